Source: an optimization exercise on an open RTL-to-GDS flow (aim: a short achievable clock period and few clock cycles). Production flows keep margins and buffers that such runs may drop.
The RTL was checked by simulation tests, not by an equivalence proof against the original design.
Order is by start time. A run may have started before the one above it ended, and the first run may already hold edits.
Not every run is shown, and edits may drop behaviour that the tests do not exercise.
Power and IR drop assume default switching activity.

## design/flow/design.v

```verilog
package core_pkg;
    typedef logic [31:0] word_t;       
    typedef logic [31:0] inst_t;       
    typedef logic [4:0]  reg_addr_t;   
    typedef enum logic [2:0] {
        ALU_ADD,
        ALU_SUB,
        ALU_AND,
        ALU_OR,
        ALU_XOR
    } alu_op_t;
    typedef enum logic [1:0] {
        FWD_REG,   
        FWD_MM,    
        FWD_WB     
    } fwd_sel_t;
    typedef struct packed {
        logic  valid;
        word_t pc;
        inst_t inst;
    } id_t;
    typedef struct packed {
        logic      valid;
        word_t     pc;          
        alu_op_t   alu_op;
        reg_addr_t rs1;         
        reg_addr_t rs2;
        word_t     rs1_data;
        word_t     rs2_data;
        word_t     imm;         
        logic      use_imm;     
        reg_addr_t rd;
        logic      rd_en;
        logic      mem_re;
        logic      mem_we;
        logic      is_branch;
        logic      branch_ne;   
    } ex_t;
    typedef struct packed {
        logic      valid;
        word_t     result;      
        word_t     store_data;
        reg_addr_t rd;
        logic      rd_en;
        logic      mem_re;
        logic      mem_we;
    } mm_t;
    typedef struct packed {
        logic      valid;
        reg_addr_t rd;
        logic      rd_en;
        word_t     data;        
    } wb_t;
    localparam logic [6:0] OP_REG    = 7'b0110011;
    localparam logic [6:0] OP_IMM    = 7'b0010011;
    localparam logic [6:0] OP_LOAD   = 7'b0000011;
    localparam logic [6:0] OP_STORE  = 7'b0100011;
    localparam logic [6:0] OP_BRANCH = 7'b1100011;
endpackage
module fetch
#(
    parameter logic [31:0] RESET_PC = '0
) (
    input  logic  clk,
    input  logic  arst_n,
    input  logic  stall,
    input  logic  branch,
    input  core_pkg::word_t target,
    output core_pkg::word_t code_addr,
    input  core_pkg::inst_t code_data,
    output core_pkg::id_t   id
);
    core_pkg::word_t pc;
    assign code_addr = pc;   
    always_ff @(posedge clk or negedge arst_n) begin
        if (!arst_n) begin
            pc <= RESET_PC;
        end else if (branch) begin
            pc <= target;   
        end else if (!stall) begin
            pc <= pc + 32'd4;
        end
    end
    always_ff @(posedge clk or negedge arst_n) begin
        if (!arst_n) begin
            id <= '0;
        end else if (branch) begin
            id.valid <= 1'b0;   
        end else if (!stall) begin
            id.valid <= 1'b1;
            id.pc    <= pc;
            id.inst  <= code_data;
        end
    end
endmodule
module regfile
(
    input  logic      clk,
    input  logic      arst_n,
    input  core_pkg::reg_addr_t rs1_addr,
    input  core_pkg::reg_addr_t rs2_addr,
    output core_pkg::word_t     rs1_data,
    output core_pkg::word_t     rs2_data,
    input  core_pkg::wb_t       wb
);
    core_pkg::word_t regs [32];
    logic  we;
    assign we = wb.valid && wb.rd_en;
    always_ff @(posedge clk) begin
        if (arst_n && we) begin
            regs[wb.rd] <= wb.data;   
        end
    end
    function automatic logic [31:0] read_port(logic [4:0] addr);
        if (addr == 5'd0) read_port = 32'd0;                   
        else if (we && wb.rd == addr) read_port = wb.data;     
        else read_port = regs[addr];
    endfunction
    always_comb begin
        rs1_data = read_port(rs1_addr);
        rs2_data = read_port(rs2_addr);
    end
endmodule
module decode
(
    input  logic      clk,
    input  logic      arst_n,
    input  logic      stall,
    input  logic      branch,
    input  core_pkg::id_t       id,
    output core_pkg::reg_addr_t rs1_addr,
    output core_pkg::reg_addr_t rs2_addr,
    input  core_pkg::word_t     rs1_data,
    input  core_pkg::word_t     rs2_data,
    output core_pkg::ex_t       ex
);
    logic [6:0] opcode;
    logic [2:0] funct3;
    logic [6:0] funct7;
    core_pkg::reg_addr_t  rd;
    core_pkg::word_t      imm_i;
    core_pkg::word_t      imm_s;
    core_pkg::word_t      imm_b;
    logic       supported;   
    core_pkg::ex_t        nxt;
    assign opcode   = id.inst[6:0];
    assign rd       = id.inst[11:7];
    assign funct3   = id.inst[14:12];
    assign rs1_addr = id.inst[19:15];
    assign rs2_addr = id.inst[24:20];
    assign funct7   = id.inst[31:25];
    assign imm_i = {{20{id.inst[31]}}, id.inst[31:20]};
    assign imm_s = {{20{id.inst[31]}}, id.inst[31:25], id.inst[11:7]};
    assign imm_b = {{19{id.inst[31]}}, id.inst[31], id.inst[7],
                    id.inst[30:25], id.inst[11:8], 1'b0};   
    always_comb begin
        supported = 1'b0;
        nxt       = '0;
        nxt.pc       = id.pc;
        nxt.rs1      = rs1_addr;
        nxt.rs2      = rs2_addr;
        nxt.rs1_data = rs1_data;
        nxt.rs2_data = rs2_data;
        nxt.rd       = rd;
        nxt.imm      = imm_i;     
        nxt.alu_op   = core_pkg::ALU_ADD;   
        case (opcode)
            core_pkg::OP_REG: begin
                nxt.rd_en = 1'b1;
                case (funct3)
                    3'b000: begin
                        supported  = (funct7 == 7'h00) || (funct7 == 7'h20);
                        nxt.alu_op = funct7[5] ? core_pkg::ALU_SUB : core_pkg::ALU_ADD;
                    end
                    3'b100: begin
                        supported  = (funct7 == 7'h00);
                        nxt.alu_op = core_pkg::ALU_XOR;
                    end
                    3'b110: begin
                        supported  = (funct7 == 7'h00);
                        nxt.alu_op = core_pkg::ALU_OR;
                    end
                    3'b111: begin
                        supported  = (funct7 == 7'h00);
                        nxt.alu_op = core_pkg::ALU_AND;
                    end
                    default: supported = 1'b0;
                endcase
            end
            core_pkg::OP_IMM: begin
                supported   = (funct3 == 3'b000);   
                nxt.use_imm = 1'b1;
                nxt.rd_en   = 1'b1;
            end
            core_pkg::OP_LOAD: begin
                supported   = (funct3 == 3'b010);   
                nxt.use_imm = 1'b1;
                nxt.rd_en   = 1'b1;
                nxt.mem_re  = 1'b1;
            end
            core_pkg::OP_STORE: begin
                supported   = (funct3 == 3'b010);   
                nxt.use_imm = 1'b1;
                nxt.imm     = imm_s;
                nxt.mem_we  = 1'b1;
            end
            core_pkg::OP_BRANCH: begin
                supported     = (funct3 == 3'b000) || (funct3 == 3'b001);
                nxt.imm       = imm_b;
                nxt.is_branch = 1'b1;
                nxt.branch_ne = funct3[0];
            end
            default: supported = 1'b0;   
        endcase
        nxt.valid = id.valid && supported;
    end
    always_ff @(posedge clk or negedge arst_n) begin
        if (!arst_n) begin
            ex <= '0;
        end else if (stall || branch) begin
            ex.valid <= 1'b0;   
        end else begin
            ex <= nxt;
        end
    end
endmodule
module execute
(
    input  logic     clk,
    input  logic     arst_n,
    input  core_pkg::ex_t      ex,
    input  logic [1:0]       fwd_a,
    input  logic [1:0]       fwd_b,
    input  core_pkg::wb_t      wb,
    output logic     branch,
    output core_pkg::word_t    target,
    output core_pkg::mm_t      mm
);
    core_pkg::word_t op_a;
    core_pkg::word_t rs2_fwd;   
    core_pkg::word_t op_b;
    core_pkg::word_t result;
    always_comb begin
        case (fwd_a)
            core_pkg::FWD_MM:  op_a = mm.result;
            core_pkg::FWD_WB:  op_a = wb.data;
            default: op_a = ex.rs1_data;
        endcase
        case (fwd_b)
            core_pkg::FWD_MM:  rs2_fwd = mm.result;
            core_pkg::FWD_WB:  rs2_fwd = wb.data;
            default: rs2_fwd = ex.rs2_data;
        endcase
    end
    assign op_b = ex.use_imm ? ex.imm : rs2_fwd;
    always_comb begin
        case (ex.alu_op)
            core_pkg::ALU_SUB: result = op_a - op_b;
            core_pkg::ALU_AND: result = op_a & op_b;
            core_pkg::ALU_OR:  result = op_a | op_b;
            core_pkg::ALU_XOR: result = op_a ^ op_b;
            default: result = op_a + op_b;
        endcase
    end
    assign branch = ex.valid && ex.is_branch && ((op_a == rs2_fwd) != ex.branch_ne);
    assign target = ex.pc + ex.imm;
    always_ff @(posedge clk or negedge arst_n) begin
        if (!arst_n) begin
            mm <= '0;
        end else begin
            mm.valid      <= ex.valid;
            mm.result     <= result;
            mm.store_data <= rs2_fwd;
            mm.rd         <= ex.rd;
            mm.rd_en      <= ex.rd_en;
            mm.mem_re     <= ex.mem_re;
            mm.mem_we     <= ex.mem_we;
        end
    end
endmodule
module memory
(
    input  logic  clk,
    input  logic  arst_n,
    input  core_pkg::mm_t   mm,
    output core_pkg::word_t data_addr,
    output core_pkg::word_t data_wdata,
    output logic  data_we,
    output logic  data_re,
    input  core_pkg::word_t data_rdata,
    output core_pkg::wb_t   wb
);
    core_pkg::word_t rd_data;
    assign data_addr  = mm.result;    
    assign data_wdata = mm.store_data;
    assign data_we    = mm.valid && mm.mem_we;   
    assign data_re    = mm.valid && mm.mem_re;   
    assign rd_data = mm.mem_re ? data_rdata : mm.result;
    always_ff @(posedge clk or negedge arst_n) begin
        if (!arst_n) begin
            wb <= '0;
        end else begin
            wb.valid <= mm.valid;
            wb.rd    <= mm.rd;
            wb.rd_en <= mm.rd_en;
            wb.data  <= rd_data;
        end
    end
endmodule
module hazard_unit
(
    input  core_pkg::id_t      id,
    input  core_pkg::ex_t      ex,
    input  core_pkg::mm_t      mm,
    input  core_pkg::wb_t      wb,
    output logic     stall,
    output logic [1:0]       fwd_a,
    output logic [1:0]       fwd_b
);
    logic [6:0] id_op;
    core_pkg::reg_addr_t  id_rs1;
    core_pkg::reg_addr_t  id_rs2;
    logic       uses_rs1;
    logic       uses_rs2;
    logic       load_in_ex;
    assign id_op  = id.inst[6:0];
    assign id_rs1 = id.inst[19:15];
    assign id_rs2 = id.inst[24:20];
    assign uses_rs1 = (id_op == core_pkg::OP_REG) || (id_op == core_pkg::OP_IMM) ||
                      (id_op == core_pkg::OP_LOAD) || (id_op == core_pkg::OP_STORE) ||
                      (id_op == core_pkg::OP_BRANCH);
    assign uses_rs2 = (id_op == core_pkg::OP_REG) || (id_op == core_pkg::OP_STORE) ||
                      (id_op == core_pkg::OP_BRANCH);
    assign load_in_ex = ex.valid && ex.mem_re && ex.rd_en && (ex.rd != '0);
    assign stall = id.valid && load_in_ex &&
                   ((uses_rs1 && id_rs1 == ex.rd) || (uses_rs2 && id_rs2 == ex.rd));
    function automatic logic [1:0] pick(logic [4:0] rs);
        if (rs == 5'd0) pick = core_pkg::FWD_REG;
        else if (mm.valid && mm.rd_en && !mm.mem_re && mm.rd == rs) pick = core_pkg::FWD_MM;
        else if (wb.valid && wb.rd_en && wb.rd == rs) pick = core_pkg::FWD_WB;
        else pick = core_pkg::FWD_REG;
    endfunction
    assign fwd_a = pick(ex.rs1);
    assign fwd_b = pick(ex.rs2);
endmodule
module cpu
#(
    parameter logic [31:0] RESET_PC = '0
) (
    input  logic  clk,
    input  logic  arst_n,
    output core_pkg::word_t code_addr,
    input  core_pkg::inst_t code_data,
    output core_pkg::word_t data_addr,
    output core_pkg::word_t data_wdata,
    output logic  data_we,
    output logic  data_re,
    input  core_pkg::word_t data_rdata
);
    core_pkg::id_t       id;       
    core_pkg::ex_t       ex;       
    core_pkg::mm_t       mm;       
    core_pkg::wb_t       wb;       
    logic      stall;    
    logic      branch;   
    core_pkg::word_t     target;
    logic [1:0]           fwd_a;
    logic [1:0]           fwd_b;
    core_pkg::reg_addr_t rs1_addr;
    core_pkg::reg_addr_t rs2_addr;
    core_pkg::word_t     rs1_data;
    core_pkg::word_t     rs2_data;
    hazard_unit i_hazard_unit (
        .id, .ex, .mm, .wb,
        .stall,
        .fwd_a,
        .fwd_b
    );
    fetch #(
        .RESET_PC(RESET_PC)
    ) i_fetch (
        .clk, .arst_n,
        .stall, .branch, .target,
        .code_addr, .code_data,
        .id
    );
    regfile i_regfile (
        .clk, .arst_n,
        .rs1_addr, .rs2_addr,
        .rs1_data, .rs2_data,
        .wb   
    );
    decode i_decode (
        .clk, .arst_n,
        .stall, .branch,
        .id,
        .rs1_addr, .rs2_addr,
        .rs1_data, .rs2_data,
        .ex
    );
    execute i_execute (
        .clk, .arst_n,
        .ex, .fwd_a, .fwd_b, .wb,
        .branch, .target,
        .mm
    );
    memory i_memory (
        .clk, .arst_n,
        .mm,
        .data_addr, .data_wdata, .data_we, .data_re, .data_rdata,
        .wb
    );
endmodule
```

## design/flow/run.sh

```bash
#!/bin/bash
# synth_recipe.tcl (not shown) runs the flow's synth.tcl, then flattens the netlist and writes it again
# the make line also repeats each setting of config.mk as NAME=value (left out here)
make -C /OpenROAD-flow-scripts/flow DESIGN_CONFIG=/design/flow/config.mk WORK_HOME=/design/flow/orfs CLKGATE_MAP_FILE= SYNTH_SCRIPT=/design/flow/synth_recipe.tcl finish
```

## design/flow/config.mk

```make
export PLATFORM = sky130hd
export DESIGN_NAME = cpu
export DESIGN_NICKNAME = cpu
export VERILOG_FILES = /design/flow/design.v
export SDC_FILE = /design/flow/constraint.sdc
export NUM_CORES = 4
export LEC_CHECK = 0
export CAP_MARGIN = 20
export CORE_MARGIN = 2
export CORE_UTILIZATION = 40
export SLEW_MARGIN = 20
```

## design/flow/constraint.sdc

```tcl
create_clock -name core_clock -period 7.0 [get_ports {clk}]
set_input_delay 1.4000 -clock core_clock [delete_from_list [all_inputs] [get_ports {clk}]]
set_output_delay 1.4000 -clock core_clock [all_outputs]
set_load 0.01 [all_outputs]
```

==> flow_summary.yaml, run 1 <==
drt:
  drt_drc_violations_left: 0
  routed_via_density: 6.14
  dr_total_vias: 40901
  ant_nets: 0
  wl_per_cell_um: 30.8
  first_pass_iters: 7
  drt-total-wl_um: 205000
  drt_iter0_drc: 4680
timing:
  rsz0062_at_grt: "false"
  skew_ns: 0.0425
  tns_ns: 0
  slew_headroom_pct: 24.8
  timing.fmax_mhz: 159
  finalCriticalPeriod_ns: 6.28
  hold_viol_final: 0
  slew_violations: 0
  worst_slew_pin_slew_ns: 1.12
  setup_slack_ns: 0.724
  finalSetupViolCount: 0
  post-route-period-util_pct: 89.7
yosys:
  ys_seq_area_share_pct: 57.2
  synth_ff_type: "edfxtp_1"
  synthCells: 4180
  synth_cell_type_count: 77
  async_reset_ff_share_pct: 25.1
  syn_avg_cell_area_um2: 16.4
  syn_area_um2: 68700
  ys_seq_elements: 1367
  ys.warnings.count: 6
  synth_nets: 4385
  synth-edff-count: 1024
power_and_ir_drop:
  power_switching_w: 0.00616
  intPower_w: 0.0157
  switching_share_pct: 28.2
  p_comb_share_pct: 15.9
  pwr-share-seq_pct: 47.9
  irDropWorstVdd_mv: 0.275
  power_leakage_nw: 27.1
  powerDensity_nw_per_um2: 279
  p_clk_share_pct: 36.2
run:
  maxCapViolations: 0
critical_path:
  critPathArrivalTime_ns: 6.91
  reg2reg_depth: 23
  critical_path_class: "reg -> reg"
  reg2reg_from: "i_memory.wb[35]$_DFF_PN0_"
  cp-endpoint: "i_execute.mm[68]$_DFF_PN0_"
  r2r-end: "i_execute.mm[68]$_DFF_PN0_"
  crit_start: "i_memory.wb[35]$_DFF_PN0_"
  rrSetupSlack_ns: 0.72
  path_max_fanout: 18
  crit_required_ns: 7.64
  start_kind: "flip-flop"
  crit_path_end_kind: "flip-flop"
clock_network:
  cts_sinks: 1367
  cts_max_level: 4
  cts.hold.buffers_added: 0
  clk_latency_ns: 0.83
  clock_path_buffers: 3
  numCtsBuffers: 150
  clk_pin_slew_worst_paths_ns: 0.06
  cts-root-buf: "clkbuf_16"
  cts_tree: "done"
  cts_setup_buffers: 0
  post_cts_resized: 0
global_route:
  grt_overflow: 0
  grtUsageTotal_pct: 23.4
  grt_max_degree: 126
  grt_pass1_vias: 40879
  grt_pass1_wl_um: 296000
  antenna_found_initial: 5
cells_and_area:
  areaGrowthSynthToFinish_pct: 13.7
  nets: 4519
  fin_util_pct: 45.7
  drive_gt1_share_pct: 27.1
  diodes: 0
place:
  dp_slack_ns: 0.856
  port_buffers: 163
  gp_congestion: 0.924
  place_hpwl_um: 128000
die:
  initial_utilization_pct: 40.2
  ios: 164
  num_rows: 152
  die_w_um: 419
  die_h_um: 419
  die-area_um2: 175000
  core_area_um2: 171000
status:
  status: "timing/DRC/antenna clean"
worst_hold_path:
  holdPathStages: 0
  hp-class: "reg -> reg"
-- cell type report --
type	instances	area, µm²
multi-input cells	2368	27600
clock inverters	73	787
clock buffers	198	4110
inverters	113	424
repair buffers	314	3010
fillers	14673	93000
flip-flops and latches	1367	39400
well taps	2233	2790
-- cell usage after synthesis, types with 8 or more instances --
| cell type | instances | area share (%) |
|---|---|---|
| a21oi_1 | 108 | 0.79 |
| inv_1 | 113 | 0.62 |
| o22ai_1 | 13 | 0.12 |
| and3_1 | 17 | 0.15 |
| o221ai_1 | 12 | 0.15 |
| nor2_1 | 200 | 1.1 |
| a22oi_1 | 50 | 0.55 |
| a221o_1 | 9 | 0.13 |
| mux2_1 | 112 | 1.8 |
| ha_1 | 137 | 2.5 |
| o31ai_1 | 11 | 0.12 |
| buf_6 | 11 | 0.18 |
| a31oi_1 | 11 | 0.10 |
| buf_2 | 29 | 0.21 |
| clkbuf_1 | 161 | 0.88 |
| xnor2_1 | 118 | 1.5 |
| mux2_2 | 127 | 2.1 |
| edfxtp_1 | 1024 | 45 |
| nand4_1 | 22 | 0.20 |
| nand3_1 | 39 | 0.28 |
| nor2b_1 | 29 | 0.26 |
| o21ai_0 | 100 | 0.73 |
| a211oi_1 | 90 | 0.98 |
| buf_1 | 61 | 0.33 |
| nand2b_1 | 12 | 0.11 |
| nor3_1 | 18 | 0.13 |
| xor2_1 | 63 | 0.80 |
| buf_4 | 70 | 0.76 |
| dfrtp_1 | 343 | 12 |
| mux2i_1 | 117 | 1.7 |
| a21o_1 | 32 | 0.35 |
| o21ai_1 | 9 | 0.066 |
| o21a_1 | 8 | 0.087 |
| nand2_1 | 156 | 0.85 |
| mux4_2 | 630 | 21 |
| and2_1 | 15 | 0.14 |
-- critical path, stage by stage, from the launching register on --
cell	delay [ns]
dfrtp_1	0.60
xnor2_1	0.18
nand4_1	0.11
nor4_1	0.17
nand2_1	0.14
ha_2	0.45
buf_4	0.26
nor2b_1	0.25
o22ai_1	0.17
o32ai_1	0.52
nand3_1	0.22
nor3_1	0.28
a21oi_1	0.14
xnor2_1	0.18
ha_1	0.39
a21o_1	0.19
a21o_1	0.18
a221o_1	0.34
a31o_2	0.27
a41o_1	0.32
a41oi_1	0.30
o21ai_0	0.14
xnor2_1	0.17
o221ai_1	0.13
-- worst min-delay path by stage --
stage,start,to,slack [ns]
finish,i_decode.ex[2]$_DFFE_PN0P_,i_execute.mm[0]$_DFF_PN0_,0.38
global route,i_execute.mm[2]$_DFF_PN0_,i_memory.wb[32]$_DFF_PN0_,0.41
CTS,i_decode.ex[2]$_DFFE_PN0P_,i_execute.mm[0]$_DFF_PN0_,0.38
detailed placement,i_decode.ex[2]$_DFFE_PN0P_,i_execute.mm[0]$_DFF_PN0_,0.38
global placement,i_execute.mm[2]$_DFF_PN0_,i_memory.wb[32]$_DFF_PN0_,0.36
floorplan,i_decode.ex[2]$_DFFE_PN0P_,i_execute.mm[0]$_DFF_PN0_,0.35
-- metrics by stage --
stage,total power [W],hold slack (ns),cell area [µm²],instances
floorplan,0.0124,0.354,68700,4180
global placement,0.0140,0.359,73200,6393
detailed placement,0.0140,0.379,73300,6395
CTS,0.0219,0.383,78100,6666
global route,0.0225,0.411,78100,6666
finish,0.0218,0.380,78100,6666
-- power by group through the flow --
| stage | Clock [W] | Sequential, W | Combinational [W] |
|---|---|---|---|
| final | 0.00790 | 0.0105 | 0.00346 |
| after global routing | 0.00833 | 0.0105 | 0.00371 |
| after CTS | 0.00803 | 0.0104 | 0.00344 |
| after detailed placement | 0 | 0.0106 | 0.00343 |
| after global placement | 0 | 0.0106 | 0.00339 |
| after floorplan | 0 | 0.0107 | 0.00172 |
-- routing by layer --
layer	up-vias	wire, µm	track usage (%)
li1	17004	-	-
met1	21641	85500	33.3
met2	1932	96200	36.9
met3	322	17500	4.07
met4	2	5900	7.23
met5	-	7	0
-- flip-flops by register name, summed over array words and instances (netlist names) --
register / flops
i_fetch.id: 65
i_fetch.pc: 32
i_regfile.regs: 1024
i_decode.ex: 134
i_memory.wb: 39
i_execute.mm: 73
-- cells by family (layout without fill, tap and decap cells) --
logic type	Yosys count	count (layout)	synth area share (%)
muxes	986	986	26.3
AOI/OAI and AO/OA	506	506	4.88
buffers and inverters	445	698	2.99
adders and majority gates	139	139	2.55
DFF	1367	1367	57.2
and+or+nand+nor	555	555	3.75
xor gates and xnor gates	182	182	2.35
-- cells in the final DEF (no fill, tap or decap), types with 13 or more instances in the layout --
cell                n
a211oi_1           90
a21o_1             32
a21oi_1           108
a22oi_1            50
and2_1             15
and3_1             17
buf_12             16
buf_4             133
clkbuf_1           33
clkbuf_16         152
clkbuf_8           13
clkdlybuf4s50_1   162
clkinv_1           22
clkinv_2           21
dfrtp_1           327
edfxtp_1         1024
ha_1              135
inv_1             113
mux2_1            112
mux2_2            127
mux2i_1           117
mux4_2            630
nand2_1           156
nand3_1            37
nand4_1            22
nor2_1            165
nor2_4             35
nor2b_1            29
nor3_1             18
o21ai_0           100
o22ai_1            13
xnor2_1           118
xor2_1             63
Testbench counts, summed over its fixed seeds: cycles 136,561.
==> run 2: changes to the inputs <==
==> design/flow/design.v (replaced) <==
package core_pkg;
    typedef logic [31:0] word_t;       
    typedef logic [31:0] inst_t;       
    typedef logic [4:0]  reg_addr_t;   
    localparam logic [6:0] OP_REG    = 7'b0110011;
    localparam logic [6:0] OP_IMM    = 7'b0010011;
    localparam logic [6:0] OP_LOAD   = 7'b0000011;
    localparam logic [6:0] OP_STORE  = 7'b0100011;
    localparam logic [6:0] OP_BRANCH = 7'b1100011;
endpackage
module fetch (
    input  logic            clk,
    input  logic            arst_n,
    input  logic            hold,       
    input  logic            redirect,   
    input  core_pkg::word_t redir_pc,
    output core_pkg::word_t code_addr,
    input  core_pkg::inst_t code_data,
    output logic            d_valid,
    output core_pkg::word_t d_pc,
    output core_pkg::inst_t d_inst,
    output logic            d_pred      
);
    core_pkg::word_t pc;
    core_pkg::word_t pc_inc;
    core_pkg::word_t pc_hi_dec;
    core_pkg::word_t pred_pc;
    logic [13:0]     lo_sum;
    logic            is_bwd;
    assign code_addr = pc;
    assign is_bwd = (code_data[6:0] == core_pkg::OP_BRANCH) &&
                    (code_data[14:13] == 2'b00) && code_data[31];
    assign lo_sum = {1'b0, pc[12:0]} +
                    {1'b0, code_data[31], code_data[7], code_data[30:25], code_data[11:8], 1'b0};
    assign pc_inc    = pc + 32'd4;
    assign pc_hi_dec = {pc[31:13] - 19'd1, 13'd0};
    assign pred_pc   = {lo_sum[13] ? pc[31:13] : pc_hi_dec[31:13], lo_sum[12:0]};
    always_ff @(posedge clk or negedge arst_n) begin
        if (!arst_n) begin
            pc <= '0;
        end else if (redirect) begin
            pc <= redir_pc;
        end else if (!hold) begin
            pc <= is_bwd ? pred_pc : pc_inc;
        end
    end
    always_ff @(posedge clk or negedge arst_n) begin
        if (!arst_n) begin
            d_valid <= 1'b0;
        end else if (redirect) begin
            d_valid <= 1'b0;
        end else if (!hold) begin
            d_valid <= 1'b1;
        end
    end
    always_ff @(posedge clk) begin
        if (!hold) begin
            d_pc   <= pc;
            d_inst <= code_data;
            d_pred <= is_bwd;
        end
    end
endmodule
module regfile (
    input  logic                clk,
    input  core_pkg::reg_addr_t rs1_addr,
    input  core_pkg::reg_addr_t rs2_addr,
    output core_pkg::word_t     rs1_data,
    output core_pkg::word_t     rs2_data,
    input  logic                we,         
    input  core_pkg::reg_addr_t wa,
    input  core_pkg::word_t     wd
);
    core_pkg::word_t regs [1:31];
    always_ff @(posedge clk) begin
        if (we) regs[wa] <= wd;
    end
    function automatic logic [31:0] read_port(logic [4:0] addr);
        if (addr == 5'd0) read_port = 32'd0;
        else if (we && wa == addr) read_port = wd;
        else read_port = regs[addr];
    endfunction
    always_comb begin
        rs1_data = read_port(rs1_addr);
        rs2_data = read_port(rs2_addr);
    end
endmodule
module decode (
    input  logic                clk,
    input  logic                arst_n,
    input  logic                d_valid,
    input  core_pkg::word_t     d_pc,
    input  core_pkg::inst_t     d_inst,
    input  logic                d_pred,
    input  logic                kill,       
    output core_pkg::reg_addr_t rs1_addr,
    output core_pkg::reg_addr_t rs2_addr,
    input  core_pkg::word_t     rs1_data,
    input  core_pkg::word_t     rs2_data,
    output logic                e_valid,
    output logic                e_wr,
    output logic                e_load,
    output logic                e_store,
    output core_pkg::reg_addr_t e_rd,
    output logic                e_br,
    output logic                e_bwd,      
    output logic                e_bne,
    output logic                e_t4,       
    output logic                e_t8,       
    output core_pkg::word_t     e_alt,      
    output core_pkg::word_t     e_a,
    output core_pkg::word_t     e_b,
    output core_pkg::word_t     e_sd,
    output logic                e_sub,
    output logic                e_and,
    output logic                e_or,
    output logic                e_xor,
    output logic                e_fwd_a,
    output logic                e_fwd_b,
    output logic                e_fwd_sd,
    output logic                stall
);
    logic [6:0] opcode;
    logic [2:0] funct3;
    logic [6:0] funct7;
    core_pkg::reg_addr_t rd;
    logic is_r, is_addi, is_lw, is_sw, is_br, ok;
    logic f7_zero;
    logic r_add, r_sub, r_and, r_or, r_xor;
    core_pkg::word_t imm_i, imm_s, imm_b;
    logic fwd_a, fwd_b, fwd_sd;
    assign opcode   = d_inst[6:0];
    assign rd       = d_inst[11:7];
    assign funct3   = d_inst[14:12];
    assign rs1_addr = d_inst[19:15];
    assign rs2_addr = d_inst[24:20];
    assign funct7   = d_inst[31:25];
    assign imm_i = {{20{d_inst[31]}}, d_inst[31:20]};
    assign imm_s = {{20{d_inst[31]}}, d_inst[31:25], d_inst[11:7]};
    assign imm_b = {{19{d_inst[31]}}, d_inst[31], d_inst[7], d_inst[30:25], d_inst[11:8], 1'b0};
    assign f7_zero = (funct7 == 7'h00);
    assign r_add = (funct3 == 3'b000) && f7_zero;
    assign r_sub = (funct3 == 3'b000) && (funct7 == 7'h20);
    assign r_xor = (funct3 == 3'b100) && f7_zero;
    assign r_or  = (funct3 == 3'b110) && f7_zero;
    assign r_and = (funct3 == 3'b111) && f7_zero;
    assign is_r    = (opcode == core_pkg::OP_REG) && (r_add || r_sub || r_xor || r_or || r_and);
    assign is_addi = (opcode == core_pkg::OP_IMM) && (funct3 == 3'b000);
    assign is_lw   = (opcode == core_pkg::OP_LOAD) && (funct3 == 3'b010);
    assign is_sw   = (opcode == core_pkg::OP_STORE) && (funct3 == 3'b010);
    assign is_br   = (opcode == core_pkg::OP_BRANCH) && (funct3[2:1] == 2'b00);
    assign ok      = d_valid && (is_r || is_addi || is_lw || is_sw || is_br);
    hazard_unit i_hazard_unit (
        .d_ok(ok),
        .d_rs2_alu(is_r || is_br),
        .d_rs2_st(is_sw),
        .d_rs1(rs1_addr),
        .d_rs2(rs2_addr),
        .e_wr, .e_load, .e_rd,
        .stall, .fwd_a, .fwd_b, .fwd_sd
    );
    always_ff @(posedge clk or negedge arst_n) begin
        if (!arst_n) begin
            e_valid <= 1'b0;
            e_wr    <= 1'b0;
            e_load  <= 1'b0;
            e_store <= 1'b0;
            e_br    <= 1'b0;
        end else begin
            e_valid <= ok && !stall && !kill;
            e_wr    <= ok && !stall && !kill && (is_r || is_addi || is_lw) && (rd != 5'd0);
            e_load  <= ok && !stall && !kill && is_lw;
            e_store <= ok && !stall && !kill && is_sw;
            e_br    <= ok && !stall && !kill && is_br;
        end
    end
    always_ff @(posedge clk) begin
        e_rd     <= rd;
        e_bwd    <= d_pred;
        e_bne    <= funct3[0];
        e_t4     <= (imm_b == 32'd4);
        e_t8     <= (imm_b == 32'd8);
        e_alt    <= d_pc + (d_pred ? 32'd4 : imm_b);
        e_a      <= rs1_data;
        e_b      <= (is_r || is_br) ? rs2_data : (is_sw ? imm_s : imm_i);
        e_sd     <= rs2_data;
        e_sub    <= is_r && r_sub;
        e_and    <= is_r && r_and;
        e_or     <= is_r && r_or;
        e_xor    <= is_r && r_xor;
        e_fwd_a  <= fwd_a;
        e_fwd_b  <= fwd_b;
        e_fwd_sd <= fwd_sd;
    end
endmodule
module execute (
    input  logic            clk,
    input  logic            arst_n,
    input  logic            e_valid,
    input  logic            e_wr,
    input  logic            e_load,
    input  logic            e_store,
    input  core_pkg::reg_addr_t e_rd,
    input  logic            e_br,
    input  logic            e_bwd,
    input  logic            e_bne,
    input  logic            e_t4,
    input  logic            e_t8,
    input  core_pkg::word_t e_alt,
    input  core_pkg::word_t e_a,
    input  core_pkg::word_t e_b,
    input  core_pkg::word_t e_sd,
    input  logic            e_sub,
    input  logic            e_and,
    input  logic            e_or,
    input  logic            e_xor,
    input  logic            e_fwd_a,
    input  logic            e_fwd_b,
    input  logic            e_fwd_sd,
    input  logic            d_pred_live,   
    input  core_pkg::word_t data_rdata,
    output logic            kill,          
    output logic            redirect,      
    output core_pkg::word_t redir_pc,
    output core_pkg::word_t m_res,
    output core_pkg::word_t m_sd,
    output core_pkg::reg_addr_t m_rd,
    output logic            m_wr,
    output logic            m_load,
    output logic            m_we,
    output logic            m_re
);
    core_pkg::word_t op_a;
    core_pkg::word_t op_b;
    core_pkg::word_t sum;
    core_pkg::word_t result;
    core_pkg::word_t sd;
    logic            eq;
    logic            taken;
    logic            mis_bwd;
    logic            tk_fwd;
    assign op_a = e_fwd_a ? m_res : e_a;
    assign op_b = e_fwd_b ? m_res : e_b;
    assign sum  = op_a + (op_b ^ {32{e_sub}}) + {31'd0, e_sub};
    always_comb begin
        if (e_and)      result = op_a & op_b;
        else if (e_or)  result = op_a | op_b;
        else if (e_xor) result = op_a ^ op_b;
        else            result = sum;
    end
    assign sd = e_fwd_sd ? (m_load ? data_rdata : m_res) : e_sd;
    assign eq       = (op_a == op_b);
    assign taken    = eq ^ e_bne;
    assign mis_bwd  = e_valid && e_br && e_bwd && !taken;
    assign tk_fwd   = e_valid && e_br && !e_bwd && taken && !e_t4;
    assign kill     = mis_bwd || tk_fwd;
    assign redirect = mis_bwd || (tk_fwd && !(e_t8 && !d_pred_live));
    assign redir_pc = e_alt;
    always_ff @(posedge clk or negedge arst_n) begin
        if (!arst_n) begin
            m_wr   <= 1'b0;
            m_we   <= 1'b0;
            m_re   <= 1'b0;
        end else begin
            m_wr   <= e_wr;
            m_we   <= e_store;
            m_re   <= e_load;
        end
    end
    always_ff @(posedge clk) begin
        m_res  <= result;
        m_sd   <= sd;
        m_rd   <= e_rd;
        m_load <= e_load;
    end
endmodule
module memory (
    input  core_pkg::word_t     m_res,
    input  core_pkg::word_t     m_sd,
    input  core_pkg::reg_addr_t m_rd,
    input  logic                m_wr,
    input  logic                m_load,
    input  logic                m_we,
    input  logic                m_re,
    output core_pkg::word_t     data_addr,
    output core_pkg::word_t     data_wdata,
    output logic                data_we,
    output logic                data_re,
    input  core_pkg::word_t     data_rdata,
    output logic                rf_we,
    output core_pkg::reg_addr_t rf_wa,
    output core_pkg::word_t     rf_wd
);
    assign data_addr  = m_res;
    assign data_wdata = m_sd;
    assign data_we    = m_we;
    assign data_re    = m_re;
    assign rf_we = m_wr;
    assign rf_wa = m_rd;
    assign rf_wd = m_load ? data_rdata : m_res;
endmodule
module hazard_unit (
    input  logic                d_ok,        
    input  logic                d_rs2_alu,   
    input  logic                d_rs2_st,    
    input  core_pkg::reg_addr_t d_rs1,
    input  core_pkg::reg_addr_t d_rs2,
    input  logic                e_wr,        
    input  logic                e_load,
    input  core_pkg::reg_addr_t e_rd,
    output logic                stall,
    output logic                fwd_a,
    output logic                fwd_b,
    output logic                fwd_sd
);
    logic hit1;
    logic hit2;
    assign hit1 = e_wr && (e_rd == d_rs1);
    assign hit2 = e_wr && (e_rd == d_rs2);
    assign stall  = d_ok && e_load && (hit1 || (d_rs2_alu && hit2));
    assign fwd_a  = hit1 && !e_load;
    assign fwd_b  = hit2 && !e_load && d_rs2_alu;
    assign fwd_sd = hit2 && d_rs2_st;
endmodule
module cpu (
    input  logic  clk,
    input  logic  arst_n,
    output core_pkg::word_t code_addr,
    input  core_pkg::inst_t code_data,
    output core_pkg::word_t data_addr,
    output core_pkg::word_t data_wdata,
    output logic  data_we,
    output logic  data_re,
    input  core_pkg::word_t data_rdata
);
    logic                d_valid;
    core_pkg::word_t     d_pc;
    core_pkg::inst_t     d_inst;
    logic                d_pred;
    logic                stall;
    logic                kill;
    logic                redirect;
    core_pkg::word_t     redir_pc;
    core_pkg::reg_addr_t rs1_addr;
    core_pkg::reg_addr_t rs2_addr;
    core_pkg::word_t     rs1_data;
    core_pkg::word_t     rs2_data;
    logic                e_valid, e_wr, e_load, e_store, e_br, e_bwd, e_bne, e_t4, e_t8;
    core_pkg::reg_addr_t e_rd;
    core_pkg::word_t     e_alt, e_a, e_b, e_sd;
    logic                e_sub, e_and, e_or, e_xor, e_fwd_a, e_fwd_b, e_fwd_sd;
    core_pkg::word_t     m_res, m_sd;
    core_pkg::reg_addr_t m_rd;
    logic                m_wr, m_load, m_we, m_re;
    logic                rf_we;
    core_pkg::reg_addr_t rf_wa;
    core_pkg::word_t     rf_wd;
    fetch i_fetch (
        .clk, .arst_n,
        .hold(stall), .redirect, .redir_pc,
        .code_addr, .code_data,
        .d_valid, .d_pc, .d_inst, .d_pred
    );
    regfile i_regfile (
        .clk,
        .rs1_addr, .rs2_addr,
        .rs1_data, .rs2_data,
        .we(rf_we), .wa(rf_wa), .wd(rf_wd)
    );
    decode i_decode (
        .clk, .arst_n,
        .d_valid, .d_pc, .d_inst, .d_pred,
        .kill,
        .rs1_addr, .rs2_addr, .rs1_data, .rs2_data,
        .e_valid, .e_wr, .e_load, .e_store, .e_rd, .e_br, .e_bwd, .e_bne, .e_t4, .e_t8,
        .e_alt, .e_a, .e_b, .e_sd, .e_sub, .e_and, .e_or, .e_xor,
        .e_fwd_a, .e_fwd_b, .e_fwd_sd,
        .stall
    );
    execute i_execute (
        .clk, .arst_n,
        .e_valid, .e_wr, .e_load, .e_store, .e_rd, .e_br, .e_bwd, .e_bne, .e_t4, .e_t8,
        .e_alt, .e_a, .e_b, .e_sd, .e_sub, .e_and, .e_or, .e_xor,
        .e_fwd_a, .e_fwd_b, .e_fwd_sd,
        .d_pred_live(d_valid && d_pred),
        .data_rdata,
        .kill, .redirect, .redir_pc,
        .m_res, .m_sd, .m_rd, .m_wr, .m_load, .m_we, .m_re
    );
    memory i_memory (
        .m_res, .m_sd, .m_rd, .m_wr, .m_load, .m_we, .m_re,
        .data_addr, .data_wdata, .data_we, .data_re, .data_rdata,
        .rf_we, .rf_wa, .rf_wd
    );
endmodule
--- a/design/flow/config.mk
+++ b/design/flow/config.mk
@@ -6,6 +6,9 @@
 export NUM_CORES = 4
 export LEC_CHECK = 0
+export ABC_CLOCK_PERIOD_IN_PS = 2400
 export CAP_MARGIN = 20
 export CORE_MARGIN = 2
 export CORE_UTILIZATION = 40
+export SETUP_SLACK_MARGIN = 4.6
 export SLEW_MARGIN = 20
+export TNS_END_PERCENT = 100
==> run 2 against run 1 <==
  * Combinational power grew 57%
  * Count of clock-buffer cells in the layout shrank 8
  * Hold slack lost 0.024 ns
  * Critical path depth shrank 7
  * Fmax grew 77%
  * Design area grew 8.2%
  * Area after synthesis shrank 7.4%
  * Critical endpoint is now i_fetch.pc[4]$_DFFE_PN0P_
==> flow_summary.yaml, run 2 <==
global_route:
  grt_pass1_vias: 43388
  grt_pass1_wl_um: 317000
  antenna_found_initial: 5
  grtUsageTotal_pct: 27.3
  grt_overflow: 0
  grt_max_degree: 52
place:
  dp_slack_ns: 2.09
  port_buffers: 163
  gp_congestion: 0.908
  place_hpwl_um: 116000
  placed_area_um2: 68700
timing:
  setup_slack_ns: 3.45
  skew_ns: 0.0466
  slew_violations: 0
  tns_ns: 0
  slew_headroom_pct: 30.4
  post-route-period-util_pct: 50.7
  hold_viol_final: 0
  finalSetupViolCount: 0
  rsz0062_at_grt: "true"
  worst_slew_pin_slew_ns: 1.04
  finalCriticalPeriod_ns: 3.55
  timing.fmax_mhz: 282
die:
  die-area_um2: 162000
  die_h_um: 403
  core_area_um2: 158000
  initial_utilization_pct: 40.2
  num_rows: 146
  die_w_um: 403
  ios: 164
clock_network:
  cts_tree: "done"
  cts_max_level: 4
  cts-root-buf: "clkbuf_16"
  clk_latency_ns: 0.79
  cts_sinks: 1317
  clock_path_buffers: 3
  numCtsBuffers: 140
  clk_pin_slew_worst_paths_ns: 0.06
cells_and_area:
  fin_area_um2: 84500
  areaGrowthSynthToFinish_pct: 32.8
  drive_gt1_share_pct: 43.7
  nets: 5054
  layout_common_cells: "edfxtp_1, mux4_2, buf_4, nor2_1, mux2i_1"
  layout_commonest_cell: "edfxtp_1"
  multi_input_area_um2: 29300
  fillers: 12412
  top_register: "i_regfile.regs"
  largest_reg_flops: 992
  regArea_um2: 37400
worst_hold_path:
  hp-class: "reg -> reg"
  holdPathStages: 0
  hold_start: "i_decode.e_store$_DFF_PN0_"
  min_to: "i_execute.m_we$_DFF_PN0_"
critical_path:
  critPathArrivalTime_ns: 4.27
  start_kind: "flip-flop"
  crit_path_end_kind: "flip-flop"
  reg2reg_from: "i_decode.e_fwd_b$_DFF_P_"
  r2r-end: "i_fetch.pc[4]$_DFFE_PN0P_"
  crit_required_ns: 7.72
  rrSetupSlack_ns: 3.45
  reg2reg_depth: 16
  critical_path_class: "reg -> reg"
  path_max_fanout: 7
power_and_ir_drop:
  powerDensity_nw_per_um2: 270
  irDropWorstVdd_mv: 0.291
  total_power_w: 0.0228
  power_leakage_nw: 29.3
yosys:
  async_reset_ff_share_pct: 3.11
  synthTopCellsByArea: "edfxtp_1, mux4_2, dfxtp_1, mux2i_1, ha_1"
  synthCells: 4196
  synth_top_area_share_pct: 49.9
  yosysMostFrequentCell: "edfxtp_1"
  ys_seq_elements: 1317
  synth_ff_type: "edfxtp_1"
  synth-edff-count: 1057
  syn_avg_cell_area_um2: 15.2
  syn_area_um2: 63700
  ys.warnings.count: 4
  ys_seq_area_share_pct: 58.4
  synth_cell_type_count: 79
  synth_common_cells: "edfxtp_1, mux4_2, nor2_1, a21oi_1, mux2i_1"
  synth_nets: 4404
  synth_top_area_cell: "edfxtp_1"
drt:
  drt_iter0_drc: 5617
  ant_nets: 0
  dr_total_vias: 44545
  drt_drc_violations_left: 0
  drt-total-wl_um: 229000
  wl_per_cell_um: 32.6
  first_pass_iters: 6
  routed_via_density: 6.33
status:
  status: "timing/DRC/antenna clean"
run:
  maxCapViolations: 0
==> run 2: stage by stage <==
| step | util, % | hold slack, ns | cells |
|---|---|---|---|
| 4_1_cts | 51.8 | 0.356 | 6919 |
| 3_3_place_gp | 43.4 | 0.330 | 6262 |
| 6_report | 53.4 | 0.356 | 7033 |
| 3_5_place_dp | 43.4 | 0.331 | 6262 |
| 2_1_floorplan | - | 0.323 | 4196 |
| 5_1_grt | 53.4 | 0.376 | 7032 |
==> run 2: layer usage <==
layer / vias to the layer above / track usage [%] / part of all wire, %
li1: 18122 / - / -
met4: 6 / 13.5 / 5.8
met2: 2681 / 42.3 / 46
met1: 23162 / 37.3 / 38
met3: 574 / 4.66 / 10
met5: - / 0 / 0.014
==> run 2: power by group <==
group	leakage (nW)	switching (W)	internal, W
combinational	15.2	0.00307	0.00237
sequential	11.9	0.000424	0.00949
clock	2.22	0.00323	0.00424
==> run 2: worst max-delay path, cell delays in order, from the launching register on <==
cell and delay (ns):
dfxtp_4 0.37, buf_12 0.15, buf_16 0.14, buf_12 0.14, mux2i_4 0.27, ha_4 0.24, nor4_2 0.25, nand4_1 0.37
nor2_4 0.31, xnor2_2 0.10, nand3b_1 0.21, a21oi_4 0.20, buf_12 0.16, clkinvlp_4 0.12, buf_6 0.16, o211ai_1 0.10
o21a_1 0.15
==> run 2: how the worst max path moves through the flow <==
stage / startpoint / endpoint / depth (start not counted)
2_1_floorplan: code_data[14] / i_fetch.pc[31]$_DFFE_PN0P_ / 9
3_3_place_gp: i_decode.e_fwd_b$_DFF_P_ / i_fetch.pc[5]$_DFFE_PN0P_ / 13
3_5_place_dp: i_decode.e_fwd_b$_DFF_P_ / i_fetch.pc[5]$_DFFE_PN0P_ / 13
4_1_cts: i_decode.e_fwd_b$_DFF_P_ / i_execute.m_res[29]$_DFF_P_ / 14
5_1_grt: i_decode.e_fwd_b$_DFF_P_ / i_execute.m_res[29]$_DFF_P_ / 14
6_report: i_decode.e_fwd_b$_DFF_P_ / i_fetch.pc[4]$_DFFE_PN0P_ / 16
==> run 2: logic make-up (layout without fill, tap and decap cells) <==
| group | after synthesis | in the layout | share of synthesized area (%) |
|---|---|---|---|
| xor gates and xnor gates | 126 | 126 | 1.73 |
| muxes | 808 | 808 | 22.4 |
| DFF | 1317 | 1317 | 58.4 |
| and+or+nand+nor | 687 | 694 | 5.00 |
| AOI/OAI and AO/OA | 706 | 706 | 7.12 |
| adders and majority gates | 142 | 142 | 2.83 |
| buffers and inverters | 410 | 1167 | 2.58 |
| other | 0 | 1 | 0 |
==> run 2: area by class of cell <==
| type | count | share of cell area [%] |
|---|---|---|
| timing repair inverter | 19 | 0.200 |
| clock buffer | 190 | 4.67 |
| antenna | 1 | 0.00296 |
| sequential | 1317 | 44.2 |
| inverter | 135 | 0.718 |
| multi-input combinational | 2476 | 34.7 |
| timing repair buffer | 757 | 11.7 |
| tap | 2072 | 3.07 |
| clock inverter | 66 | 0.727 |
==> run 2: timing repair <==
action	in CTS	in global routing
setup buffers	314	94
endpoints found under the setup margin	1491	956
pin swaps	215	206
cloned	87	19
hold buffers	0	0
resized for setup	1296	365
Testbench counts for the RTL of run 2, summed over its fixed seeds: cycles 124,515.
==> run 3: changes to the inputs <==
--- a/design/flow/design.v
+++ b/design/flow/design.v
@@ -31,6 +31,11 @@
     assign is_bwd = (code_data[6:0] == core_pkg::OP_BRANCH) &&
                     (code_data[14:13] == 2'b00) && code_data[31];
-    assign lo_sum = {1'b0, pc[12:0]} +
-                    {1'b0, code_data[31], code_data[7], code_data[30:25], code_data[11:8], 1'b0};
+    ks_add #(.W(13), .L(4)) i_lo_add (
+        .a(pc[12:0]),
+        .b({code_data[31], code_data[7], code_data[30:25], code_data[11:8], 1'b0}),
+        .cin(1'b0),
+        .s(lo_sum[12:0]),
+        .cout(lo_sum[13])
+    );
     assign pc_inc    = pc + 32'd4;
     assign pc_hi_dec = {pc[31:13] - 19'd1, 13'd0};
@@ -113,9 +118,12 @@
     output core_pkg::word_t     e_sd,
     output logic                e_sub,
+    output logic                e_arith,
     output logic                e_and,
     output logic                e_or,
     output logic                e_xor,
-    output logic                e_fwd_a,
-    output logic                e_fwd_b,
+    output logic                e_s_rr,
+    output logic                e_s_mr,
+    output logic                e_s_rm,
+    output logic                e_s_mm,
     output logic                e_fwd_sd,
     output logic                stall
@@ -186,12 +194,70 @@
         e_sd     <= rs2_data;
         e_sub    <= is_r && r_sub;
+        e_arith  <= !(is_r && (r_and || r_or || r_xor));
         e_and    <= is_r && r_and;
         e_or     <= is_r && r_or;
         e_xor    <= is_r && r_xor;
-        e_fwd_a  <= fwd_a;
-        e_fwd_b  <= fwd_b;
+        e_s_rr   <= !fwd_a && !fwd_b;
+        e_s_mr   <= fwd_a && !fwd_b;
+        e_s_rm   <= !fwd_a && fwd_b;
+        e_s_mm   <= fwd_a && fwd_b;
         e_fwd_sd <= fwd_sd;
     end
 endmodule
+module ks_add #(
+    parameter int W = 32,
+    parameter int L = 5      
+) (
+    input  logic [W-1:0] a,
+    input  logic [W-1:0] b,
+    input  logic         cin,
+    output logic [W-1:0] s,
+    output logic         cout
+);
+    logic [W-1:0] p;
+    logic [W-1:0] g [0:L];
+    logic [W-1:0] t [0:L];
+    assign p = a ^ b;
+    always_comb begin
+        g[0]    = a & b;
+        g[0][0] = (a[0] & b[0]) | (p[0] & cin);
+        t[0]    = p;
+    end
+    for (genvar l = 0; l < L; l++) begin : g_lvl
+        for (genvar i = 0; i < W; i++) begin : g_bit
+            if (i >= (1 << l)) begin : g_op
+                assign g[l+1][i] = g[l][i] | (t[l][i] & g[l][i - (1 << l)]);
+                assign t[l+1][i] = t[l][i] & t[l][i - (1 << l)];
+            end else begin : g_pass
+                assign g[l+1][i] = g[l][i];
+                assign t[l+1][i] = t[l][i];
+            end
+        end
+    end
+    assign s    = p ^ {g[L][W-2:0], cin};
+    assign cout = g[L][W-1];
+endmodule
+module alu_lane (
+    input  core_pkg::word_t x,
+    input  core_pkg::word_t y,
+    input  logic            sub,
+    input  logic            arith,    
+    input  logic            op_and,
+    input  logic            op_or,
+    input  logic            op_xor,
+    output core_pkg::word_t r,
+    output logic            eq
+);
+    core_pkg::word_t sum;
+    logic            unused_cout;
+    ks_add #(.W(32)) i_add (
+        .a(x), .b(y ^ {32{sub}}), .cin(sub), .s(sum), .cout(unused_cout)
+    );
+    assign r  = ({32{arith}}  & sum)     |
+                ({32{op_and}} & (x & y)) |
+                ({32{op_or}}  & (x | y)) |
+                ({32{op_xor}} & (x ^ y));
+    assign eq = (x == y);
+endmodule
 module execute (
     input  logic            clk,
@@ -212,9 +278,12 @@
     input  core_pkg::word_t e_sd,
     input  logic            e_sub,
+    input  logic            e_arith,
     input  logic            e_and,
     input  logic            e_or,
     input  logic            e_xor,
-    input  logic            e_fwd_a,
-    input  logic            e_fwd_b,
+    input  logic            e_s_rr,        
+    input  logic            e_s_mr,        
+    input  logic            e_s_rm,        
+    input  logic            e_s_mm,        
     input  logic            e_fwd_sd,
     input  logic            d_pred_live,   
@@ -231,7 +300,6 @@
     output logic            m_re
 );
-    core_pkg::word_t op_a;
-    core_pkg::word_t op_b;
-    core_pkg::word_t sum;
+    core_pkg::word_t r_rr, r_mr, r_rm, r_mm;
+    logic            eq_rr, eq_mr, eq_rm;
     core_pkg::word_t result;
     core_pkg::word_t sd;
@@ -240,15 +308,16 @@
     logic            mis_bwd;
     logic            tk_fwd;
-    assign op_a = e_fwd_a ? m_res : e_a;
-    assign op_b = e_fwd_b ? m_res : e_b;
-    assign sum  = op_a + (op_b ^ {32{e_sub}}) + {31'd0, e_sub};
-    always_comb begin
-        if (e_and)      result = op_a & op_b;
-        else if (e_or)  result = op_a | op_b;
-        else if (e_xor) result = op_a ^ op_b;
-        else            result = sum;
-    end
+    alu_lane i_rr (.x(e_a),   .y(e_b),   .sub(e_sub), .arith(e_arith), .op_and(e_and),
+                   .op_or(e_or), .op_xor(e_xor), .r(r_rr), .eq(eq_rr));
+    alu_lane i_mr (.x(m_res), .y(e_b),   .sub(e_sub), .arith(e_arith), .op_and(e_and),
+                   .op_or(e_or), .op_xor(e_xor), .r(r_mr), .eq(eq_mr));
+    alu_lane i_rm (.x(e_a),   .y(m_res), .sub(e_sub), .arith(e_arith), .op_and(e_and),
+                   .op_or(e_or), .op_xor(e_xor), .r(r_rm), .eq(eq_rm));
+    assign r_mm = ({32{e_arith && !e_sub}} & {m_res[30:0], 1'b0}) |
+                  ({32{e_and || e_or}}     & m_res);
+    assign result = ({32{e_s_rr}} & r_rr) | ({32{e_s_mr}} & r_mr) |
+                    ({32{e_s_rm}} & r_rm) | ({32{e_s_mm}} & r_mm);
+    assign eq     = (e_s_rr && eq_rr) || (e_s_mr && eq_mr) || (e_s_rm && eq_rm) || e_s_mm;
     assign sd = e_fwd_sd ? (m_load ? data_rdata : m_res) : e_sd;
-    assign eq       = (op_a == op_b);
     assign taken    = eq ^ e_bne;
     assign mis_bwd  = e_valid && e_br && e_bwd && !taken;
@@ -349,5 +418,6 @@
     core_pkg::reg_addr_t e_rd;
     core_pkg::word_t     e_alt, e_a, e_b, e_sd;
-    logic                e_sub, e_and, e_or, e_xor, e_fwd_a, e_fwd_b, e_fwd_sd;
+    logic                e_sub, e_arith, e_and, e_or, e_xor, e_fwd_sd;
+    logic                e_s_rr, e_s_mr, e_s_rm, e_s_mm;
     core_pkg::word_t     m_res, m_sd;
     core_pkg::reg_addr_t m_rd;
@@ -374,6 +444,6 @@
         .rs1_addr, .rs2_addr, .rs1_data, .rs2_data,
         .e_valid, .e_wr, .e_load, .e_store, .e_rd, .e_br, .e_bwd, .e_bne, .e_t4, .e_t8,
-        .e_alt, .e_a, .e_b, .e_sd, .e_sub, .e_and, .e_or, .e_xor,
-        .e_fwd_a, .e_fwd_b, .e_fwd_sd,
+        .e_alt, .e_a, .e_b, .e_sd, .e_sub, .e_arith, .e_and, .e_or, .e_xor,
+        .e_s_rr, .e_s_mr, .e_s_rm, .e_s_mm, .e_fwd_sd,
         .stall
     );
@@ -381,6 +451,6 @@
         .clk, .arst_n,
         .e_valid, .e_wr, .e_load, .e_store, .e_rd, .e_br, .e_bwd, .e_bne, .e_t4, .e_t8,
-        .e_alt, .e_a, .e_b, .e_sd, .e_sub, .e_and, .e_or, .e_xor,
-        .e_fwd_a, .e_fwd_b, .e_fwd_sd,
+        .e_alt, .e_a, .e_b, .e_sd, .e_sub, .e_arith, .e_and, .e_or, .e_xor,
+        .e_s_rr, .e_s_mr, .e_s_rm, .e_s_mm, .e_fwd_sd,
         .d_pred_live(d_valid && d_pred),
         .data_rdata,
--- a/design/flow/config.mk
+++ b/design/flow/config.mk
@@ -6,8 +6,9 @@
 export NUM_CORES = 4
 export LEC_CHECK = 0
-export ABC_CLOCK_PERIOD_IN_PS = 2400
+export ABC_CLOCK_PERIOD_IN_PS = 2000
 export CAP_MARGIN = 20
 export CORE_MARGIN = 2
-export CORE_UTILIZATION = 40
+export CORE_UTILIZATION = 55
+export PLACE_DENSITY = 0.7
 export SETUP_SLACK_MARGIN = 4.6
 export SLEW_MARGIN = 20
==> run 3 against run 2 <==
  * Routed wire length rose by 27%
  * Design area grew 11%
  * Utilization rose by 20 points
  * Clock power grew 7.1%
  * Synthesized cell count up 20%
  * First-iteration DRC count is 63% higher
  * Final cell count rose by 8.4%
  * Non-clock buffer count up 214
  * Via count is 26% higher
  * Setup slack lost 0.024 ns
  * Flip-flop and latch count up 3
  * Area after synthesis is 10% higher
==> flow_summary.yaml, run 3 <==
critical_path:
  crit_top_cell: "buf_12"
  worst_path_largest_cell_delay_ns: 0.39
  critical_path_class: "reg -> reg"
  start_kind: "flip-flop"
  crit_path_end_kind: "flip-flop"
  critPathArrivalTime_ns: 4.27
  crit_required_ns: 7.70
  worst_path_max_delay_cell: "nor4_4"
  path_max_fanout: 8
  rrSetupSlack_ns: 3.43
  path_cells: "clkinvlp_4 -> buf_4 -> ha_4 -> nor4_4 -> nand4_1 -> nor4_2 -> a21oi_1 -> nand2_2 -> xor2_4 -> nand2_2 -> a21o_1 -> a21oi_4 -> buf_12 -> buf_12 -> buf_12 -> mux2_4"
yosys:
  synth-simple-area-share_pct: 5.47
  synth_compound_area_share_pct: 10.1
  synthAdderAreaFrac_pct: 6.22
  syn_area_um2: 70200
  synth_comb_area_leader: "multiplexers"
  synthCells: 5027
  async_reset_ff_share_pct: 3.11
  ys_seq_area_share_pct: 53.0
  synth_nets: 5439
  synthTopCellsByArea: "edfxtp_1, mux4_2, dfxtp_1, ha_1, mux2i_1"
  synthXorXnorAreaFrac_pct: 2.66
  synth_ff_type: "edfxtp_1"
  ys_seq_elements: 1320
  synth-edff-count: 1057
  muxShareOfSynthArea_pct: 19.7
  synth_top_area_share_pct: 45.2
  synth_cell_type_count: 94
  syn_avg_cell_area_um2: 14.0
  synth_top_area_cell: "edfxtp_1"
  yosysMostFrequentCell: "edfxtp_1"
  synth_common_cells: "edfxtp_1, mux4_2, ha_1, nand2_1, a21oi_1"
  ys.warnings.count: 434
clock_network:
  cts.hold.buffers_added: 0
  cts_tree: "done"
  clk_latency_ns: 0.84
  cts_sinks: 1320
  cts-root-buf: "clkbuf_16"
  cts_max_level: 4
  numCtsBuffers: 141
  clk_pin_slew_worst_paths_ns: 0.06
  clock_path_buffers: 3
timing:
  finalCriticalPeriod_ns: 3.57
  tns_ns: 0
  slew_headroom_pct: 14.3
  rsz0062_at_grt: "true"
  skew_ns: 0.0549
  worst_slew_pin_slew_ns: 1.29
  slew_violations: 0
  finalSetupViolCount: 0
  post-route-period-util_pct: 51.0
  hold_viol_final: 0
  timing.fmax_mhz: 280
run:
  maxCapViolations: 0
drt:
  drt_drc_violations_left: 0
  first_pass_iters: 6
  drt_iter0_drc: 9130
  dr_total_vias: 56006
  ant_nets: 0
  drt-total-wl_um: 291000
  routed_via_density: 7.34
  wl_per_cell_um: 38.2
cells_and_area:
  nets: 6253
  layout_commonest_cell: "edfxtp_1"
  areaGrowthSynthToFinish_pct: 33.8
  fillers: 7234
  largest_reg_flops: 992
  top_register: "i_regfile.regs"
  fin_util_pct: 73.9
  fin_area_um2: 94000
  layoutNonFillerInstCount: 7627
  layout_common_cells: "edfxtp_1, mux4_2, buf_4, ha_1, nand2_1"
  drive_gt1_share_pct: 43.4
global_route:
  grt_pass1_vias: 53782
  grt_max_degree: 67
  grt_pass1_wl_um: 388000
  grt_overflow: 0
  antenna_found_initial: 17
  grtUsageTotal_pct: 41.7
die:
  die-area_um2: 131000
  ios: 164
  num_rows: 131
  initial_utilization_pct: 55.2
  die_h_um: 361
  die_w_um: 361
  core_area_um2: 127000
power_and_ir_drop:
  power_leakage_nw: 34.4
  powerDensity_nw_per_um2: 275
  irDropWorstVdd_mv: 0.291
place:
  gp_congestion: 0.989
  placed_area_um2: 74900
  port_buffers: 163
  place_hpwl_um: 144000
  place_inst: 6653
worst_hold_path:
  hp-class: "reg -> reg"
status:
  status: "timing/DRC/antenna clean"
run 3: cell count changes after synthesis, sizes merged, moves of 22 or more:
cell and change:
xor2 +84, mux2 +22, ha +202, a21oi +23
o221ai +31, nand2 +137, nor2 -36, inv +35
mux2i -62, buf +37, a22o +23, o21ai +88
a22oi +58
run 3: timing repair:
action	in CTS	in global routing
gates resized for setup	1415	410
pin swaps	234	260
setup buffers	421	179
endpoints found under the setup margin	1820	890
cloned	91	16
run 3: metal layers:
metal  vias up  global-route usage [%]  share of wire (%)
met4        16                    28.4                9.2
met2      5382                    61.8                 43
met5         -                  0.0370              0.035
met3      1513                    12.7                 15
li1      21630                       -                  -
met1     27465                    53.0                 32
run 3: final timing paths:
check,start,to,cells past startpoint
setup / recovery,i_execute.m_res[1]$_DFF_P_,i_fetch.pc[23]$_DFFE_PN0P_,16
hold / removal,i_fetch.d_pc[0]$_DFFE_PN_,i_decode.e_alt[0]$_DFF_P_,0
setup reg to reg,i_execute.m_res[1]$_DFF_P_,i_fetch.pc[23]$_DFFE_PN0P_,16
hold reg to reg,i_fetch.d_pc[0]$_DFFE_PN_,i_decode.e_alt[0]$_DFF_P_,0
max in group asynchronous,arst_n,i_execute.m_wr$_DFF_PN0_,2
min in group asynchronous,arst_n,i_fetch.pc[3]$_DFFE_PN0P_,2
run 3: cell families (layout without fill, tap and decap cells):
logic type,count (synthesis),count (layout)
buffers and inverters,492,1417
XOR/XNOR,213,213
other,0,8
flip-flops,1320,1320
AND/OR/NAND/NOR,833,838
adder cells (fa/ha/maj),346,346
AO/OA/AOI/OAI,1056,1056
multiplexers,767,767
run 3: power breakdown:
part           internal [W]  switching (W)
Combinational       0.00353        0.00471
Clock               0.00450        0.00350
Sequential          0.00936       0.000296
Total                0.0174        0.00851
run 3: per-stage QoR:
stage / hold WS [ns] / power (W) / worst slack, ns
floorplan: 0.323 / 0.0133 / 3.12
finish: 0.353 / 0.0259 / 3.43
detailed placement: 0.340 / 0.0153 / 1.87
global route: 0.365 / 0.0265 / 3.33
global placement: 0.331 / 0.0152 / 1.86
CTS: 0.348 / 0.0247 / 3.54
run 3: layout make-up:
class | count | area [µm²] | share of cell area, %
antenna | 8 | 20.0 | 0.0213
tap | 1662 | 2080 | 2.21
inverter | 172 | 758 | 0.807
timing repair buffer | 971 | 12000 | 12.7
clock inverter | 88 | 1140 | 1.22
timing repair inverter | 15 | 113 | 0.120
sequential | 1320 | 37500 | 39.9
multi-input combinational | 3220 | 36600 | 39.0
clock buffer | 171 | 3750 | 3.99
run 3: worst max-delay path: cells and delay by family (launching register included):
family / cells / cell delay, ns
AOI/OAI and AO/OA: 3 / 0.51
xor gates and xnor gates: 1 / 0.20
DFF: 1 / 0.38
muxes: 1 / 0.31
buffers and inverters: 5 / 0.66
and+or+nand+nor: 5 / 1.14
adders and majority gates: 1 / 0.25
Testbench counts for the RTL of run 3, summed over its fixed seeds: cycles 124,515.
==> run 4: changes to the inputs <==
--- a/design/flow/design.v
+++ b/design/flow/design.v
@@ -12,7 +12,9 @@
     input  logic            clk,
     input  logic            arst_n,
-    input  logic            hold,       
     input  logic            redirect,   
     input  core_pkg::word_t redir_pc,
+    input  logic            upd,        
+    input  logic [6:0]      upd_idx,    
+    input  logic            upd_flip,   
     output core_pkg::word_t code_addr,
     input  core_pkg::inst_t code_data,
@@ -24,11 +26,15 @@
     core_pkg::word_t pc;
     core_pkg::word_t pc_inc;
-    core_pkg::word_t pc_hi_dec;
+    logic [18:0]     hi_inc;
+    logic [18:0]     hi_dec;
+    logic [18:0]     hi;
     core_pkg::word_t pred_pc;
     logic [13:0]     lo_sum;
-    logic            is_bwd;
+    logic            is_br;
+    logic            pred;
+    logic [127:0]    flip;
     assign code_addr = pc;
-    assign is_bwd = (code_data[6:0] == core_pkg::OP_BRANCH) &&
-                    (code_data[14:13] == 2'b00) && code_data[31];
+    assign is_br = (code_data[6:0] == core_pkg::OP_BRANCH) && (code_data[14:13] == 2'b00);
+    assign pred  = is_br && (code_data[31] ^ flip[pc[8:2]]);
     ks_add #(.W(13), .L(4)) i_lo_add (
         .a(pc[12:0]),
@@ -38,7 +44,16 @@
         .cout(lo_sum[13])
     );
-    assign pc_inc    = pc + 32'd4;
-    assign pc_hi_dec = {pc[31:13] - 19'd1, 13'd0};
-    assign pred_pc   = {lo_sum[13] ? pc[31:13] : pc_hi_dec[31:13], lo_sum[12:0]};
+    assign pc_inc  = pc + 32'd4;
+    assign hi_inc  = pc[31:13] + 19'd1;
+    assign hi_dec  = pc[31:13] - 19'd1;
+    always_comb begin
+        case ({code_data[31], lo_sum[13]})
+            2'b00:   hi = pc[31:13];
+            2'b01:   hi = hi_inc;
+            2'b10:   hi = hi_dec;
+            default: hi = pc[31:13];
+        endcase
+    end
+    assign pred_pc = {hi, lo_sum[12:0]};
     always_ff @(posedge clk or negedge arst_n) begin
         if (!arst_n) begin
@@ -46,6 +61,6 @@
         end else if (redirect) begin
             pc <= redir_pc;
-        end else if (!hold) begin
-            pc <= is_bwd ? pred_pc : pc_inc;
+        end else begin
+            pc <= pred ? pred_pc : pc_inc;
         end
     end
@@ -55,13 +70,18 @@
         end else if (redirect) begin
             d_valid <= 1'b0;
-        end else if (!hold) begin
+        end else begin
             d_valid <= 1'b1;
         end
     end
     always_ff @(posedge clk) begin
-        if (!hold) begin
-            d_pc   <= pc;
-            d_inst <= code_data;
-            d_pred <= is_bwd;
+        d_pc   <= pc;
+        d_inst <= code_data;
+        d_pred <= pred;
+    end
+    always_ff @(posedge clk or negedge arst_n) begin
+        if (!arst_n) begin
+            flip <= '0;
+        end else if (upd) begin
+            flip[upd_idx] <= upd_flip;
         end
     end
@@ -109,8 +129,11 @@
     output core_pkg::reg_addr_t e_rd,
     output logic                e_br,
-    output logic                e_bwd,      
+    output logic                e_pred,     
+    output logic                e_sign,     
+    output logic [6:0]          e_idx,      
     output logic                e_bne,
-    output logic                e_t4,       
-    output logic                e_t8,       
+    output logic                e_chk,      
+    output logic                e_k,        
+    output logic                e_m8,       
     output core_pkg::word_t     e_alt,      
     output core_pkg::word_t     e_a,
@@ -126,6 +149,8 @@
     output logic                e_s_rm,
     output logic                e_s_mm,
-    output logic                e_fwd_sd,
-    output logic                stall
+    output logic                e_s_lr,
+    output logic                e_s_rl,
+    output logic                e_s_ll,
+    output logic                e_fwd_sd
 );
     logic [6:0] opcode;
@@ -160,11 +185,10 @@
     assign ok      = d_valid && (is_r || is_addi || is_lw || is_sw || is_br);
     hazard_unit i_hazard_unit (
-        .d_ok(ok),
         .d_rs2_alu(is_r || is_br),
         .d_rs2_st(is_sw),
         .d_rs1(rs1_addr),
         .d_rs2(rs2_addr),
-        .e_wr, .e_load, .e_rd,
-        .stall, .fwd_a, .fwd_b, .fwd_sd
+        .e_wr, .e_rd,
+        .fwd_a, .fwd_b, .fwd_sd
     );
     always_ff @(posedge clk or negedge arst_n) begin
@@ -175,18 +199,22 @@
             e_store <= 1'b0;
             e_br    <= 1'b0;
+            e_chk   <= 1'b0;
         end else begin
-            e_valid <= ok && !stall && !kill;
-            e_wr    <= ok && !stall && !kill && (is_r || is_addi || is_lw) && (rd != 5'd0);
-            e_load  <= ok && !stall && !kill && is_lw;
-            e_store <= ok && !stall && !kill && is_sw;
-            e_br    <= ok && !stall && !kill && is_br;
+            e_valid <= ok && !kill;
+            e_wr    <= ok && !kill && (is_r || is_addi || is_lw) && (rd != 5'd0);
+            e_load  <= ok && !kill && is_lw;
+            e_store <= ok && !kill && is_sw;
+            e_br    <= ok && !kill && is_br;
+            e_chk   <= ok && !kill && is_br && (imm_b != 32'd4);
         end
     end
     always_ff @(posedge clk) begin
         e_rd     <= rd;
-        e_bwd    <= d_pred;
+        e_pred   <= d_pred;
+        e_sign   <= d_inst[31];
+        e_idx    <= d_pc[8:2];
         e_bne    <= funct3[0];
-        e_t4     <= (imm_b == 32'd4);
-        e_t8     <= (imm_b == 32'd8);
+        e_k      <= funct3[0] ^ d_pred;
+        e_m8     <= (imm_b == 32'd8) && !d_pred;
         e_alt    <= d_pc + (d_pred ? 32'd4 : imm_b);
         e_a      <= rs1_data;
@@ -199,7 +227,10 @@
         e_xor    <= is_r && r_xor;
         e_s_rr   <= !fwd_a && !fwd_b;
-        e_s_mr   <= fwd_a && !fwd_b;
-        e_s_rm   <= !fwd_a && fwd_b;
-        e_s_mm   <= fwd_a && fwd_b;
+        e_s_mr   <= fwd_a && !fwd_b && !e_load;
+        e_s_rm   <= !fwd_a && fwd_b && !e_load;
+        e_s_mm   <= fwd_a && fwd_b && !e_load;
+        e_s_lr   <= fwd_a && !fwd_b && e_load;
+        e_s_rl   <= !fwd_a && fwd_b && e_load;
+        e_s_ll   <= fwd_a && fwd_b && e_load;
         e_fwd_sd <= fwd_sd;
     end
@@ -269,8 +300,11 @@
     input  core_pkg::reg_addr_t e_rd,
     input  logic            e_br,
-    input  logic            e_bwd,
+    input  logic            e_pred,
+    input  logic            e_sign,
+    input  logic [6:0]      e_idx,
     input  logic            e_bne,
-    input  logic            e_t4,
-    input  logic            e_t8,
+    input  logic            e_chk,
+    input  logic            e_k,
+    input  logic            e_m8,
     input  core_pkg::word_t e_alt,
     input  core_pkg::word_t e_a,
@@ -286,4 +320,7 @@
     input  logic            e_s_rm,        
     input  logic            e_s_mm,        
+    input  logic            e_s_lr,        
+    input  logic            e_s_rl,        
+    input  logic            e_s_ll,        
     input  logic            e_fwd_sd,
     input  logic            d_pred_live,   
@@ -292,4 +329,7 @@
     output logic            redirect,      
     output core_pkg::word_t redir_pc,
+    output logic            upd,
+    output logic [6:0]      upd_idx,
+    output logic            upd_flip,
     output core_pkg::word_t m_res,
     output core_pkg::word_t m_sd,
@@ -300,12 +340,10 @@
     output logic            m_re
 );
-    core_pkg::word_t r_rr, r_mr, r_rm, r_mm;
-    logic            eq_rr, eq_mr, eq_rm;
+    core_pkg::word_t r_rr, r_mr, r_rm, r_mm, r_lr, r_rl, r_ll;
+    logic            eq_rr, eq_mr, eq_rm, eq_lr, eq_rl;
     core_pkg::word_t result;
     core_pkg::word_t sd;
     logic            eq;
-    logic            taken;
-    logic            mis_bwd;
-    logic            tk_fwd;
+    logic            wrong;
     alu_lane i_rr (.x(e_a),   .y(e_b),   .sub(e_sub), .arith(e_arith), .op_and(e_and),
                    .op_or(e_or), .op_xor(e_xor), .r(r_rr), .eq(eq_rr));
@@ -314,16 +352,26 @@
     alu_lane i_rm (.x(e_a),   .y(m_res), .sub(e_sub), .arith(e_arith), .op_and(e_and),
                    .op_or(e_or), .op_xor(e_xor), .r(r_rm), .eq(eq_rm));
+    alu_lane i_lr (.x(data_rdata), .y(e_b), .sub(e_sub), .arith(e_arith), .op_and(e_and),
+                   .op_or(e_or), .op_xor(e_xor), .r(r_lr), .eq(eq_lr));
+    alu_lane i_rl (.x(e_a), .y(data_rdata), .sub(e_sub), .arith(e_arith), .op_and(e_and),
+                   .op_or(e_or), .op_xor(e_xor), .r(r_rl), .eq(eq_rl));
     assign r_mm = ({32{e_arith && !e_sub}} & {m_res[30:0], 1'b0}) |
                   ({32{e_and || e_or}}     & m_res);
+    assign r_ll = ({32{e_arith && !e_sub}} & {data_rdata[30:0], 1'b0}) |
+                  ({32{e_and || e_or}}     & data_rdata);
     assign result = ({32{e_s_rr}} & r_rr) | ({32{e_s_mr}} & r_mr) |
-                    ({32{e_s_rm}} & r_rm) | ({32{e_s_mm}} & r_mm);
-    assign eq     = (e_s_rr && eq_rr) || (e_s_mr && eq_mr) || (e_s_rm && eq_rm) || e_s_mm;
+                    ({32{e_s_rm}} & r_rm) | ({32{e_s_mm}} & r_mm) |
+                    ({32{e_s_lr}} & r_lr) | ({32{e_s_rl}} & r_rl) |
+                    ({32{e_s_ll}} & r_ll);
+    assign eq     = (e_s_rr && eq_rr) || (e_s_mr && eq_mr) || (e_s_rm && eq_rm) ||
+                    (e_s_lr && eq_lr) || (e_s_rl && eq_rl) || e_s_mm || e_s_ll;
     assign sd = e_fwd_sd ? (m_load ? data_rdata : m_res) : e_sd;
-    assign taken    = eq ^ e_bne;
-    assign mis_bwd  = e_valid && e_br && e_bwd && !taken;
-    assign tk_fwd   = e_valid && e_br && !e_bwd && taken && !e_t4;
-    assign kill     = mis_bwd || tk_fwd;
-    assign redirect = mis_bwd || (tk_fwd && !(e_t8 && !d_pred_live));
+    assign wrong    = eq ^ e_k;
+    assign kill     = e_chk && wrong;
+    assign redirect = e_chk && wrong && !(e_m8 && !d_pred_live);
     assign redir_pc = e_alt;
+    assign upd      = e_br;
+    assign upd_idx  = e_idx;
+    assign upd_flip = eq ^ e_bne ^ e_sign;   
     always_ff @(posedge clk or negedge arst_n) begin
         if (!arst_n) begin
@@ -370,5 +418,4 @@
 endmodule
 module hazard_unit (
-    input  logic                d_ok,        
     input  logic                d_rs2_alu,   
     input  logic                d_rs2_st,    
@@ -376,7 +423,5 @@
     input  core_pkg::reg_addr_t d_rs2,
     input  logic                e_wr,        
-    input  logic                e_load,
     input  core_pkg::reg_addr_t e_rd,
-    output logic                stall,
     output logic                fwd_a,
     output logic                fwd_b,
@@ -387,7 +432,6 @@
     assign hit1 = e_wr && (e_rd == d_rs1);
     assign hit2 = e_wr && (e_rd == d_rs2);
-    assign stall  = d_ok && e_load && (hit1 || (d_rs2_alu && hit2));
-    assign fwd_a  = hit1 && !e_load;
-    assign fwd_b  = hit2 && !e_load && d_rs2_alu;
+    assign fwd_a  = hit1;
+    assign fwd_b  = hit2 && d_rs2_alu;
     assign fwd_sd = hit2 && d_rs2_st;
 endmodule
@@ -407,5 +451,4 @@
     core_pkg::inst_t     d_inst;
     logic                d_pred;
-    logic                stall;
     logic                kill;
     logic                redirect;
@@ -415,9 +458,12 @@
     core_pkg::word_t     rs1_data;
     core_pkg::word_t     rs2_data;
-    logic                e_valid, e_wr, e_load, e_store, e_br, e_bwd, e_bne, e_t4, e_t8;
+    logic                e_valid, e_wr, e_load, e_store, e_br, e_pred, e_sign, e_bne, e_chk, e_k, e_m8;
+    logic [6:0]          e_idx;
+    logic                upd, upd_flip;
+    logic [6:0]          upd_idx;
     core_pkg::reg_addr_t e_rd;
     core_pkg::word_t     e_alt, e_a, e_b, e_sd;
     logic                e_sub, e_arith, e_and, e_or, e_xor, e_fwd_sd;
-    logic                e_s_rr, e_s_mr, e_s_rm, e_s_mm;
+    logic                e_s_rr, e_s_mr, e_s_rm, e_s_mm, e_s_lr, e_s_rl, e_s_ll;
     core_pkg::word_t     m_res, m_sd;
     core_pkg::reg_addr_t m_rd;
@@ -428,5 +474,6 @@
     fetch i_fetch (
         .clk, .arst_n,
-        .hold(stall), .redirect, .redir_pc,
+        .redirect, .redir_pc,
+        .upd, .upd_idx, .upd_flip,
         .code_addr, .code_data,
         .d_valid, .d_pc, .d_inst, .d_pred
@@ -443,17 +490,17 @@
         .kill,
         .rs1_addr, .rs2_addr, .rs1_data, .rs2_data,
-        .e_valid, .e_wr, .e_load, .e_store, .e_rd, .e_br, .e_bwd, .e_bne, .e_t4, .e_t8,
+        .e_valid, .e_wr, .e_load, .e_store, .e_rd, .e_br, .e_pred, .e_sign, .e_idx, .e_bne, .e_chk, .e_k, .e_m8,
         .e_alt, .e_a, .e_b, .e_sd, .e_sub, .e_arith, .e_and, .e_or, .e_xor,
-        .e_s_rr, .e_s_mr, .e_s_rm, .e_s_mm, .e_fwd_sd,
-        .stall
+        .e_s_rr, .e_s_mr, .e_s_rm, .e_s_mm, .e_s_lr, .e_s_rl, .e_s_ll, .e_fwd_sd
     );
     execute i_execute (
         .clk, .arst_n,
-        .e_valid, .e_wr, .e_load, .e_store, .e_rd, .e_br, .e_bwd, .e_bne, .e_t4, .e_t8,
+        .e_valid, .e_wr, .e_load, .e_store, .e_rd, .e_br, .e_pred, .e_sign, .e_idx, .e_bne, .e_chk, .e_k, .e_m8,
         .e_alt, .e_a, .e_b, .e_sd, .e_sub, .e_arith, .e_and, .e_or, .e_xor,
-        .e_s_rr, .e_s_mr, .e_s_rm, .e_s_mm, .e_fwd_sd,
+        .e_s_rr, .e_s_mr, .e_s_rm, .e_s_mm, .e_s_lr, .e_s_rl, .e_s_ll, .e_fwd_sd,
         .d_pred_live(d_valid && d_pred),
         .data_rdata,
         .kill, .redirect, .redir_pc,
+        .upd, .upd_idx, .upd_flip,
         .m_res, .m_sd, .m_rd, .m_wr, .m_load, .m_we, .m_re
     );
==> design/flow/flow/run.sh (new file) <==
#!/bin/bash
# Own layout flow: the standard flow (standard.sh) with three changes to how
# the layout is made:
#  - port buffers are buf_6 cells instead of the default delay-buffer cells,
#  - the resizer may change a cell's footprint (so it can swap those buffers),
#  - synthesis does not pre-map adders to full/half-adder cells, so ABC sees
#    the whole adder logic.
# Registers, their names and cell types come from the same synthesis script.
set -euo pipefail
bash standard.sh MATCH_CELL_FOOTPRINT=0 \
  "BUFFER_PORTS_ARGS=-buffer_cell sky130_fd_sc_hd__buf_6" \
  ADDER_MAP_FILE= \
  finish > flow_make.log 2>&1
==> design/flow/standard.sh (new file) <==
#!/bin/bash
# synth_recipe.tcl (not shown) runs the flow's synth.tcl, then flattens the netlist and writes it again
# the make line also repeats each setting of config.mk as NAME=value (left out here)
make -C /OpenROAD-flow-scripts/flow DESIGN_CONFIG=/design/flow/config.mk WORK_HOME=/design/flow/orfs CLKGATE_MAP_FILE= SYNTH_SCRIPT=/design/flow/synth_recipe.tcl "${@:-finish}"
==> design/flow/config.mk (replaced) <==
export PLATFORM = sky130hd
export DESIGN_NAME = cpu
export DESIGN_NICKNAME = cpu
export VERILOG_FILES = /design/flow/design.v
export SDC_FILE = /design/flow/constraint.sdc
export NUM_CORES = 4
export LEC_CHECK = 0
export ABC_CLOCK_PERIOD_IN_PS = 1000
export CAP_MARGIN = 20
export CORE_MARGIN = 2
export CORE_UTILIZATION = 45
export PLACE_DENSITY = 0.65
export SETUP_SLACK_MARGIN = 4.0
export SLEW_MARGIN = 20
export TNS_END_PERCENT = 100
removed: design/flow/run.sh
==> run 4 against run 3 <==
  * Design area up 16%
  * Global-route usage down 6.8 points
  * Sequential share of layout area down 3.0 points
  * Clock power up 5.5%
  * Highest routed layer unchanged
==> flow_summary.yaml, run 4 <==
critical_path:
  cp_top_family: "compound AO/OA/AOI/OAI gates"
  worst_path_largest_cell_delay_ns: 0.51
  crit_required_ns: 7.70
  critical_path_class: "reg -> reg"
  crit_buf_inv: 1
  worst_path_max_delay_cell: "or4_1"
  crit_path_end_kind: "flip-flop"
  path_cells: "buf_12 -> o22ai_1 -> a211oi_2 -> maj3_2 -> a211o_4 -> a311oi_4 -> o311a_4 -> o41ai_4 -> o21ai_2 -> a311oi_4 -> maj3_2 -> o221ai_2 -> or4_1"
  path_max_fanout: 8
  start_kind: "flip-flop"
  critPathArrivalTime_ns: 4.86
timing:
  whs_ns: 0.327
  finalCriticalPeriod_ns: 4.16
  finalSetupViolCount: 0
  skew_ns: 0.0726
  hold_viol_final: 0
  setup_slack_ns: 2.84
  worst_slew_pin_slew_ns: 1.18
  timing.fmax_mhz: 240
  rsz0062_at_grt: "true"
  slew_violations: 0
  post-route-period-util_pct: 59.4
  slew_headroom_pct: 21.6
  tns_ns: 0
yosys:
  synth_nets: 8637
  synth_cell_type_count: 105
  ys_seq_elements: 1453
  syn_area_um2: 89400
  syn_avg_cell_area_um2: 10.4
  synth-edff-count: 992
  synthCells: 8571
  ys_seq_area_share_pct: 44.6
  async_reset_ff_share_pct: 11.6
  ys.warnings.count: 434
  synthTopCellsByArea: "edfxtp_1, mux4_2, dfxtp_1, dfrtp_1, xnor2_1"
  synth_common_cells: "edfxtp_1, nor2_1, nand2_1, a21oi_1, clkbuf_1"
  synth_top_area_cell: "edfxtp_1"
  yosysMostFrequentCell: "edfxtp_1"
  synth_ff_type: "edfxtp_1"
  synth_top_area_share_pct: 33.3
cells_and_area:
  nets: 8844
  layout_common_cells: "edfxtp_1, nor2_1, nand2_1, a21oi_1, buf_4"
  layout_commonest_cell: "edfxtp_1"
  areaGrowthSynthToFinish_pct: 21.7
  top_register: "i_regfile.regs"
  largest_reg_flops: 992
  largestRegisters: "i_regfile.regs: 992 flops, i_fetch.flip: 128 flops"
  fin_util_pct: 55.1
  drive_gt1_share_pct: 27.6
  fin_area_um2: 109000
clock_network:
  cts-root-buf: "clkbuf_16"
  numCtsBuffers: 159
  cts_sinks: 1453
  clk_latency_ns: 0.87
  cts_tree: "done"
  clk_pin_slew_worst_paths_ns: 0.07
  clock_path_buffers: 3
  cts.hold.buffers_added: 0
  cts_max_level: 4
place:
  dp_slack_ns: 1.68
  gp_congestion: 1.03
  place_hpwl_um: 218000
  port_buffers: 163
  placed_area_um2: 94400
drt:
  ant_nets: 0
  routed_via_density: 6.93
  drt_iter0_drc: 12999
  dr_total_vias: 80102
  drt_drc_violations_left: 0
  wl_per_cell_um: 32.1
  first_pass_iters: 10
  drt-total-wl_um: 371000
status:
  status: "timing/DRC/antenna clean"
global_route:
  grt_pass1_vias: 75353
  grt_pass1_wl_um: 523000
  gr-max-usage-layer: "met2"
  grtUsageMet2_pct: 52.5
  met1_usage_pct: 44.5
  grt_overflow: 0
  grt_max_degree: 105
  grtUsageTotal_pct: 34.9
  antenna_found_initial: 18
  grt.met3_usage_pct: 9.20
power_and_ir_drop:
  power_leakage_nw: 38.4
  irDropWorstVdd_mv: 0.304
  powerDensity_nw_per_um2: 265
die:
  initial_utilization_pct: 45.3
  ios: 164
  core_area_um2: 197000
  die-area_um2: 202000
  die_w_um: 450
  num_rows: 163
  die_h_um: 450
run:
  maxCapViolations: 0
worst_hold_path:
  hp-class: "reg -> reg"
run 4: cell types whose count changed in the layout (fill, tap and decap cells not counted), moves of 103 or more:
cell	previous run	this run
nor2_1	185	682
nand2_1	257	624
o22ai_1	4	203
a21oi_1	191	580
o221ai_1	49	152
xnor2_1	77	331
nand3_1	35	184
nor3_1	32	156
ha_1	263	0
mux2i_1	145	314
dfrtp_1	11	150
o21ai_0	148	309
run 4: power breakdown:
part	internal, W	switching (W)	total, W
Sequential	0.0101	0.000714	0.0108
Combinational	0.00375	0.00583	0.00958
Clock	0.00475	0.00369	0.00844
run 4: worst paths after layout:
path	startpoint	slack (ns)	to	cells after the start
max	i_decode.e_sub$_DFF_P_	2.84	i_execute.m_res[31]$_DFF_P_	13
min	i_fetch.d_pc[0]$_DFF_P_	0.33	i_decode.e_alt[0]$_DFF_P_	0
max reg2reg	i_decode.e_sub$_DFF_P_	2.84	i_execute.m_res[31]$_DFF_P_	13
min reg2reg	i_fetch.d_pc[0]$_DFF_P_	0.33	i_decode.e_alt[0]$_DFF_P_	0
max in group asynchronous	arst_n	5.02	i_fetch.pc[2]$_DFF_PN0_	2
min in group asynchronous	arst_n	0.69	i_decode.e_chk$_DFF_PN0_	1
run 4: kinds of logic (layout without fill, tap and decap cells):
family	after synthesis	count (layout)	synth area share [%]
and+or+nand+nor	2316	2325	11.9
AOI/OAI and AO/OA	2209	2209	16.0
DFF	1453	1453	44.6
buffers and inverters	970	1302	4.31
muxes	924	924	16.2
xor gates and xnor gates	590	590	5.78
adders and majority gates	109	109	1.22
other	0	6	0
run 4: metrics by stage:
step                      cells  total power, W
after detailed placement  10778          0.0186
after floorplan            8571          0.0158
after global routing      11556          0.0296
final                     11558          0.0288
after CTS                 11376          0.0280
after global placement    10778          0.0185
run 4: area by class of cell:
cell class,instances,area (µm²)
Multi-Input combinational cell,6157,50100
Clock inverter,86,851
Clock buffer,209,4280
Sequential cell,1453,40200
Timing Repair inverter,7,78.8
Inverter,155,702
Timing Repair Buffer,845,9330
Antenna cell,6,15.0
Fill cell,16449,88600
Tap cell,2640,3300
run 4: routing by layer:
| layer | vias up | share of wire [%] |
|---|---|---|
| li1 | 33001 | - |
| met1 | 39119 | 35 |
| met2 | 6380 | 44 |
| met3 | 1588 | 13 |
| met4 | 14 | 8.2 |
| met5 | - | 0.023 |
run 4: repair_timing:
item,in CTS,in global routing
pin swaps,198,189
resized for setup,749,321
gates cloned,43,13
setup buffers,260,163
hold endpoints to repair,0,0
endpoints found under the setup margin,360,817
Testbench counts for the RTL of run 4, summed over its fixed seeds: cycles 119,548.
==> run 5: changes to the inputs <==
--- a/design/flow/design.v
+++ b/design/flow/design.v
@@ -141,5 +141,16 @@
     output core_pkg::word_t     e_sd,
     output logic                e_sub,
-    output logic                e_arith,
+    output logic                e_logic,
+    output logic                e_fa_m,
+    output logic                e_fa_l,
+    output logic                e_fb_m,
+    output logic                e_fb_l,
+    output logic                e_a_rr,
+    output logic                e_a_mr,
+    output logic                e_a_rm,
+    output logic                e_a_mm,
+    output logic                e_a_lr,
+    output logic                e_a_rl,
+    output logic                e_a_ll,
     output logic                e_and,
     output logic                e_or,
@@ -163,4 +174,5 @@
     core_pkg::word_t imm_i, imm_s, imm_b;
     logic fwd_a, fwd_b, fwd_sd;
+    logic arith;
     assign opcode   = d_inst[6:0];
     assign rd       = d_inst[11:7];
@@ -184,4 +196,5 @@
     assign is_br   = (opcode == core_pkg::OP_BRANCH) && (funct3[2:1] == 2'b00);
     assign ok      = d_valid && (is_r || is_addi || is_lw || is_sw || is_br);
+    assign arith = !(is_r && (r_and || r_or || r_xor));
     hazard_unit i_hazard_unit (
         .d_rs2_alu(is_r || is_br),
@@ -222,5 +235,16 @@
         e_sd     <= rs2_data;
         e_sub    <= is_r && r_sub;
-        e_arith  <= !(is_r && (r_and || r_or || r_xor));
+        e_logic  <= is_r && (r_and || r_or || r_xor);
+        e_fa_m   <= fwd_a && !e_load;
+        e_fa_l   <= fwd_a && e_load;
+        e_fb_m   <= fwd_b && !e_load;
+        e_fb_l   <= fwd_b && e_load;
+        e_a_rr   <= arith && !fwd_a && !fwd_b;
+        e_a_mr   <= arith && fwd_a && !fwd_b && !e_load;
+        e_a_rm   <= arith && !fwd_a && fwd_b && !e_load;
+        e_a_mm   <= arith && !(is_r && r_sub) && fwd_a && fwd_b && !e_load;
+        e_a_lr   <= arith && fwd_a && !fwd_b && e_load;
+        e_a_rl   <= arith && !fwd_a && fwd_b && e_load;
+        e_a_ll   <= arith && !(is_r && r_sub) && fwd_a && fwd_b && e_load;
         e_and    <= is_r && r_and;
         e_or     <= is_r && r_or;
@@ -273,20 +297,11 @@
     input  core_pkg::word_t y,
     input  logic            sub,
-    input  logic            arith,    
-    input  logic            op_and,
-    input  logic            op_or,
-    input  logic            op_xor,
-    output core_pkg::word_t r,
+    output core_pkg::word_t sum,
     output logic            eq
 );
-    core_pkg::word_t sum;
-    logic            unused_cout;
+    logic unused_cout;
     ks_add #(.W(32)) i_add (
         .a(x), .b(y ^ {32{sub}}), .cin(sub), .s(sum), .cout(unused_cout)
     );
-    assign r  = ({32{arith}}  & sum)     |
-                ({32{op_and}} & (x & y)) |
-                ({32{op_or}}  & (x | y)) |
-                ({32{op_xor}} & (x ^ y));
     assign eq = (x == y);
 endmodule
@@ -312,8 +327,12 @@
     input  core_pkg::word_t e_sd,
     input  logic            e_sub,
-    input  logic            e_arith,
+    input  logic            e_logic,       
     input  logic            e_and,
     input  logic            e_or,
     input  logic            e_xor,
+    input  logic            e_fa_m,        
+    input  logic            e_fa_l,        
+    input  logic            e_fb_m,
+    input  logic            e_fb_l,
     input  logic            e_s_rr,        
     input  logic            e_s_mr,        
@@ -323,4 +342,11 @@
     input  logic            e_s_rl,        
     input  logic            e_s_ll,        
+    input  logic            e_a_rr,
+    input  logic            e_a_mr,
+    input  logic            e_a_rm,
+    input  logic            e_a_mm,        
+    input  logic            e_a_lr,
+    input  logic            e_a_rl,
+    input  logic            e_a_ll,
     input  logic            e_fwd_sd,
     input  logic            d_pred_live,   
@@ -340,28 +366,28 @@
     output logic            m_re
 );
-    core_pkg::word_t r_rr, r_mr, r_rm, r_mm, r_lr, r_rl, r_ll;
+    core_pkg::word_t r_rr, r_mr, r_rm, r_lr, r_rl;
     logic            eq_rr, eq_mr, eq_rm, eq_lr, eq_rl;
+    core_pkg::word_t op_a, op_b, lg;
     core_pkg::word_t result;
     core_pkg::word_t sd;
     logic            eq;
     logic            wrong;
-    alu_lane i_rr (.x(e_a),   .y(e_b),   .sub(e_sub), .arith(e_arith), .op_and(e_and),
-                   .op_or(e_or), .op_xor(e_xor), .r(r_rr), .eq(eq_rr));
-    alu_lane i_mr (.x(m_res), .y(e_b),   .sub(e_sub), .arith(e_arith), .op_and(e_and),
-                   .op_or(e_or), .op_xor(e_xor), .r(r_mr), .eq(eq_mr));
-    alu_lane i_rm (.x(e_a),   .y(m_res), .sub(e_sub), .arith(e_arith), .op_and(e_and),
-                   .op_or(e_or), .op_xor(e_xor), .r(r_rm), .eq(eq_rm));
-    alu_lane i_lr (.x(data_rdata), .y(e_b), .sub(e_sub), .arith(e_arith), .op_and(e_and),
-                   .op_or(e_or), .op_xor(e_xor), .r(r_lr), .eq(eq_lr));
-    alu_lane i_rl (.x(e_a), .y(data_rdata), .sub(e_sub), .arith(e_arith), .op_and(e_and),
-                   .op_or(e_or), .op_xor(e_xor), .r(r_rl), .eq(eq_rl));
-    assign r_mm = ({32{e_arith && !e_sub}} & {m_res[30:0], 1'b0}) |
-                  ({32{e_and || e_or}}     & m_res);
-    assign r_ll = ({32{e_arith && !e_sub}} & {data_rdata[30:0], 1'b0}) |
-                  ({32{e_and || e_or}}     & data_rdata);
-    assign result = ({32{e_s_rr}} & r_rr) | ({32{e_s_mr}} & r_mr) |
-                    ({32{e_s_rm}} & r_rm) | ({32{e_s_mm}} & r_mm) |
-                    ({32{e_s_lr}} & r_lr) | ({32{e_s_rl}} & r_rl) |
-                    ({32{e_s_ll}} & r_ll);
+    alu_lane i_rr (.x(e_a),        .y(e_b),        .sub(e_sub), .sum(r_rr), .eq(eq_rr));
+    alu_lane i_mr (.x(m_res),      .y(e_b),        .sub(e_sub), .sum(r_mr), .eq(eq_mr));
+    alu_lane i_rm (.x(e_a),        .y(m_res),      .sub(e_sub), .sum(r_rm), .eq(eq_rm));
+    alu_lane i_lr (.x(data_rdata), .y(e_b),        .sub(e_sub), .sum(r_lr), .eq(eq_lr));
+    alu_lane i_rl (.x(e_a),        .y(data_rdata), .sub(e_sub), .sum(r_rl), .eq(eq_rl));
+    assign op_a = ({32{!e_fa_m && !e_fa_l}} & e_a) | ({32{e_fa_m}} & m_res) |
+                  ({32{e_fa_l}} & data_rdata);
+    assign op_b = ({32{!e_fb_m && !e_fb_l}} & e_b) | ({32{e_fb_m}} & m_res) |
+                  ({32{e_fb_l}} & data_rdata);
+    assign lg   = ({32{e_and}} & (op_a & op_b)) | ({32{e_or}} & (op_a | op_b)) |
+                  ({32{e_xor}} & (op_a ^ op_b));
+    assign result = ({32{e_a_rr}} & r_rr) | ({32{e_a_mr}} & r_mr) |
+                    ({32{e_a_rm}} & r_rm) | ({32{e_a_lr}} & r_lr) |
+                    ({32{e_a_rl}} & r_rl) |
+                    ({32{e_a_mm}} & {m_res[30:0], 1'b0}) |
+                    ({32{e_a_ll}} & {data_rdata[30:0], 1'b0}) |
+                    ({32{e_logic}} & lg);
     assign eq     = (e_s_rr && eq_rr) || (e_s_mr && eq_mr) || (e_s_rm && eq_rm) ||
                     (e_s_lr && eq_lr) || (e_s_rl && eq_rl) || e_s_mm || e_s_ll;
@@ -464,5 +490,7 @@
     core_pkg::reg_addr_t e_rd;
     core_pkg::word_t     e_alt, e_a, e_b, e_sd;
-    logic                e_sub, e_arith, e_and, e_or, e_xor, e_fwd_sd;
+    logic                e_sub, e_logic, e_and, e_or, e_xor, e_fwd_sd;
+    logic                e_fa_m, e_fa_l, e_fb_m, e_fb_l;
+    logic                e_a_rr, e_a_mr, e_a_rm, e_a_mm, e_a_lr, e_a_rl, e_a_ll;
     logic                e_s_rr, e_s_mr, e_s_rm, e_s_mm, e_s_lr, e_s_rl, e_s_ll;
     core_pkg::word_t     m_res, m_sd;
@@ -491,5 +519,7 @@
         .rs1_addr, .rs2_addr, .rs1_data, .rs2_data,
         .e_valid, .e_wr, .e_load, .e_store, .e_rd, .e_br, .e_pred, .e_sign, .e_idx, .e_bne, .e_chk, .e_k, .e_m8,
-        .e_alt, .e_a, .e_b, .e_sd, .e_sub, .e_arith, .e_and, .e_or, .e_xor,
+        .e_alt, .e_a, .e_b, .e_sd, .e_sub, .e_logic, .e_and, .e_or, .e_xor,
+        .e_fa_m, .e_fa_l, .e_fb_m, .e_fb_l,
+        .e_a_rr, .e_a_mr, .e_a_rm, .e_a_mm, .e_a_lr, .e_a_rl, .e_a_ll,
         .e_s_rr, .e_s_mr, .e_s_rm, .e_s_mm, .e_s_lr, .e_s_rl, .e_s_ll, .e_fwd_sd
     );
@@ -497,5 +527,7 @@
         .clk, .arst_n,
         .e_valid, .e_wr, .e_load, .e_store, .e_rd, .e_br, .e_pred, .e_sign, .e_idx, .e_bne, .e_chk, .e_k, .e_m8,
-        .e_alt, .e_a, .e_b, .e_sd, .e_sub, .e_arith, .e_and, .e_or, .e_xor,
+        .e_alt, .e_a, .e_b, .e_sd, .e_sub, .e_logic, .e_and, .e_or, .e_xor,
+        .e_fa_m, .e_fa_l, .e_fb_m, .e_fb_l,
+        .e_a_rr, .e_a_mr, .e_a_rm, .e_a_mm, .e_a_lr, .e_a_rl, .e_a_ll,
         .e_s_rr, .e_s_mr, .e_s_rm, .e_s_mm, .e_s_lr, .e_s_rl, .e_s_ll, .e_fwd_sd,
         .d_pred_live(d_valid && d_pred),
==> run 5 against run 4 <==
  * Still clean on timing, DRC and antenna
  * Final cell count fell by 7.5%
  * Sequential share of layout area increased by 1.8 points
  * Setup slack gained 0.033 ns
  * Die area fell by 3.2%
  * Sequential power about the same
  * Area after synthesis decreased by 3.2%
  * Synthesized cell count shrank 8.2%
  * Register-to-register slack improved by 0.03 ns
  * Combinational power down 15%
  * Critical path type unchanged
==> flow_summary.yaml, run 5 <==
global_route:
  grt_overflow: 0
  grt_pass1_vias: 68159
  grtUsageTotal_pct: 33.1
  grt_max_degree: 103
  antenna_found_initial: 10
  grt_pass1_wl_um: 479000
cells_and_area:
  areaGrowthSynthToFinish_pct: 20.4
  layout_commonest_cell: "edfxtp_1"
  nets: 8100
  multi_input_area_um2: 46900
  largestRegisters: "i_regfile.regs: 992 flops, i_fetch.flip: 128 flops"
  layout_common_cells: "edfxtp_1, nand2_1, nor2_1, mux4_2, a21oi_1"
  fillers: 15818
  layoutNonFillerInstCount: 10696
  regArea_um2: 40300
  top_register: "i_regfile.regs"
  largest_reg_flops: 992
  drive_gt1_share_pct: 27.8
critical_path:
  path_depth: 17
  crit_start: "i_decode.e_sub$_DFF_P_"
  crit_path_end_kind: "flip-flop"
  critical_path_class: "reg -> reg"
  start_kind: "flip-flop"
  r2r-end: "i_execute.m_res[31]$_DFF_P_"
  critPathArrivalTime_ns: 4.81
  worst_path_largest_cell_delay_ns: 0.38
  cp_top_family: "compound AO/OA/AOI/OAI gates"
  reg2reg_depth: 17
  cp-endpoint: "i_execute.m_res[31]$_DFF_P_"
  path_max_fanout: 20
  path_cells: "buf_12 -> buf_12 -> buf_16 -> nor2b_1 -> or2_2 -> nand2_1 -> o211ai_1 -> a311o_1 -> o21ai_4 -> nand2_2 -> a21oi_2 -> maj3_2 -> o21ai_2 -> o2bb2ai_1 -> maj3_2 -> xnor2_1 -> a221o_1"
  rrSetupSlack_ns: 2.87
  crit_buf_inv: 3
  worst_path_max_delay_cell: "a311o_1"
  reg2reg_from: "i_decode.e_sub$_DFF_P_"
  crit_required_ns: 7.68
drt:
  dr_total_vias: 72651
  met3_wirelength_um: 40600
  highest_layer: "met5"
  wl_per_cell_um: 31.7
  ant_nets: 0
  routed_via_density: 6.79
  drt-total-wl_um: 339000
  dr_wl_met2_um: 152000
  drt_drc_violations_left: 0
  drt_iter0_drc: 10080
  first_pass_iters: 7
  met1_length_um: 123000
yosys:
  synth_top_area_share_pct: 34.4
  synth_nets: 7931
  synth_ff_type: "edfxtp_1"
  async_reset_ff_share_pct: 11.5
  syn_avg_cell_area_um2: 11.0
  synthCells: 7865
  ys.warnings.count: 434
  syn_area_um2: 86600
  synthTopCellsByArea: "edfxtp_1, mux4_2, dfxtp_1, dfrtp_1, xnor2_1"
  synth_cell_type_count: 119
  yosysMostFrequentCell: "edfxtp_1"
  ys_seq_elements: 1464
  ys_seq_area_share_pct: 46.3
  synth_common_cells: "edfxtp_1, nand2_1, nor2_1, a21oi_1, mux4_2"
  synth-edff-count: 992
  synth_top_area_cell: "edfxtp_1"
power_and_ir_drop:
  p_comb_share_pct: 29.8
  switching_share_pct: 34.4
  irDropWorstVdd_mv: 0.301
  pwr-share-seq_pct: 40.0
  power_switching_w: 0.00943
  intPower_w: 0.0180
  total_power_w: 0.0274
  power_leakage_nw: 36.7
  powerDensity_nw_per_um2: 263
  p_clk_share_pct: 30.2
clock_network:
  clk_latency_ns: 0.84
  cts_tree: "done"
  clk_pin_slew_worst_paths_ns: 0.06
  cts_sinks: 1464
  clock_path_buffers: 3
  cts.hold.buffers_added: 0
  cts-root-buf: "clkbuf_16"
  numCtsBuffers: 158
  cts_max_level: 4
timing:
  finalSetupViolCount: 0
  skew_ns: 0.0733
  hold_viol_final: 0
  slew_violations: 0
  slew_headroom_pct: 14.3
  worst_slew_pin_slew_ns: 1.28
  tns_ns: 0
  post-route-period-util_pct: 58.9
  finalCriticalPeriod_ns: 4.13
  timing.fmax_mhz: 242
  whs_ns: 0.327
  rsz0062_at_grt: "true"
place:
  gp_congestion: 0.965
  place_hpwl_um: 200000
  port_buffers: 163
  place_inst: 10033
run:
  maxCapViolations: 0
die:
  core_area_um2: 192000
  die-area_um2: 196000
  die_w_um: 443
  die_h_um: 443
  ios: 164
  num_rows: 161
  initial_utilization_pct: 45.2
worst_hold_path:
  hold_start: "i_fetch.d_pc[0]$_DFF_P_"
  hp-class: "reg -> reg"
status:
  status: "timing/DRC/antenna clean"
run 5: cell types whose count changed in the layout (fill, tap and decap cells not counted), moves of 30 or more:
cell | previous run | this run
o21ai_2 | 34 | 68
mux2_4 | 52 | 82
o21ai_1 | 93 | 53
buf_4 | 452 | 333
and2_1 | 73 | 30
a21oi_1 | 580 | 408
nor3_1 | 156 | 94
a22oi_1 | 43 | 112
o22ai_1 | 203 | 94
nor2_1 | 682 | 534
nand2_1 | 624 | 684
run 5: cells by family after synthesis:
kind of cell	after synthesis	share of synthesized area [%]
AND/OR/NAND/NOR	2032	10.7
AO/OA/AOI/OAI	1825	13.9
flip-flops	1464	46.3
multiplexers	947	17.2
buffers and inverters	878	4.30
XOR/XNOR	607	6.25
adder cells (fa/ha/maj)	112	1.30
run 5: timing repair:
item | 4_1_cts | 5_1_grt
pin swaps | 138 | 148
endpoints found under the setup margin | 953 | 266
gates cloned | 50 | 15
resized for setup | 566 | 383
setup buffers | 188 | 114
hold endpoints to repair | 0 | 0
run 5: per-layer routing:
layer  up-vias  track usage [%]
met4         6             19.4
met5         -                0
met1     36075             42.9
met3      1197             7.69
li1      30170                -
met2      5203             50.8
run 5: layout make-up:
class,count,area share (%)
tap,2526,3.03
clock inverter,86,0.710
inverter,173,0.703
multi-input combinational,5533,45.0
clock buffer,202,4.12
antenna,8,0.0192
sequential,1464,38.7
timing repair buffer,702,7.73
timing repair inverter,2,0.0156
run 5: worst min-delay path by stage:
stage / slack (ns) / cells past startpoint / end
floorplan: 0.31 / 0 / i_decode.e_alt[0]$_DFF_P_
CTS: 0.33 / 0 / i_decode.e_alt[0]$_DFF_P_
global route: 0.35 / 0 / i_decode.e_alt[0]$_DFF_P_
detailed placement: 0.32 / 0 / i_decode.e_alt[0]$_DFF_P_
global placement: 0.31 / 0 / i_decode.e_alt[0]$_DFF_P_
finish: 0.33 / 0 / i_decode.e_alt[0]$_DFF_P_
run 5: per-stage QoR:
stage	area (µm²)	setup slack, ns	util (%)
2_1_floorplan	87900	2.81	-
3_3_place_gp	91300	1.79	47.6
3_5_place_dp	91300	1.75	47.6
4_1_cts	101000	2.94	52.8
5_1_grt	104000	2.76	54.4
6_report	104000	2.87	54.4
run 5: power groups by stage:
stage	Combinational (W)	Clock (W)	Sequential [W]
after CTS	0.00744	0.00833	0.0109
after floorplan	0.00486	0	0.0105
after detailed placement	0.00672	0	0.0111
after global routing	0.00859	0.00865	0.0110
final	0.00819	0.00828	0.0110
after global placement	0.00662	0	0.0111
Testbench counts for the RTL of run 5, summed over its fixed seeds: cycles 119,548.
==> run 6: changes to the inputs <==
--- a/design/flow/design.v
+++ b/design/flow/design.v
@@ -34,25 +34,18 @@
     logic            pred;
     logic [127:0]    flip;
+    logic            fb;         
+    logic [6:0]      seq_idx;    
     assign code_addr = pc;
     assign is_br = (code_data[6:0] == core_pkg::OP_BRANCH) && (code_data[14:13] == 2'b00);
-    assign pred  = is_br && (code_data[31] ^ flip[pc[8:2]]);
-    ks_add #(.W(13), .L(4)) i_lo_add (
-        .a(pc[12:0]),
-        .b({code_data[31], code_data[7], code_data[30:25], code_data[11:8], 1'b0}),
-        .cin(1'b0),
-        .s(lo_sum[12:0]),
-        .cout(lo_sum[13])
-    );
+    assign pred  = is_br && (code_data[31] ^ fb);
+    assign seq_idx = pc[8:2] + 7'd1;
+    assign lo_sum  = {1'b0, pc[12:0]} +
+                     {1'b0, code_data[31], code_data[7], code_data[30:25], code_data[11:8], 1'b0};
     assign pc_inc  = pc + 32'd4;
     assign hi_inc  = pc[31:13] + 19'd1;
     assign hi_dec  = pc[31:13] - 19'd1;
-    always_comb begin
-        case ({code_data[31], lo_sum[13]})
-            2'b00:   hi = pc[31:13];
-            2'b01:   hi = hi_inc;
-            2'b10:   hi = hi_dec;
-            default: hi = pc[31:13];
-        endcase
-    end
+    assign hi = ({19{!code_data[31] &&  lo_sum[13]}} & hi_inc) |
+                ({19{ code_data[31] && !lo_sum[13]}} & hi_dec) |
+                ({19{code_data[31] == lo_sum[13]}}   & pc[31:13]);
     assign pred_pc = {hi, lo_sum[12:0]};
     always_ff @(posedge clk or negedge arst_n) begin
@@ -81,4 +74,11 @@
     always_ff @(posedge clk or negedge arst_n) begin
         if (!arst_n) begin
+            fb <= 1'b0;
+        end else begin
+            fb <= !redirect && !pred && flip[seq_idx];
+        end
+    end
+    always_ff @(posedge clk or negedge arst_n) begin
+        if (!arst_n) begin
             flip <= '0;
         end else if (upd) begin
@@ -137,4 +137,9 @@
     output logic                e_m8,       
     output core_pkg::word_t     e_alt,      
+    output logic                e_addi,     
+    output core_pkg::word_t     e_nimm,     
+    output logic                dz,         
+    output logic                dz_k,       
+    output core_pkg::word_t     d_alt,      
     output core_pkg::word_t     e_a,
     output core_pkg::word_t     e_b,
@@ -197,4 +202,8 @@
     assign ok      = d_valid && (is_r || is_addi || is_lw || is_sw || is_br);
     assign arith = !(is_r && (r_and || r_or || r_xor));
+    assign dz    = ok && is_br && (imm_b != 32'd4) && e_addi &&
+                   ((rs2_addr == 5'd0) ? (rs1_addr == e_rd) : ((rs1_addr == 5'd0) && (rs2_addr == e_rd)));
+    assign dz_k  = funct3[0] ^ d_pred;
+    assign d_alt = d_pc + (d_pred ? 32'd4 : imm_b);
     hazard_unit i_hazard_unit (
         .d_rs2_alu(is_r || is_br),
@@ -213,4 +222,5 @@
             e_br    <= 1'b0;
             e_chk   <= 1'b0;
+            e_addi  <= 1'b0;
         end else begin
             e_valid <= ok && !kill;
@@ -219,5 +229,6 @@
             e_store <= ok && !kill && is_sw;
             e_br    <= ok && !kill && is_br;
-            e_chk   <= ok && !kill && is_br && (imm_b != 32'd4);
+            e_chk   <= ok && !kill && is_br && (imm_b != 32'd4) && !dz;
+            e_addi  <= ok && !kill && is_addi && (rd != 5'd0);
         end
     end
@@ -230,7 +241,8 @@
         e_k      <= funct3[0] ^ d_pred;
         e_m8     <= (imm_b == 32'd8) && !d_pred;
-        e_alt    <= d_pc + (d_pred ? 32'd4 : imm_b);
+        e_alt    <= d_alt;
+        e_nimm   <= 32'd0 - imm_i;
         e_a      <= rs1_data;
-        e_b      <= (is_r || is_br) ? rs2_data : (is_sw ? imm_s : imm_i);
+        e_b      <= (is_r || is_br) ? (rs2_data ^ {32{is_r && r_sub}}) : (is_sw ? imm_s : imm_i);
         e_sd     <= rs2_data;
         e_sub    <= is_r && r_sub;
@@ -296,5 +308,6 @@
     input  core_pkg::word_t x,
     input  core_pkg::word_t y,
-    input  logic            sub,
+    input  logic            inv,      
+    input  logic            cin,      
     output core_pkg::word_t sum,
     output logic            eq
@@ -302,5 +315,5 @@
     logic unused_cout;
     ks_add #(.W(32)) i_add (
-        .a(x), .b(y ^ {32{sub}}), .cin(sub), .s(sum), .cout(unused_cout)
+        .a(x), .b(y ^ {32{inv}}), .cin(cin), .s(sum), .cout(unused_cout)
     );
     assign eq = (x == y);
@@ -351,4 +364,8 @@
     input  logic            e_fwd_sd,
     input  logic            d_pred_live,   
+    input  core_pkg::word_t e_nimm,
+    input  logic            dz,
+    input  logic            dz_k,
+    input  core_pkg::word_t d_alt,
     input  core_pkg::word_t data_rdata,
     output logic            kill,          
@@ -366,35 +383,33 @@
     output logic            m_re
 );
-    core_pkg::word_t r_rr, r_mr, r_rm, r_lr, r_rl;
-    logic            eq_rr, eq_mr, eq_rm, eq_lr, eq_rl;
-    core_pkg::word_t op_a, op_b, lg;
+    core_pkg::word_t op_a, op_b, lg, sum;
     core_pkg::word_t result;
     core_pkg::word_t sd;
     logic            eq;
     logic            wrong;
-    alu_lane i_rr (.x(e_a),        .y(e_b),        .sub(e_sub), .sum(r_rr), .eq(eq_rr));
-    alu_lane i_mr (.x(m_res),      .y(e_b),        .sub(e_sub), .sum(r_mr), .eq(eq_mr));
-    alu_lane i_rm (.x(e_a),        .y(m_res),      .sub(e_sub), .sum(r_rm), .eq(eq_rm));
-    alu_lane i_lr (.x(data_rdata), .y(e_b),        .sub(e_sub), .sum(r_lr), .eq(eq_lr));
-    alu_lane i_rl (.x(e_a),        .y(data_rdata), .sub(e_sub), .sum(r_rl), .eq(eq_rl));
+    logic            z;
+    logic            e_kill;
+    logic            e_redirect;
+    logic            d_redirect;
+    logic            unused_cout;
     assign op_a = ({32{!e_fa_m && !e_fa_l}} & e_a) | ({32{e_fa_m}} & m_res) |
                   ({32{e_fa_l}} & data_rdata);
-    assign op_b = ({32{!e_fb_m && !e_fb_l}} & e_b) | ({32{e_fb_m}} & m_res) |
-                  ({32{e_fb_l}} & data_rdata);
+    assign op_b = ({32{!e_fb_m && !e_fb_l}} & e_b) |
+                  ({32{e_fb_m}} & (m_res ^ {32{e_sub}})) |
+                  ({32{e_fb_l}} & (data_rdata ^ {32{e_sub}}));
+    ks_add #(.W(32)) i_add (.a(op_a), .b(op_b), .cin(e_sub), .s(sum), .cout(unused_cout));
     assign lg   = ({32{e_and}} & (op_a & op_b)) | ({32{e_or}} & (op_a | op_b)) |
                   ({32{e_xor}} & (op_a ^ op_b));
-    assign result = ({32{e_a_rr}} & r_rr) | ({32{e_a_mr}} & r_mr) |
-                    ({32{e_a_rm}} & r_rm) | ({32{e_a_lr}} & r_lr) |
-                    ({32{e_a_rl}} & r_rl) |
-                    ({32{e_a_mm}} & {m_res[30:0], 1'b0}) |
-                    ({32{e_a_ll}} & {data_rdata[30:0], 1'b0}) |
-                    ({32{e_logic}} & lg);
-    assign eq     = (e_s_rr && eq_rr) || (e_s_mr && eq_mr) || (e_s_rm && eq_rm) ||
-                    (e_s_lr && eq_lr) || (e_s_rl && eq_rl) || e_s_mm || e_s_ll;
+    assign result = e_logic ? lg : sum;
+    assign eq     = (op_a == op_b);   
     assign sd = e_fwd_sd ? (m_load ? data_rdata : m_res) : e_sd;
-    assign wrong    = eq ^ e_k;
-    assign kill     = e_chk && wrong;
-    assign redirect = e_chk && wrong && !(e_m8 && !d_pred_live);
-    assign redir_pc = e_alt;
+    assign wrong      = eq ^ e_k;
+    assign e_kill     = e_chk && wrong;
+    assign e_redirect = e_chk && wrong && !(e_m8 && !d_pred_live);
+    assign z          = (op_a == e_nimm);
+    assign d_redirect = dz && (z ^ dz_k) && !e_kill;
+    assign kill     = e_kill;
+    assign redirect = e_redirect || d_redirect;
+    assign redir_pc = e_redirect ? e_alt : d_alt;
     assign upd      = e_br;
     assign upd_idx  = e_idx;
@@ -490,4 +505,6 @@
     core_pkg::reg_addr_t e_rd;
     core_pkg::word_t     e_alt, e_a, e_b, e_sd;
+    logic                e_addi, dz, dz_k;
+    core_pkg::word_t     e_nimm, d_alt;
     logic                e_sub, e_logic, e_and, e_or, e_xor, e_fwd_sd;
     logic                e_fa_m, e_fa_l, e_fb_m, e_fb_l;
@@ -517,4 +534,5 @@
         .d_valid, .d_pc, .d_inst, .d_pred,
         .kill,
+        .e_addi, .e_nimm, .dz, .dz_k, .d_alt,
         .rs1_addr, .rs2_addr, .rs1_data, .rs2_data,
         .e_valid, .e_wr, .e_load, .e_store, .e_rd, .e_br, .e_pred, .e_sign, .e_idx, .e_bne, .e_chk, .e_k, .e_m8,
@@ -532,4 +550,5 @@
         .e_s_rr, .e_s_mr, .e_s_rm, .e_s_mm, .e_s_lr, .e_s_rl, .e_s_ll, .e_fwd_sd,
         .d_pred_live(d_valid && d_pred),
+        .e_nimm, .dz, .dz_k, .d_alt,
         .data_rdata,
         .kill, .redirect, .redir_pc,
==> design/flow/run.sh (new file) <==
#!/bin/bash
# synth_recipe.tcl (not shown) runs the flow's synth.tcl, then flattens the netlist and writes it again
# the make line also repeats each setting of config.mk as NAME=value (left out here)
make -C /OpenROAD-flow-scripts/flow DESIGN_CONFIG=/design/flow/config.mk WORK_HOME=/design/flow/orfs CLKGATE_MAP_FILE= SYNTH_SCRIPT=/design/flow/synth_recipe.tcl finish
==> design/flow/config.mk (replaced) <==
export PLATFORM = sky130hd
export DESIGN_NAME = cpu
export DESIGN_NICKNAME = cpu
export VERILOG_FILES = /design/flow/design.v
export SDC_FILE = /design/flow/constraint.sdc
export NUM_CORES = 4
export LEC_CHECK = 0
export ABC_CLOCK_PERIOD_IN_PS = 2400
export CAP_MARGIN = 20
export CORE_MARGIN = 2
export CORE_UTILIZATION = 40
export SETUP_SLACK_MARGIN = 4.6
export SLEW_MARGIN = 20
export TNS_END_PERCENT = 100
removed: design/flow/flow/run.sh
removed: design/flow/standard.sh
==> run 6 against run 5 <==
  * Critical endpoint is now i_fetch.pc[12]$_DFF_PN0_
  * Clock power increased by 1%
  * Via count decreased by 25%
  * Sequential power decreased by 4%
  * Sequential share of layout area increased by 2.9 points
  * Non-clock buffer count increased by 279
  * Combinational power decreased by 22%
  * Count of clock-buffer cells in the layout increased by 21
  * Synthesized cell count decreased by 35%
  * Flip-flop and latch count increased by 1
  * Routed wire length decreased by 17%
==> flow_summary.yaml, run 6 <==
status:
  status: "timing/DRC/antenna clean"
clock_network:
  clock_path_buffers: 3
  cts_max_level: 4
  cts-root-buf: "clkbuf_16"
  numCtsBuffers: 158
  cts_tree: "done"
  clk_pin_slew_worst_paths_ns: 0.06
  cts_sinks: 1465
  cts.hold.buffers_added: 0
  clk_latency_ns: 0.85
yosys:
  synth-simple-area-share_pct: 6.25
  synth-edff-count: 992
  synth_compound_area_share_pct: 10.5
  ys_seq_elements: 1465
  ys_seq_area_share_pct: 56.0
  synth_top_area_cell: "edfxtp_1"
  synthAdderAreaFrac_pct: 2.16
  synth_common_cells: "edfxtp_1, mux4_2, nor2_1, dfxtp_1, mux2i_1"
  synth_cell_type_count: 81
  syn_avg_cell_area_um2: 14.0
  yosysMostFrequentCell: "edfxtp_1"
  synth_ff_type: "edfxtp_1"
  synthTopCellsByArea: "edfxtp_1, mux4_2, dfxtp_1, dfrtp_1, mux2i_1"
  synth_nets: 5314
  synth_top_area_share_pct: 41.6
  syn_area_um2: 71600
  muxShareOfSynthArea_pct: 20.2
  synthXorXnorAreaFrac_pct: 2.15
  synth_comb_area_leader: "multiplexers"
  async_reset_ff_share_pct: 11.7
  synthCells: 5127
  ys.warnings.count: 327
critical_path:
  crit_buf_inv: 6
  crit_path_end_kind: "flip-flop"
  path_max_fanout: 8
  crit_required_ns: 7.72
  worst_path_max_delay_cell: "a221o_1"
  critPathArrivalTime_ns: 4.71
  crit_top_cell: "buf_12"
  critical_path_class: "in -> reg"
  start_kind: "input port"
  worst_path_largest_cell_delay_ns: 0.38
  cp_top_family: "buffers and inverters"
  path_cells: "dlygate4sd2_1 -> xor2_1 -> a221o_1 -> ha_4 -> nor4_4 -> nand4_1 -> nor2_4 -> xor2_2 -> nand2_2 -> buf_6 -> buf_12 -> a21oi_4 -> buf_12 -> buf_12 -> clkbuf_16 -> a2111o_1 -> o221a_2"
drt:
  routed_via_density: 6.48
  drt-total-wl_um: 283000
  drt_iter0_drc: 7659
  wl_per_cell_um: 33.7
  ant_nets: 0
  first_pass_iters: 6
  dr_total_vias: 54417
  drt_drc_violations_left: 0
global_route:
  grt_overflow: 0
  grt_max_degree: 94
  grt_pass1_wl_um: 389000
  grtUsageTotal_pct: 30.0
  grt_pass1_vias: 51845
  antenna_found_initial: 14
cells_and_area:
  fillers: 13846
  largestRegisters: "i_regfile.regs: 992 flops, i_fetch.flip: 128 flops"
  drive_gt1_share_pct: 42.2
  top_register: "i_regfile.regs"
  layoutNonFillerInstCount: 8397
  nets: 6094
  areaGrowthSynthToFinish_pct: 35.7
  layout_common_cells: "edfxtp_1, mux4_2, buf_4, mux2i_1, nand2_1"
  largest_reg_flops: 992
  layout_commonest_cell: "edfxtp_1"
timing:
  rsz0062_at_grt: "true"
  finalCriticalPeriod_ns: 3.99
  finalSetupViolCount: 0
  hold_viol_final: 0
  skew_ns: 0.0766
  worst_slew_pin_slew_ns: 1.16
  slew_headroom_pct: 22.9
  tns_ns: 0
  timing.fmax_mhz: 251
  slew_violations: 0
  post-route-period-util_pct: 57.0
die:
  initial_utilization_pct: 40.2
  die-area_um2: 182000
  num_rows: 155
  die_w_um: 427
  core_area_um2: 178000
  ios: 164
  die_h_um: 427
worst_hold_path:
  hp-class: "reg -> reg"
place:
  gp_congestion: 0.892
  port_buffers: 163
  place_inst: 7385
  place_hpwl_um: 144000
power_and_ir_drop:
  powerDensity_nw_per_um2: 261
  irDropWorstVdd_mv: 0.266
  power_leakage_nw: 34.9
run:
  maxCapViolations: 0
[run 6: changes by cell type in the layout (fill, tap and decap cells not counted), moves of 132 or more]
cell,change
a21oi_1,-261
nand2_1,-428
nor2_1,-285
o21ai_0,-200
o221ai_1,-132
xnor2_1,-305
[run 6: final timing paths]
kind,from,to,cells after the start,slack (ns)
max,data_rdata[12],i_fetch.pc[12]$_DFF_PN0_,17,3.01
min,i_decode.e_store$_DFF_PN0_,i_execute.m_we$_DFF_PN0_,0,0.36
max reg2reg,i_decode.e_sub$_DFF_P_,i_fetch.pc[12]$_DFF_PN0_,19,3.03
min reg2reg,i_decode.e_store$_DFF_PN0_,i_execute.m_we$_DFF_PN0_,0,0.36
max in group asynchronous,arst_n,i_fetch.flip[11]$_DFFE_PN0P_,2,5.12
min in group asynchronous,arst_n,i_fetch.flip[70]$_DFFE_PN0P_,1,0.70
[run 6: layout make-up]
class | count | area, µm² | share of cell area [%]
clock buffer | 223 | 4400 | 4.53
inverter | 124 | 509 | 0.524
sequential | 1465 | 40400 | 41.6
clock inverter | 68 | 772 | 0.794
multi-input combinational | 3177 | 35500 | 36.5
timing repair buffer | 981 | 12700 | 13.1
tap | 2355 | 2950 | 3.03
antenna | 4 | 10.0 | 0.0103
[run 6: power breakdown]
part	leakage [nW]	total (W)	internal (W)	switching (W)
clock network	2.51	0.00840	0.00470	0.00370
logic	18.8	0.00636	0.00265	0.00371
registers	13.6	0.0106	0.0103	0.000357
[run 6: worst reg2reg max path: stages, from the launching register on]
cell	delay (ns)
dfxtp_4	0.42
buf_16	0.17
buf_12	0.15
buf_6	0.11
xor2_1	0.15
a221o_1	0.37
ha_4	0.29
nor4_4	0.27
nand4_1	0.23
nor2_4	0.25
xor2_2	0.19
nand2_2	0.09
buf_6	0.12
buf_12	0.12
a21oi_4	0.20
buf_12	0.15
buf_12	0.10
clkbuf_16	0.16
a2111o_1	0.12
o221a_2	0.17
[run 6: metrics by stage]
step | area [µm²] | power [W] | hold slack [ns] | util (%) | setup WS (ns)
final | 97200 | 0.0254 | 0.362 | 54.5 | 3.01
after global routing | 97200 | 0.0261 | 0.373 | 54.5 | 2.96
after CTS | 92900 | 0.0248 | 0.360 | 52.1 | 3.15
after detailed placement | 76700 | 0.0152 | 0.338 | 43.1 | 1.12
after global placement | 76700 | 0.0152 | 0.333 | 43.0 | 1.22
after floorplan | 72800 | 0.0134 | 0.331 | - | 2.65
[run 6: metal layers]
layer / part of all wire, % / routed length, µm / track usage, %
met5: 0 / 0 / 0
met4: 6.4 / 18200 / 15.7
met3: 12 / 34200 / 7.06
met2: 45 / 127000 / 45.6
met1: 37 / 103000 / 40.0
[run 6: timing repair]
action,CTS,global route
pin swaps,290,277
gates resized for setup,1651,453
setup endpoints to repair,1608,751
gates cloned,83,18
setup buffers,446,170
[run 6: logic make-up (layout without fill, tap and decap cells)]
group                      count (synthesis)  in the layout
AOI/OAI and AO/OA                       1083           1083
and+or+nand+nor                          953            967
buffers and inverters                    499           1396
muxes                                    830            830
adders and majority gates                121            121
other                                      0              4
xor gates and xnor gates                 176            176
DFF                                     1465           1465
Testbench counts for the RTL of run 6, summed over its fixed seeds: cycles 117,417.
==> run 7: changes to the inputs <==
--- a/design/flow/design.v
+++ b/design/flow/design.v
@@ -151,4 +151,6 @@
     output logic                e_fb_m,
     output logic                e_fb_l,
+    output logic                e_fb_mn,
+    output logic                e_fb_ln,
     output logic                e_a_rr,
     output logic                e_a_mr,
@@ -250,6 +252,8 @@
         e_fa_m   <= fwd_a && !e_load;
         e_fa_l   <= fwd_a && e_load;
-        e_fb_m   <= fwd_b && !e_load;
-        e_fb_l   <= fwd_b && e_load;
+        e_fb_m   <= fwd_b && !e_load && !(is_r && r_sub);
+        e_fb_l   <= fwd_b && e_load && !(is_r && r_sub);
+        e_fb_mn  <= fwd_b && !e_load && is_r && r_sub;
+        e_fb_ln  <= fwd_b && e_load && is_r && r_sub;
         e_a_rr   <= arith && !fwd_a && !fwd_b;
         e_a_mr   <= arith && fwd_a && !fwd_b && !e_load;
@@ -346,6 +350,8 @@
     input  logic            e_fa_m,        
     input  logic            e_fa_l,        
-    input  logic            e_fb_m,
+    input  logic            e_fb_m,        
     input  logic            e_fb_l,
+    input  logic            e_fb_mn,       
+    input  logic            e_fb_ln,
     input  logic            e_s_rr,        
     input  logic            e_s_mr,        
@@ -395,7 +401,7 @@
     assign op_a = ({32{!e_fa_m && !e_fa_l}} & e_a) | ({32{e_fa_m}} & m_res) |
                   ({32{e_fa_l}} & data_rdata);
-    assign op_b = ({32{!e_fb_m && !e_fb_l}} & e_b) |
-                  ({32{e_fb_m}} & (m_res ^ {32{e_sub}})) |
-                  ({32{e_fb_l}} & (data_rdata ^ {32{e_sub}}));
+    assign op_b = ({32{!e_fb_m && !e_fb_l && !e_fb_mn && !e_fb_ln}} & e_b) |
+                  ({32{e_fb_m}} & m_res) | ({32{e_fb_mn}} & ~m_res) |
+                  ({32{e_fb_l}} & data_rdata) | ({32{e_fb_ln}} & ~data_rdata);
     ks_add #(.W(32)) i_add (.a(op_a), .b(op_b), .cin(e_sub), .s(sum), .cout(unused_cout));
     assign lg   = ({32{e_and}} & (op_a & op_b)) | ({32{e_or}} & (op_a | op_b)) |
@@ -508,5 +514,5 @@
     core_pkg::word_t     e_nimm, d_alt;
     logic                e_sub, e_logic, e_and, e_or, e_xor, e_fwd_sd;
-    logic                e_fa_m, e_fa_l, e_fb_m, e_fb_l;
+    logic                e_fa_m, e_fa_l, e_fb_m, e_fb_l, e_fb_mn, e_fb_ln;
     logic                e_a_rr, e_a_mr, e_a_rm, e_a_mm, e_a_lr, e_a_rl, e_a_ll;
     logic                e_s_rr, e_s_mr, e_s_rm, e_s_mm, e_s_lr, e_s_rl, e_s_ll;
@@ -538,5 +544,5 @@
         .e_valid, .e_wr, .e_load, .e_store, .e_rd, .e_br, .e_pred, .e_sign, .e_idx, .e_bne, .e_chk, .e_k, .e_m8,
         .e_alt, .e_a, .e_b, .e_sd, .e_sub, .e_logic, .e_and, .e_or, .e_xor,
-        .e_fa_m, .e_fa_l, .e_fb_m, .e_fb_l,
+        .e_fa_m, .e_fa_l, .e_fb_m, .e_fb_l, .e_fb_mn, .e_fb_ln,
         .e_a_rr, .e_a_mr, .e_a_rm, .e_a_mm, .e_a_lr, .e_a_rl, .e_a_ll,
         .e_s_rr, .e_s_mr, .e_s_rm, .e_s_mm, .e_s_lr, .e_s_rl, .e_s_ll, .e_fwd_sd
@@ -546,5 +552,5 @@
         .e_valid, .e_wr, .e_load, .e_store, .e_rd, .e_br, .e_pred, .e_sign, .e_idx, .e_bne, .e_chk, .e_k, .e_m8,
         .e_alt, .e_a, .e_b, .e_sd, .e_sub, .e_logic, .e_and, .e_or, .e_xor,
-        .e_fa_m, .e_fa_l, .e_fb_m, .e_fb_l,
+        .e_fa_m, .e_fa_l, .e_fb_m, .e_fb_l, .e_fb_mn, .e_fb_ln,
         .e_a_rr, .e_a_mr, .e_a_rm, .e_a_mm, .e_a_lr, .e_a_rl, .e_a_ll,
         .e_s_rr, .e_s_mr, .e_s_rm, .e_s_mm, .e_s_lr, .e_s_rl, .e_s_ll, .e_fwd_sd,
==> run 7 against run 6 <==
  * Still clean on timing, DRC and antenna
  * Setup slack improved by 0.14 ns
  * First-iteration DRC count decreased by 14%
  * Global-route usage decreased by 1.7 points
  * Die area increased by 0.45%
  * Routed wire length shrank 4.6%
  * Hold slack got worse by 0.018 ns
  * Largest cell class unchanged
  * Largest power group unchanged
==> flow_summary.yaml, run 7 <==
place:
  port_buffers: 163
  dp_slack_ns: 1.34
  gp_congestion: 0.898
  place_hpwl_um: 139000
yosys:
  ys_seq_area_share_pct: 55.8
  synth_nets: 5354
  ys_seq_elements: 1467
  synth_top_area_share_pct: 41.4
  ys.warnings.count: 327
  synthTopCellsByArea: "edfxtp_1, mux4_2, dfxtp_1, dfrtp_1, mux2i_1"
  yosysMostFrequentCell: "edfxtp_1"
  synthCells: 5167
  syn_area_um2: 71900
  synth_common_cells: "edfxtp_1, mux4_2, mux2i_1, nor2_1, dfxtp_1"
  synth_ff_type: "edfxtp_1"
  async_reset_ff_share_pct: 11.7
  syn_avg_cell_area_um2: 13.9
  synth-edff-count: 992
  synth_cell_type_count: 88
  synth_top_area_cell: "edfxtp_1"
critical_path:
  path_max_fanout: 6
  rrSetupSlack_ns: 3.16
  crit_start: "data_rdata[19]"
  critical_path_class: "in -> reg"
  worst_path_max_delay_cell: "nor2_4"
  crit_path_end_kind: "flip-flop"
  path_cells: "dlygate4sd2_1 -> a22o_1 -> a21o_4 -> ha_4 -> nor4_4 -> nand4_1 -> nor2_4 -> xor2_4 -> nand2_4 -> o211ai_4 -> o21ai_4 -> clkinv_4 -> buf_12 -> a211oi_2"
  crit_required_ns: 7.73
  start_kind: "input port"
  cp_top_family: "compound AO/OA/AOI/OAI gates"
  path_depth: 14
  critPathArrivalTime_ns: 4.57
  reg2reg_depth: 16
  worst_path_largest_cell_delay_ns: 0.36
  crit_buf_inv: 3
  reg2reg_from: "i_decode.e_fb_m$_DFF_P_"
  r2r-end: "i_fetch.pc[6]$_DFF_PN0_"
timing:
  tns_ns: 0
  finalCriticalPeriod_ns: 3.85
  slew_headroom_pct: 31.7
  setup_slack_ns: 3.15
  timing.fmax_mhz: 260
  slew_violations: 0
  hold_viol_final: 0
  skew_ns: 0.0319
  rsz0062_at_grt: "true"
  post-route-period-util_pct: 54.9
  finalSetupViolCount: 0
  worst_slew_pin_slew_ns: 1.03
cells_and_area:
  nets: 6033
  multi_input_area_um2: 35300
  largestRegisters: "i_regfile.regs: 992 flops, i_fetch.flip: 128 flops"
  top_register: "i_regfile.regs"
  drive_gt1_share_pct: 42.2
  areaGrowthSynthToFinish_pct: 31.9
  regArea_um2: 40400
  layout_common_cells: "edfxtp_1, mux4_2, buf_4, mux2i_1, nor2_1"
  layout_commonest_cell: "edfxtp_1"
  fin_util_pct: 53.1
  fillers: 14255
  largest_reg_flops: 992
drt:
  drt_drc_violations_left: 0
  ant_nets: 0
  wl_per_cell_um: 32.3
  drt-total-wl_um: 270000
  dr_total_vias: 53532
  drt_iter0_drc: 6591
  first_pass_iters: 6
  routed_via_density: 6.42
die:
  num_rows: 155
  initial_utilization_pct: 40.3
  die_h_um: 428
  die_w_um: 428
  ios: 164
  core_area_um2: 179000
  die-area_um2: 183000
worst_hold_path:
  holdPathStages: 0
  hp-class: "reg -> reg"
  min_to: "i_execute.m_we$_DFF_PN0_"
  hold_start: "i_decode.e_store$_DFF_PN0_"
global_route:
  grt_max_degree: 79
  grt_pass1_vias: 51542
  grt_pass1_wl_um: 375000
  grtUsageTotal_pct: 28.3
  antenna_found_initial: 12
  grt_overflow: 0
clock_network:
  clk_pin_slew_worst_paths_ns: 0.07
  cts.hold.buffers_added: 0
  cts-root-buf: "clkbuf_16"
  clock_path_buffers: 3
  cts_sinks: 1467
  cts_tree: "done"
  numCtsBuffers: 154
  clk_latency_ns: 0.83
  cts_max_level: 4
power_and_ir_drop:
  powerDensity_nw_per_um2: 267
  power_leakage_nw: 33.5
  irDropWorstVdd_mv: 0.239
status:
  status: "timing/DRC/antenna clean"
run:
  maxCapViolations: 0
==> run 7: cell count changes in the layout (fill, tap and decap cells not counted), sizes merged, moves of 53 or more <==
cell   previous run  this run
a22o            133        66
buf             887       794
mux2i           294       360
nand3            48       101
o21ai           167       238
xor2            110        43
==> run 7: area by class of cell <==
class / count / area share (%)
clock inverters: 82 / 0.874
well taps: 2355 / 3.11
flip-flops and latches: 1467 / 42.6
multi-input cells: 3230 / 37.2
repair inverters: 1 / 0.00923
repair buffers: 885 / 11.3
diodes: 12 / 0.0317
inverters: 107 / 0.456
clock buffers: 200 / 4.42
==> run 7: how the worst max path moves through the flow <==
stage | to | slack (ns)
after floorplan | i_fetch.pc[28]$_DFF_PN0_ | 2.74
after global placement | i_fetch.pc[27]$_DFF_PN0_ | 1.35
after detailed placement | i_fetch.pc[10]$_DFF_PN0_ | 1.34
after CTS | i_execute.m_res[30]$_DFF_P_ | 3.32
after global routing | i_fetch.pc[6]$_DFF_PN0_ | 3.14
final | i_fetch.pc[6]$_DFF_PN0_ | 3.15
==> run 7: where the power goes <==
group / internal, W / total, W / switching, W
Sequential: 0.0103 / 0.0106 / 0.000358
Combinational: 0.00271 / 0.00645 / 0.00374
Clock: 0.00466 / 0.00828 / 0.00362
==> run 7: worst reg2reg max path, stage by stage, from the launching register on <==
cell and delay [ns]:
dfxtp_2 0.34, nor4_4 0.38, buf_4 0.18, clkbuf_16 0.19, nand2_8 0.09, nand3_4 0.10, ha_4 0.22, nor4_4 0.30
nand4_1 0.35, nor2_4 0.36, xor2_4 0.15, nand2_4 0.10, o211ai_4 0.15, o21ai_4 0.31, clkinv_4 0.17, buf_12 0.17
a211oi_2 0.20
==> run 7: kinds of logic (layout without fill, tap and decap cells) <==
logic type      after synthesis  count (layout)  share of synthesized area, %
compound gates             1043            1044                          9.63
xor+xnor                    113             116                          1.38
fa+ha+maj                   121             121                          2.15
buf+inv                     486            1275                          2.73
flops                      1467            1467                          55.8
mux                         947             947                          21.8
other cells                   0              12                             0
simple gates                990            1002                          6.45
==> run 7: routing by layer <==
| layer | global-route usage (%) | part of all wire, % | vias to the layer above |
|---|---|---|---|
| met5 | 0 | 0.0048 | - |
| met4 | 13.2 | 5.9 | 2 |
| met3 | 5.68 | 10 | 727 |
| met2 | 44.9 | 46 | 3287 |
| met1 | 37.5 | 38 | 27635 |
| li1 | - | - | 21881 |
==> run 7: metrics by stage <==
stage / total power [W] / area (µm²) / hold slack (ns) / std cells
after global placement: 0.0153 / 77000 / 0.340 / 7412
final: 0.0254 / 94900 / 0.344 / 8339
after global routing: 0.0261 / 94900 / 0.360 / 8336
after floorplan: 0.0136 / 73200 / 0.329 / 5167
after CTS: 0.0249 / 91500 / 0.353 / 8169
after detailed placement: 0.0154 / 77000 / 0.341 / 7414
==> run 7: repair_timing <==
item                                   in CTS  in global routing
resized for setup                        1501                379
setup endpoints to repair                1289                629
setup buffers                             395                142
endpoints found under the hold margin       0                  0
pin swaps                                 264                204
cloned                                     78                 15
Testbench counts for the RTL of run 7, summed over its fixed seeds: cycles 117,417.
==> run 8: changes to the inputs <==
==> design/flow/flow/run.sh (new file) <==
#!/bin/bash
# Own layout flow: the standard flow (standard.sh, same synthesis, same
# settings) except that the port buffers ORFS inserts are buf_6 cells rather
# than the default choice, which here is a delay cell on each port.
set -euo pipefail
bash standard.sh "BUFFER_PORTS_ARGS=-buffer_cell sky130_fd_sc_hd__buf_6" finish > flow_make.log 2>&1
==> design/flow/standard.sh (new file) <==
#!/bin/bash
# synth_recipe.tcl (not shown) runs the flow's synth.tcl, then flattens the netlist and writes it again
# the make line also repeats each setting of config.mk as NAME=value (left out here)
make -C /OpenROAD-flow-scripts/flow DESIGN_CONFIG=/design/flow/config.mk WORK_HOME=/design/flow/orfs CLKGATE_MAP_FILE= SYNTH_SCRIPT=/design/flow/synth_recipe.tcl "${@:-finish}"
removed: design/flow/run.sh
==> run 8 against run 7 <==
  * Still clean
  * Die area did not move
  * Design area fell by 0.20%
  * Register-to-register slack worse by 0.14 ns
  * Setup slack got worse by 0.13 ns
  * Total power rose by 0.30%
  * Sequential share of layout area grew 0.13 points
  * Clock skew grew 0.014 ns
  * Critical endpoint is now i_fetch.pc[5]$_DFF_PN0_
  * Largest cell class unchanged
==> flow_summary.yaml, run 8 <==
critical_path:
  reg2reg_from: "i_decode.e_fb_l$_DFF_P_"
  critical_path_class: "reg -> reg"
  path_max_fanout: 7
  reg2reg_depth: 22
  r2r-end: "i_fetch.pc[5]$_DFF_PN0_"
  crit_required_ns: 7.73
  crit_path_end_kind: "flip-flop"
  start_kind: "flip-flop"
  rrSetupSlack_ns: 3.02
  critPathArrivalTime_ns: 4.70
clock_network:
  cts_sinks: 1467
  clock_path_buffers: 3
  clk_latency_ns: 0.84
  clk_pin_slew_worst_paths_ns: 0.06
  cts_max_level: 4
  cts-root-buf: "clkbuf_16"
  numCtsBuffers: 157
  cts.hold.buffers_added: 0
  cts_tree: "done"
global_route:
  grt_max_degree: 150
  grt_overflow: 0
  antenna_found_initial: 7
  grt_pass1_vias: 51767
  grt_pass1_wl_um: 383000
  grtUsageTotal_pct: 28.9
die:
  die_h_um: 428
  ios: 164
  num_rows: 155
  die-area_um2: 183000
  die_w_um: 428
  initial_utilization_pct: 40.3
  core_area_um2: 179000
yosys:
  synthTopCellsByArea: "edfxtp_1, mux4_2, dfxtp_1, dfrtp_1, mux2i_1"
  synth_cell_type_count: 88
  synth_nets: 5354
  synth_top_area_share_pct: 41.4
  synthCells: 5167
  async_reset_ff_share_pct: 11.7
  syn_area_um2: 71900
  synth_top_area_cell: "edfxtp_1"
  ys_seq_area_share_pct: 55.8
  ys.warnings.count: 327
  syn_avg_cell_area_um2: 13.9
  synth-edff-count: 992
  synth_ff_type: "edfxtp_1"
  yosysMostFrequentCell: "edfxtp_1"
  synth_common_cells: "edfxtp_1, mux4_2, mux2i_1, nor2_1, dfxtp_1"
  ys_seq_elements: 1467
timing:
  tns_ns: 0
  post-route-period-util_pct: 56.8
  timing.fmax_mhz: 252
  hold_viol_final: 0
  finalCriticalPeriod_ns: 3.98
  rsz0062_at_grt: "true"
  worst_slew_pin_slew_ns: 1.10
  slew_violations: 0
  slew_headroom_pct: 26.5
  whs_ns: 0.358
  finalSetupViolCount: 0
  skew_ns: 0.0455
drt:
  drt-total-wl_um: 274000
  first_pass_iters: 5
  dr_total_vias: 53506
  wl_per_cell_um: 33.2
  drt_drc_violations_left: 0
  drt_iter0_drc: 6654
  ant_nets: 0
  routed_via_density: 6.48
place:
  port_buffers: 163
  place_hpwl_um: 139000
  gp_congestion: 0.902
  placed_area_um2: 77200
cells_and_area:
  largest_reg_flops: 992
  top_register: "i_regfile.regs"
  layout_commonest_cell: "edfxtp_1"
  fillers: 14232
  fin_area_um2: 94700
  layout_common_cells: "edfxtp_1, mux4_2, mux2i_1, buf_4, buf_6"
  areaGrowthSynthToFinish_pct: 31.6
  largestRegisters: "i_regfile.regs: 992 flops, i_fetch.flip: 128 flops"
  drive_gt1_share_pct: 41.9
  nets: 5947
worst_hold_path:
  hp-class: "reg -> reg"
  holdPathStages: 0
  min_to: "i_execute.m_we$_DFF_PN0_"
  hold_start: "i_decode.e_store$_DFF_PN0_"
power_and_ir_drop:
  irDropWorstVdd_mv: 0.200
  total_power_w: 0.0254
  power_leakage_nw: 33.3
  powerDensity_nw_per_um2: 269
status:
  status: "timing/DRC/antenna clean"
run:
  maxCapViolations: 0
## run 8: cell types whose count changed in the layout (fill, tap and decap cells not counted), sizes merged, moves of 7 or more
| cell | before | now |
|---|---|---|
| buf | 794 | 766 |
| clkdlybuf4s15 | 7 | 0 |
| clkdlybuf4s50 | 24 | 0 |
| diode | 12 | 5 |
| dlygate4sd2 | 25 | 0 |
## run 8: critical path, cell delays in order, from the launching register on
cell and delay [ns]:
dfxtp_4 0.35, buf_12 0.12, nor4_4 0.28, buf_4 0.18
buf_8 0.14, buf_12 0.11, buf_16 0.12, buf_4 0.11
nand2_1 0.04, nand3_1 0.10, ha_1 0.30, nor4_1 0.29
nand4_1 0.23, nor2_4 0.16, buf_12 0.14, xor2_4 0.10
nand2_4 0.11, o211ai_4 0.13, buf_6 0.17, o21ai_4 0.25
inv_6 0.09, buf_4 0.17, a211oi_2 0.19
## run 8: cell type report
type                       count  area, µm²  share of cell area, %
inverter                     107        429                  0.453
timing repair buffer         797      10600                   11.2
clock buffer                 208       4320                   4.56
timing repair inverter         1       6.26                0.00661
multi-input combinational   3229      35000                   36.9
sequential                  1467      40500                   42.7
tap                         2355       2950                   3.11
antenna                        5       12.5                 0.0132
clock inverter                85        918                  0.970
## run 8: layer usage
metal | vias to the layer above | track usage, % | part of all wire (%)
met4 | 0 | 13.3 | 5.5
met5 | - | 0 | 0
met2 | 3371 | 46.1 | 47
li1 | 21702 | - | -
met3 | 775 | 5.60 | 10
met1 | 27658 | 38.2 | 38
## run 8: cells by family after synthesis
logic type / share of synthesized area, %
AND/OR/NAND/NOR: 6.45
buffers and inverters: 2.73
flip-flops: 55.8
adder cells (fa/ha/maj): 2.15
AO/OA/AOI/OAI: 9.63
XOR/XNOR: 1.38
multiplexers: 21.8
## run 8: repair_timing
action	in CTS	in global routing
setup endpoints to repair	1337	551
cloned	95	13
setup buffers	319	115
pin swaps	181	218
resized for setup	893	421
## run 8: worst max-delay path by stage
stage / from / endpoint / slack [ns] / cells after the start
after global placement: data_rdata[28] / i_fetch.pc[27]$_DFF_PN0_ / 1.61 / 13
after detailed placement: data_rdata[28] / i_fetch.pc[27]$_DFF_PN0_ / 1.57 / 13
after floorplan: code_data[8] / i_fetch.pc[28]$_DFF_PN0_ / 2.74 / 20
after CTS: i_decode.e_fb_ln$_DFF_P_ / i_execute.m_res[30]$_DFF_P_ / 3.18 / 19
after global routing: i_decode.e_fb_l$_DFF_P_ / i_fetch.pc[27]$_DFF_PN0_ / 2.85 / 19
final: i_decode.e_fb_l$_DFF_P_ / i_fetch.pc[5]$_DFF_PN0_ / 3.02 / 22
## run 8: power by group
| group | leakage, nW | switching (W) | internal [W] |
|---|---|---|---|
| Clock | 2.56 | 0.00369 | 0.00484 |
| Sequential | 13.3 | 0.000426 | 0.0103 |
| Combinational | 17.5 | 0.00366 | 0.00255 |
## run 8: stage by stage
step / worst slack, ns / cells / utilization [%]
after detailed placement: 1.57 / 7414 / 43.2
after global placement: 1.61 / 7414 / 43.2
after floorplan: 2.74 / 5167 / -
after CTS: 3.18 / 8121 / 51.2
after global routing: 2.85 / 8254 / 53.0
final: 3.02 / 8254 / 53.0
==> run 9: changes to the inputs <==
--- a/design/flow/design.v
+++ b/design/flow/design.v
@@ -152,4 +152,6 @@
     output logic                e_fb_l,
     output logic                e_fb_mn,
+    output logic                e_fa_n,
+    output logic                e_fb_n,
     output logic                e_fb_ln,
     output logic                e_a_rr,
@@ -255,4 +257,6 @@
         e_fb_l   <= fwd_b && e_load && !(is_r && r_sub);
         e_fb_mn  <= fwd_b && !e_load && is_r && r_sub;
+        e_fa_n   <= !fwd_a;
+        e_fb_n   <= !fwd_b;
         e_fb_ln  <= fwd_b && e_load && is_r && r_sub;
         e_a_rr   <= arith && !fwd_a && !fwd_b;
@@ -350,4 +354,6 @@
     input  logic            e_fa_m,        
     input  logic            e_fa_l,        
+    input  logic            e_fa_n,        
+    input  logic            e_fb_n,        
     input  logic            e_fb_m,        
     input  logic            e_fb_l,
@@ -399,7 +405,7 @@
     logic            d_redirect;
     logic            unused_cout;
-    assign op_a = ({32{!e_fa_m && !e_fa_l}} & e_a) | ({32{e_fa_m}} & m_res) |
+    assign op_a = ({32{e_fa_n}} & e_a) | ({32{e_fa_m}} & m_res) |
                   ({32{e_fa_l}} & data_rdata);
-    assign op_b = ({32{!e_fb_m && !e_fb_l && !e_fb_mn && !e_fb_ln}} & e_b) |
+    assign op_b = ({32{e_fb_n}} & e_b) |
                   ({32{e_fb_m}} & m_res) | ({32{e_fb_mn}} & ~m_res) |
                   ({32{e_fb_l}} & data_rdata) | ({32{e_fb_ln}} & ~data_rdata);
@@ -414,8 +420,8 @@
     assign e_redirect = e_chk && wrong && !(e_m8 && !d_pred_live);
     assign z          = (op_a == e_nimm);
-    assign d_redirect = dz && (z ^ dz_k) && !e_kill;
+    assign d_redirect = dz && (z ^ dz_k);
     assign kill     = e_kill;
     assign redirect = e_redirect || d_redirect;
-    assign redir_pc = e_redirect ? e_alt : d_alt;
+    assign redir_pc = dz ? d_alt : e_alt;
     assign upd      = e_br;
     assign upd_idx  = e_idx;
@@ -514,5 +520,5 @@
     core_pkg::word_t     e_nimm, d_alt;
     logic                e_sub, e_logic, e_and, e_or, e_xor, e_fwd_sd;
-    logic                e_fa_m, e_fa_l, e_fb_m, e_fb_l, e_fb_mn, e_fb_ln;
+    logic                e_fa_m, e_fa_l, e_fb_m, e_fb_l, e_fb_mn, e_fb_ln, e_fa_n, e_fb_n;
     logic                e_a_rr, e_a_mr, e_a_rm, e_a_mm, e_a_lr, e_a_rl, e_a_ll;
     logic                e_s_rr, e_s_mr, e_s_rm, e_s_mm, e_s_lr, e_s_rl, e_s_ll;
@@ -544,5 +550,5 @@
         .e_valid, .e_wr, .e_load, .e_store, .e_rd, .e_br, .e_pred, .e_sign, .e_idx, .e_bne, .e_chk, .e_k, .e_m8,
         .e_alt, .e_a, .e_b, .e_sd, .e_sub, .e_logic, .e_and, .e_or, .e_xor,
-        .e_fa_m, .e_fa_l, .e_fb_m, .e_fb_l, .e_fb_mn, .e_fb_ln,
+        .e_fa_m, .e_fa_l, .e_fb_m, .e_fb_l, .e_fb_mn, .e_fb_ln, .e_fa_n, .e_fb_n,
         .e_a_rr, .e_a_mr, .e_a_rm, .e_a_mm, .e_a_lr, .e_a_rl, .e_a_ll,
         .e_s_rr, .e_s_mr, .e_s_rm, .e_s_mm, .e_s_lr, .e_s_rl, .e_s_ll, .e_fwd_sd
@@ -552,5 +558,5 @@
         .e_valid, .e_wr, .e_load, .e_store, .e_rd, .e_br, .e_pred, .e_sign, .e_idx, .e_bne, .e_chk, .e_k, .e_m8,
         .e_alt, .e_a, .e_b, .e_sd, .e_sub, .e_logic, .e_and, .e_or, .e_xor,
-        .e_fa_m, .e_fa_l, .e_fb_m, .e_fb_l, .e_fb_mn, .e_fb_ln,
+        .e_fa_m, .e_fa_l, .e_fb_m, .e_fb_l, .e_fb_mn, .e_fb_ln, .e_fa_n, .e_fb_n,
         .e_a_rr, .e_a_mr, .e_a_rm, .e_a_mm, .e_a_lr, .e_a_rl, .e_a_ll,
         .e_s_rr, .e_s_mr, .e_s_rm, .e_s_mm, .e_s_lr, .e_s_rl, .e_s_ll, .e_fwd_sd,
==> design/flow/run.sh (new file) <==
#!/bin/bash
# synth_recipe.tcl (not shown) runs the flow's synth.tcl, then flattens the netlist and writes it again
# the make line also repeats each setting of config.mk as NAME=value (left out here)
make -C /OpenROAD-flow-scripts/flow DESIGN_CONFIG=/design/flow/config.mk WORK_HOME=/design/flow/orfs CLKGATE_MAP_FILE= SYNTH_SCRIPT=/design/flow/synth_recipe.tcl finish
removed: design/flow/flow/run.sh
removed: design/flow/standard.sh
==> run 9 against run 8 <==
  * Register-to-register slack improved by 0.14 ns
  * Clock skew shrank 0.0064 ns
  * First-iteration DRC count up 0.77%
  * Largest cell class unchanged
  * Die area shrank 0.99%
  * Clock power up 2%
  * Flip-flop and latch count up 2
  * Total power is 4.6% lower
  * Via count down 2.1%
  * Utilization shrank 0.081 points
  * Critical path depth shrank 6
  * Hold slack lost 0.0079 ns
  * Global-route usage is 1.6 points lower
==> flow_summary.yaml, run 9 <==
status:
  status: "timing/DRC/antenna clean"
critical_path:
  worst_path_largest_cell_delay_ns: 0.38
  path_max_fanout: 9
  crit_required_ns: 7.73
  crit_path_end_kind: "flip-flop"
  critPathArrivalTime_ns: 4.59
  crit_top_cell: "buf_12"
  path_cells: "dlygate4sd2_1 -> a222oi_1 -> inv_1 -> ha_4 -> nor4_2 -> nand4_1 -> nor2_4 -> buf_6 -> xor2_2 -> nand2_2 -> o22ai_4 -> buf_12 -> buf_12 -> buf_16 -> a211oi_2 -> a21oi_1"
  critical_path_class: "in -> reg"
  worst_path_max_delay_cell: "a222oi_1"
  start_kind: "input port"
global_route:
  grtUsageTotal_pct: 27.2
  grt_max_degree: 82
  grt_pass1_vias: 49472
  grt_pass1_wl_um: 357000
  antenna_found_initial: 9
  grt_overflow: 0
die:
  core_area_um2: 176000
  die_h_um: 426
  die-area_um2: 181000
  ios: 164
  num_rows: 154
  die_w_um: 426
  initial_utilization_pct: 40.3
cells_and_area:
  layout_common_cells: "edfxtp_1, mux4_2, buf_4, mux2i_1, nand2_1"
  layout_commonest_cell: "edfxtp_1"
  areaGrowthSynthToFinish_pct: 31.2
  top_register: "i_regfile.regs"
  largestRegisters: "i_regfile.regs: 992 flops, i_fetch.flip: 128 flops"
  drive_gt1_share_pct: 41.1
  nets: 5912
  largest_reg_flops: 992
clock_network:
  clk_pin_slew_worst_paths_ns: 0.07
  numCtsBuffers: 160
  cts-root-buf: "clkbuf_16"
  cts_max_level: 4
  clock_path_buffers: 3
  cts_tree: "done"
  clk_latency_ns: 0.84
  cts_sinks: 1469
drt:
  wl_per_cell_um: 32.3
  drt_iter0_drc: 6705
  drt_drc_violations_left: 0
  dr_total_vias: 52408
  ant_nets: 0
  first_pass_iters: 7
  drt-total-wl_um: 265000
  routed_via_density: 6.39
yosys:
  yosysMostFrequentCell: "edfxtp_1"
  ys.warnings.count: 327
  synth-edff-count: 992
  ys_seq_area_share_pct: 56.4
  synthTopCellsByArea: "edfxtp_1, mux4_2, dfxtp_1, dfrtp_1, mux2i_1"
  synth_nets: 5273
  ys_seq_elements: 1469
  synth_ff_type: "edfxtp_1"
  synth_cell_type_count: 77
  async_reset_ff_share_pct: 11.6
  syn_area_um2: 71200
  synth_top_area_cell: "edfxtp_1"
  syn_avg_cell_area_um2: 14.0
  synth_top_area_share_pct: 41.8
  synthCells: 5086
  synth_common_cells: "edfxtp_1, mux4_2, mux2i_1, dfxtp_1, nor2_1"
timing:
  finalSetupViolCount: 0
  worst_slew_pin_slew_ns: 1.17
  finalCriticalPeriod_ns: 3.87
  hold_viol_final: 0
  timing.fmax_mhz: 259
  slew_violations: 0
  setup_slack_ns: 3.13
  slew_headroom_pct: 22.1
  skew_ns: 0.0390
  rsz0062_at_grt: "true"
  post-route-period-util_pct: 55.2
  tns_ns: 0
power_and_ir_drop:
  power_leakage_nw: 32.4
  powerDensity_nw_per_um2: 260
  irDropWorstVdd_mv: 0.194
place:
  dp_slack_ns: 1.35
  port_buffers: 163
  place_hpwl_um: 138000
  gp_congestion: 0.882
run:
  maxCapViolations: 0
worst_hold_path:
  hp-class: "reg -> reg"
[run 9: cell types whose count changed in the layout (fill, tap and decap cells not counted), sizes merged, moves of 33 or more]
cell	delta
nand3	-43
nand2b	+33
a211oi	+37
o21ai	+60
a22o	-63
a21oi	-51
[run 9: kinds of logic (layout without fill, tap and decap cells)]
| logic type | count (synthesis) | after routing | share of synthesized area, % |
|---|---|---|---|
| DFF | 1469 | 1469 | 56.4 |
| AOI/OAI and AO/OA | 1019 | 1019 | 9.18 |
| xor gates and xnor gates | 111 | 111 | 1.37 |
| other | 0 | 5 | 0 |
| adders and majority gates | 121 | 121 | 2.17 |
| buffers and inverters | 471 | 1233 | 2.62 |
| and+or+nand+nor | 969 | 983 | 6.46 |
| muxes | 926 | 926 | 21.8 |
[run 9: final timing paths]
kind	start	endpoint	slack, ns	depth (start not counted)
hold reg to reg	i_fetch.d_pc[0]$_DFF_P_	i_decode.e_alt[0]$_DFF_P_	0.35	0
setup reg to reg	i_decode.e_fa_n$_DFF_P_	i_fetch.pc[8]$_DFF_PN0_	3.16	17
hold / removal	i_fetch.d_pc[0]$_DFF_P_	i_decode.e_alt[0]$_DFF_P_	0.35	0
max in group asynchronous	arst_n	i_fetch.flip[67]$_DFFE_PN0P_	5.09	2
setup / recovery	data_rdata[25]	i_fetch.pc[8]$_DFF_PN0_	3.13	16
min in group asynchronous	arst_n	i_execute.m_we$_DFF_PN0_	0.63	1
[run 9: final cells by class]
cell class,count,area [µm²]
Multi-Input combinational cell,3160,34300
Tap cell,2340,2930
Antenna cell,5,12.5
Inverter,102,429
Clock inverter,96,996
Clock buffer,203,4350
Sequential cell,1469,40500
Fill cell,14203,83100
Timing Repair Buffer,832,9900
[run 9: metrics by stage]
stage | total power, W | utilization [%] | hold slack (ns) | instances | instance area, µm²
floorplan | 0.0129 | - | 0.329 | 5086 | 72400
global route | 0.0250 | 52.9 | 0.359 | 8206 | 93400
finish | 0.0243 | 52.9 | 0.350 | 8207 | 93400
detailed placement | 0.0143 | 43.1 | 0.336 | 7312 | 76100
CTS | 0.0236 | 49.5 | 0.350 | 7951 | 87400
global placement | 0.0143 | 43.1 | 0.337 | 7311 | 76100
[run 9: per-layer routing]
layer	global-route usage [%]	wire [µm]	share of wire [%]
met5	0	15	0.0057
met4	11.0	14100	5.3
met3	5.13	28500	11
met2	42.8	122000	46
met1	37.3	100000	38
[run 9: power breakdown]
| group | internal, W | total [W] | switching, W |
|---|---|---|---|
| logic | 0.00218 | 0.00523 | 0.00305 |
| clock network | 0.00493 | 0.00865 | 0.00372 |
| registers | 0.0101 | 0.0104 | 0.000294 |
| total | 0.0172 | 0.0243 | 0.00706 |
[run 9: critical path: cells and delay by family]
kind / cells / cell delay [ns]
simple gates: 4 / 0.88
fa+ha+maj: 1 / 0.31
buf+inv: 6 / 1.01
xor+xnor: 1 / 0.15
compound gates: 4 / 0.84
[run 9: repair_timing]
| action | 4_1_cts | 5_1_grt |
|---|---|---|
| pin swaps | 167 | 327 |
| resized for setup | 1131 | 669 |
| hold buffers | 0 | 0 |
| gates cloned | 42 | 49 |
| endpoints found under the setup margin | 1360 | 444 |
| setup buffers | 298 | 202 |
Testbench counts for the RTL of run 9, summed over its fixed seeds: cycles 117,417.
==> run 10: changes to the inputs <==
--- a/design/flow/config.mk
+++ b/design/flow/config.mk
@@ -9,5 +9,6 @@
 export CAP_MARGIN = 20
 export CORE_MARGIN = 2
-export CORE_UTILIZATION = 40
+export CORE_UTILIZATION = 50
+export PLACE_DENSITY = 0.7
 export SETUP_SLACK_MARGIN = 4.6
 export SLEW_MARGIN = 20
==> run 10 against run 9 <==
  * Final cell count is 5.0% lower
  * Combinational power is 5.9% higher
  * Utilization is 14 points higher
  * Via count is 4.8% higher
  * Fmax is 0.74% lower
  * Clock power is 2% lower
  * Design area is 0.99% higher
  * Sequential power hardly changed
  * Clock skew is 0.00088 ns higher
  * Non-clock buffer count is 54 higher
  * Critical endpoint is now i_execute.m_res[28]$_DFF_P_
==> flow_summary.yaml, run 10 <==
yosys:
  synth-edff-count: 992
  synthTopCellsByArea: "edfxtp_1, mux4_2, dfxtp_1, dfrtp_1, mux2i_1"
  syn_area_um2: 71200
  synth_ff_type: "edfxtp_1"
  synthCells: 5086
  synth_nets: 5273
  ys_seq_area_share_pct: 56.4
  synth_top_area_cell: "edfxtp_1"
  synth_top_area_share_pct: 41.8
  yosysMostFrequentCell: "edfxtp_1"
  synth_cell_type_count: 77
  synth_common_cells: "edfxtp_1, mux4_2, mux2i_1, dfxtp_1, nor2_1"
  ys_seq_elements: 1469
  ys.warnings.count: 327
  syn_avg_cell_area_um2: 14.0
  async_reset_ff_share_pct: 11.6
clock_network:
  cts_tree: "done"
  cts_sinks: 1469
  clock_path_buffers: 3
  clk_pin_slew_worst_paths_ns: 0.06
  cts-root-buf: "clkbuf_16"
  clk_latency_ns: 0.81
  cts_max_level: 4
  numCtsBuffers: 154
global_route:
  grt_max_degree: 88
  grt_pass1_vias: 52345
  grt_overflow: 0
  grt_pass1_wl_um: 372000
  grtUsageTotal_pct: 35.4
  antenna_found_initial: 9
critical_path:
  start_kind: "input port"
  path_cells: "buf_6 -> a222oi_1 -> inv_1 -> fa_2 -> inv_2 -> fa_2 -> nand2b_4 -> a21oi_4 -> o41ai_4 -> o211a_1 -> o41ai_4 -> buf_6 -> a2111oi_4 -> nor3_4 -> a22o_1 -> a21o_1"
  worst_path_max_delay_cell: "fa_2"
  reg2reg_from: "i_decode.e_fa_n$_DFF_P_"
  path_max_fanout: 4
  reg2reg_depth: 16
  rrSetupSlack_ns: 3.12
  critPathArrivalTime_ns: 4.57
  crit_path_end_kind: "flip-flop"
  r2r-end: "i_execute.m_res[28]$_DFF_P_"
  worst_path_largest_cell_delay_ns: 0.42
  crit_required_ns: 7.68
  critical_path_class: "in -> reg"
place:
  port_buffers: 163
  gp_congestion: 0.925
  place_hpwl_um: 134000
  dp_slack_ns: 1.06
die:
  core_area_um2: 141000
  die-area_um2: 145000
  ios: 164
  die_h_um: 381
  die_w_um: 381
  num_rows: 138
  initial_utilization_pct: 50.4
timing:
  rsz0062_at_grt: "true"
  finalSetupViolCount: 0
  post-route-period-util_pct: 55.7
  slew_headroom_pct: 32.1
  slew_violations: 0
  hold_viol_final: 0
  whs_ns: 0.355
  worst_slew_pin_slew_ns: 1.02
  finalCriticalPeriod_ns: 3.90
  setup_slack_ns: 3.10
  tns_ns: 0
  skew_ns: 0.0399
  timing.fmax_mhz: 257
power_and_ir_drop:
  power_leakage_nw: 33.0
  pwr-share-seq_pct: 42.6
  irDropWorstVdd_mv: 0.227
  powerDensity_nw_per_um2: 259
  power_switching_w: 0.00718
  p_clk_share_pct: 34.7
  p_comb_share_pct: 22.7
  intPower_w: 0.0172
  switching_share_pct: 29.4
worst_hold_path:
  min_to: "i_decode.e_alt[0]$_DFF_P_"
  hp-class: "reg -> reg"
  holdPathStages: 0
  hold_start: "i_fetch.d_pc[0]$_DFF_P_"
cells_and_area:
  regArea_um2: 40500
  layout_common_cells: "edfxtp_1, mux4_2, buf_4, mux2i_1, nor2_1"
  areaGrowthSynthToFinish_pct: 32.5
  nets: 5958
  layout_commonest_cell: "edfxtp_1"
  largest_reg_flops: 992
  top_register: "i_regfile.regs"
  multi_input_area_um2: 34800
  fillers: 9084
  drive_gt1_share_pct: 43.1
  largestRegisters: "i_regfile.regs: 992 flops, i_fetch.flip: 128 flops"
drt:
  wl_per_cell_um: 35.2
  dr_total_vias: 54940
  drt_iter0_drc: 8048
  first_pass_iters: 7
  drt-total-wl_um: 274000
  routed_via_density: 7.05
  ant_nets: 0
  drt_drc_violations_left: 0
run:
  maxCapViolations: 0
status:
  status: "timing/DRC/antenna clean"
-- run 10: cell counts after synthesis --
Identical to the previous run, type by type.
-- run 10: routing by layer --
layer	GRT usage, %	wire length, µm	vias up
met1	47.0	93300	27615
met3	9.94	39800	1159
met2	53.0	120000	4553
met4	18.6	20800	2
met5	0	13	-
li1	-	-	21611
-- run 10: worst max-delay path, delay by kind of cell --
kind,cells,cell delay (ns)
compound gates,8,1.82
fa+ha+maj,2,0.61
buf+inv,4,0.50
simple gates,2,0.23
-- run 10: power by group through the flow --
stage	combinational [W]	clock, W	sequential (W)
6_report	0.00554	0.00846	0.0104
5_1_grt	0.00576	0.00880	0.0104
4_1_cts	0.00486	0.00842	0.0104
3_5_place_dp	0.00373	0	0.0106
3_3_place_gp	0.00367	0	0.0106
2_1_floorplan	0.00243	0	0.0104
-- run 10: cells by family (layout without fill, tap and decap cells) --
kind of cell | count (synthesis) | count (layout) | synth area share [%]
xor gates and xnor gates | 111 | 111 | 1.37
other | 0 | 4 | 0
muxes | 926 | 926 | 21.8
DFF | 1469 | 1469 | 56.4
and+or+nand+nor | 969 | 980 | 6.46
adders and majority gates | 121 | 121 | 2.17
buffers and inverters | 471 | 1275 | 2.62
AOI/OAI and AO/OA | 1019 | 1019 | 9.18
-- run 10: timing repair --
action | 4_1_cts | 5_1_grt
setup endpoints to repair | 1193 | 677
setup buffers | 372 | 161
hold buffers | 0 | 0
pin swaps | 299 | 279
gates resized for setup | 1604 | 464
cloned | 83 | 26
-- run 10: metrics by stage --
| stage | area (µm²) | power (W) | util [%] | instances |
|---|---|---|---|---|
| detailed placement | 75500 | 0.0143 | 53.4 | 6863 |
| global route | 94300 | 0.0250 | 66.7 | 7793 |
| finish | 94300 | 0.0244 | 66.7 | 7795 |
| global placement | 75500 | 0.0143 | 53.4 | 6861 |
| floorplan | 72400 | 0.0129 | - | 5086 |
| CTS | 90300 | 0.0237 | 63.9 | 7604 |
-- run 10: area by class of cell --
class                      instances  share of cell area (%)
multi-input combinational       3157                    36.8
inverter                         102                   0.476
clock buffer                     204                    4.53
timing repair buffer             886                    11.8
timing repair inverter             1                 0.00928
tap                             1890                    2.51
clock inverter                    82                   0.940
sequential                      1469                    42.9
antenna                            4                  0.0106
-- run 10: worst max-delay path by stage --
stage	cells after the start	to	startpoint	slack (ns)
after floorplan	14	i_execute.m_res[30]$_DFF_P_	data_rdata[0]	2.74
after global placement	10	i_fetch.flip[65]$_DFFE_PN0P_	data_rdata[24]	0.88
after detailed placement	11	i_fetch.flip[25]$_DFFE_PN0P_	data_rdata[14]	1.06
after CTS	16	i_execute.m_res[28]$_DFF_P_	data_rdata[0]	3.24
after global routing	16	i_execute.m_res[28]$_DFF_P_	data_rdata[0]	3.10
final	16	i_execute.m_res[28]$_DFF_P_	data_rdata[0]	3.10
==> run 11: changes to the inputs <==
==> design/flow/design.v: back to that of run 7 <==
--- a/design/flow/config.mk
+++ b/design/flow/config.mk
@@ -9,7 +9,6 @@
 export CAP_MARGIN = 20
 export CORE_MARGIN = 2
-export CORE_UTILIZATION = 50
-export PLACE_DENSITY = 0.7
-export SETUP_SLACK_MARGIN = 4.6
+export CORE_UTILIZATION = 40
+export SETUP_SLACK_MARGIN = 3.8
 export SLEW_MARGIN = 20
 export TNS_END_PERCENT = 100
==> run 11 against run 10 <==
  * Utilization fell by 18 points
  * Design area down 7.4%
  * Setup slack better by 0.11 ns
  * Hold slack got worse by 0.0067 ns
  * Combinational power is essentially flat
  * Fmax is 2.9% higher
  * Die area up 26%
  * Synthesized cell count up 1.6%
  * Critical endpoint is now i_fetch.flip[79]$_DFFE_PN0P_
  * Largest cell class unchanged
==> flow_summary.yaml, run 11 <==
critical_path:
  crit_path_end_kind: "flip-flop"
  r2r-end: "i_fetch.pc[14]$_DFF_PN0_"
  reg2reg_from: "i_decode.e_fb_m$_DFF_P_"
  crit_required_ns: 7.73
  start_kind: "input port"
  critPathArrivalTime_ns: 4.51
  reg2reg_depth: 17
  critical_path_class: "in -> reg"
  path_max_fanout: 7
  rrSetupSlack_ns: 3.22
global_route:
  grt_pass1_vias: 49847
  grt_overflow: 0
  grtUsageTotal_pct: 26.2
  grt_max_degree: 108
  antenna_found_initial: 13
  grt_pass1_wl_um: 352000
run:
  maxCapViolations: 0
die:
  initial_utilization_pct: 40.3
  ios: 164
  num_rows: 155
  die_w_um: 428
  die-area_um2: 183000
  core_area_um2: 179000
  die_h_um: 428
clock_network:
  clock_path_buffers: 3
  cts-root-buf: "clkbuf_16"
  clk_latency_ns: 0.83
  numCtsBuffers: 159
  cts_sinks: 1467
  cts_tree: "done"
  cts_max_level: 4
  clk_pin_slew_worst_paths_ns: 0.06
yosys:
  syn_avg_cell_area_um2: 13.9
  synthTopCellsByArea: "edfxtp_1, mux4_2, dfxtp_1, dfrtp_1, mux2i_1"
  synth_nets: 5354
  yosysMostFrequentCell: "edfxtp_1"
  synth-edff-count: 992
  synth_common_cells: "edfxtp_1, mux4_2, mux2i_1, nor2_1, dfxtp_1"
  ys.warnings.count: 327
  synth_cell_type_count: 88
  ys_seq_area_share_pct: 55.8
  synthCells: 5167
  synth_top_area_cell: "edfxtp_1"
  synth_top_area_share_pct: 41.4
  synth_ff_type: "edfxtp_1"
  async_reset_ff_share_pct: 11.7
  ys_seq_elements: 1467
  syn_area_um2: 71900
timing:
  post-route-period-util_pct: 54.1
  timing.fmax_mhz: 264
  whs_ns: 0.349
  skew_ns: 0.0516
  slew_violations: 0
  tns_ns: 0
  worst_slew_pin_slew_ns: 1.13
  finalSetupViolCount: 0
  slew_headroom_pct: 24.0
  finalCriticalPeriod_ns: 3.79
  rsz0062_at_grt: "true"
  hold_viol_final: 0
power_and_ir_drop:
  powerDensity_nw_per_um2: 282
  total_power_w: 0.0246
  power_leakage_nw: 30.4
  irDropWorstVdd_mv: 0.246
place:
  place_hpwl_um: 139000
  port_buffers: 163
  gp_congestion: 0.894
drt:
  dr_total_vias: 50670
  routed_via_density: 6.33
  drt_drc_violations_left: 0
  first_pass_iters: 8
  drt_iter0_drc: 5801
  wl_per_cell_um: 30.9
  ant_nets: 0
  drt-total-wl_um: 247000
worst_hold_path:
  hp-class: "reg -> reg"
  min_to: "i_execute.m_we$_DFF_PN0_"
  hold_start: "i_decode.e_store$_DFF_PN0_"
  holdPathStages: 0
cells_and_area:
  top_register: "i_regfile.regs"
  drive_gt1_share_pct: 31.5
  fin_util_pct: 48.9
  largestRegisters: "i_regfile.regs: 992 flops, i_fetch.flip: 128 flops"
  layout_commonest_cell: "edfxtp_1"
  nets: 5695
  areaGrowthSynthToFinish_pct: 21.4
  largest_reg_flops: 992
  layout_common_cells: "edfxtp_1, mux4_2, mux2i_1, nor2_1, dfxtp_1"
status:
  status: "timing/DRC/antenna clean"
## run 11: cell types whose count changed in the layout (fill, tap and decap cells not counted), moves of 47 or more
cell / delta
mux2i_1: +53
a21oi_1: +95
buf_6: -170
a211oi_2: -47
dfxtp_1: +49
clkdlybuf4s50_1: +48
dlygate4sd2_1: +56
buf_16: -70
a22o_1: +63
buf_4: -110
o221ai_1: +48
## run 11: report_power, final
group          internal [W]  switching, W
logic               0.00209       0.00342
registers            0.0102      0.000374
clock network       0.00490       0.00359
## run 11: layout make-up
type / instances / area [µm²]
clock inverter: 80 / 731
inverter: 107 / 439
tap: 2355 / 2950
timing repair buffer: 548 / 5660
multi-input combinational: 3223 / 32700
antenna: 8 / 20.0
sequential: 1467 / 40300
fill: 15030 / 91300
timing repair inverter: 2 / 15.0
clock buffer: 213 / 4530
## run 11: worst max path at each step
stage | startpoint | end | slack [ns] | cells after the start
after global routing | code_data[8] | i_fetch.pc[30]$_DFF_PN0_ | 3.14 | 20
final | data_rdata[30] | i_fetch.flip[79]$_DFFE_PN0P_ | 3.21 | 17
after detailed placement | data_rdata[28] | i_fetch.pc[22]$_DFF_PN0_ | 1.26 | 14
after floorplan | code_data[8] | i_fetch.pc[28]$_DFF_PN0_ | 2.74 | 20
after global placement | data_rdata[28] | i_fetch.pc[27]$_DFF_PN0_ | 1.30 | 13
after CTS | i_decode.e_fb_ln$_DFF_P_ | i_fetch.pc[27]$_DFF_PN0_ | 3.35 | 14
## run 11: per-stage QoR
step | cells | setup slack (ns) | cell area, µm²
2_1_floorplan | 5167 | 2.74 | 72500
3_3_place_gp | 7409 | 1.30 | 76600
3_5_place_dp | 7409 | 1.26 | 76600
4_1_cts | 7924 | 3.35 | 85700
5_1_grt | 8000 | 3.14 | 87300
6_report | 8003 | 3.21 | 87300
## run 11: logic make-up (layout without fill, tap and decap cells)
group	count (synthesis)	count (layout)	share of synthesized area, %
flops	1467	1467	55.8
compound gates	1043	1043	9.63
simple gates	990	998	6.45
mux	947	947	21.8
buf+inv	486	950	2.73
fa+ha+maj	121	121	2.15
xor+xnor	113	114	1.38
other cells	0	8	0
## run 11: repair_timing
action                                  in CTS  in global routing
pin swaps                                  143                 85
gates cloned                                23                  9
setup buffers                              199                 62
hold buffers                                 0                  0
endpoints found under the setup margin     368                331
gates resized for setup                    541                201
## run 11: critical path, stage by stage
cell and delay, ns:
dlygate4sd2_1 0.31, a22o_1 0.21, a21oi_2 0.21, inv_1 0.07, ha_2 0.44, nor4_2 0.07, nand4_1 0.14, nor2_4 0.05
buf_12 0.14, buf_12 0.12, buf_12 0.12, xnor2_4 0.40, nand2_2 0.12, nor2_4 0.24, buf_12 0.16, clkbuf_16 0.15
a22o_1 0.13
## run 11: routing by layer
| layer | routed length (µm) | part of all wire (%) | global-route usage [%] |
|---|---|---|---|
| met3 | 24400 | 9.9 | 5.70 |
| met4 | 10900 | 4.4 | 10.7 |
| met1 | 98100 | 40 | 35.7 |
| met5 | 42 | 0.017 | 0 |
| met2 | 114000 | 46 | 40.9 |
Testbench counts for the RTL of run 11, summed over its fixed seeds: cycles 117,417.
==> run 12: changes to the inputs <==
--- a/design/flow/config.mk
+++ b/design/flow/config.mk
@@ -9,6 +9,6 @@
 export CAP_MARGIN = 20
 export CORE_MARGIN = 2
-export CORE_UTILIZATION = 40
-export SETUP_SLACK_MARGIN = 3.8
+export CORE_UTILIZATION = 30
+export SETUP_SLACK_MARGIN = 4.6
 export SLEW_MARGIN = 20
 export TNS_END_PERCENT = 100
==> run 12 against run 11 <==
  * Still clean on timing, DRC and antenna
  * Utilization is 8.1 points lower
  * Sequential share of layout area is 4.5 points lower
  * First-iteration DRC count is 21% higher
  * Clock power is 0.8% higher
  * Clock skew is 0.0025 ns lower
  * Critical path depth is 2 lower
  * Hold slack better by 0.012 ns
  * Routed wire length is 12% higher
  * Total power is 5.7% higher
  * Setup slack better by 0.010 ns
  * Critical path type unchanged
  * Largest cell class unchanged
  * Largest power group unchanged
  * Highest routed layer unchanged
==> flow_summary.yaml, run 12 <==
die:
  num_rows: 179
  ios: 164
  die_w_um: 494
  die_h_um: 494
  initial_utilization_pct: 30.2
  die-area_um2: 244000
  core_area_um2: 238000
yosys:
  syn_avg_cell_area_um2: 13.9
  ys.warnings.count: 327
  ys_seq_area_share_pct: 55.8
  synth_common_cells: "edfxtp_1, mux4_2, mux2i_1, nor2_1, dfxtp_1"
  ys_seq_elements: 1467
  syn_area_um2: 71900
  synthTopCellsByArea: "edfxtp_1, mux4_2, dfxtp_1, dfrtp_1, mux2i_1"
  synth_top_area_cell: "edfxtp_1"
  synth_cell_type_count: 88
  synth_top_area_share_pct: 41.4
  synthCells: 5167
  synth_ff_type: "edfxtp_1"
  async_reset_ff_share_pct: 11.7
  yosysMostFrequentCell: "edfxtp_1"
  synth-edff-count: 992
  synth_nets: 5354
cells_and_area:
  fin_area_um2: 97200
  drive_gt1_share_pct: 43.5
  largest_reg_flops: 992
  top_register: "i_regfile.regs"
  layout_common_cells: "edfxtp_1, mux4_2, buf_4, mux2i_1, buf_6"
  layout_commonest_cell: "edfxtp_1"
  largestRegisters: "i_regfile.regs: 992 flops, i_fetch.flip: 128 flops"
  areaGrowthSynthToFinish_pct: 35.1
  fin_util_pct: 40.8
  nets: 6112
  fillers: 21178
clock_network:
  clk_pin_slew_worst_paths_ns: 0.06
  cts_tree: "done"
  cts.hold.buffers_added: 0
  cts_max_level: 4
  clock_path_buffers: 3
  cts_sinks: 1467
  cts-root-buf: "clkbuf_16"
  numCtsBuffers: 151
  clk_latency_ns: 0.85
drt:
  drt_iter0_drc: 7022
  drt-total-wl_um: 278000
  drt_drc_violations_left: 0
  routed_via_density: 5.90
  dr_total_vias: 54377
  ant_nets: 0
  wl_per_cell_um: 30.1
  first_pass_iters: 6
power_and_ir_drop:
  powerDensity_nw_per_um2: 268
  switching_share_pct: 30.9
  irDropWorstVdd_mv: 0.199
  power_switching_w: 0.00805
  p_clk_share_pct: 32.9
  p_comb_share_pct: 26.2
  intPower_w: 0.0180
  pwr-share-seq_pct: 40.9
  power_leakage_nw: 34.1
critical_path:
  path_cells: "buf_2 -> a22o_1 -> a21oi_2 -> buf_4 -> buf_4 -> buf_4 -> nand4_1 -> nor4_2 -> buf_4 -> o2111ai_2 -> o211ai_4 -> buf_6 -> buf_6 -> nor2_4 -> a221o_1"
  crit_path_end_kind: "flip-flop"
  crit_start: "data_rdata[26]"
  path_max_fanout: 8
  crit_top_cell: "buf_4"
  reg2reg_from: "i_decode.e_fb_l$_DFF_P_"
  worst_path_max_delay_cell: "o211ai_4"
  crit_required_ns: 7.71
  cp-endpoint: "i_fetch.pc[10]$_DFF_PN0_"
  rrSetupSlack_ns: 3.23
  worst_path_largest_cell_delay_ns: 0.44
  critPathArrivalTime_ns: 4.49
  critical_path_class: "in -> reg"
  reg2reg_depth: 17
  r2r-end: "i_fetch.pc[11]$_DFF_PN0_"
  start_kind: "input port"
global_route:
  grt_max_degree: 103
  grtUsageTotal_pct: 21.8
  grt_pass1_vias: 52375
  grt_pass1_wl_um: 386000
  grt_overflow: 0
  antenna_found_initial: 10
timing:
  finalCriticalPeriod_ns: 3.78
  skew_ns: 0.0491
  rsz0062_at_grt: "true"
  tns_ns: 0
  hold_viol_final: 0
  worst_slew_pin_slew_ns: 1.03
  timing.fmax_mhz: 265
  post-route-period-util_pct: 54.0
  slew_violations: 0
  slew_headroom_pct: 30.9
  finalSetupViolCount: 0
place:
  gp_congestion: 0.901
  placed_area_um2: 78000
  place_hpwl_um: 143000
  port_buffers: 163
worst_hold_path:
  hp-class: "reg -> reg"
run:
  maxCapViolations: 0
status:
  status: "timing/DRC/antenna clean"
## run 12: power by group through the flow
stage	Clock (W)	Combinational, W	Sequential, W
after CTS	0.00862	0.00617	0.0106
after global placement	0	0.00458	0.0108
final	0.00856	0.00682	0.0106
after global routing	0.00897	0.00712	0.0107
after floorplan	0	0.00300	0.0106
after detailed placement	0	0.00464	0.0108
## run 12: cells by family after synthesis
logic type                 Yosys count  synth area share, %
xor gates and xnor gates           113                 1.38
adders and majority gates          121                 2.15
DFF                               1467                 55.8
muxes                              947                 21.8
AOI/OAI and AO/OA                 1043                 9.63
and+or+nand+nor                    990                 6.45
buffers and inverters              486                 2.73
## run 12: repair_timing
action                     in CTS  in global routing
setup buffers                 486                128
setup endpoints to repair    1327                541
gates cloned                   85                 11
pin swaps                     259                189
resized for setup            1593                398
## run 12: per-layer routing
metal | GRT usage, % | wire length [µm]
met4 | 11.5 | 17400
met1 | 28.1 | 103000
met3 | 4.22 | 29300
met2 | 34.6 | 128000
met5 | 0.372 | 159
## run 12: how the worst min path moves through the flow
stage	from	endpoint	slack, ns	cells after the start
detailed placement	i_fetch.d_pc[0]$_DFF_P_	i_decode.e_alt[0]$_DFF_P_	0.35	0
global route	i_fetch.d_pc[0]$_DFF_P_	i_decode.e_alt[0]$_DFF_P_	0.37	0
floorplan	i_fetch.d_inst[12]$_DFF_P_	i_decode.e_bne$_DFF_P_	0.33	0
finish	i_fetch.d_pc[0]$_DFF_P_	i_decode.e_alt[0]$_DFF_P_	0.36	0
global placement	i_decode.e_store$_DFF_PN0_	i_execute.m_we$_DFF_PN0_	0.34	0
CTS	i_fetch.d_pc[0]$_DFF_P_	i_decode.e_alt[0]$_DFF_P_	0.36	0
## run 12: through the flow
| stage | total power, W | hold slack, ns | std cells | worst slack, ns |
|---|---|---|---|---|
| after global placement | 0.0154 | 0.336 | 8228 | 1.21 |
| after CTS | 0.0254 | 0.363 | 9075 | 3.33 |
| after detailed placement | 0.0155 | 0.352 | 8228 | 1.18 |
| after floorplan | 0.0136 | 0.329 | 5167 | 2.74 |
| final | 0.0260 | 0.360 | 9221 | 3.22 |
| after global routing | 0.0268 | 0.367 | 9220 | 3.14 |
## run 12: layout make-up
type | count | area (µm²) | area share (%)
clock inverter | 79 | 1110 | 1.15
inverter | 107 | 433 | 0.446
antenna | 6 | 15.0 | 0.0155
clock buffer | 197 | 4140 | 4.26
sequential | 1467 | 40400 | 41.6
timing repair buffer | 968 | 11800 | 12.1
tap | 3167 | 3960 | 4.08
multi-input combinational | 3230 | 35300 | 36.3
## run 12: worst max-delay path: cells and delay by family
kind	cells	cell delay [ns]
AND/OR/NAND/NOR	3	0.66
AO/OA/AOI/OAI	5	1.44
buffers and inverters	7	0.96

[afterwards: timing with drivers on the ports]
The results above use ideal ports. As a check the final layouts listed here were re-extracted and re-timed, cells and wires unchanged.
Step 1: set_driving_cell puts a clkbuf_16 on clk and a buf_2 on each other input, an assumption about the parent block.
Step 2 times the ports against the registers' clock, not the clock port: input delays grow and output delays shrink by t, the midpoint of the rising clock arrivals with the driver on.
a / b / c = ideal / step 1 / step 2; a / b = the first two.
run	t (ns)	setup WS [ns]	worst slew at a driven data input, ns
run 1	0.891	0.724 / 0.724 / 0.724	0.06
run 2	0.843	3.452 / 3.452 / 2.807	0.08
run 3	0.888	3.428 / 3.428 / 2.691	0.15
run 4	0.929	2.841 / 2.752 / 1.823	0.31
run 5	0.891	2.874 / 2.874 / 2.082	0.18
run 6	0.895	3.009 / 3.033 / 2.139	0.17
run 7	0.911	3.154 / 3.163 / 2.307	0.18
run 8	0.907	3.025 / 3.025 / 2.201	0.20
run 9	0.909	3.133 / 3.159 / 2.288	0.16
run 10	0.877	3.104 / 3.095 / 2.218	0.19
run 11	0.887	3.212 / 3.221 / 2.349	0.17
run 12	0.915	3.223 / 3.232 / 2.373	0.09
After both steps setup and hold are still met in every run listed. The setup slack of run 4, which loses most, moves by -0.089 ns with the drivers and by -1.018 ns with both steps.
